From an optimization exercise on the open Yosys and OpenROAD flow, aimed at small area; shortcuts taken in it are not production practice. At most, simulation tests tie the RTL to the original design; equivalence was not proved. The runs stand in the order in which they began. Some may have run side by side, so a run need not build on the results above it, and the first need not be the original design. Not every run is shown, and edits may drop behaviour that the tests do not exercise. For runs 7, 8 and 13, only the layout was checked, not whether the RTL still works.

==> design.v <==
package cis_pkg;
localparam int adc_w      = 12;                  
localparam int on_cnt_w   = 16;                  
typedef logic [adc_w-1:0] adc_sample_t;
localparam adc_sample_t const_pattern = 12'hA5A;     
typedef enum logic [1:0]
{
    color_red   = 2'd0,
    color_green = 2'd1,
    color_blue  = 2'd2
} color_t;
typedef enum logic [1:0]
{
    mode_off    = 2'd0,                          
    mode_mono   = 2'd1,                          
    mode_rgb    = 2'd2                           
} line_mode_t;
typedef enum logic [1:0]
{
    src_adc     = 2'd0,
    src_ramp    = 2'd1,
    src_const   = 2'd2
} pix_src_t;
typedef struct packed
{
    color_t         color;                       
    logic [5:0]     line_idx;                    
    adc_sample_t    samp0;                       
    adc_sample_t    samp1;                       
} pix_word_t;
endpackage
package mem_pkg;
localparam int addr_w     = 28;                  
localparam int done_cnt_w = 16;                  
typedef logic [addr_w-1:0] mem_addr_t;
localparam mem_addr_t word_bytes = 28'd4;        
typedef enum logic [1:0]
{
    wr_idle     = 2'd0,                          
    wr_pop      = 2'd1,                          
    wr_write    = 2'd2                           
} wr_state_t;
endpackage
`timescale 1ns/10ps
module cis_line_sequencer
#(
    parameter int LINE_CLKS = 64
)
(
    input  logic                            w_clk_1,
    input  logic                            w_adc_rst,
    input  cis_pkg::line_mode_t             mode,
    input  logic [cis_pkg::on_cnt_w-1:0]    r_on_cnt,
    input  logic [cis_pkg::on_cnt_w-1:0]    g_on_cnt,
    input  logic [cis_pkg::on_cnt_w-1:0]    b_on_cnt,
    output logic                            si,
    output cis_pkg::color_t                 color,
    output logic [2:0]                      lrgb         
);
localparam int pos_w = (LINE_CLKS > 1) ? $clog2(LINE_CLKS) : 1;
logic [pos_w-1:0]               pos_cnt;             
logic                           line_end;
logic                           line_start;
cis_pkg::color_t                color_nxt;
logic [cis_pkg::on_cnt_w-1:0]   on_cnt_nxt;
logic [cis_pkg::on_cnt_w-1:0]   led_left;            
logic                           led_on;
assign line_end   = (pos_cnt == pos_w'(LINE_CLKS - 1));
assign line_start = line_end && (mode != cis_pkg::mode_off);
always_comb
begin
    if (mode == cis_pkg::mode_rgb)
    begin
        case (color)
            cis_pkg::color_red:     color_nxt = cis_pkg::color_green;
            cis_pkg::color_green:   color_nxt = cis_pkg::color_blue;
            default:                color_nxt = cis_pkg::color_red;
        endcase
    end
    else
    begin
        color_nxt = cis_pkg::color_red;              
    end
end
always_comb
begin
    case (color_nxt)
        cis_pkg::color_green:   on_cnt_nxt = g_on_cnt;
        cis_pkg::color_blue:    on_cnt_nxt = b_on_cnt;
        default:                on_cnt_nxt = r_on_cnt;
    endcase
end
always_ff @(posedge w_clk_1)
begin
    if (w_adc_rst)
    begin
        pos_cnt  <= '0;
        si       <= 1'b0;
        color    <= cis_pkg::color_blue;             
        led_left <= '0;
    end
    else
    begin
        pos_cnt <= line_end ? '0 : pos_cnt + 1'b1;   
        si      <= line_start;
        if (line_start)
        begin
            color    <= color_nxt;
            led_left <= on_cnt_nxt;                  
        end
        else if (mode == cis_pkg::mode_off)
        begin
            led_left <= '0;
        end
        else if (led_on)
        begin
            led_left <= led_left - 1'b1;
        end
    end
end
assign led_on = (led_left != '0);
assign lrgb   = led_on ? ~(3'b001 << color) : 3'b111;
endmodule
`timescale 1ns/10ps
module pixel_packer
#(
    parameter int PIX_PER_LINE = 16
)
(
    input  logic                    w_clk_1,
    input  logic                    w_adc_rst,
    input  cis_pkg::adc_sample_t    dc,
    input  cis_pkg::pix_src_t       src_sel,
    input  logic                    si,
    input  cis_pkg::color_t         color,
    output cis_pkg::pix_word_t      pix_word,
    output logic                    pix_dv
);
localparam int k_w = (PIX_PER_LINE > 2) ? $clog2(PIX_PER_LINE) : 1;
cis_pkg::adc_sample_t   adc_q;                   
cis_pkg::adc_sample_t   src_val;
cis_pkg::adc_sample_t   first_q;                 
logic [k_w-1:0]         samp_k;                  
logic                   samp_act;
logic [5:0]             line_cnt;
logic [5:0]             line_l;
cis_pkg::color_t        color_l;
always_comb
begin
    case (src_sel)
        cis_pkg::src_ramp:  src_val = cis_pkg::adc_sample_t'(samp_k);
        cis_pkg::src_const: src_val = cis_pkg::const_pattern;
        default:            src_val = adc_q;
    endcase
end
always_ff @(posedge w_clk_1)
begin
    if (w_adc_rst)
    begin
        samp_act <= 1'b0;
        samp_k   <= '0;
        pix_dv   <= 1'b0;
        line_cnt <= '0;
    end
    else
    begin
        pix_dv <= samp_act && samp_k[0];         
        if (si)
        begin
            samp_act <= 1'b1;
            samp_k   <= '0;
            line_cnt <= line_cnt + 1'b1;         
        end
        else if (samp_act)
        begin
            samp_k <= samp_k + 1'b1;
            if (samp_k == k_w'(PIX_PER_LINE - 1))
                samp_act <= 1'b0;                
        end
    end
end
always_ff @(posedge w_clk_1)
begin
    adc_q <= dc;
    if (si)
    begin
        color_l <= color;
        line_l  <= line_cnt;
    end
    if (samp_act && !samp_k[0])
        first_q <= src_val;
    if (samp_act && samp_k[0])
    begin
        pix_word.color    <= color_l;
        pix_word.line_idx <= line_l;
        pix_word.samp0    <= first_q;
        pix_word.samp1    <= src_val;
    end
end
endmodule
`timescale 1ns/10ps
module pixel_fifo
#(
    parameter int FIFO_DEPTH  = 16,
    parameter int AFULL_LEVEL = 12
)
(
    input  logic                    w_clk_1,
    input  logic                    w_adc_rst,
    input  cis_pkg::pix_word_t      wr_data,
    input  logic                    wr_en,
    input  logic                    rd_en,
    output cis_pkg::pix_word_t      rd_data,     
    output logic                    empty,
    output logic                    afull,
    output logic                    ovr          
);
localparam int ptr_w = (FIFO_DEPTH > 1) ? $clog2(FIFO_DEPTH) : 1;
localparam int cnt_w = $clog2(FIFO_DEPTH + 1);
logic [31:0]            mem [0:FIFO_DEPTH-1];    
logic [ptr_w-1:0]       wr_ptr;
logic [ptr_w-1:0]       rd_ptr;
logic [cnt_w-1:0]       count;
logic                   full;
logic                   wr_ok;
logic                   rd_ok;
function automatic logic [ptr_w-1:0] ptr_inc(input logic [ptr_w-1:0] p);
    ptr_inc = (p == ptr_w'(FIFO_DEPTH - 1)) ? ptr_w'(0) : ptr_w'(p + 1'b1);
endfunction
assign full  = (count == cnt_w'(FIFO_DEPTH));
assign empty = (count == '0);
assign afull = (count >= cnt_w'(AFULL_LEVEL));
assign wr_ok = wr_en && !full;                   
assign rd_ok = rd_en && !empty;
assign rd_data = mem[rd_ptr];
always_ff @(posedge w_clk_1)
begin
    if (wr_ok)
        mem[wr_ptr] <= wr_data;
end
always_ff @(posedge w_clk_1)
begin
    if (w_adc_rst)
    begin
        wr_ptr <= '0;
        rd_ptr <= '0;
        count  <= '0;
        ovr    <= 1'b0;
    end
    else
    begin
        if (wr_ok)
            wr_ptr <= ptr_inc(wr_ptr);
        if (rd_ok)
            rd_ptr <= ptr_inc(rd_ptr);
        case ({wr_ok, rd_ok})
            2'b10:   count <= count + 1'b1;
            2'b01:   count <= count - 1'b1;
            default: count <= count;
        endcase
        if (wr_en && full)
            ovr <= 1'b1;
    end
end
endmodule
`timescale 1ns/10ps
module sdram_writer
(
    input  logic                                w_clk_1,
    input  logic                                w_adc_rst,
    input  logic                                dma_on,
    input  mem_pkg::mem_addr_t                  start_adr,
    input  mem_pkg::mem_addr_t                  buf_size,    
    input  cis_pkg::pix_word_t                  fifo_data,
    input  logic                                fifo_empty,
    output logic                                fifo_rd,
    output mem_pkg::mem_addr_t                  mem_address,
    output logic [31:0]                         mem_writedata,
    output logic                                mem_write,
    input  logic                                mem_waitrequest,
    output logic [mem_pkg::done_cnt_w-1:0]      done_cnt
);
mem_pkg::wr_state_t     state;
mem_pkg::mem_addr_t     beat_cnt;                
logic                   leave_idle;
logic                   beat_done;
logic                   buf_end;
assign leave_idle = (state == mem_pkg::wr_idle) && dma_on && !fifo_empty;
assign beat_done  = (state == mem_pkg::wr_write) && !mem_waitrequest;
assign buf_end    = beat_done && (beat_cnt + 1'b1 == buf_size);
assign fifo_rd    = (state == mem_pkg::wr_pop);
assign mem_write  = (state == mem_pkg::wr_write);
always_ff @(posedge w_clk_1)
begin
    if (w_adc_rst)
    begin
        state    <= mem_pkg::wr_idle;
        beat_cnt <= '0;
        done_cnt <= '0;
    end
    else
    begin
        case (state)
            mem_pkg::wr_idle:
            begin
                if (leave_idle)
                    state <= mem_pkg::wr_pop;
            end
            mem_pkg::wr_pop:
            begin
                state <= mem_pkg::wr_write;      
            end
            mem_pkg::wr_write:
            begin
                if (beat_done)
                    state <= mem_pkg::wr_idle;
            end
            default:
            begin
                state <= mem_pkg::wr_idle;
            end
        endcase
        if (buf_end)
        begin
            beat_cnt <= '0;                      
            done_cnt <= done_cnt + 1'b1;
        end
        else if (beat_done)
        begin
            beat_cnt <= beat_cnt + 1'b1;
        end
    end
end
always_ff @(posedge w_clk_1)
begin
    if (leave_idle && (beat_cnt == '0))
        mem_address <= start_adr;                
    else if (beat_done)
        mem_address <= mem_address + mem_pkg::word_bytes;
    if (state == mem_pkg::wr_pop)
        mem_writedata <= fifo_data;
end
endmodule
`timescale 1ns/10ps
module scan_top
#(
    parameter int LINE_CLKS    = 64,
    parameter int PIX_PER_LINE = 16,
    parameter int FIFO_DEPTH   = 16,
    parameter int AFULL_LEVEL  = 12
)
(
    input  logic                                w_clk_1,
    input  logic                                w_adc_rst,
    input  cis_pkg::adc_sample_t                dc,
    input  cis_pkg::line_mode_t                 mode,
    input  cis_pkg::pix_src_t                   src_sel,
    input  logic [cis_pkg::on_cnt_w-1:0]        r_on_cnt,
    input  logic [cis_pkg::on_cnt_w-1:0]        g_on_cnt,
    input  logic [cis_pkg::on_cnt_w-1:0]        b_on_cnt,
    output logic [2:0]                          lrgb,
    output logic                                si,
    input  logic                                dma_on,
    input  mem_pkg::mem_addr_t                  start_adr,
    input  mem_pkg::mem_addr_t                  buf_size,
    output mem_pkg::mem_addr_t                  mem_address,
    output logic [31:0]                         mem_writedata,
    output logic                                mem_write,
    input  logic                                mem_waitrequest,
    output logic [mem_pkg::done_cnt_w-1:0]      done_cnt,
    output logic                                fifo_afull,
    output logic                                fifo_ovr
);
cis_pkg::color_t        color;
cis_pkg::pix_word_t     pix_word;
logic                   pix_dv;
cis_pkg::pix_word_t     fifo_data;
logic                   fifo_empty;
logic                   fifo_rd;
cis_line_sequencer
#(
    .LINE_CLKS      ( LINE_CLKS     )
)
cis_line_sequencer
(
    .w_clk_1        ( w_clk_1       ),
    .w_adc_rst      ( w_adc_rst     ),
    .mode           ( mode          ),
    .r_on_cnt       ( r_on_cnt      ),
    .g_on_cnt       ( g_on_cnt      ),
    .b_on_cnt       ( b_on_cnt      ),
    .si             ( si            ),   
    .color          ( color         ),
    .lrgb           ( lrgb          )
);
pixel_packer
#(
    .PIX_PER_LINE   ( PIX_PER_LINE  )
)
pixel_packer
(
    .w_clk_1        ( w_clk_1       ),
    .w_adc_rst      ( w_adc_rst     ),
    .dc             ( dc            ),
    .src_sel        ( src_sel       ),
    .si             ( si            ),
    .color          ( color         ),
    .pix_word       ( pix_word      ),
    .pix_dv         ( pix_dv        )
);
pixel_fifo
#(
    .FIFO_DEPTH     ( FIFO_DEPTH    ),
    .AFULL_LEVEL    ( AFULL_LEVEL   )
)
pixel_fifo
(
    .w_clk_1        ( w_clk_1       ),
    .w_adc_rst      ( w_adc_rst     ),
    .wr_data        ( pix_word      ),
    .wr_en          ( pix_dv        ),   
    .rd_en          ( fifo_rd       ),
    .rd_data        ( fifo_data     ),
    .empty          ( fifo_empty    ),
    .afull          ( fifo_afull    ),
    .ovr            ( fifo_ovr      )
);
sdram_writer sdram_writer
(
    .w_clk_1            ( w_clk_1           ),
    .w_adc_rst          ( w_adc_rst         ),
    .dma_on             ( dma_on            ),
    .start_adr          ( start_adr         ),
    .buf_size           ( buf_size          ),
    .fifo_data          ( fifo_data         ),
    .fifo_empty         ( fifo_empty        ),
    .fifo_rd            ( fifo_rd           ),
    .mem_address        ( mem_address       ),
    .mem_writedata      ( mem_writedata     ),
    .mem_write          ( mem_write         ),
    .mem_waitrequest    ( mem_waitrequest   ),
    .done_cnt           ( done_cnt          )
);
endmodule
==> run.sh <==
#!/bin/bash
# synth_recipe.tcl (not shown) runs the flow's synth.tcl, then flattens the netlist and writes it again
# the make line also repeats each setting of config.mk as NAME=value (left out here)
make -C /OpenROAD-flow-scripts/flow DESIGN_CONFIG=/design/flow/config.mk WORK_HOME=/design/flow/orfs CLKGATE_MAP_FILE= SYNTH_SCRIPT=/design/flow/synth_recipe.tcl finish
==> config.mk <==
export PLATFORM = sky130hd
export DESIGN_NAME = scan_top
export DESIGN_NICKNAME = scan_top
export VERILOG_FILES = /design/flow/design.v
export SDC_FILE = /design/flow/constraint.sdc
export NUM_CORES = 4
export LEC_CHECK = 0
export CAP_MARGIN = 20
export CORE_MARGIN = 2
export CORE_UTILIZATION = 40
export SLEW_MARGIN = 20
==> constraint.sdc <==
create_clock -name core_clock -period 5.0 [get_ports {w_clk_1}]
set_input_delay 1.0000 -clock core_clock [delete_from_list [all_inputs] [get_ports {w_clk_1}]]
set_output_delay 1.0000 -clock core_clock [all_outputs]
set_load 0.01 [all_outputs]
==> impl_metrics.toml, run 1 <==
[sta]
max-slew-margin-rel_pct = 30.76
fmax_ghz = 0.2442
finalClockSkew_ns = 0.02407
hold_viol = 0
worst_slew_pin_slew_ns = 1.039
period_minus_slack_ns = 4.095
rsz0062_at_grt = "no"
finalMaxSlewViolations = 0
setup_tns_ns = 0
finalCritPeriodShare_pct = 81.90
setup_viol = 0

[hold_path]
hold_end = "pixel_packer.pix_word[31]"
hold_class = "flop to flop"
hold_start = "pixel_packer.color_l[1]"
holdPathStages = 0

[yosys]
syn_area_mm2 = 0.02970
ys_seq_elements = 733
avgSynthCellArea_um2 = 16.82
ys_dominant_reg_cell = "edfxtp_1"
async_flop_share_pct = 0
synth.distinct_cells = 66
synth_edf_count = 624
yosysWarnings = 4
syn_inst = 1766
syn_nets = 1912
seq_area_frac_synth_pct = 70.44

[floorplanning]
die_w_um = 276.5
dieArea_mm2 = 0.07644
fp.dieH_um = 276.5
start_util_pct = 40.57
core-area_mm2 = 0.07321
rows = 99
num_io_pins = 207

[clock_tree]
cts_resized = 0
clk-insertion-delay-late_ns = 0.62
path_clk_slew_ns = 0.06
hold_buffers = 0
htreeDepth = 3
postCtsSetupBuffers = 0
cts_buffer_depth = 3
cts-root-buf = "clkbuf_16"
clock_sinks = 733
cts_buffers = 78
cts_tree = "built"

[route]
drt_iter0_drc = 1472
dr.pass1.iters = 5
drc_errors = 0
drt_wl_total_mm = 67.53
vias = 16370
wl_per_cell_um = 22.44
vias_per_cell = 5.437
antenna_left = 0

[critical_path]
cpMaxStageDelayCell = "clkdlybuf4s50_1"
r2r_end = "sdram_writer.done_cnt[8]"
crit_path_end_kind = "output port"
start_kind = "flop"
crit_top_cell = "or3_1"
cp_cell_sequence = "or3_1, or3_1, nor2b_1, nand2_1, nand3b_1, clkdlybuf4s50_1"
r2r_cells = 9
r2r_setup_slack_ns = 1.23
reg2reg_from = "sdram_writer.beat_cnt[5]"
crit_path_max_fanout = 8
critPathKind = "flop to output port"
arrival_ns = 3.09
cp_top_family = "simple AND/OR/NAND/NOR gates"
crit_required_ns = 4.00
cp.buffers_inverters = 1
slowest_delay_ns = 0.55

[cells_and_area]
layout-drive-gt1-share_pct = 17.61
final_nets = 2133
final_util_pct = 48.44
area_growth_pct = 19.41
fillers = 6075

[global_route]
grt_pass1_vias = 16820
grt_antenna_before_repair = 2
grt_max_degree = 77
track_usage_pct = 17.70
overflow = 0
grt_first_pass_wirelength_mm = 102.7

[flow_run]
max_cap_viol_count = 0

[run_status]
outcome = "timing/DRC/antenna clean"

[placement]
io_buffer_count = 206
globalplace.congestion = 0.8339
dp_hpwl_mm = 39.09
## cell usage in the layout (no fill, tap or decap), types with 11 or more instances in the layout
master,netlist,final
and2_1,12,11
ha_1,21,21
dfxtp_1,109,105
nor2_1,129,117
inv_1,28,28
xnor2_1,55,55
mux4_2,160,160
a211oi_1,17,17
nand4_1,19,19
clkbuf_1,63,19
clkdlybuf4s50_1,0,205
nor4_1,22,22
clkbuf_16,0,79
a22oi_1,19,19
o21ai_0,49,49
nor3_1,30,25
nand3_1,34,34
a21oi_1,30,30
nand2b_1,12,12
clkinv_2,0,15
edfxtp_1,624,624
nor2b_1,19,17
and3_1,24,24
mux2_2,14,14
xor2_1,56,56
buf_4,3,28
nand2_1,102,102
nor2_4,0,12
## logic make-up (layout without fill, tap and decap cells)
logic type	Yosys count	in the layout	synth area share [%]
DFF	733	733	70.44
buffers and inverters	124	408	1.681
muxes	179	179	12.83
other	0	1	0
xor gates and xnor gates	111	111	3.274
adders and majority gates	22	22	0.9521
and+or+nand+nor	442	442	7.415
AOI/OAI and AO/OA	155	155	3.404
## how the worst max path moves through the flow
stage	startpoint	to	slack, ns	depth (start not counted)
2_1_floorplan	pixel_fifo.count[0]	pixel_fifo.mem[3][0]	1.21	4
3_3_place_gp	mode[1]	cis_line_sequencer.led_left[7]	1.27	10
3_5_place_dp	mode[1]	cis_line_sequencer.led_left[7]	1.18	10
4_1_cts	cis_line_sequencer.led_left[2]	lrgb[2]	0.88	6
5_1_grt	cis_line_sequencer.led_left[2]	lrgb[1]	0.75	6
6_report	cis_line_sequencer.led_left[2]	lrgb[2]	0.91	6
## synth_stat cells, types with 3 or more instances
master,n,area [um2]
edfxtp_1,624,18740
mux4_2,160,3603
nor2_1,129,484.2
dfxtp_1,109,2182
nand2_1,102,382.9
clkbuf_1,63,236.5
xor2_1,56,490.5
xnor2_1,55,481.7
o21ai_0,49,245.2
nand3_1,34,170.2
a21oi_1,30,150.1
nor3_1,30,150.1
inv_1,28,105.1
and3_1,24,150.1
nor4_1,22,137.6
ha_1,21,262.8
a22oi_1,19,142.6
nand4_1,19,118.9
nor2b_1,19,118.9
a211oi_1,17,127.6
buf_1,17,63.81
mux2_2,14,157.7
and2_1,12,75.07
nand2b_1,12,75.07
buf_2,10,50.05
and4_1,7,61.31
or3_1,7,43.79
a311oi_1,5,43.79
mux2i_1,5,50.05
a31oi_1,4,25.02
a32o_1,4,40.04
nand3b_1,4,30.03
o311ai_0,4,35.03
or2_2,4,25.02
buf_4,3,22.52
nor4b_1,3,26.28
o41ai_1,3,26.28
## layout make-up
cell class              count  area [um2]  area share [%]
clock buffers             107        2172           6.125
repair buffers            237        2327           6.563
multi-input cells         909        8407           23.71
clock inverters            36       317.8          0.8962
diodes                      1       2.502        0.007057
inverters                  28       105.1          0.2964
well taps                 959        1200           3.384
flip-flops and latches    733       20930           59.02
## state kept, by name, summed over array words and instances, names as in the netlist, 2 cells and up
register,count
cis_line_sequencer.color,2
cis_line_sequencer.led_left,16
cis_line_sequencer.pos_cnt,6
pixel_fifo.count,5
pixel_fifo.mem,512
pixel_fifo.rd_ptr,4
pixel_fifo.wr_ptr,4
pixel_packer.adc_q,12
pixel_packer.color_l,2
pixel_packer.first_q,12
pixel_packer.line_cnt,6
pixel_packer.line_l,6
pixel_packer.pix_word,32
pixel_packer.samp_k,4
sdram_writer.beat_cnt,28
sdram_writer.done_cnt,16
sdram_writer.mem_address,28
sdram_writer.mem_writedata,32
sdram_writer.state,2
## metal layers
layer  part of all wire [%]  GRT usage (%)  up-vias
li1                       -              -     7369
met1                     44          24.59     8397
met2                     49          29.16      497
met3                    5.0          3.042      100
met4                    1.9          4.189        2
met5                  0.018              0        -
## per-stage QoR
stage	setup WS [ns]	hold WS [ns]	std cells	cell area (um2)
5_1_grt	0.7461	0.4239	3010	35460
2_1_floorplan	1.208	0.4003	1766	29700
3_5_place_dp	1.184	0.4045	2866	32970
3_3_place_gp	1.271	0.4016	2866	32970
6_report	0.9051	0.4181	3010	35460
4_1_cts	0.8777	0.4185	3009	35460
Power of run 1 is not shown: the default activity estimate is doubtful for this run.
==> inputs of run 2 (changes only) <==
==> design.v (replaced) <==
package cis_pkg;
localparam int adc_w      = 12;                  
localparam int on_cnt_w   = 16;                  
typedef logic [adc_w-1:0] adc_sample_t;
localparam adc_sample_t const_pattern = 12'hA5A;     
typedef enum logic [1:0]
{
    color_red   = 2'd0,
    color_green = 2'd1,
    color_blue  = 2'd2
} color_t;
typedef enum logic [1:0]
{
    mode_off    = 2'd0,                          
    mode_mono   = 2'd1,                          
    mode_rgb    = 2'd2                           
} line_mode_t;
typedef enum logic [1:0]
{
    src_adc     = 2'd0,
    src_ramp    = 2'd1,
    src_const   = 2'd2
} pix_src_t;
typedef struct packed
{
    color_t         color;                       
    logic [5:0]     line_idx;                    
    adc_sample_t    samp0;                       
    adc_sample_t    samp1;                       
} pix_word_t;
endpackage
package mem_pkg;
localparam int addr_w     = 28;                  
localparam int done_cnt_w = 16;                  
typedef logic [addr_w-1:0] mem_addr_t;
localparam mem_addr_t word_bytes = 28'd4;        
typedef enum logic [1:0]
{
    wr_idle     = 2'd0,                          
    wr_pop      = 2'd1,                          
    wr_write    = 2'd2                           
} wr_state_t;
endpackage
`timescale 1ns/10ps
module scan_top
#(
    parameter int LINE_CLKS    = 64,
    parameter int PIX_PER_LINE = 16,
    parameter int FIFO_DEPTH   = 16,
    parameter int AFULL_LEVEL  = 12
)
(
    input  logic                                w_clk_1,
    input  logic                                w_adc_rst,
    input  cis_pkg::adc_sample_t                dc,
    input  cis_pkg::line_mode_t                 mode,
    input  cis_pkg::pix_src_t                   src_sel,
    input  logic [cis_pkg::on_cnt_w-1:0]        r_on_cnt,
    input  logic [cis_pkg::on_cnt_w-1:0]        g_on_cnt,
    input  logic [cis_pkg::on_cnt_w-1:0]        b_on_cnt,
    output logic [2:0]                          lrgb,
    output logic                                si,
    input  logic                                dma_on,
    input  mem_pkg::mem_addr_t                  start_adr,
    input  mem_pkg::mem_addr_t                  buf_size,
    output mem_pkg::mem_addr_t                  mem_address,
    output logic [31:0]                         mem_writedata,
    output logic                                mem_write,
    input  logic                                mem_waitrequest,
    output logic [mem_pkg::done_cnt_w-1:0]      done_cnt,
    output logic                                fifo_afull,
    output logic                                fifo_ovr
);
logic [5:0]     p;
logic           line_on;
logic [1:0]     color;
logic [1:0]     color_nxt;
logic [15:0]    on_nxt;
logic [15:0]    led_left;
logic           led_on;
logic           line_end;
logic           line_start;
logic           mode_off;
assign mode_off   = (mode == 2'd0);
assign line_end   = (p == 6'd62);
assign line_start = line_end && !mode_off;
always_comb
begin
    if (mode == 2'd2)
        color_nxt = (color == 2'd0) ? 2'd1 : (color == 2'd1) ? 2'd2 : 2'd0;
    else
        color_nxt = 2'd0;
    case (color_nxt)
        2'd1:    on_nxt = g_on_cnt;
        2'd2:    on_nxt = b_on_cnt;
        default: on_nxt = r_on_cnt;
    endcase
end
assign led_on = (led_left != '0);
always_ff @(posedge w_clk_1)
begin
    if (w_adc_rst)
    begin
        p        <= 6'h3F;
        line_on  <= 1'b0;
        color    <= 2'd2;
        led_left <= '0;
    end
    else
    begin
        p <= p + 1'b1;
        if (line_end)
            line_on <= !mode_off;
        if (line_start)
            color <= color_nxt;
        if (line_start)
            led_left <= on_nxt;
        else if (mode_off)
            led_left <= '0;
        else
            led_left <= led_left - {15'd0, led_on};
    end
end
assign si   = line_on && (p == 6'h3F);
assign lrgb = led_on ? ~(3'b001 << color) : 3'b111;
logic [11:0]    adc_q;
logic [11:0]    src_val;
logic [11:0]    first_q;             
logic [5:0]     line_tag;
logic           samp_act;
logic           form;                
logic           pix_dv;              
assign samp_act = line_on && (p[5:4] == 2'd0);
assign form     = samp_act && p[0];
always_comb
begin
    case (src_sel)
        2'd1:    src_val = {8'd0, p[3:0]};
        2'd2:    src_val = 12'hA5A;
        default: src_val = adc_q;
    endcase
end
always_ff @(posedge w_clk_1)
begin
    adc_q   <= dc;
    first_q <= src_val;
end
always_ff @(posedge w_clk_1)
begin
    if (w_adc_rst)
    begin
        pix_dv   <= 1'b0;
        line_tag <= 6'h3F;
    end
    else
    begin
        pix_dv <= form;
        if (line_start)
            line_tag <= line_tag + 1'b1;
    end
end
logic [31:0]    stage [0:15];
logic [4:0]     count;
logic           full;
logic           empty;
logic           pop;
logic           shift_in;
logic           wr_ok;
logic [3:0]     head;
logic [31:0]    head_word;
assign full     = count[4];
assign empty    = (count == 5'd0);
assign shift_in = form && (!full || pop);
assign wr_ok    = pix_dv && !full;
assign head     = wr_ok ? count[3:0] : count[3:0] - 1'b1;
assign head_word = stage[head];
always_ff @(posedge w_clk_1)
begin
    if (shift_in)
    begin
        stage[0] <= {color, line_tag, first_q, src_val};
        for (int i = 1; i < 16; i++)
            stage[i] <= stage[i-1];
    end
end
always_ff @(posedge w_clk_1)
begin
    if (w_adc_rst)
    begin
        count    <= '0;
        fifo_ovr <= 1'b0;
    end
    else
    begin
        count <= count + {4'd0, wr_ok} - {4'd0, pop};
        if (pix_dv && full)
            fifo_ovr <= 1'b1;
    end
end
assign fifo_afull = (count >= 5'd12);
localparam logic [1:0] WR_IDLE = 2'd0, WR_POP = 2'd1, WR_WRITE = 2'd2;
logic [1:0]     state;
logic [27:0]    beat_cnt;
logic [27:0]    beat_inc;
logic           leave_idle;
logic           beat_done;
logic           buf_end;
assign pop        = (state == WR_POP);
assign mem_write  = (state == WR_WRITE);
assign leave_idle = (state == WR_IDLE) && dma_on && !empty;
assign beat_done  = mem_write && !mem_waitrequest;
assign beat_inc   = beat_cnt + 1'b1;
assign buf_end    = beat_done && (beat_inc == buf_size);
always_ff @(posedge w_clk_1)
begin
    if (w_adc_rst)
    begin
        state    <= WR_IDLE;
        beat_cnt <= '0;
        done_cnt <= '0;
    end
    else
    begin
        case (state)
            WR_IDLE:  if (leave_idle) state <= WR_POP;
            WR_POP:   state <= WR_WRITE;
            WR_WRITE: if (beat_done) state <= WR_IDLE;
            default:  state <= WR_IDLE;
        endcase
        if (buf_end)
            beat_cnt <= '0;
        else if (beat_done)
            beat_cnt <= beat_inc;
        done_cnt <= done_cnt + {15'd0, buf_end};
    end
end
always_ff @(posedge w_clk_1)
begin
    if (leave_idle && (beat_cnt == '0))
        mem_address <= start_adr;
    else
        mem_address <= mem_address + {25'd0, beat_done, 2'b00};
    if (pop)
        mem_writedata <= head_word;
end
endmodule
==> run 2 against run 1 <==
Net effect:
- critical endpoint is now done_cnt[12]
- worst hold slack got worse by 0.017 ns
- highest routed layer unchanged
- core utilization decreased by 0.064 points
- largest cell class unchanged
- worst setup slack got worse by 0.22 ns
==> impl_metrics.toml, run 2 <==
[yosys]
synth.top_cell.area_share_pct = 60.75
yosysMostFrequentCell = "edfxtp_1"
synth_area_leaders = "edfxtp_1, dfxtp_1, a22oi_1"
ys_dominant_reg_cell = "edfxtp_1"
ys_seq_elements = 680
seq_area_frac_synth_pct = 70.69
netlist_top_cells_count = "edfxtp_1, a22oi_1, dfxtp_1"
avgSynthCellArea_um2 = 14.33
syn_nets = 2033
syn_inst = 1883
syn_area_mm2 = 0.02699
synth_edf_count = 546
yosysWarnings = 2
async_flop_share_pct = 0
synth.largest_area_cell = "edfxtp_1"
synth.distinct_cells = 80

[floorplanning]
dieArea_mm2 = 0.06956
die_w_um = 263.7
core-area_mm2 = 0.06704
fp.dieH_um = 263.7
start_util_pct = 40.26
num_io_pins = 207
rows = 95

[clock_tree]
cts-root-buf = "clkbuf_16"
postCtsSetupBuffers = 0
cts_tree = "built"
path_clk_slew_ns = 0.06
cts_buffers = 72
htreeDepth = 3
hold_buffers = 0
cts_resized = 0
clk-insertion-delay-late_ns = 0.61
cts_buffer_depth = 3
clock_sinks = 680

[critical_path]
slowest_delay_ns = 0.67
crit_path_end_kind = "flop"
start_kind = "flop"
critPathKind = "flop to flop"
cpMaxStageDelayCell = "nor4_1"
crit_required_ns = 5.48
cp_cell_sequence = "ha_1, nand3_2, nor4_1, xor2_1, a2111oi_0, nand4_1, a211oi_1, ha_1, ha_1, nand2_1, nor3_1, nand3_1, xor2_1, nor2_1"
crit_path_max_fanout = 9
arrival_ns = 4.79
r2r_setup_slack_ns = 0.69
crit_top_cell = "ha_1"

[global_route]
grt_max_degree = 205
grt_antenna_before_repair = 1
track_usage_pct = 19.06
grt_pass1_vias = 17270
overflow = 0
grt_first_pass_wirelength_mm = 103.1

[cells_and_area]
layout-drive-gt1-share_pct = 8.573
fin_cells = 3031
largest_register_ffs = 512
top_register = "stage"
area_growth_pct = 20.17
antenna_cells = 0
layout_common_cells = "edfxtp_1, clkdlybuf4s50_1, a22oi_1"
top_regs = "stage (512), mem_writedata (32)"
final_common_cell = "edfxtp_1"
final_nets = 2251

[placement]
place_inst = 2900
io_buffer_count = 206
dp_hpwl_mm = 39.00
globalplace.congestion = 0.8348

[route]
vias_per_cell = 5.737
dr.pass1.iters = 6
drt_iter0_drc = 1867
vias = 17390
drt_wl_total_mm = 67.40
drc_errors = 0
antenna_left = 0
wl_per_cell_um = 22.24

[flow_run]
max_cap_viol_count = 0

[sta]
fmax_ghz = 0.2318
setup_viol = 0
worst_slew_pin_slew_ns = 1.141
hold_viol = 0
holdWs_ns = 0.4014
finalMaxSlewViolations = 0
finalCritPeriodShare_pct = 86.29
period_minus_slack_ns = 4.315
max-slew-margin-rel_pct = 23.95
rsz0062_at_grt = "no"
finalClockSkew_ns = 0.01993

[run_status]
outcome = "timing/DRC/antenna clean"

[hold_path]
hold_class = "flop to flop"
[run 2: changes by cell type in the layout (fill, tap and decap cells not counted), moves of 23 or more]
cell      delta
o21ai_0     -29
mux4_2     -160
a221oi_1    +25
a21oi_1     +50
a22oi_1    +159
nand4_1     +49
dfxtp_1     +29
a22o_1      +23
nor3_1      +24
o22a_1      +32
edfxtp_1    -78
[run 2: kinds of logic after synthesis]
| kind of cell | share of synthesized area [%] |
|---|---|
| flops | 70.69 |
| buf+inv | 2.541 |
| simple gates | 9.217 |
| xor+xnor | 4.047 |
| fa+ha+maj | 1.233 |
| compound gates | 11.60 |
| mux | 0.6676 |
[run 2: metal layers]
layer | part of all wire [%] | global-route usage [%] | up-vias | routed length [um]
met1 | 42 | 26.37 | 8596 | 28550
li1 | - | - | 7835 | -
met5 | 0.016 | 0 | - | 11
met2 | 45 | 29.59 | 839 | 30650
met4 | 2.5 | 5.283 | 2 | 1687
met3 | 9.6 | 5.220 | 117 | 6496
[run 2: worst paths after layout]
path,from,end,cells after the start
max reg2reg,beat_cnt[0],done_cnt[12],14
min reg2reg,first_q[5],stage[0][17],0
max,beat_cnt[0],done_cnt[12],14
min,first_q[5],stage[0][17],0
[run 2: final cells by class]
| class | instances | area (um2) |
|---|---|---|
| Fill cell | 5799 | 34610 |
| Sequential cell | 680 | 19080 |
| Multi-Input combinational cell | 1071 | 7400 |
| Timing Repair Buffer | 245 | 2404 |
| Clock buffer | 94 | 1946 |
| Tap cell | 873 | 1092 |
| Clock inverter | 37 | 395.4 |
| Inverter | 31 | 116.4 |
[run 2: critical path: cells and delay by family (launching register included)]
family	cells	cell delay (ns)
AND/OR/NAND/NOR	7	1.75
AO/OA/AOI/OAI	2	0.82
flip-flops	1	0.43
adder cells (fa/ha/maj)	3	0.76
XOR/XNOR	2	0.42
[run 2: through the flow]
stage / setup slack [ns] / setup TNS [ns] / util [%] / area [um2]
floorplan: -4.487 / -2297.55 / - / 27000
finish: 0.6855 / 0 / 48.38 / 32430
CTS: 0.7524 / 0 / 48.36 / 32420
global placement: 0.3542 / 0 / 44.85 / 30070
global route: 0.2703 / 0 / 48.38 / 32430
detailed placement: 0.2360 / 0 / 44.87 / 30080
Power of run 2 is not shown: the default activity estimate is doubtful for this run.
==> inputs of run 3 (changes only) <==
==> flow/run.sh (new file) <==
#!/bin/bash
# Standard ORFS layout with smaller port buffers and a leaner clock tree.
set -euo pipefail
export BUFFER_PORTS_ARGS="-buffer_cell sky130_fd_sc_hd__buf_1"
export CTS_ARGS="-sink_clustering_enable -repair_clock_nets -dont_use_dummy_load -buf_list {sky130_fd_sc_hd__clkbuf_4 sky130_fd_sc_hd__clkbuf_8}"
bash standard.sh > standard.log 2>&1
==> standard.sh (new file) <==
#!/bin/bash
# synth_recipe.tcl (not shown) runs the flow's synth.tcl, then flattens the netlist and writes it again
# the make line also repeats each setting of config.mk as NAME=value (left out here)
make -C /OpenROAD-flow-scripts/flow DESIGN_CONFIG=/design/flow/config.mk WORK_HOME=/design/flow/orfs CLKGATE_MAP_FILE= SYNTH_SCRIPT=/design/flow/synth_recipe.tcl "${@:-finish}"
removed: run.sh
==> run 3 against run 2 <==
Net effect:
- still clean on timing, DRC and antenna
- die area did not move
- flip-flop and latch count did not move
- design area shrank 6.5%
- clock skew is 0.029 ns higher
- sequential share of layout area rose by 4.1 points
- fmax rose by 5.4%
- via count about the same
- highest routed layer is now met4
==> impl_metrics.toml, run 3 <==
[run_status]
outcome = "timing/DRC/antenna clean"

[flow_run]
max_cap_viol_count = 0

[clock_tree]
cts_buffer_depth = 3
path_clk_slew_ns = 0.05
cts_tree = "built"
hold_buffers = 0
cts-root-buf = "clkbuf_8"
htreeDepth = 3
postCtsSetupBuffers = 0
cts_buffers = 109
clock_sinks = 680
clk-insertion-delay-late_ns = 0.69
cts_resized = 0

[placement]
io_buffer_count = 206
dp_hpwl_mm = 38.97
preCtsSetupSlack_ns = 0.7476
globalplace.congestion = 0.8638
place_inst = 2900

[cells_and_area]
multi_input_area_mm2 = 0.007396
area_growth_pct = 12.36
regArea_mm2 = 0.01908
top_regs = "stage (512), mem_writedata (32)"
antenna_cells = 0
final_common_cell = "edfxtp_1"
fin_cells = 3010
layout-drive-gt1-share_pct = 8.797
largest_register_ffs = 512
layout_common_cells = "edfxtp_1, buf_1, a22oi_1"
fillers = 6100
top_register = "stage"
final_nets = 2289
final_util_pct = 45.23

[critical_path]
r2r_end = "done_cnt[12]"
slowest_delay_ns = 0.51
cpMaxStageDelayCell = "nor4_4"
arrival_ns = 4.63
r2r_cells = 14
start_kind = "flop"
crit_path_end_kind = "flop"
cp_top_family = "simple AND/OR/NAND/NOR gates"
r2r_setup_slack_ns = 0.91
crit_required_ns = 5.53
cp.buffers_inverters = 0
crit_path_max_fanout = 10
reg2reg_from = "beat_cnt[2]"
cp_cell_sequence = "nand4_2, nor4_4, nor2_1, or3_1, a2111oi_0, nand4_1, a211oi_1, ha_1, ha_1, nand2_1, nor3_1, nand3_1, xor2_1, nor2_1"
critPathKind = "flop to flop"

[yosys]
syn_inst = 1883
seq_area_frac_synth_pct = 70.69
synth_area_leaders = "edfxtp_1, dfxtp_1, a22oi_1"
syn_nets = 2033
yosysWarnings = 2
avgSynthCellArea_um2 = 14.33
async_flop_share_pct = 0
netlist_top_cells_count = "edfxtp_1, a22oi_1, dfxtp_1"
ys_dominant_reg_cell = "edfxtp_1"
synth.top_cell.area_share_pct = 60.75
ys_seq_elements = 680
yosysMostFrequentCell = "edfxtp_1"
synth.distinct_cells = 80
synth_edf_count = 546
synth.largest_area_cell = "edfxtp_1"
syn_area_mm2 = 0.02699

[global_route]
track_usage_pct = 18.96
grt_first_pass_wirelength_mm = 102.5
grt_max_degree = 132
grt_pass1_vias = 17480
grt_antenna_before_repair = 0
overflow = 0

[sta]
hold_viol = 0
holdWs_ns = 0.3635
rsz0062_at_grt = "no"
finalCritPeriodShare_pct = 81.85
period_minus_slack_ns = 4.093
max-slew-margin-rel_pct = 32.27
finalMaxSlewViolations = 0
worst_slew_pin_slew_ns = 1.011
finalWorstSetupSlack_ns = 0.9073
finalClockSkew_ns = 0.04899
fmax_ghz = 0.2443
setup_viol = 0

[hold_path]
hold_end = "stage[0][20]"
hold_class = "flop to flop"
hold_start = "first_q[8]"
holdPathStages = 0

[floorplanning]
core-area_mm2 = 0.06704
fp.dieH_um = 263.7
num_io_pins = 207
start_util_pct = 40.26
die_w_um = 263.7
dieArea_mm2 = 0.06956
rows = 95

[route]
dr.pass1.iters = 6
drt_iter0_drc = 1572
wl_per_cell_um = 22.38
antenna_left = 0
vias = 17370
drt_wl_total_mm = 67.37
drc_errors = 0
vias_per_cell = 5.771
-- run 3: cell counts after synthesis --
Identical to the previous run, type by type.
-- run 3: cells by family (layout without fill, tap and decap cells) --
kind of cell	after synthesis	count (layout)	synth area share (%)
compound gates	427	427	11.60
xor+xnor	123	123	4.047
fa+ha+maj	26	26	1.233
buf+inv	132	386	2.541
flops	680	680	70.69
mux	18	18	0.6676
simple gates	477	477	9.217
-- run 3: how the worst max path moves through the flow --
stage	from	endpoint	slack [ns]	cells past startpoint
finish	beat_cnt[2]	done_cnt[12]	0.91	14
floorplan	count[4]	stage[0][0]	-4.49	2
CTS	beat_cnt[2]	done_cnt[12]	0.94	14
global placement	mem_waitrequest	done_cnt[12]	0.67	14
global route	beat_cnt[0]	done_cnt[12]	0.42	14
detailed placement	mem_waitrequest	mem_address[27]	0.75	12
-- run 3: worst register-to-register path, cell delays in order (launching register included) --
cell and delay [ns]:
dfxtp_1 0.50, nand4_2 0.32, nor4_4 0.51, nor2_1 0.13, or3_1 0.40, a2111oi_0 0.38, nand4_1 0.19, a211oi_1 0.31
ha_1 0.23, ha_1 0.21, nand2_1 0.11, nor3_1 0.32, nand3_1 0.15, xor2_1 0.15, nor2_1 0.05
-- run 3: through the flow --
step	instance area (um2)	TNS [ns]
after floorplan	27000	-2297.55
after global placement	28810	0
after detailed placement	28820	0
after CTS	30320	0
after global routing	30320	0
final	30320	0
-- run 3: cell type report --
type                            count  share of cell area (%)
Tap cell                          873                   3.602
Inverter                           31                  0.3838
Sequential cell                   680                   62.92
Timing Repair Buffer              246                   3.755
Multi-Input combinational cell   1071                   24.39
Clock buffer                      109                   4.948
-- run 3: per-layer routing --
| layer | vias to the layer above | track usage, % | part of all wire, % |
|---|---|---|---|
| met5 | - | 0 | 0 |
| met4 | 0 | 5.498 | 2.5 |
| met3 | 138 | 4.288 | 8.7 |
| met2 | 816 | 29.76 | 46 |
| met1 | 8586 | 26.47 | 43 |
| li1 | 7832 | - | - |
Power of run 3 is not shown: the default activity estimate is doubtful for this run.
==> inputs of run 4 (changes only) <==
==> flow/run.sh (replaced) <==
#!/bin/bash
# Standard ORFS layout with smaller port buffers and a leaner clock tree.
set -euo pipefail
export BUFFER_PORTS_ARGS="-buffer_cell sky130_fd_sc_hd__buf_1"
export CTS_ARGS="-sink_clustering_enable -repair_clock_nets -dont_use_dummy_load -buf_list {sky130_fd_sc_hd__clkbuf_8 sky130_fd_sc_hd__clkbuf_16} -sink_clustering_size 24 -sink_clustering_max_diameter 60"
bash standard.sh > standard.log 2>&1
--- a/config.mk
+++ b/config.mk
@@ -8,4 +8,4 @@
 export CAP_MARGIN = 20
 export CORE_MARGIN = 2
-export CORE_UTILIZATION = 40
+export CORE_UTILIZATION = 65
 export SLEW_MARGIN = 20
==> run 4 against run 3 <==
Net effect:
- critical path depth did not move
- via count fell by 0.98%
- synthesized cell count did not move
- worst setup slack got worse by 0.20 ns
- flip-flop and latch count did not move
- fmax fell by 4.6%
- count of clock-buffer cells in the layout fell by 68
- wire length fell by 6.9%
- die area fell by 38%
- clock skew rose by 0.034 ns
==> impl_metrics.toml, run 4 <==
[cells_and_area]
antenna_cells = 0
area_growth_pct = 8.827
top_regs = "stage (512), mem_writedata (32)"
final_nets = 2216
final_common_cell = "edfxtp_1"
largest_register_ffs = 512
fillers = 2744
layout-drive-gt1-share_pct = 5.620
final_util_pct = 71.77
top_register = "stage"
layout_common_cells = "edfxtp_1, buf_1, a22oi_1"
fin_cells = 2596

[global_route]
track_usage_pct = 28.50
grt_pass1_vias = 16670
grt_antenna_before_repair = 3
grt_max_degree = 206
grt_first_pass_wirelength_mm = 95.14
overflow = 0

[critical_path]
slowest_delay_ns = 0.63
critPathKind = "flop to flop"
cp_cell_sequence = "nand4_2, nor3_1, xnor2_1, or3_1, a2111oi_0, nand4_1, a211oi_1, ha_1, ha_1, nand2_1, nor3_1, nand3_1, xor2_1, nor2_1"
r2r_cells = 14
crit_path_end_kind = "flop"
start_kind = "flop"
cp.buffers_inverters = 0
cp_top_family = "simple AND/OR/NAND/NOR gates"
crit_required_ns = 5.40
r2r_setup_slack_ns = 0.71
cpMaxStageDelayCell = "nor3_1"
r2r_end = "done_cnt[12]"
crit_path_max_fanout = 10
arrival_ns = 4.69
reg2reg_from = "beat_cnt[2]"

[yosys]
syn_nets = 2033
synthAdderAreaFrac_pct = 1.233
synth_compound_area_share_pct = 11.60
synth_xor_area_share_pct = 4.047
ys_seq_elements = 680
yosys.area_share.simple_pct = 9.217
avgSynthCellArea_um2 = 14.33
synth.top_cell.area_share_pct = 60.75
synth.distinct_cells = 80
yosysWarnings = 2
synth.area.mux_share_pct = 0.6676
syn_inst = 1883
syn_area_mm2 = 0.02699
synth_comb_area_leader = "compound AO/OA/AOI/OAI gates"
ys_dominant_reg_cell = "edfxtp_1"
seq_area_frac_synth_pct = 70.69
yosysMostFrequentCell = "edfxtp_1"
synth.largest_area_cell = "edfxtp_1"
synth_edf_count = 546
netlist_top_cells_count = "edfxtp_1, a22oi_1, dfxtp_1"
async_flop_share_pct = 0
synth_area_leaders = "edfxtp_1, dfxtp_1, a22oi_1"

[sta]
finalMaxSlewViolations = 0
setup_viol = 0
rsz0062_at_grt = "no"
finalWorstSetupSlack_ns = 0.7104
period_minus_slack_ns = 4.290
hold_viol = 0
max-slew-margin-rel_pct = 27.10
finalCritPeriodShare_pct = 85.79
worst_slew_pin_slew_ns = 1.094
fmax_ghz = 0.2331
holdWs_ns = 0.3771
finalClockSkew_ns = 0.08253

[floorplanning]
num_io_pins = 207
die_w_um = 207.8
fp.dieH_um = 207.8
dieArea_mm2 = 0.04316
core-area_mm2 = 0.04092
rows = 74
start_util_pct = 65.94

[route]
wl_per_cell_um = 24.15
vias_per_cell = 6.626
dr.pass1.iters = 6
drt_wl_total_mm = 62.70
met1_length_mm = 26.07
drc_errors = 0
drt_iter0_drc = 1977
met3_length_mm = 5.910
antenna_left = 0
vias = 17200
wl_met2_mm = 29.27
routed.top_layer = "met5"

[flow_run]
max_cap_viol_count = 0

[placement]
preCtsSetupSlack_ns = 0.7221
globalplace.congestion = 0.9518
dp_hpwl_mm = 37.03
io_buffer_count = 206
place_inst = 2555

[clock_tree]
postCtsSetupBuffers = 0
cts_tree = "built"
cts-root-buf = "clkbuf_16"
cts_buffer_depth = 3
cts_resized = 0
cts_buffers = 41
clock_sinks = 680
clk-insertion-delay-late_ns = 0.60
path_clk_slew_ns = 0.08
hold_buffers = 0
htreeDepth = 2

[hold_path]
hold_start = "stage[7][29]"
hold_end = "stage[8][29]"
hold_class = "flop to flop"
holdPathStages = 0

[run_status]
outcome = "timing/DRC/antenna clean"
## run 4: cell counts after synthesis
No cell type changed its count.
## run 4: cell type report
cell class,instances,area [um2],share of cell area [%]
repair buffers,241,1087,3.702
multi-input cells,1071,7396,25.18
well taps,532,665.6,2.266
clock buffers,41,1026,3.493
flip-flops and latches,680,19080,64.96
inverters,31,116.4,0.3962
## run 4: kinds of logic after synthesis
kind of cell             after synthesis
flip-flops                           680
AND/OR/NAND/NOR                      477
AO/OA/AOI/OAI                        427
buffers and inverters                132
XOR/XNOR                             123
adder cells (fa/ha/maj)               26
multiplexers                          18
## run 4: metrics by stage
step           setup TNS, ns  cell area (um2)
4_1_cts                    0            29370
6_report                   0            29370
2_1_floorplan       -2297.55            27000
3_3_place_gp               0            28340
3_5_place_dp               0            28340
5_1_grt                    0            29370
## run 4: worst max path at each step
stage	start	slack (ns)	cells past startpoint	end
after global placement	mem_waitrequest	0.75	14	done_cnt[12]
after detailed placement	buf_size[2]	0.72	15	done_cnt[12]
final	beat_cnt[2]	0.71	14	done_cnt[12]
after global routing	beat_cnt[2]	0.32	14	done_cnt[14]
after floorplan	count[4]	-4.49	2	stage[0][0]
after CTS	beat_cnt[2]	0.73	14	done_cnt[12]
## run 4: worst reg2reg max path, stage by stage, from the launching register on
cell       delay, ns
dfxtp_1         0.51
nand4_2         0.32
nor3_1          0.63
xnor2_1         0.20
or3_1           0.37
a2111oi_0       0.38
nand4_1         0.18
a211oi_1        0.29
ha_1            0.23
ha_1            0.21
nand2_1         0.11
nor3_1          0.34
nand3_1         0.15
xor2_1          0.17
nor2_1          0.06
## run 4: per-layer routing
layer  GRT usage [%]  vias to the layer above
li1                -                     7701
met1           41.45                     8493
met2           44.66                      890
met3           5.794                      114
met4           7.386                        4
met5               0                        -
Power of run 4 is not shown: the default activity estimate is doubtful for this run.
==> inputs of run 5 (changes only) <==
==> flow/run.sh (replaced) <==
#!/bin/bash
# Standard ORFS layout with smaller port buffers and a leaner clock tree.
set -euo pipefail
export BUFFER_PORTS_ARGS="-buffer_cell sky130_fd_sc_hd__buf_1"
export CTS_ARGS="-sink_clustering_enable -repair_clock_nets -dont_use_dummy_load -buf_list {sky130_fd_sc_hd__clkbuf_8} -sink_clustering_size 14"
bash standard.sh > standard.log 2>&1
==> run 5 against run 4 <==
Net effect:
- worst hold slack better by 0.0069 ns
- die area did not move
- clock skew is 0.0085 ns higher
- worst setup slack worse by 0.056 ns
- highest routed layer unchanged
==> impl_metrics.toml, run 5 <==
[critical_path]
r2r_setup_slack_ns = 0.65
cp_cell_sequence = "nand4_2, nor3_1, xnor2_1, or3_1, a2111oi_0, nand4_1, a211oi_1, ha_1, ha_1, nand2_1, nor3_1, nand3_1, xor2_1, nor2_1"
reg2reg_from = "beat_cnt[2]"
crit_required_ns = 5.49
r2r_cells = 14
critPathKind = "flop to flop"
cpMaxStageDelayCell = "nor3_1"
cp.buffers_inverters = 0
start_kind = "flop"
r2r_end = "done_cnt[12]"
crit_path_max_fanout = 10
slowest_delay_ns = 0.65
crit_path_end_kind = "flop"
cp_top_family = "simple AND/OR/NAND/NOR gates"
arrival_ns = 4.84

[floorplanning]
die_w_um = 207.8
num_io_pins = 207
rows = 74
fp.dieH_um = 207.8
core-area_mm2 = 0.04092
dieArea_mm2 = 0.04316
start_util_pct = 65.94

[clock_tree]
cts_buffers = 105
postCtsSetupBuffers = 0
cts_resized = 0
clk-insertion-delay-late_ns = 0.71
cts_tree = "built"
clock_sinks = 680
hold_buffers = 0
path_clk_slew_ns = 0.06
htreeDepth = 3
cts-root-buf = "clkbuf_8"
cts_buffer_depth = 3

[yosys]
synth_xor_area_share_pct = 4.047
async_flop_share_pct = 0
syn_area_mm2 = 0.02699
syn_nets = 2033
netlist_top_cells_count = "edfxtp_1, a22oi_1, dfxtp_1"
synth_edf_count = 546
yosysWarnings = 2
synth_comb_area_leader = "compound AO/OA/AOI/OAI gates"
synth.largest_area_cell = "edfxtp_1"
ys_seq_elements = 680
synth.top_cell.area_share_pct = 60.75
syn_inst = 1883
synth.area.mux_share_pct = 0.6676
synth.distinct_cells = 80
yosysMostFrequentCell = "edfxtp_1"
seq_area_frac_synth_pct = 70.69
avgSynthCellArea_um2 = 14.33
ys_dominant_reg_cell = "edfxtp_1"
synthAdderAreaFrac_pct = 1.233
yosys.area_share.simple_pct = 9.217
synth_compound_area_share_pct = 11.60
synth_area_leaders = "edfxtp_1, dfxtp_1, a22oi_1"

[route]
drt_iter0_drc = 2008
dr.pass1.iters = 6
vias = 17580
drc_errors = 0
antenna_left = 0
drt_wl_total_mm = 64.29
vias_per_cell = 6.608
wl_per_cell_um = 24.17

[placement]
dp_hpwl_mm = 37.03
io_buffer_count = 206
place_area_mm2 = 0.02834
place_inst = 2555
globalplace.congestion = 0.9518

[cells_and_area]
top_register = "stage"
multi_input_area_mm2 = 0.007396
largest_register_ffs = 512
area_growth_pct = 10.38
regArea_mm2 = 0.01908
layout_common_cells = "edfxtp_1, buf_1, a22oi_1"
final_common_cell = "edfxtp_1"
top_regs = "stage (512), mem_writedata (32)"
final_area_mm2 = 0.02979
final_nets = 2280
antenna_cells = 0
final_util_pct = 72.79
fillers = 2688
layout-drive-gt1-share_pct = 8.459
fin_cells = 2660

[sta]
rsz0062_at_grt = "no"
fmax_ghz = 0.2301
finalClockSkew_ns = 0.09107
hold_viol = 0
max-slew-margin-rel_pct = 27.62
holdWs_ns = 0.3840
finalMaxSlewViolations = 0
finalCritPeriodShare_pct = 86.92
worst_slew_pin_slew_ns = 1.086
setup_viol = 0
period_minus_slack_ns = 4.346

[global_route]
grt_max_degree = 206
overflow = 0
track_usage_pct = 29.33
grt_pass1_vias = 17320
grt_antenna_before_repair = 2
grt_first_pass_wirelength_mm = 97.50

[run_status]
outcome = "timing/DRC/antenna clean"

[hold_path]
hold_end = "stage[0][16]"
hold_class = "flop to flop"
holdPathStages = 0
hold_start = "first_q[4]"

[flow_run]
max_cap_viol_count = 0
run 5: worst max-delay path by stage:
stage / start / endpoint / depth (start not counted)
floorplan: count[4] / stage[0][0] / 2
global placement: mem_waitrequest / done_cnt[12] / 14
detailed placement: buf_size[2] / done_cnt[12] / 15
CTS: beat_cnt[2] / done_cnt[12] / 14
global route: beat_cnt[2] / done_cnt[14] / 14
finish: beat_cnt[2] / done_cnt[12] / 14
run 5: cells by family after synthesis:
logic type / after synthesis
xor gates and xnor gates: 123
and+or+nand+nor: 477
DFF: 680
buffers and inverters: 132
AOI/OAI and AO/OA: 427
adders and majority gates: 26
muxes: 18
run 5: final cells by class:
| cell class | count | area share (%) |
|---|---|---|
| flip-flops and latches | 680 | 64.05 |
| inverters | 31 | 0.3906 |
| repair buffers | 241 | 3.650 |
| multi-input cells | 1071 | 24.83 |
| well taps | 532 | 2.235 |
| clock buffers | 105 | 4.851 |
run 5: worst register-to-register path, cell delays in order, from the launching register on:
cell and delay, ns:
dfxtp_1 0.51, nand4_2 0.32, nor3_1 0.66, xnor2_1 0.19, or3_1 0.37, a2111oi_0 0.40, nand4_1 0.19, a211oi_1 0.30
ha_1 0.23, ha_1 0.21, nand2_1 0.11, nor3_1 0.34, nand3_1 0.15, xor2_1 0.17, nor2_1 0.05
run 5: per-stage QoR:
step | TNS [ns] | setup slack [ns]
after detailed placement | 0 | 0.7221
after global routing | 0 | 0.3017
after floorplan | -2297.55 | -4.487
after global placement | 0 | 0.7461
after CTS | 0 | 0.7205
final | 0 | 0.6540
run 5: per-layer routing:
metal / up-vias / global-route usage [%] / part of all wire [%]
li1: 7812 / - / -
met1: 8629 / 41.80 / 41
met5: - / 0 / 0.040
met3: 144 / 6.868 / 10
met4: 4 / 9.562 / 2.6
met2: 989 / 45.24 / 46
Power of run 5 is not shown: the default activity estimate is doubtful for this run.
==> inputs of run 6 (changes only) <==
==> flow/run.sh (replaced) <==
#!/bin/bash
# Standard ORFS layout with smaller port buffers and a leaner clock tree.
set -euo pipefail
export BUFFER_PORTS_ARGS="-buffer_cell sky130_fd_sc_hd__buf_1"
export CTS_ARGS="-sink_clustering_enable -repair_clock_nets -dont_use_dummy_load -buf_list {sky130_fd_sc_hd__clkbuf_8} -sink_clustering_size 18 -sink_clustering_max_diameter 70"
bash standard.sh > standard.log 2>&1
==> run 6 against run 5 <==
Net effect:
- highest routed layer unchanged
- sequential share of layout area increased by 1.8 points
- count of clock-buffer cells in the layout fell by 60
- design area decreased by 2.8%
- clock skew down 0.0093 ns
- area after synthesis stayed put
- wire length shrank 2.1%
- synthesized cell count did not move
- core utilization down 2.0 points
- global-route usage fell by 0.71 points
- via count decreased by 2.8%
- die area is the same
==> impl_metrics.toml, run 6 <==
[global_route]
track_usage_pct = 28.61
gr-usage-met1_pct = 41.32
met3_usage_pct = 5.855
grt_use_met2_pct = 44.40
grt_first_pass_wirelength_mm = 95.29
grt_antenna_before_repair = 5
overflow = 0
busiest_layer = "met2"
grt_pass1_vias = 16750
grt_max_degree = 206

[cells_and_area]
final_common_cell = "edfxtp_1"
largest_register_ffs = 512
final_nets = 2220
antenna_cells = 0
top_register = "stage"
top_regs = "stage (512), mem_writedata (32)"
layout-drive-gt1-share_pct = 5.803
area_growth_pct = 7.321
layout_common_cells = "edfxtp_1, buf_1, a22oi_1"

[floorplanning]
num_io_pins = 207
dieArea_mm2 = 0.04316
start_util_pct = 65.94
fp.dieH_um = 207.8
rows = 74
die_w_um = 207.8
core-area_mm2 = 0.04092

[sta]
finalCritPeriodShare_pct = 85.89
setup_viol = 0
rsz0062_at_grt = "no"
fmax_ghz = 0.2328
holdWs_ns = 0.4071
max-slew-margin-rel_pct = 25.47
hold_viol = 0
worst_slew_pin_slew_ns = 1.118
period_minus_slack_ns = 4.295
finalClockSkew_ns = 0.08178
finalMaxSlewViolations = 0

[flow_run]
max_cap_viol_count = 0

[placement]
globalplace.congestion = 0.9518
io_buffer_count = 206
dp_hpwl_mm = 37.03

[route]
drc_errors = 0
vias = 17090
drt_wl_total_mm = 62.92
drt_iter0_drc = 1965
vias_per_cell = 6.572
wl_per_cell_um = 24.20
antenna_left = 0
dr.pass1.iters = 6

[yosys]
synth.top_cell.area_share_pct = 60.75
synth.area.mux_share_pct = 0.6676
syn_area_mm2 = 0.02699
synth_compound_area_share_pct = 11.60
synth.largest_area_cell = "edfxtp_1"
synth_edf_count = 546
synthAdderAreaFrac_pct = 1.233
synth_comb_area_leader = "compound AO/OA/AOI/OAI gates"
synth_xor_area_share_pct = 4.047
synth_area_leaders = "edfxtp_1, dfxtp_1, a22oi_1"
yosysWarnings = 2
ys_seq_elements = 680
yosys.area_share.simple_pct = 9.217
synth.distinct_cells = 80
netlist_top_cells_count = "edfxtp_1, a22oi_1, dfxtp_1"
avgSynthCellArea_um2 = 14.33
syn_nets = 2033
async_flop_share_pct = 0
ys_dominant_reg_cell = "edfxtp_1"
yosysMostFrequentCell = "edfxtp_1"
syn_inst = 1883
seq_area_frac_synth_pct = 70.69

[critical_path]
crit_path_end_kind = "flop"
crit_path_max_fanout = 10
arrival_ns = 4.74
start_kind = "flop"
crit_required_ns = 5.44
critPathKind = "flop to flop"
r2r_setup_slack_ns = 0.71

[clock_tree]
postCtsSetupBuffers = 0
clock_sinks = 680
cts-root-buf = "clkbuf_8"
cts_buffers = 45
path_clk_slew_ns = 0.11
htreeDepth = 2
cts_tree = "built"
clk-insertion-delay-late_ns = 0.67
cts_buffer_depth = 3
cts_resized = 0
hold_buffers = 0

[hold_path]
hold_class = "flop to flop"

[run_status]
outcome = "timing/DRC/antenna clean"
[run 6: cell counts after synthesis]
Identical to the previous run, type by type.
[run 6: cell families (layout without fill, tap and decap cells)]
family | after synthesis | after routing
flops | 680 | 680
simple gates | 477 | 477
xor+xnor | 123 | 123
fa+ha+maj | 26 | 26
compound gates | 427 | 427
buf+inv | 132 | 317
mux | 18 | 18
[run 6: layout make-up]
cell class,count,area (um2)
multi-input cells,1071,7396
clock buffers,45,619.3
inverters,31,116.4
well taps,532,665.6
fillers,2796,11960
flip-flops and latches,680,19080
repair buffers,241,1087
[run 6: critical path, stage by stage (launching register included)]
cell,delay [ns]
dfxtp_1,0.52
nand4_2,0.32
nor3_1,0.62
xnor2_1,0.18
or3_1,0.37
a2111oi_0,0.39
nand4_1,0.18
a211oi_1,0.29
ha_1,0.22
ha_1,0.21
nand2_1,0.11
nor3_1,0.34
nand3_1,0.15
xor2_1,0.17
nor2_1,0.05
[run 6: metrics by stage]
stage	util (%)	TNS, ns	cells	worst slack [ns]	instance area (um2)
floorplan	-	-2297.55	1883	-4.487	27000
finish	70.77	0	2600	0.7053	28960
detailed placement	69.26	0	2555	0.7221	28340
global placement	69.26	0	2555	0.7461	28340
CTS	70.77	0	2600	0.7014	28960
global route	70.77	0	2600	0.2839	28960
[run 6: final timing paths]
check                                     to    startpoint  cells after the start
worst max-delay path            done_cnt[12]   beat_cnt[2]                     14
worst max register to register  done_cnt[12]   beat_cnt[2]                     14
worst min register to register  stage[1][18]  stage[0][18]                      0
worst min-delay path            stage[1][18]  stage[0][18]                      0
[run 6: layer usage]
metal	wire, um	vias to the layer above
met4	1664	4
met5	26	-
met3	5760	116
met2	29110	862
met1	26360	8428
li1	-	7677
Power of run 6 is not shown: the default activity estimate is doubtful for this run.
==> inputs of run 7 (changes only) <==
--- a/design.v
+++ b/design.v
@@ -167,5 +167,5 @@
 logic           shift_in;
 logic           wr_ok;
-logic [3:0]     head;
+logic [3:0]     head;                
 logic [31:0]    head_word;
 assign full     = count[4];
@@ -173,5 +173,4 @@
 assign shift_in = form && (!full || pop);
 assign wr_ok    = pix_dv && !full;
-assign head     = wr_ok ? count[3:0] : count[3:0] - 1'b1;
 assign head_word = stage[head];
 always_ff @(posedge w_clk_1)
@@ -190,8 +189,10 @@
         count    <= '0;
         fifo_ovr <= 1'b0;
+        head     <= 4'hF;
     end
     else
     begin
         count <= count + {4'd0, wr_ok} - {4'd0, pop};
+        head  <= head + {3'd0, shift_in} - {3'd0, pop};
         if (pix_dv && full)
             fifo_ovr <= 1'b1;
@@ -201,15 +202,39 @@
 localparam logic [1:0] WR_IDLE = 2'd0, WR_POP = 2'd1, WR_WRITE = 2'd2;
 logic [1:0]     state;
-logic [27:0]    beat_cnt;
-logic [27:0]    beat_inc;
-logic           leave_idle;
+logic [27:0]    beat_n;
+logic [27:0]    beat_n_inc;
+logic [27:0]    adr_inc;
+logic [15:0]    done_inc;
+logic           idle;
 logic           beat_done;
 logic           buf_end;
-assign pop        = (state == WR_POP);
-assign mem_write  = (state == WR_WRITE);
-assign leave_idle = (state == WR_IDLE) && dma_on && !empty;
-assign beat_done  = mem_write && !mem_waitrequest;
-assign beat_inc   = beat_cnt + 1'b1;
-assign buf_end    = beat_done && (beat_inc == buf_size);
+assign idle      = (state == WR_IDLE);
+assign pop       = (state == WR_POP);
+assign mem_write = (state == WR_WRITE);
+assign beat_done = mem_write && !mem_waitrequest;
+assign buf_end   = beat_done && (beat_n == buf_size);
+always_comb
+begin
+    logic c;
+    c = beat_done;
+    for (int i = 0; i < 28; i++)
+    begin
+        beat_n_inc[i] = beat_n[i] ^ c;
+        c = c & beat_n[i];
+    end
+    adr_inc[1:0] = mem_address[1:0];
+    c = beat_done;
+    for (int i = 2; i < 28; i++)
+    begin
+        adr_inc[i] = mem_address[i] ^ c;
+        c = c & mem_address[i];
+    end
+    c = buf_end;
+    for (int i = 0; i < 16; i++)
+    begin
+        done_inc[i] = done_cnt[i] ^ c;
+        c = c & done_cnt[i];
+    end
+end
 always_ff @(posedge w_clk_1)
 begin
@@ -217,5 +242,5 @@
     begin
         state    <= WR_IDLE;
-        beat_cnt <= '0;
+        beat_n   <= 28'd1;
         done_cnt <= '0;
     end
@@ -223,22 +248,19 @@
     begin
         case (state)
-            WR_IDLE:  if (leave_idle) state <= WR_POP;
+            WR_IDLE:  if (dma_on && !empty) state <= WR_POP;
             WR_POP:   state <= WR_WRITE;
             WR_WRITE: if (beat_done) state <= WR_IDLE;
             default:  state <= WR_IDLE;
         endcase
-        if (buf_end)
-            beat_cnt <= '0;
-        else if (beat_done)
-            beat_cnt <= beat_inc;
-        done_cnt <= done_cnt + {15'd0, buf_end};
-    end
-end
-always_ff @(posedge w_clk_1)
-begin
-    if (leave_idle && (beat_cnt == '0))
+        beat_n   <= buf_end ? 28'd1 : beat_n_inc;
+        done_cnt <= done_inc;
+    end
+end
+always_ff @(posedge w_clk_1)
+begin
+    if (idle && (beat_n == 28'd1))
         mem_address <= start_adr;
     else
-        mem_address <= mem_address + {25'd0, beat_done, 2'b00};
+        mem_address <= adr_inc;
     if (pop)
         mem_writedata <= head_word;
==> run 7 against run 6 <==
Net effect:
- the layout now fails its checks (negative setup slack)
- worst setup slack got worse by 0.76 ns
- global-route usage decreased by 0.70 points
- wire length shrank 2.7%
- cell count shrank 2.3%
- design area rose by 2.8%
- sequential share of layout area down 1.5 points
- synthesized cell count is 1.5% lower
- first-iteration DRC count up 7.7%
- area after synthesis is 0.89% higher
- count of clock-buffer cells in the layout shrank 1
- register-to-register slack got worse by 0.75 ns
- die area grew 0.87%
- critical endpoint is now beat_n[26]
- largest cell class unchanged
- highest routed layer is now met4
==> impl_metrics.toml, run 7 <==
[placement]
globalplace.congestion = 0.8412
place_inst = 2497
preCtsSetupSlack_ns = -0.8354
io_buffer_count = 206
dp_hpwl_mm = 37.60

[route]
dr.pass1.iters = 8
drt_iter0_drc = 2116
wl_per_cell_um = 24.09
vias = 16830
vias_per_cell = 6.624
drt_wl_total_mm = 61.23
antenna_left = 0
drc_errors = 0

[global_route]
grt_antenna_before_repair = 0
grt_pass1_vias = 16500
grt_max_degree = 157
overflow = 0
track_usage_pct = 27.91
grt_first_pass_wirelength_mm = 94.02

[cells_and_area]
final_common_cell = "edfxtp_1"
final_util_pct = 72.44
layout-drive-gt1-share_pct = 9.507
top_regs = "stage (512), mem_writedata (32)"
final_nets = 2227
layout_common_cells = "edfxtp_1, buf_1, dfxtp_1"
top_register = "stage"
area_growth_pct = 9.379
largest_register_ffs = 512
fin_cells = 2541
antenna_cells = 0

[sta]
max-slew-margin-rel_pct = 26.23
rsz0062_at_grt = "yes"
finalWorstSetupSlack_ns = -0.05352
setup_tns_ns = -0.1099
fmax_ghz = 0.1979
setup_viol = 3
finalClockSkew_ns = 0.05798
worst_slew_pin_slew_ns = 1.107
period_minus_slack_ns = 5.054
finalCritPeriodShare_pct = 101.1
finalMaxSlewViolations = 0
hold_viol = 0

[clock_tree]
cts_buffers = 44
path_clk_slew_ns = 0.11
clk-insertion-delay-late_ns = 0.67
cts_tree = "built"
htreeDepth = 2
clock_sinks = 684
cts_buffer_depth = 3
cts-root-buf = "clkbuf_8"
hold_buffers = 0

[yosys]
ys_dominant_reg_cell = "edfxtp_1"
avgSynthCellArea_um2 = 14.69
yosysWarnings = 2
syn_inst = 1854
syn_nets = 2070
synth.distinct_cells = 71
netlist_top_cells_count = "edfxtp_1, dfxtp_1, ha_1"
syn_area_mm2 = 0.02723
synth.largest_area_cell = "edfxtp_1"
seq_area_frac_synth_pct = 70.36
async_flop_share_pct = 0
synth.top_cell.area_share_pct = 60.22
ys_seq_elements = 684
synth_edf_count = 546
yosysMostFrequentCell = "edfxtp_1"
synth_area_leaders = "edfxtp_1, dfxtp_1, ha_1"

[critical_path]
crit_top_cell = "ha_4"
crit_required_ns = 5.54
arrival_ns = 5.59
slowest_delay_ns = 0.25
r2r_cells = 30
r2r_setup_slack_ns = -0.04
reg2reg_from = "state[1]"
cpMaxStageDelayCell = "ha_4"
r2r_end = "beat_n[26]"
start_kind = "primary input"
crit_path_end_kind = "flop"
critPathKind = "primary input to flop"
crit_path_max_fanout = 2

[flow_run]
max_cap_viol_count = 0

[floorplanning]
start_util_pct = 66.23
rows = 74
fp.dieH_um = 208.7
num_io_pins = 207
core-area_mm2 = 0.04111
dieArea_mm2 = 0.04354
die_w_um = 208.7

[hold_path]
hold_class = "flop to flop"
hold_start = "stage[7][25]"
holdPathStages = 0
hold_end = "stage[8][25]"

[run_status]
violatedChecks = "negative setup slack"
outcome = "complete, but fails checks"
[run 7: timing repair]
action,CTS,global route
setup buffers,0,0
pin swaps,0,0
gates resized for setup,6,0
hold endpoints to repair,0,0
setup endpoints to repair,5,5
[run 7: layout make-up]
cell class	instances	area [um2]
clock buffers	44	605.6
fillers	2762	11330
inverters	52	195.2
multi-input cells	998	8114
flip-flops and latches	684	19170
well taps	532	665.6
repair buffers	231	1032
[run 7: worst max-delay path by stage]
| stage | from | slack, ns | to | cells past startpoint |
|---|---|---|---|---|
| 2_1_floorplan | count[4] | -5.48 | head[2] | 6 |
| 3_3_place_gp | mem_waitrequest | -0.74 | beat_n[26] | 31 |
| 3_5_place_dp | mem_waitrequest | -0.84 | beat_n[26] | 31 |
| 4_1_cts | state[1] | -0.06 | beat_n[27] | 30 |
| 5_1_grt | state[1] | -0.18 | beat_n[27] | 30 |
| 6_report | mem_waitrequest | -0.05 | beat_n[26] | 31 |
[run 7: per-layer routing]
layer / up-vias / share of wire (%) / GRT usage (%)
met1: 8400 / 43 / 41.21
met5: - / 0 / 0
met3: 71 / 8.8 / 4.959
li1: 7509 / - / -
met4: 0 / 1.6 / 6.404
met2: 851 / 47 / 44.03
[run 7: critical path: cells and delay by family]
kind                     cells  cell delay, ns
buffers and inverters        2            0.11
AO/OA/AOI/OAI                1            0.14
adder cells (fa/ha/maj)     27            4.25
AND/OR/NAND/NOR              1            0.04
[run 7: cells by family (layout without fill, tap and decap cells)]
logic type | count (synthesis) | after routing | share of synthesized area (%)
AO/OA/AOI/OAI | 417 | 417 | 10.97
flip-flops | 684 | 684 | 70.36
buffers and inverters | 172 | 327 | 2.504
AND/OR/NAND/NOR | 347 | 347 | 6.631
XOR/XNOR | 49 | 49 | 1.576
adder cells (fa/ha/maj) | 92 | 92 | 4.283
multiplexers | 93 | 93 | 3.667
[run 7: stage by stage]
step,hold WS (ns),area [um2]
floorplan,0.3855,27880
global placement,0.3861,29160
detailed placement,0.3896,29160
CTS,0.3917,29780
global route,0.4025,29780
finish,0.4033,29780
Power of run 7 is not shown: the default activity estimate is doubtful for this run.
==> inputs of run 8 (changes only) <==
==> flow/run.sh (replaced) <==
#!/bin/bash
# Standard ORFS layout (standard.sh) with three changes:
#  - ABC maps for area: a copy of ORFS's scripts folder whose abc_speed.script
#    is replaced by flow/abc_area_map.script (registers are untouched by ABC);
#  - port buffers are buf_1 instead of the default clkdlybuf4s50_1;
#  - the clock tree uses clkbuf_8 clusters of up to 18 sinks and no dummy loads.
set -euo pipefail
cd "$(dirname "$0")/.."
rm -rf scripts_area
cp -r "$FLOW_HOME/scripts" scripts_area
cp flow/abc_area_map.script scripts_area/abc_speed.script
export BUFFER_PORTS_ARGS="-buffer_cell sky130_fd_sc_hd__buf_1"
export CTS_ARGS="-sink_clustering_enable -repair_clock_nets -dont_use_dummy_load -buf_list {sky130_fd_sc_hd__clkbuf_8} -sink_clustering_size 18 -sink_clustering_max_diameter 70"
bash standard.sh SCRIPTS_DIR="$PWD/scripts_area" finish > layout.log 2>&1
==> flow/abc_area_map.script (new file) <==
strash
&get -n
&st
&dch -f
&nf -R 1000
&put
==> run 8 against run 7 <==
Net effect:
- critical path depth is the same
- largest cell class unchanged
- design area shrank 5.3%
- first-iteration DRC count shrank 22%
- global-route usage shrank 2.3 points
- area after synthesis shrank 7.4%
- still fails the layout checks on negative setup slack
- synthesized cell count shrank 17%
- non-clock buffer count grew 5
- highest routed layer unchanged
- worst hold slack gained 0.012 ns
==> impl_metrics.toml, run 8 <==
[run_status]
outcome = "complete, but fails checks"
violatedChecks = "negative setup slack"

[critical_path]
cp_top_family = "adder cells"
reg2reg_from = "state[1]"
crit_path_end_kind = "flop"
start_kind = "flop"
cpMaxStageDelayCell = "dfxtp_2"
critPathKind = "flop to flop"
arrival_ns = 5.58
crit_top_cell = "ha_4"
slowest_delay_ns = 0.33
crit_required_ns = 5.56
cp.buffers_inverters = 0
crit_path_max_fanout = 2
startpoint = "state[1]"

[sta]
period_minus_slack_ns = 5.021
finalMaxSlewViolations = 0
finalCritPeriodShare_pct = 100.4
finalWorstSetupSlack_ns = -0.02062
hold_viol = 0
worst_slew_pin_slew_ns = 1.153
fmax_ghz = 0.1992
rsz0062_at_grt = "yes"
max-slew-margin-rel_pct = 23.16
holdWs_ns = 0.4157
setup_viol = 1
setup_tns_ns = -0.02062
finalClockSkew_ns = 0.03427

[yosys]
yosysWarnings = 2
syn_nets = 1751
synth_edf_count = 546
syn_area_mm2 = 0.02522
synth.top_cell.area_share_pct = 65.02
ys_dominant_reg_cell = "edfxtp_1"
ys_seq_elements = 684
async_flop_share_pct = 0
syn_inst = 1535
yosysMostFrequentCell = "edfxtp_1"
netlist_top_cells_count = "edfxtp_1, dfxtp_1, a22oi_1"
synth.largest_area_cell = "edfxtp_1"
avgSynthCellArea_um2 = 16.43
synth.distinct_cells = 42
seq_area_frac_synth_pct = 75.98
synth_area_leaders = "edfxtp_1, dfxtp_1, ha_1"

[cells_and_area]
area_growth_pct = 11.85
final_nets = 2033
fillers = 2463
antenna_cells = 0
regArea_mm2 = 0.01916
multi_input_area_mm2 = 0.006628
layout-drive-gt1-share_pct = 7.713
top_register = "stage"
largest_register_ffs = 512
layout_common_cells = "edfxtp_1, buf_1, a22oi_1, dfxtp_1, nand2_1"
final_common_cell = "edfxtp_1"
fin_cells = 2333
top_regs = "stage (512), mem_writedata (32)"

[placement]
dp_hpwl_mm = 31.09
place_inst = 2289
globalplace.congestion = 0.8281
io_buffer_count = 206

[clock_tree]
cts_tree = "built"
clk-insertion-delay-late_ns = 0.64
cts_buffers = 44
path_clk_slew_ns = 0.11
cts-root-buf = "clkbuf_8"
hold_buffers = 0
htreeDepth = 2
cts_buffer_depth = 3
clock_sinks = 684

[floorplanning]
start_util_pct = 65.55
core-area_mm2 = 0.03847
dieArea_mm2 = 0.04038
die_w_um = 201.0
num_io_pins = 207
rows = 72
fp.dieH_um = 201.0

[route]
antenna_left = 0
vias = 14780
drt_iter0_drc = 1650
drt_wl_total_mm = 51.78
wl_per_cell_um = 22.19
dr.pass1.iters = 8
vias_per_cell = 6.334
drc_errors = 0

[global_route]
overflow = 0
grt_antenna_before_repair = 0
grt_max_degree = 209
grt_first_pass_wirelength_mm = 80.46
track_usage_pct = 25.61
grt_pass1_vias = 14530

[flow_run]
max_cap_viol_count = 0

[hold_path]
hold_start = "first_q[11]"
hold_class = "flop to flop"
[run 8: final timing paths]
check / endpoint / slack (ns) / cells after the start
min: stage[0][23] / 0.42 / 0
min reg2reg: stage[0][23] / 0.42 / 0
max reg2reg: beat_n[27] / -0.02 / 31
max: beat_n[27] / -0.02 / 31
[run 8: layer usage]
metal	wire (um)	vias up	global-route usage, %
li1	-	6709	-
met1	21730	7344	36.53
met2	24090	652	39.72
met3	4849	72	6.347
met4	1098	0	7.566
met5	0	-	0
[run 8: kinds of logic (layout without fill, tap and decap cells)]
kind of cell | count (synthesis) | count (layout) | synth area share [%]
flip-flops | 684 | 684 | 75.98
AND/OR/NAND/NOR | 344 | 344 | 6.828
AO/OA/AOI/OAI | 322 | 322 | 9.726
adder cells (fa/ha/maj) | 92 | 92 | 4.625
XOR/XNOR | 36 | 36 | 1.250
buffers and inverters | 32 | 312 | 0.4764
multiplexers | 25 | 25 | 1.116
[run 8: cell type report]
cell class	instances	area share (%)
inverters	32	0.4259
clock buffers	44	2.147
flip-flops and latches	684	67.95
repair buffers	236	3.682
well taps	518	2.298
multi-input cells	819	23.50
[run 8: per-stage QoR]
stage               instance area (um2)  setup WS [ns]  util, %
floorplan                         25880         -5.482        -
global placement                  27570        -0.7007    71.66
detailed placement                27570        -0.7814    71.66
CTS                               28190       -0.08844    73.28
global route                      28200        -0.1191    73.32
finish                            28200       -0.02062    73.32
[run 8: worst register-to-register path: cells and delay by family, from the launching register on]
family                     cells  cell delay (ns)
adders and majority gates     27             4.11
and+or+nand+nor                3             0.37
DFF                            1             0.33
xor gates and xnor gates       1             0.12
[run 8: repair_timing]
item                                    CTS  global route
resized for setup                         5             2
setup buffers                             0             0
cloned                                    0             0
endpoints found under the setup margin    3             3
Power of run 8 is not shown: the default activity estimate is doubtful for this run.
==> inputs of run 9 (changes only) <==
==> design.v: back to that of run 2 <==
==> run 9 against run 8 <==
Net effect:
- the run now finishes clean
- worst hold slack worse by 0.017 ns
- design area shrank 1.2%
- worst setup slack improved by 0.47 ns
- count of clock-buffer cells in the layout is 1 higher
- area after synthesis up 0.70%
- register-to-register slack better by 0.47 ns
- flip-flop and latch count shrank 4
- critical path depth is 12 lower
- cell count is 5.0% higher
- highest routed layer unchanged
==> impl_metrics.toml, run 9 <==
[yosys]
ys_seq_elements = 680
yosysMostFrequentCell = "edfxtp_1"
syn_inst = 1642
synth_area_leaders = "edfxtp_1, dfxtp_1, a222oi_1"
synth_edf_count = 546
avgSynthCellArea_um2 = 15.46
ys_dominant_reg_cell = "edfxtp_1"
async_flop_share_pct = 0
synth.distinct_cells = 45
netlist_top_cells_count = "edfxtp_1, nor2_1, dfxtp_1"
yosysWarnings = 2
syn_area_mm2 = 0.02539
syn_nets = 1792
synth.largest_area_cell = "edfxtp_1"
seq_area_frac_synth_pct = 75.14
synth.top_cell.area_share_pct = 64.57

[floorplanning]
fp.dieH_um = 201.6
core-area_mm2 = 0.03865
rows = 72
start_util_pct = 65.70
num_io_pins = 207
dieArea_mm2 = 0.04066
die_w_um = 201.6

[route]
wl_per_cell_um = 22.65
dr.pass1.iters = 6
drt_wl_total_mm = 55.48
vias_per_cell = 6.410
drt_iter0_drc = 1929
vias = 15700
antenna_left = 0
drc_errors = 0

[hold_path]
hold_start = "first_q[9]"
hold_class = "flop to flop"

[global_route]
grt_antenna_before_repair = 0
grt_first_pass_wirelength_mm = 85.91
overflow = 0
grt_pass1_vias = 15230
grt_max_degree = 181
track_usage_pct = 27.39

[sta]
setup_viol = 0
worst_slew_pin_slew_ns = 1.037
period_minus_slack_ns = 4.548
max-slew-margin-rel_pct = 30.66
finalCritPeriodShare_pct = 90.96
finalClockSkew_ns = 0.07853
rsz0062_at_grt = "no"
finalMaxSlewViolations = 0
hold_viol = 0
fmax_ghz = 0.2199

[clock_tree]
postCtsSetupBuffers = 0
cts_buffer_depth = 3
htreeDepth = 2
cts-root-buf = "clkbuf_8"
cts_tree = "built"
path_clk_slew_ns = 0.10
clk-insertion-delay-late_ns = 0.67
cts_resized = 0
cts_buffers = 45
clock_sinks = 680
hold_buffers = 0

[critical_path]
cp_cell_sequence = "nand3_1, or2_0, or4_1, or4_1, xor2_1, xnor2_1, a211oi_1, o2111ai_1, nor4_2, ha_2, ha_1, and3_1, nand3_1, nor3_2, nand3_1, nor2_2, nand3_1, xor2_1, nor2_1"
cp.buffers_inverters = 0
crit_path_end_kind = "flop"
crit_path_max_fanout = 5
crit_top_cell = "nand3_1"
start_kind = "flop"
slowest_delay_ns = 0.56
reg2reg_from = "beat_cnt[2]"
arrival_ns = 5.09
critPathKind = "flop to flop"
cpMaxStageDelayCell = "or4_1"
startpoint = "beat_cnt[2]"
crit_required_ns = 5.54
cp_top_family = "simple AND/OR/NAND/NOR gates"

[cells_and_area]
multi_input_area_mm2 = 0.006314
final_nets = 2083
final_common_cell = "edfxtp_1"
layout_common_cells = "edfxtp_1, buf_1, nor2_1"
fillers = 2556
largest_register_ffs = 512
top_regs = "stage (512), mem_writedata (32)"
area_growth_pct = 9.766
fin_cells = 2449
layout-drive-gt1-share_pct = 5.748
antenna_cells = 0
regArea_mm2 = 0.01908
top_register = "stage"

[placement]
dp_hpwl_mm = 33.77
io_buffer_count = 206
place_inst = 2404
globalplace.congestion = 0.8424

[flow_run]
max_cap_viol_count = 0

[run_status]
outcome = "timing/DRC/antenna clean"
[run 9: per-stage QoR]
stage	hold WS (ns)	instance area, um2	TNS, ns	util [%]	worst slack [ns]
floorplan	0.3855	25410	-2105.04	-	-4.111
CTS	0.3932	27850	0	72.07	0.1864
finish	0.3985	27870	0	72.12	0.4522
global route	0.4085	27870	0	72.12	0.05264
global placement	0.3861	27230	0	70.47	0.2311
detailed placement	0.3887	27230	0	70.47	0.1777
[run 9: kinds of logic after synthesis]
group / count (synthesis) / synth area share [%]
buffers and inverters: 23 / 0.3400
AND/OR/NAND/NOR: 440 / 8.140
AO/OA/AOI/OAI: 377 / 11.74
flip-flops: 680 / 75.14
adder cells (fa/ha/maj): 26 / 1.311
XOR/XNOR: 94 / 3.242
multiplexers: 2 / 0.08869
[run 9: worst register-to-register path: stages, from the launching register on]
cell and delay (ns):
dfxtp_2 0.38, nand3_1 0.15, or2_0 0.31, or4_1 0.51, or4_1 0.56, xor2_1 0.26
xnor2_1 0.10, a211oi_1 0.18, o2111ai_1 0.16, nor4_2 0.23, ha_2 0.28, ha_1 0.19
and3_1 0.20, nand3_1 0.14, nor3_2 0.19, nand3_1 0.16, nor2_2 0.15, nand3_1 0.11
xor2_1 0.15, nor2_1 0.05
[run 9: worst paths after layout]
path | to | slack [ns] | cells past startpoint
worst max-delay path | done_cnt[14] | 0.45 | 19
worst min-delay path | stage[0][21] | 0.40 | 0
worst max register to register | done_cnt[14] | 0.45 | 19
worst min register to register | stage[0][21] | 0.40 | 0
[run 9: final cells by class]
| class | count | share of cell area (%) |
|---|---|---|
| inverter | 23 | 0.3098 |
| timing repair buffer | 244 | 4.027 |
| clock buffer | 45 | 2.222 |
| sequential | 680 | 68.46 |
| tap | 518 | 2.325 |
| multi-input combinational | 939 | 22.65 |
[run 9: layer usage]
layer	up-vias	part of all wire (%)	track usage, %	wire length (um)
met1	7699	42	40.10	23440
met2	719	46	42.65	25690
met3	77	9.0	4.908	5010
li1	7203	-	-	-
met4	0	2.4	8.456	1342
met5	-	0	0	0
Power of run 9 is not shown: the default activity estimate is doubtful for this run.
==> inputs of run 10 (changes only) <==
--- a/design.v
+++ b/design.v
@@ -167,5 +167,5 @@
 logic           shift_in;
 logic           wr_ok;
-logic [3:0]     head;
+logic [3:0]     head;                
 logic [31:0]    head_word;
 assign full     = count[4];
@@ -173,5 +173,4 @@
 assign shift_in = form && (!full || pop);
 assign wr_ok    = pix_dv && !full;
-assign head     = wr_ok ? count[3:0] : count[3:0] - 1'b1;
 assign head_word = stage[head];
 always_ff @(posedge w_clk_1)
@@ -190,8 +189,10 @@
         count    <= '0;
         fifo_ovr <= 1'b0;
+        head     <= 4'hF;
     end
     else
     begin
         count <= count + {4'd0, wr_ok} - {4'd0, pop};
+        head  <= head + {3'd0, shift_in} - {3'd0, pop};
         if (pix_dv && full)
             fifo_ovr <= 1'b1;
@@ -201,15 +202,19 @@
 localparam logic [1:0] WR_IDLE = 2'd0, WR_POP = 2'd1, WR_WRITE = 2'd2;
 logic [1:0]     state;
-logic [27:0]    beat_cnt;
-logic [27:0]    beat_inc;
-logic           leave_idle;
+logic [27:0]    beat_n;
+logic [27:0]    beat_n_inc;
+logic [27:0]    adr_inc;
+logic [15:0]    done_inc;
+logic           idle;
 logic           beat_done;
 logic           buf_end;
-assign pop        = (state == WR_POP);
-assign mem_write  = (state == WR_WRITE);
-assign leave_idle = (state == WR_IDLE) && dma_on && !empty;
-assign beat_done  = mem_write && !mem_waitrequest;
-assign beat_inc   = beat_cnt + 1'b1;
-assign buf_end    = beat_done && (beat_inc == buf_size);
+assign idle      = (state == WR_IDLE);
+assign pop       = (state == WR_POP);
+assign mem_write = (state == WR_WRITE);
+assign beat_done = mem_write && !mem_waitrequest;
+assign buf_end   = beat_done && (beat_n == buf_size);
+assign beat_n_inc = beat_n + {27'd0, beat_done};
+assign adr_inc = mem_address + {25'd0, beat_done, 2'b0};
+assign done_inc = done_cnt + {15'd0, buf_end};
 always_ff @(posedge w_clk_1)
 begin
@@ -217,5 +222,5 @@
     begin
         state    <= WR_IDLE;
-        beat_cnt <= '0;
+        beat_n   <= 28'd1;
         done_cnt <= '0;
     end
@@ -223,22 +228,19 @@
     begin
         case (state)
-            WR_IDLE:  if (leave_idle) state <= WR_POP;
+            WR_IDLE:  if (dma_on && !empty) state <= WR_POP;
             WR_POP:   state <= WR_WRITE;
             WR_WRITE: if (beat_done) state <= WR_IDLE;
             default:  state <= WR_IDLE;
         endcase
-        if (buf_end)
-            beat_cnt <= '0;
-        else if (beat_done)
-            beat_cnt <= beat_inc;
-        done_cnt <= done_cnt + {15'd0, buf_end};
-    end
-end
-always_ff @(posedge w_clk_1)
-begin
-    if (leave_idle && (beat_cnt == '0))
+        beat_n   <= buf_end ? 28'd1 : beat_n_inc;
+        done_cnt <= done_inc;
+    end
+end
+always_ff @(posedge w_clk_1)
+begin
+    if (idle && (beat_n == 28'd1))
         mem_address <= start_adr;
     else
-        mem_address <= mem_address + {25'd0, beat_done, 2'b00};
+        mem_address <= adr_inc;
     if (pop)
         mem_writedata <= head_word;
==> run 10 against run 9 <==
Net effect:
- still clean on timing, DRC and antenna
- fmax increased by 26%
- area after synthesis decreased by 0.12%
- non-clock buffer count decreased by 12
- core utilization decreased by 0.45 points
- clock skew decreased by 0.045 ns
- critical path type unchanged
- critical endpoint is now done_cnt[15]
==> impl_metrics.toml, run 10 <==
[run_status]
outcome = "timing/DRC/antenna clean"

[critical_path]
slowest_delay_ns = 0.51
cp_top_family = "simple AND/OR/NAND/NOR gates"
start_kind = "flop"
r2r_setup_slack_ns = 1.38
cp_cell_sequence = "nor2b_1, nor2b_1, buf_4, nand4_1, nor4_1, nand3_1, nor4_1, ha_1, nand3_1, nor2_1, and3_1, and3_1, and3_1, nor3b_1, o21bai_1, a21oi_1"
crit_path_end_kind = "flop"
crit_path_max_fanout = 3
critPathKind = "flop to flop"
arrival_ns = 4.21
crit_top_cell = "and3_1"
crit_required_ns = 5.59
r2r_end = "done_cnt[15]"
r2r_cells = 16
reg2reg_from = "state[1]"
cp.buffers_inverters = 1
cp_num_cells = 16
cpMaxStageDelayCell = "nor4_1"

[sta]
finalCritPeriodShare_pct = 72.42
worst_slew_pin_slew_ns = 1.171
rsz0062_at_grt = "no"
finalClockSkew_ns = 0.03339
finalMaxSlewViolations = 0
hold_viol = 0
max-slew-margin-rel_pct = 21.95
setup_tns_ns = 0
setup_viol = 0
period_minus_slack_ns = 3.621
fmax_ghz = 0.2762

[global_route]
track_usage_pct = 26.03
grt_antenna_before_repair = 0
grt_pass1_vias = 14850
overflow = 0
gr-usage-met1_pct = 38.14
busiest_layer = "met2"
grt_max_degree = 203
met3_usage_pct = 4.956
grt_first_pass_wirelength_mm = 82.27
grt_use_met2_pct = 41.31

[hold_path]
holdPathStages = 0
hold_class = "flop to flop"
hold_start = "first_q[3]"
hold_end = "stage[0][15]"

[yosys]
yosysWarnings = 2
synth_xor_area_share_pct = 3.350
synth.top_cell.area_share_pct = 64.65
synth.largest_area_cell = "edfxtp_1"
yosys.area_share.simple_pct = 8.929
async_flop_share_pct = 0
synth.area.mux_share_pct = 0.08880
yosysMostFrequentCell = "edfxtp_1"
synth_compound_area_share_pct = 10.06
avgSynthCellArea_um2 = 15.34
syn_inst = 1653
syn_area_mm2 = 0.02536
synth.distinct_cells = 43
synth_edf_count = 546
seq_area_frac_synth_pct = 75.54
ys_dominant_reg_cell = "edfxtp_1"
netlist_top_cells_count = "edfxtp_1, dfxtp_1, nor2_1"
synth_area_leaders = "edfxtp_1, dfxtp_1, a22oi_1"
ys_seq_elements = 684
synthAdderAreaFrac_pct = 1.589
syn_nets = 1808
synth_comb_area_leader = "compound AO/OA/AOI/OAI gates"

[floorplanning]
dieArea_mm2 = 0.04061
rows = 72
fp.dieH_um = 201.5
core-area_mm2 = 0.03856
start_util_pct = 65.78
die_w_um = 201.5
num_io_pins = 207

[placement]
globalplace.congestion = 0.8241
io_buffer_count = 206
place_area_mm2 = 0.02703
dp_hpwl_mm = 31.71

[route]
vias = 15420
dr.pass1.iters = 9
drt_wl_total_mm = 52.95
drc_errors = 0
vias_per_cell = 6.302
antenna_left = 0
drt_iter0_drc = 1719
wl_per_cell_um = 21.64

[clock_tree]
cts-root-buf = "clkbuf_8"
cts_resized = 0
clock_sinks = 684
postCtsSetupBuffers = 0
htreeDepth = 2
cts_buffer_depth = 3
hold_buffers = 0
clk-insertion-delay-late_ns = 0.65
cts_buffers = 44
cts_tree = "built"
path_clk_slew_ns = 0.11

[cells_and_area]
fillers = 2651
final_common_cell = "edfxtp_1"
final_nets = 2086
layout-drive-gt1-share_pct = 4.044
largest_register_ffs = 512
regArea_mm2 = 0.01916
top_register = "stage"
area_growth_pct = 8.959
top_regs = "stage (512), mem_writedata (32)"
final_area_mm2 = 0.02763
multi_input_area_mm2 = 0.006112
layout_common_cells = "edfxtp_1, buf_1, dfxtp_1"
antenna_cells = 0

[flow_run]
max_cap_viol_count = 0
run 10: metal layers:
layer	routed length, um	share of wire [%]
met3	4113	7.8
met2	24910	47
met4	904	1.7
met1	23020	43
met5	0	0
run 10: stage by stage:
step | hold slack, ns | cells | utilization [%] | setup slack [ns]
global route | 0.4044 | 2447 | 71.67 | 0.9457
CTS | 0.4028 | 2447 | 71.66 | 1.332
global placement | 0.3855 | 2403 | 70.09 | 0.9272
finish | 0.4107 | 2447 | 71.67 | 1.379
detailed placement | 0.3887 | 2403 | 70.09 | 0.8260
floorplan | 0.3855 | 1653 | - | -5.444
run 10: worst max-delay path by stage:
stage / start / end / slack (ns)
6_report: state[1] / done_cnt[15] / 1.38
3_3_place_gp: buf_size[13] / done_cnt[15] / 0.93
4_1_cts: state[1] / done_cnt[15] / 1.33
2_1_floorplan: count[4] / head[1] / -5.44
3_5_place_dp: mem_waitrequest / done_cnt[15] / 0.83
5_1_grt: state[1] / done_cnt[15] / 0.95
run 10: cell type report:
class | instances | share of cell area (%)
flip-flops and latches | 684 | 69.34
multi-input cells | 939 | 22.12
repair buffers | 232 | 3.600
well taps | 518 | 2.345
clock buffers | 44 | 2.191
inverters | 30 | 0.4075
run 10: worst reg2reg max path: stages, from the launching register on:
cell and delay, ns:
dfxtp_1 0.35, nor2b_1 0.23, nor2b_1 0.17, buf_4 0.15, nand4_1 0.16, nor4_1 0.24
nand3_1 0.11, nor4_1 0.51, ha_1 0.27, nand3_1 0.11, nor2_1 0.18, and3_1 0.21
and3_1 0.21, and3_1 0.20, nor3b_1 0.25, o21bai_1 0.09, a21oi_1 0.11
run 10: kinds of logic after synthesis:
kind of cell / after synthesis
AOI/OAI and AO/OA: 335
xor gates and xnor gates: 97
buffers and inverters: 30
and+or+nand+nor: 474
muxes: 2
adders and majority gates: 31
DFF: 684
Power of run 10 is not shown: the default activity estimate is doubtful for this run.
==> inputs of run 11 (changes only) <==
--- a/config.mk
+++ b/config.mk
@@ -6,6 +6,6 @@
 export NUM_CORES = 4
 export LEC_CHECK = 0
-export CAP_MARGIN = 20
+export CAP_MARGIN = 0
 export CORE_MARGIN = 2
-export CORE_UTILIZATION = 65
-export SLEW_MARGIN = 20
+export CORE_UTILIZATION = 75
+export SLEW_MARGIN = 0
==> run 11 against run 10 <==
Net effect:
- register-to-register slack gained 0.09 ns
- via count is 3.1% higher
- design area shrank 0.21%
- sequential share of layout area up 0.14 points
- wire length is essentially flat
- non-clock buffer count is the same
- worst setup slack better by 0.086 ns
- synthesized cell count unchanged
- critical endpoint is now done_cnt[14]
- largest cell class unchanged
==> impl_metrics.toml, run 11 <==
[run_status]
outcome = "timing/DRC/antenna clean"

[critical_path]
cp_cell_sequence = "nor2b_1, nor2b_1, nand4_1, nor4_1, nand3_1, nor4_1, ha_1, ha_1, nand2_1, nor2_1, and2_0, and3_1, nand3_1, nor3_1, o21bai_1, a21oi_1"
r2r_cells = 16
cp_top_family = "simple AND/OR/NAND/NOR gates"
r2r_end = "done_cnt[14]"
cpMaxStageDelayCell = "nor4_1"
arrival_ns = 4.07
reg2reg_from = "state[1]"
cp.buffers_inverters = 0
start_kind = "flop"
critPathKind = "flop to flop"
crit_path_end_kind = "flop"
crit_required_ns = 5.54
slowest_delay_ns = 0.47
crit_path_max_fanout = 3
r2r_setup_slack_ns = 1.46

[yosys]
syn_inst = 1653
avgSynthCellArea_um2 = 15.34
netlist_top_cells_count = "edfxtp_1, dfxtp_1, nor2_1"
yosysMostFrequentCell = "edfxtp_1"
synth_edf_count = 546
ys_dominant_reg_cell = "edfxtp_1"
async_flop_share_pct = 0
ys_seq_elements = 684
seq_area_frac_synth_pct = 75.54
syn_area_mm2 = 0.02536
synth_area_leaders = "edfxtp_1, dfxtp_1, a22oi_1"
synth.distinct_cells = 43
synth.top_cell.area_share_pct = 64.65
synth.largest_area_cell = "edfxtp_1"
yosysWarnings = 2
syn_nets = 1808

[clock_tree]
clk-insertion-delay-late_ns = 0.60
hold_buffers = 0
cts_buffer_depth = 3
htreeDepth = 2
cts_resized = 0
cts-root-buf = "clkbuf_8"
cts_buffers = 44
path_clk_slew_ns = 0.11
clock_sinks = 684
postCtsSetupBuffers = 0
cts_tree = "built"

[sta]
finalCritPeriodShare_pct = 70.71
setup_viol = 0
period_minus_slack_ns = 3.535
max-slew-margin-rel_pct = 24.74
finalMaxSlewViolations = 0
finalClockSkew_ns = 0.02867
fmax_ghz = 0.2829
setup_tns_ns = 0
hold_viol = 0
rsz0062_at_grt = "no"
worst_slew_pin_slew_ns = 1.129

[floorplanning]
start_util_pct = 75.82
die_w_um = 187.9
core-area_mm2 = 0.03345
fp.dieH_um = 187.9
rows = 67
num_io_pins = 207
dieArea_mm2 = 0.03530

[cells_and_area]
largest_register_ffs = 512
top_register = "stage"
layout-drive-gt1-share_pct = 3.888
area_growth_pct = 8.732
final_nets = 2086
antenna_cells = 0
final_common_cell = "edfxtp_1"
layout_common_cells = "edfxtp_1, buf_1, dfxtp_1"
top_regs = "stage (512), mem_writedata (32)"

[route]
vias_per_cell = 6.689
drt_wl_total_mm = 52.91
vias = 15900
drt_iter0_drc = 1838
antenna_left = 0
drc_errors = 0
dr.pass1.iters = 6
wl_per_cell_um = 22.26

[placement]
globalplace.congestion = 0.8492
dp_hpwl_mm = 32.55
io_buffer_count = 206

[hold_path]
hold_class = "flop to flop"
holdPathStages = 0
hold_end = "stage[0][21]"
hold_start = "first_q[9]"

[global_route]
grt_first_pass_wirelength_mm = 82.40
overflow = 0
grt_pass1_vias = 15360
track_usage_pct = 30.16
grt_antenna_before_repair = 0
grt_max_degree = 147

[flow_run]
max_cap_viol_count = 0
[run 11: per-layer routing]
metal / share of wire, % / global-route usage [%] / routed length [um] / vias up
li1: - / - / - / 7128
met3: 9.9 / 5.428 / 5245 / 124
met2: 48 / 48.89 / 25350 / 909
met5: 0 / 0 / 0 / -
met4: 2.7 / 9.631 / 1453 / 0
met1: 39 / 42.58 / 20860 / 7739
[run 11: worst reg2reg max path: stages (launching register included)]
cell and delay (ns):
dfxtp_1 0.34, nor2b_1 0.23, nor2b_1 0.34, nand4_1 0.16
nor4_1 0.19, nand3_1 0.11, nor4_1 0.47, ha_1 0.27
ha_1 0.21, nand2_1 0.07, nor2_1 0.12, and2_0 0.20
and3_1 0.21, nand3_1 0.14, nor3_1 0.22, o21bai_1 0.09
a21oi_1 0.11
[run 11: logic make-up after synthesis]
| kind of cell | Yosys count | synth area share, % |
|---|---|---|
| multiplexers | 2 | 0.08879 |
| buffers and inverters | 30 | 0.4440 |
| adder cells (fa/ha/maj) | 31 | 1.589 |
| XOR/XNOR | 97 | 3.350 |
| AO/OA/AOI/OAI | 335 | 10.06 |
| AND/OR/NAND/NOR | 474 | 8.929 |
| flip-flops | 684 | 75.54 |
[run 11: cell type report]
class                   count  area [um2]
multi-input cells         939        6117
inverters                  30       112.6
clock buffers              44       605.6
fillers                  1735        5872
flip-flops and latches    684       19160
repair buffers            232        1020
well taps                 448       560.5
[run 11: worst max-delay path by stage]
stage                             from            to  slack, ns  depth (start not counted)
after floorplan               count[4]       head[1]      -5.44                          5
after global placement    buf_size[13]  done_cnt[15]       0.92                         15
after detailed placement  buf_size[13]  done_cnt[15]       0.82                         15
after CTS                     state[1]  done_cnt[14]       1.40                         16
after global routing          state[1]  done_cnt[14]       1.04                         16
final                         state[1]  done_cnt[14]       1.46                         16
[run 11: per-stage QoR]
stage	hold WS (ns)	worst slack (ns)	instance area, um2	util (%)	instances
2_1_floorplan	0.3855	-5.444	25380	-	1653
3_3_place_gp	0.3869	0.9222	26970	80.63	2333
3_5_place_dp	0.3887	0.8236	26970	80.63	2333
4_1_cts	0.4139	1.401	27580	82.44	2377
5_1_grt	0.4168	1.037	27580	82.44	2377
6_report	0.4135	1.465	27580	82.44	2377
Power of run 11 is not shown: the default activity estimate is doubtful for this run.
==> inputs of run 12 (changes only) <==
--- a/config.mk
+++ b/config.mk
@@ -8,4 +8,5 @@
 export CAP_MARGIN = 0
 export CORE_MARGIN = 2
-export CORE_UTILIZATION = 75
+export CORE_UTILIZATION = 65
+export GPL_TIMING_DRIVEN = 0
 export SLEW_MARGIN = 0
==> run 12 against run 11 <==
Net effect:
- still clean on timing, DRC and antenna
- worst hold slack got worse by 0.0021 ns
- count of clock-buffer cells in the layout did not move
- clock skew increased by 0.0083 ns
- worst setup slack worse by 0.080 ns
- die area up 15%
- cell count rose by 3.4%
- first-iteration DRC count fell by 4.5%
- critical path type unchanged
- largest cell class unchanged
==> impl_metrics.toml, run 12 <==
[placement]
dp_hpwl_mm = 33.85
globalplace.congestion = 0.8268
io_buffer_count = 206

[hold_path]
holdPathStages = 0
hold_start = "first_q[10]"
hold_end = "stage[0][22]"
hold_class = "flop to flop"

[global_route]
grt_pass1_vias = 15070
grt_first_pass_wirelength_mm = 84.23
overflow = 0
grt_antenna_before_repair = 0
grt_max_degree = 36
track_usage_pct = 26.67

[yosys]
netlist_top_cells_count = "edfxtp_1, dfxtp_1, nor2_1"
syn_nets = 1808
ys_dominant_reg_cell = "edfxtp_1"
synth_area_leaders = "edfxtp_1, dfxtp_1, a22oi_1"
syn_inst = 1653
synth.distinct_cells = 43
yosysMostFrequentCell = "edfxtp_1"
async_flop_share_pct = 0
seq_area_frac_synth_pct = 75.54
syn_area_mm2 = 0.02536
synth.top_cell.area_share_pct = 64.65
synth.largest_area_cell = "edfxtp_1"
avgSynthCellArea_um2 = 15.34
yosysWarnings = 2
synth_edf_count = 546
ys_seq_elements = 684

[cells_and_area]
final_common_cell = "edfxtp_1"
largest_register_ffs = 512
layout-drive-gt1-share_pct = 5.258
layout_common_cells = "edfxtp_1, buf_1, dfxtp_1"
top_register = "stage"
antenna_cells = 0
fillers = 2614
final_nets = 2097
top_regs = "stage (512), mem_writedata (32)"
final_util_pct = 73.15
area_growth_pct = 11.21
regArea_mm2 = 0.01916
multi_input_area_mm2 = 0.006127

[clock_tree]
htreeDepth = 2
cts_buffer_depth = 3
clock_sinks = 684
cts_resized = 0
cts_tree = "built"
hold_buffers = 0
clk-insertion-delay-late_ns = 0.63
postCtsSetupBuffers = 0
cts-root-buf = "clkbuf_8"
cts_buffers = 44
path_clk_slew_ns = 0.11

[flow_run]
max_cap_viol_count = 0

[route]
wl_per_cell_um = 21.93
antenna_left = 0
dr.pass1.iters = 7
drt_iter0_drc = 1755
drc_errors = 0
drt_wl_total_mm = 53.91
vias = 15600
vias_per_cell = 6.345

[critical_path]
crit_path_max_fanout = 3
r2r_setup_slack_ns = 1.38
crit_required_ns = 5.57
start_kind = "flop"
crit_path_end_kind = "flop"
critPathKind = "flop to flop"
arrival_ns = 4.19
reg2reg_from = "state[1]"
r2r_end = "done_cnt[15]"
r2r_cells = 15

[floorplanning]
dieArea_mm2 = 0.04061
fp.dieH_um = 201.5
rows = 72
start_util_pct = 65.78
num_io_pins = 207
die_w_um = 201.5
core-area_mm2 = 0.03856

[run_status]
outcome = "timing/DRC/antenna clean"

[sta]
finalMaxSlewViolations = 0
hold_viol = 0
max-slew-margin-rel_pct = 25.31
finalCritPeriodShare_pct = 72.31
worst_slew_pin_slew_ns = 1.120
rsz0062_at_grt = "no"
finalClockSkew_ns = 0.03693
period_minus_slack_ns = 3.616
fmax_ghz = 0.2766
setup_viol = 0
==> run 12: layout make-up <==
| type | count | share of cell area [%] |
|---|---|---|
| Multi-Input combinational cell | 939 | 21.72 |
| Clock buffer | 44 | 2.147 |
| Inverter | 30 | 0.4037 |
| Tap cell | 518 | 2.298 |
| Sequential cell | 684 | 67.93 |
| Timing Repair Buffer | 243 | 5.496 |
==> run 12: cells by family (layout without fill, tap and decap cells) <==
group           count (synthesis)  count (layout)  synth area share [%]
flops                         684             684                 75.54
fa+ha+maj                      31              31                 1.589
buf+inv                        30             317                0.4440
compound gates                335             335                 10.06
simple gates                  474             474                 8.929
mux                             2               2               0.08879
xor+xnor                       97              97                 3.350
==> run 12: per-stage QoR <==
step	setup TNS [ns]	hold WS [ns]	std cells	setup slack (ns)	cell area (um2)
floorplan	-2273.37	0.3855	1653	-5.444	25380
global placement	-3644.44	0.3856	2377	-8.310	26800
detailed placement	0	0.3887	2414	0.8547	27600
CTS	0	0.4066	2458	1.300	28210
global route	0	0.4153	2458	0.9709	28210
finish	0	0.4114	2458	1.384	28210
==> run 12: worst max path at each step <==
stage	startpoint	to	cells after the start
final	state[1]	done_cnt[15]	15
after global routing	state[1]	done_cnt[14]	16
after CTS	state[1]	done_cnt[15]	15
after detailed placement	mem_waitrequest	done_cnt[15]	15
after global placement	count[4]	head[2]	7
after floorplan	count[4]	head[1]	5
==> run 12: routing by layer <==
metal / up-vias / share of wire, % / global-route usage (%)
met5: - / 0 / 0
met4: 0 / 2.2 / 7.379
met3: 76 / 8.2 / 4.114
met2: 701 / 47 / 42.11
met1: 7664 / 43 / 39.33
li1: 7155 / - / -
==> run 12: worst max-delay path: stages (launching register included) <==
cell      delay [ns]
dfxtp_1         0.35
nor2b_1         0.24
nor2b_1         0.35
nand4_1         0.18
nor4_1          0.21
nand3_1         0.11
nor4_1          0.49
ha_1            0.27
nand3_1         0.10
nor2_1          0.16
and3_1          0.22
and3_1          0.22
and3_1          0.21
nor3b_1         0.26
o21bai_1        0.09
a21oi_1         0.10
Power of run 12 is not shown: the default activity estimate is doubtful for this run.
==> inputs of run 13 (changes only) <==
--- a/design.v
+++ b/design.v
@@ -133,4 +133,5 @@
 assign samp_act = line_on && (p[5:4] == 2'd0);
 assign form     = samp_act && p[0];
+assign pix_dv   = line_on && !p[0] && ((p[5:4] == 2'd0) ? (p[3:1] != 3'd0) : (p == 6'd16));
 always_comb
 begin
@@ -150,10 +151,8 @@
     if (w_adc_rst)
     begin
-        pix_dv   <= 1'b0;
         line_tag <= 6'h3F;
     end
     else
     begin
-        pix_dv <= form;
         if (line_start)
             line_tag <= line_tag + 1'b1;
@@ -168,9 +167,11 @@
 logic           wr_ok;
 logic [3:0]     head;                
+logic           pend;                
 logic [31:0]    head_word;
 assign full     = count[4];
 assign empty    = (count == 5'd0);
 assign shift_in = form && (!full || pop);
-assign wr_ok    = pix_dv && !full;
+assign wr_ok    = pend;               
+assign head     = pend ? count[3:0] : count[3:0] - 1'b1;
 assign head_word = stage[head];
 always_ff @(posedge w_clk_1)
@@ -189,10 +190,10 @@
         count    <= '0;
         fifo_ovr <= 1'b0;
-        head     <= 4'hF;
+        pend     <= 1'b0;
     end
     else
     begin
         count <= count + {4'd0, wr_ok} - {4'd0, pop};
-        head  <= head + {3'd0, shift_in} - {3'd0, pop};
+        pend  <= shift_in;
         if (pix_dv && full)
             fifo_ovr <= 1'b1;
--- a/config.mk
+++ b/config.mk
@@ -6,7 +6,6 @@
 export NUM_CORES = 4
 export LEC_CHECK = 0
-export CAP_MARGIN = 0
+export CAP_MARGIN = 20
 export CORE_MARGIN = 2
 export CORE_UTILIZATION = 65
-export GPL_TIMING_DRIVEN = 0
-export SLEW_MARGIN = 0
+export SLEW_MARGIN = 20
==> run 13 against run 12 <==
Net effect:
- critical endpoint is now beat_n[25]
- sequential share of layout area increased by 1.1 points
- worst setup slack got worse by 0.046 ns
- design area decreased by 2.0%
- die area decreased by 0.51%
- flip-flop and latch count decreased by 4
- still clean on timing, DRC and antenna
- clock skew increased by 0.030 ns
- synthesized cell count decreased by 0.24%
- core utilization decreased by 1.3 points
- worst hold slack improved by 0.0025 ns
==> impl_metrics.toml, run 13 <==
[route]
vias_per_cell = 6.322
drt_wl_total_mm = 54.19
drt_iter0_drc = 1771
wl_per_cell_um = 22.14
vias = 15480
antenna_left = 0
dr.pass1.iters = 6
drc_errors = 0

[sta]
finalMaxSlewViolations = 0
finalClockSkew_ns = 0.06717
hold_viol = 0
setup_viol = 0
finalWorstSetupSlack_ns = 1.338
worst_slew_pin_slew_ns = 0.9328
fmax_ghz = 0.2731
period_minus_slack_ns = 3.662
max-slew-margin-rel_pct = 37.75
finalCritPeriodShare_pct = 73.24
rsz0062_at_grt = "no"

[clock_tree]
clk-insertion-delay-late_ns = 0.62
clock_sinks = 680
cts-root-buf = "clkbuf_8"
path_clk_slew_ns = 0.10
cts_tree = "built"
cts_resized = 0
postCtsSetupBuffers = 0
htreeDepth = 2
cts_buffers = 45
hold_buffers = 0
cts_buffer_depth = 3

[global_route]
grt_antenna_before_repair = 0
grt_pass1_vias = 15030
grt_max_degree = 146
overflow = 0
track_usage_pct = 26.79
grt_first_pass_wirelength_mm = 83.76

[critical_path]
cp.buffers_inverters = 1
reg2reg_from = "state[1]"
cpMaxStageDelayCell = "or3_1"
critPathKind = "flop to flop"
crit_path_end_kind = "flop"
crit_path_max_fanout = 4
r2r_cells = 13
arrival_ns = 4.20
r2r_setup_slack_ns = 1.34
start_kind = "flop"
cp_cell_sequence = "nor2b_1, nor2b_1, ha_1, and3_1, nand3_1, or3_1, or3_1, nor3_1, nand3_1, clkinv_1, nand3_1, or3_1, a21oi_1"
cp_num_cells = 13
slowest_delay_ns = 0.45
r2r_end = "beat_n[25]"
cp_top_family = "simple AND/OR/NAND/NOR gates"
crit_required_ns = 5.53

[yosys]
ys_dominant_reg_cell = "edfxtp_1"
syn_area_mm2 = 0.02523
ys_seq_elements = 680
avgSynthCellArea_um2 = 15.30
syn_inst = 1649
netlist_top_cells_count = "edfxtp_1, nor2_1, dfxtp_1"
synth.largest_area_cell = "edfxtp_1"
synth_edf_count = 546
async_flop_share_pct = 0
synth.distinct_cells = 42
synth.top_cell.area_share_pct = 64.98
yosysWarnings = 2
yosysMostFrequentCell = "edfxtp_1"
seq_area_frac_synth_pct = 75.62
syn_nets = 1800
synth_area_leaders = "edfxtp_1, dfxtp_1, a22oi_1"

[floorplanning]
fp.dieH_um = 201.0
core-area_mm2 = 0.03847
die_w_um = 201.0
num_io_pins = 207
dieArea_mm2 = 0.04041
rows = 72
start_util_pct = 65.59

[cells_and_area]
final_common_cell = "edfxtp_1"
final_nets = 2083
largest_register_ffs = 512
layout_common_cells = "edfxtp_1, buf_1, nor2_1"
layout-drive-gt1-share_pct = 5.130
area_growth_pct = 9.571
final_util_pct = 71.87
antenna_cells = 0
top_register = "stage"
top_regs = "stage (512), mem_writedata (32)"

[placement]
dp_hpwl_mm = 31.72
globalplace.congestion = 0.8218
io_buffer_count = 206
preCtsSetupSlack_ns = 0.8928

[run_status]
outcome = "timing/DRC/antenna clean"

[hold_path]
hold_class = "flop to flop"
holdPathStages = 0
hold_end = "stage[0][15]"
hold_start = "first_q[3]"

[flow_run]
max_cap_viol_count = 0
run 13: changes by cell type after synthesis, sizes merged, moves of 5 or more:
cell    before  now
and2        12    7
a221oi      14   39
nand2      118  106
a22o        15   41
or3          1    7
a22oi      112  124
nand4       63   47
nor2       130  168
xnor2       58   47
a211oi      13    2
a21oi       60   46
a21o         9   17
nand3       64   48
a222oi      66   44
run 13: cell type report:
class	count	area, um2
clock buffers	45	619.3
inverters	31	116.4
flip-flops and latches	680	19080
multi-input cells	938	6105
repair buffers	236	1075
fillers	2639	10820
well taps	518	648.1
run 13: logic make-up after synthesis:
group	after synthesis	share of synthesized area, %
xor gates and xnor gates	89	3.089
AOI/OAI and AO/OA	352	10.83
buffers and inverters	31	0.4612
DFF	680	75.62
adders and majority gates	27	1.369
and+or+nand+nor	470	8.639
run 13: worst register-to-register path, cell delays in order (launching register included):
cell and delay [ns]:
dfxtp_1 0.35, nor2b_1 0.25, nor2b_1 0.27, ha_1 0.22
and3_1 0.20, nand3_1 0.14, or3_1 0.45, or3_1 0.44
nor3_1 0.37, nand3_1 0.17, clkinv_1 0.07, nand3_1 0.14
or3_1 0.35, a21oi_1 0.17
run 13: worst max-delay path by stage:
stage | start | end | slack [ns]
after floorplan | count[4] | stage[0][0] | -4.39
after global placement | mem_waitrequest | beat_n[27] | 0.95
after detailed placement | mem_waitrequest | beat_n[25] | 0.89
after CTS | state[1] | beat_n[25] | 1.30
after global routing | state[1] | beat_n[27] | 0.94
final | state[1] | beat_n[25] | 1.34
run 13: per-stage QoR:
step / TNS, ns / std cells / instance area, um2 / hold slack, ns
floorplan: -2252.68 / 1649 / 25250 / 0.3855
global placement: 0 / 2403 / 27020 / 0.3865
detailed placement: 0 / 2403 / 27020 / 0.3897
CTS: 0 / 2448 / 27640 / 0.3992
global route: 0 / 2448 / 27650 / 0.4160
finish: 0 / 2448 / 27650 / 0.4139
run 13: metal layers:
| metal | global-route usage (%) | vias to the layer above | wire length, um |
|---|---|---|---|
| li1 | - | 7091 | - |
| met5 | 0 | - | 0 |
| met4 | 7.302 | 0 | 1075 |
| met2 | 41.84 | 701 | 25160 |
| met3 | 4.789 | 83 | 4847 |
| met1 | 39.56 | 7601 | 23110 |
Power of run 13 is not shown: the default activity estimate is doubtful for this run.
==> inputs of run 14 (changes only) <==
--- a/design.v
+++ b/design.v
@@ -174,5 +174,19 @@
 assign wr_ok    = pend;               
 assign head     = pend ? count[3:0] : count[3:0] - 1'b1;
-assign head_word = stage[head];
+logic [15:0]    head_oh;
+logic [31:0]    part [0:5];
+always_comb
+begin
+    head_oh = '0;
+    head_oh[head] = 1'b1;
+    for (int g = 0; g < 6; g++)
+    begin
+        part[g] = '0;
+        for (int i = 0; i < 3; i++)
+            if (3*g+i < 16)
+                part[g] = part[g] | ({32{head_oh[3*g+i]}} & stage[3*g+i]);
+    end
+    head_word = part[0] | part[1] | part[2] | part[3] | part[4] | part[5];
+end
 always_ff @(posedge w_clk_1)
 begin
==> run 14 against run 13 <==
Net effect:
- clock skew decreased by 0.014 ns
- first-iteration DRC count is 18% higher
- via count fell by 2.5%
- fmax shrank 8.1%
- global-route usage down 1.5 points
- worst setup slack worse by 0.32 ns
- critical path type unchanged
- critical endpoint is now mem_writedata[15]
==> impl_metrics.toml, run 14 <==
[sta]
rsz0062_at_grt = "no"
finalMaxSlewViolations = 0
hold_viol = 0
finalClockSkew_ns = 0.05325
period_minus_slack_ns = 3.986
worst_slew_pin_slew_ns = 1.000
fmax_ghz = 0.2509
finalCritPeriodShare_pct = 79.72
max-slew-margin-rel_pct = 33.06
setup_viol = 0

[route]
wl_per_cell_um = 21.64
vias_per_cell = 6.417
drt_iter0_drc = 2087
drc_errors = 0
dr.pass1.iters = 8
drt_wl_total_mm = 50.89
vias = 15090
antenna_left = 0

[yosys]
netlist_top_cells_count = "edfxtp_1, a222oi_1, nor2_1"
synth.distinct_cells = 40
avgSynthCellArea_um2 = 15.97
ys_dominant_reg_cell = "edfxtp_1"
synth_edf_count = 546
syn_inst = 1565
ys_seq_elements = 680
yosysMostFrequentCell = "edfxtp_1"
synth.top_cell.area_share_pct = 65.61
synth.largest_area_cell = "edfxtp_1"
syn_nets = 1717
syn_area_mm2 = 0.02499
yosysWarnings = 3
synth_area_leaders = "edfxtp_1, dfxtp_1, a222oi_1"
async_flop_share_pct = 0
seq_area_frac_synth_pct = 76.35

[critical_path]
r2r_cells = 11
crit_path_end_kind = "flop"
r2r_end = "mem_writedata[15]"
crit_required_ns = 5.34
critPathKind = "flop to flop"
start_kind = "flop"
reg2reg_from = "count[2]"
crit_path_max_fanout = 17
r2r_setup_slack_ns = 1.01
arrival_ns = 4.32

[placement]
globalplace.congestion = 0.8549
place_area_mm2 = 0.02671
dp_hpwl_mm = 30.12
io_buffer_count = 206
place_inst = 2307

[cells_and_area]
layout-drive-gt1-share_pct = 4.837
fillers = 2532
antenna_cells = 0
top_register = "stage"
final_nets = 1994
layout_common_cells = "edfxtp_1, buf_1, a222oi_1"
fin_cells = 2351
largest_register_ffs = 512
final_common_cell = "edfxtp_1"
area_growth_pct = 9.318
top_regs = "stage (512), mem_writedata (32)"
final_area_mm2 = 0.02732

[clock_tree]
cts_resized = 0
hold_buffers = 0
htreeDepth = 2
postCtsSetupBuffers = 0
cts-root-buf = "clkbuf_8"
cts_buffer_depth = 3
clock_sinks = 680
cts_tree = "built"
cts_buffers = 44
path_clk_slew_ns = 0.10
clk-insertion-delay-late_ns = 0.64

[global_route]
grt_pass1_vias = 14180
grt_first_pass_wirelength_mm = 77.76
track_usage_pct = 25.33
grt_antenna_before_repair = 1
overflow = 0
grt_max_degree = 170

[floorplanning]
num_io_pins = 207
start_util_pct = 66.19
rows = 71
dieArea_mm2 = 0.04003
fp.dieH_um = 200.1
core-area_mm2 = 0.03776
die_w_um = 200.1

[hold_path]
hold_class = "flop to flop"
hold_end = "stage[0][13]"
hold_start = "first_q[1]"
holdPathStages = 0

[run_status]
outcome = "timing/DRC/antenna clean"

[flow_run]
max_cap_viol_count = 0
[run 14: final cells by class]
class	count	area [um2]	share of cell area, %
clock buffer	44	605.6	2.217
sequential	680	19080	69.85
timing repair buffer	231	1012	3.705
inverter	31	116.4	0.4260
tap	511	639.4	2.340
multi-input combinational	854	5863	21.46
[run 14: cell families after synthesis]
group                      Yosys count  share of synthesized area (%)
AOI/OAI and AO/OA                  276                          9.283
buffers and inverters               31                         0.4656
and+or+nand+nor                    453                          9.023
xor gates and xnor gates            92                          3.225
muxes                                5                         0.2253
DFF                                680                          76.35
adders and majority gates           28                          1.432
[run 14: per-stage QoR]
stage	utilization (%)	TNS [ns]	worst slack, ns	hold WS [ns]
after global placement	70.74	0	0.5799	0.3869
after CTS	72.35	0	1.009	0.3967
after global routing	72.35	0	0.7095	0.4173
after floorplan	-	-2252.42	-4.391	0.3855
final	72.35	0	1.014	0.4088
after detailed placement	70.74	0	0.5047	0.3887
[run 14: worst max-delay path by stage]
stage,slack (ns),start,to
2_1_floorplan,-4.39,count[4],stage[0][0]
3_3_place_gp,0.58,buf_size[26],done_cnt[14]
3_5_place_dp,0.50,buf_size[26],done_cnt[14]
4_1_cts,1.01,count[1],mem_writedata[15]
5_1_grt,0.71,count[1],mem_writedata[15]
6_report,1.01,count[2],mem_writedata[15]
[run 14: layer usage]
layer,GRT usage (%),share of wire (%)
met4,8.121,2.2
met1,36.95,42
met5,0,0
met3,3.646,8.0
met2,40.12,48
[run 14: critical path, stage by stage (launching register included)]
cell,delay [ns]
dfxtp_1,0.47
clkinv_1,0.19
ha_1,0.21
nand2_1,0.06
nand3_1,0.09
xnor2_1,0.46
xor2_1,0.64
nor2_2,0.37
buf_4,0.34
a222oi_1,0.44
and4_1,0.26
nand3_1,0.14
Power of run 14 is not shown: the default activity estimate is doubtful for this run.
==> inputs of run 15 (changes only) <==
--- a/flow/run.sh
+++ b/flow/run.sh
@@ -11,4 +11,4 @@
 cp flow/abc_area_map.script scripts_area/abc_speed.script
 export BUFFER_PORTS_ARGS="-buffer_cell sky130_fd_sc_hd__buf_1"
-export CTS_ARGS="-sink_clustering_enable -repair_clock_nets -dont_use_dummy_load -buf_list {sky130_fd_sc_hd__clkbuf_8} -sink_clustering_size 18 -sink_clustering_max_diameter 70"
+export CTS_ARGS="-sink_clustering_enable -repair_clock_nets -dont_use_dummy_load -buf_list {sky130_fd_sc_hd__clkbuf_4 sky130_fd_sc_hd__clkbuf_8} -sink_clustering_size 12 -sink_clustering_max_diameter 50"
 bash standard.sh SCRIPTS_DIR="$PWD/scripts_area" finish > layout.log 2>&1
==> run 15 against run 14 <==
Net effect:
- register-to-register slack about the same
- synthesized cell count is the same
- clock skew grew 0.010 ns
- worst hold slack got worse by 0.0099 ns
- die area unchanged
- first-iteration DRC count fell by 0.14%
- sequential share of layout area shrank 0.87 points
- global-route usage rose by 0.57 points
- highest routed layer unchanged
- non-clock buffer count stayed put
==> impl_metrics.toml, run 15 <==
[route]
drt_wl_total_mm = 51.63
vias_per_cell = 6.421
wl_met2_mm = 24.43
vias = 15260
met1_length_mm = 21.73
drc_errors = 0
antenna_left = 0
routed.top_layer = "met4"
wl_per_cell_um = 21.73
met3_length_mm = 4.259
dr.pass1.iters = 12
drt_iter0_drc = 2084

[yosys]
netlist_top_cells_count = "edfxtp_1, a222oi_1, nor2_1"
synth.distinct_cells = 40
avgSynthCellArea_um2 = 15.97
synth_area_leaders = "edfxtp_1, dfxtp_1, a222oi_1"
syn_nets = 1717
yosysMostFrequentCell = "edfxtp_1"
ys_seq_elements = 680
async_flop_share_pct = 0
synth.top_cell.area_share_pct = 65.61
yosysWarnings = 3
ys_dominant_reg_cell = "edfxtp_1"
synth.largest_area_cell = "edfxtp_1"
syn_area_mm2 = 0.02499
synth_edf_count = 546
seq_area_frac_synth_pct = 76.35
syn_inst = 1565

[sta]
rsz0062_at_grt = "no"
finalCritPeriodShare_pct = 79.43
worst_slew_pin_slew_ns = 0.9866
finalClockSkew_ns = 0.06329
setup_viol = 0
fmax_ghz = 0.2518
finalMaxSlewViolations = 0
max-slew-margin-rel_pct = 33.99
hold_viol = 0
period_minus_slack_ns = 3.971

[floorplanning]
die_w_um = 200.1
start_util_pct = 66.19
dieArea_mm2 = 0.04003
num_io_pins = 207
rows = 71
fp.dieH_um = 200.1
core-area_mm2 = 0.03776

[critical_path]
crit_path_end_kind = "flop"
crit_path_max_fanout = 17
critPathKind = "flop to flop"
cp_cell_sequence = "clkinv_1, ha_1, nor2b_1, xnor2_1, nand3_1, xor2_1, nor2_2, buf_4, a222oi_1, and4_1, nand3_1"
r2r_cells = 11
crit_required_ns = 5.34
cpMaxStageDelayCell = "xor2_1"
cp_top_family = "simple AND/OR/NAND/NOR gates"
cp.buffers_inverters = 2
slowest_delay_ns = 0.64
arrival_ns = 4.31
crit_top_cell = "nand3_1"
reg2reg_from = "count[1]"
start_kind = "flop"
startpoint = "count[1]"
cp_num_cells = 11

[hold_path]
hold_start = "first_q[1]"
hold_class = "flop to flop"
holdPathStages = 0

[clock_tree]
clock_sinks = 680
cts_tree = "built"
clk-insertion-delay-late_ns = 0.65
postCtsSetupBuffers = 0
htreeDepth = 3
path_clk_slew_ns = 0.07
cts_resized = 0
cts_buffer_depth = 3
cts_buffers = 69
hold_buffers = 0
cts-root-buf = "clkbuf_8"

[flow_run]
max_cap_viol_count = 0

[global_route]
track_usage_pct = 25.91
overflow = 0
grt_pass1_vias = 14510
grt_max_degree = 170
grt_first_pass_wirelength_mm = 79.26
grt_antenna_before_repair = 0

[placement]
place_inst = 2307
dp_hpwl_mm = 30.12
io_buffer_count = 206
globalplace.congestion = 0.8549

[cells_and_area]
top_register = "stage"
largest_register_ffs = 512
fin_cells = 2376
area_growth_pct = 10.69
final_common_cell = "edfxtp_1"
top_regs = "stage (512), mem_writedata (32)"
antenna_cells = 0
layout-drive-gt1-share_pct = 6.113
layout_common_cells = "edfxtp_1, buf_1, a222oi_1"
final_nets = 2019

[run_status]
outcome = "timing/DRC/antenna clean"
## run 15: cell counts after synthesis
Identical to the previous run, type by type.
## run 15: final timing paths
path / to / slack [ns]
hold reg to reg: stage[0][13] / 0.40
hold / removal: stage[0][13] / 0.40
setup reg to reg: mem_writedata[15] / 1.03
setup / recovery: mem_writedata[15] / 1.03
## run 15: per-stage QoR
step / setup TNS, ns / hold slack (ns) / instance area, um2 / util (%) / setup WS [ns]
global route: 0 / 0.3976 / 27660 / 73.27 / 0.6891
global placement: 0 / 0.3869 / 26710 / 70.74 / 0.5799
detailed placement: 0 / 0.3887 / 26710 / 70.74 / 0.5047
CTS: 0 / 0.3888 / 27660 / 73.26 / 0.9974
finish: 0 / 0.3989 / 27660 / 73.27 / 1.029
floorplan: -2252.42 / 0.3855 / 25020 / - / -4.391
## run 15: final cells by class
class	count	area, um2
Tap cell	511	639.4
Fill cell	2491	10090
Multi-Input combinational cell	854	5863
Inverter	31	116.4
Clock buffer	69	949.7
Sequential cell	680	19080
Timing Repair Buffer	231	1012
## run 15: logic make-up after synthesis
| kind of cell | share of synthesized area, % |
|---|---|
| DFF | 76.35 |
| and+or+nand+nor | 9.023 |
| AOI/OAI and AO/OA | 9.283 |
| xor gates and xnor gates | 3.225 |
| buffers and inverters | 0.4656 |
| adders and majority gates | 1.432 |
| muxes | 0.2253 |
## run 15: layer usage
metal | global-route usage (%) | vias to the layer above
met4 | 8.340 | 0
li1 | - | 6978
met3 | 4.654 | 98
met5 | 0 | -
met1 | 37.04 | 7442
met2 | 41.11 | 739
Power of run 15 is not shown: the default activity estimate is doubtful for this run.
==> inputs of run 16 (changes only) <==
--- a/design.v
+++ b/design.v
@@ -98,4 +98,23 @@
 end
 assign led_on = (led_left != '0);
+logic [15:0]    led_dec;
+logic           ld_r, ld_g, ld_b, led_keep;
+always_comb
+begin
+    logic z;
+    z = 1'b1;                                
+    for (int i = 0; i < 16; i++)
+    begin
+        led_dec[i] = led_left[i] ^ z;
+        z = z & !led_left[i];
+    end
+end
+assign ld_r     = !w_adc_rst && line_start && (color_nxt == 2'd0);
+assign ld_g     = !w_adc_rst && line_start && (color_nxt == 2'd1);
+assign ld_b     = !w_adc_rst && line_start && (color_nxt == 2'd2);
+assign led_keep = !w_adc_rst && !line_start && !mode_off && led_on;
+always_ff @(posedge w_clk_1)
+    led_left <= ({16{ld_r}} & r_on_cnt) | ({16{ld_g}} & g_on_cnt) |
+                ({16{ld_b}} & b_on_cnt) | ({16{led_keep}} & led_dec);
 always_ff @(posedge w_clk_1)
 begin
@@ -105,5 +124,4 @@
         line_on  <= 1'b0;
         color    <= 2'd2;
-        led_left <= '0;
     end
     else
@@ -114,10 +132,4 @@
         if (line_start)
             color <= color_nxt;
-        if (line_start)
-            led_left <= on_nxt;
-        else if (mode_off)
-            led_left <= '0;
-        else
-            led_left <= led_left - {15'd0, led_on};
     end
 end
@@ -221,4 +233,5 @@
 logic [27:0]    adr_inc;
 logic [15:0]    done_inc;
+logic           adr_load;
 logic           idle;
 logic           beat_done;
@@ -229,7 +242,23 @@
 assign beat_done = mem_write && !mem_waitrequest;
 assign buf_end   = beat_done && (beat_n == buf_size);
-assign beat_n_inc = beat_n + {27'd0, beat_done};
-assign adr_inc = mem_address + {25'd0, beat_done, 2'b0};
+always_comb
+begin
+    logic t;
+    t = 1'b1;
+    for (int i = 0; i < 28; i++)
+    begin
+        beat_n_inc[i] = beat_n[i] ^ (beat_done & t);
+        t = t & beat_n[i];
+    end
+    adr_inc[1:0] = 2'b00;                
+    t = 1'b1;
+    for (int i = 2; i < 28; i++)
+    begin
+        adr_inc[i] = mem_address[i] ^ (beat_done & t);
+        t = t & mem_address[i];
+    end
+end
 assign done_inc = done_cnt + {15'd0, buf_end};
+assign adr_load = idle && (beat_n == 28'd1);
 always_ff @(posedge w_clk_1)
 begin
@@ -254,8 +283,7 @@
 always_ff @(posedge w_clk_1)
 begin
-    if (idle && (beat_n == 28'd1))
-        mem_address <= start_adr;
-    else
-        mem_address <= adr_inc;
+    mem_address[27:2] <= ({26{adr_load}} & start_adr[27:2]) | ({26{!adr_load}} & adr_inc[27:2]);
+    if (adr_load)
+        mem_address[1:0] <= start_adr[1:0];
     if (pop)
         mem_writedata <= head_word;
--- a/flow/run.sh
+++ b/flow/run.sh
@@ -11,4 +11,4 @@
 cp flow/abc_area_map.script scripts_area/abc_speed.script
 export BUFFER_PORTS_ARGS="-buffer_cell sky130_fd_sc_hd__buf_1"
-export CTS_ARGS="-sink_clustering_enable -repair_clock_nets -dont_use_dummy_load -buf_list {sky130_fd_sc_hd__clkbuf_4 sky130_fd_sc_hd__clkbuf_8} -sink_clustering_size 12 -sink_clustering_max_diameter 50"
+export CTS_ARGS="-sink_clustering_enable -repair_clock_nets -dont_use_dummy_load -buf_list {sky130_fd_sc_hd__clkbuf_8} -sink_clustering_size 18 -sink_clustering_max_diameter 70"
 bash standard.sh SCRIPTS_DIR="$PWD/scripts_area" finish > layout.log 2>&1
==> run 16 against run 15 <==
Net effect:
- global-route usage shrank 0.36 points
- critical endpoint is now beat_n[27]
- still clean
- design area decreased by 2.6%
- flip-flop and latch count unchanged
- cell count decreased by 4.4%
- core utilization shrank 1.4 points
- via count decreased by 4.9%
- first-iteration DRC count decreased by 1.1%
- register-to-register slack lost 0.33 ns
- clock skew down 0.037 ns
==> impl_metrics.toml, run 16 <==
[route]
antenna_left = 0
drt_wl_total_mm = 50.41
vias = 14520
dr.pass1.iters = 12
wl_per_cell_um = 22.20
drc_errors = 0
drt_iter0_drc = 2061
vias_per_cell = 6.392

[cells_and_area]
layout_common_cells = "edfxtp_1, buf_1, a222oi_1"
layout-drive-gt1-share_pct = 5.511
top_regs = "stage (512), mem_writedata (32)"
antenna_cells = 0
final_nets = 1924
largest_register_ffs = 512
top_register = "stage"
final_common_cell = "edfxtp_1"
fin_cells = 2271
area_growth_pct = 9.562
fillers = 2526

[critical_path]
arrival_ns = 4.80
critPathKind = "flop to flop"
r2r_cells = 19
crit_path_max_fanout = 5
crit_required_ns = 5.50
start_kind = "flop"
crit_path_end_kind = "flop"

[sta]
finalClockSkew_ns = 0.02582
worst_slew_pin_slew_ns = 1.178
finalCritPeriodShare_pct = 86.03
setup_viol = 0
finalMaxSlewViolations = 0
finalWorstSetupSlack_ns = 0.6984
fmax_ghz = 0.2325
period_minus_slack_ns = 4.302
max-slew-margin-rel_pct = 21.49
rsz0062_at_grt = "no"
hold_viol = 0

[hold_path]
holdPathStages = 0
hold_class = "flop to flop"

[placement]
dp_hpwl_mm = 29.50
io_buffer_count = 206
globalplace.congestion = 0.8021
preCtsSetupSlack_ns = 0.2005
place_inst = 2228

[floorplanning]
dieArea_mm2 = 0.03940
num_io_pins = 207
fp.dieH_um = 198.5
core-area_mm2 = 0.03749
start_util_pct = 65.58
rows = 71
die_w_um = 198.5

[yosys]
ys_dominant_reg_cell = "edfxtp_1"
syn_inst = 1480
syn_area_mm2 = 0.02459
synth_edf_count = 546
synth.largest_area_cell = "edfxtp_1"
syn_nets = 1642
seq_area_frac_synth_pct = 77.60
synth_area_leaders = "edfxtp_1, dfxtp_1, a222oi_1"
async_flop_share_pct = 0
ys_seq_elements = 680
synth.top_cell.area_share_pct = 66.69
avgSynthCellArea_um2 = 16.61
yosysWarnings = 3
yosysMostFrequentCell = "edfxtp_1"
synth.distinct_cells = 44
netlist_top_cells_count = "edfxtp_1, a222oi_1, dfxtp_1"

[clock_tree]
hold_buffers = 0
cts_buffers = 43
cts-root-buf = "clkbuf_8"
postCtsSetupBuffers = 0
cts_tree = "built"
cts_resized = 0
path_clk_slew_ns = 0.11
htreeDepth = 2
clk-insertion-delay-late_ns = 0.61
cts_buffer_depth = 3
clock_sinks = 680

[global_route]
grt_first_pass_wirelength_mm = 76.61
grt_antenna_before_repair = 0
grt_pass1_vias = 13760
grt_max_degree = 205
overflow = 0
track_usage_pct = 25.54

[run_status]
outcome = "timing/DRC/antenna clean"

[flow_run]
max_cap_viol_count = 0
==> run 16: changes by cell type in the layout (fill, tap and decap cells not counted), sizes merged, moves of 7 or more <==
cell / before / now
o21ai: 15 / 44
xor2: 42 / 22
nand3: 64 / 52
ha: 27 / 37
clkinv: 31 / 47
nor2: 135 / 70
a211oi: 0 / 7
a21oi: 61 / 30
xnor2: 50 / 32
clkbuf: 70 / 44
==> run 16: cell families (layout without fill, tap and decap cells) <==
family	count (synthesis)	in the layout	synth area share (%)
AOI/OAI and AO/OA	293	293	10.02
xor gates and xnor gates	54	54	1.924
adders and majority gates	38	38	1.964
buffers and inverters	47	327	0.7176
DFF	680	680	77.60
muxes	1	1	0.04580
and+or+nand+nor	367	367	7.730
==> run 16: area by class of cell <==
type / count / area (um2) / area share, %
sequential: 680 / 19080 / 70.83
multi-input combinational: 753 / 5416 / 20.11
timing repair buffer: 237 / 1032 / 3.832
tap: 511 / 639.4 / 2.374
clock buffer: 43 / 591.8 / 2.197
inverter: 47 / 176.4 / 0.6549
==> run 16: critical path: stages, from the launching register on <==
cell and delay (ns):
dfxtp_1 0.40, nor2b_1 0.24, nand2b_1 0.13, nor3_1 0.24
nand2_1 0.14, nor3_1 0.26, and2_0 0.19, and3_1 0.23
and3_1 0.21, and2_0 0.25, and3_1 0.23, and2_0 0.15
and3_1 0.19, and2_0 0.15, and3_1 0.20, and2_0 0.24
and3_1 0.27, and3_1 0.26, and3_1 0.17, nor3_1 0.05
==> run 16: through the flow <==
stage / hold slack [ns] / area, um2 / TNS [ns] / utilization, %
floorplan: 0.3855 / 24610 / -2252.40 / -
global placement: 0.3869 / 26340 / 0 / 70.26
detailed placement: 0.3887 / 26350 / 0 / 70.28
CTS: 0.4128 / 26940 / 0 / 71.85
global route: 0.4224 / 26940 / 0 / 71.85
finish: 0.4137 / 26940 / 0 / 71.85
==> run 16: per-layer routing <==
metal	track usage [%]	routed length, um	vias to the layer above
li1	-	-	6682
met1	36.51	20870	7087
met2	41.26	23990	671
met3	4.713	4610	76
met4	6.578	937	0
met5	0	0	-
==> run 16: worst paths after layout <==
check / start / to / slack, ns
worst max-delay path: state[1] / beat_n[27] / 0.70
worst max register to register: state[1] / beat_n[27] / 0.70
worst min register to register: first_q[4] / stage[0][16] / 0.41
worst min-delay path: first_q[4] / stage[0][16] / 0.41
Power of run 16 is not shown: the default activity estimate is doubtful for this run.
==> inputs of run 17 (changes only) <==
--- a/config.mk
+++ b/config.mk
@@ -8,4 +8,4 @@
 export CAP_MARGIN = 20
 export CORE_MARGIN = 2
-export CORE_UTILIZATION = 65
+export CORE_UTILIZATION = 75
 export SLEW_MARGIN = 20
==> run 17 against run 16 <==
Net effect:
- still clean
- non-clock buffer count is 3 higher
- clock skew is 0.024 ns higher
- worst hold slack better by 0.0038 ns
- first-iteration DRC count is 18% higher
- flip-flop and latch count stayed put
- die area is 13% lower
- global-route usage is 4.0 points higher
- sequential share of layout area is 0.063 points higher
- cell count is 2.9% lower
- critical path depth stayed put
- worst setup slack worse by 0.11 ns
- wire length is 0.74% higher
==> impl_metrics.toml, run 17 <==
[route]
dr.pass1.iters = 10
drt_iter0_drc = 2438
met3_length_mm = 5.357
drt_wl_total_mm = 50.79
wl_per_cell_um = 23.02
vias = 14970
drc_errors = 0
vias_per_cell = 6.786
routed.top_layer = "met4"
antenna_left = 0
wl_met2_mm = 24.64
met1_length_mm = 19.52

[critical_path]
r2r_cells = 19
arrival_ns = 4.88
startpoint = "state[1]"
r2r_setup_slack_ns = 0.59
crit_required_ns = 5.47
r2r_end = "beat_n[27]"
reg2reg_from = "state[1]"
critPathKind = "flop to flop"
start_kind = "flop"
crit_path_end_kind = "flop"
crit_path_max_fanout = 5

[sta]
setup_viol = 0
worst_slew_pin_slew_ns = 1.107
fmax_ghz = 0.2267
hold_viol = 0
period_minus_slack_ns = 4.411
finalMaxSlewViolations = 0
max-slew-margin-rel_pct = 25.95
finalClockSkew_ns = 0.04993
setup_tns_ns = 0
finalCritPeriodShare_pct = 88.23
rsz0062_at_grt = "no"
finalWorstSetupSlack_ns = 0.5886

[global_route]
grt_first_pass_wirelength_mm = 77.07
grt_max_degree = 131
track_usage_pct = 29.57
overflow = 0
grt_antenna_before_repair = 0
grt_pass1_vias = 14120

[cells_and_area]
final_nets = 1928
layout_common_cells = "edfxtp_1, buf_1, a222oi_1"
fillers = 1687
layout-drive-gt1-share_pct = 5.782
final_common_cell = "edfxtp_1"
fin_cells = 2206
final_area_mm2 = 0.02691
largest_register_ffs = 512
area_growth_pct = 9.466
antenna_cells = 0
top_regs = "stage (512), mem_writedata (32)"
top_register = "stage"

[flow_run]
max_cap_viol_count = 0

[placement]
io_buffer_count = 206
globalplace.congestion = 0.8116
place_area_mm2 = 0.02629
dp_hpwl_mm = 31.11
place_inst = 2161
preCtsSetupSlack_ns = -0.03407

[clock_tree]
htreeDepth = 2
postCtsSetupBuffers = 0
cts-root-buf = "clkbuf_8"
hold_buffers = 0
clk-insertion-delay-late_ns = 0.57
cts_buffer_depth = 3
cts_tree = "built"
cts_buffers = 44
cts_resized = 0
clock_sinks = 680
path_clk_slew_ns = 0.11

[yosys]
netlist_top_cells_count = "edfxtp_1, a222oi_1, dfxtp_1"
avgSynthCellArea_um2 = 16.61
syn_area_mm2 = 0.02459
ys_seq_elements = 680
yosysMostFrequentCell = "edfxtp_1"
yosysWarnings = 3
syn_inst = 1480
synth.top_cell.area_share_pct = 66.69
seq_area_frac_synth_pct = 77.60
synth_area_leaders = "edfxtp_1, dfxtp_1, a222oi_1"
ys_dominant_reg_cell = "edfxtp_1"
synth.largest_area_cell = "edfxtp_1"
async_flop_share_pct = 0
syn_nets = 1642
synth_edf_count = 546
synth.distinct_cells = 44

[floorplanning]
num_io_pins = 207
dieArea_mm2 = 0.03425
die_w_um = 185.1
core-area_mm2 = 0.03237
start_util_pct = 75.95
rows = 66
fp.dieH_um = 185.1

[hold_path]
hold_end = "stage[0][15]"
hold_class = "flop to flop"
hold_start = "first_q[3]"
holdPathStages = 0

[run_status]
outcome = "timing/DRC/antenna clean"
[run 17: per-stage QoR]
stage / hold WS [ns] / util, %
6_report: 0.4175 / 83.14
5_1_grt: 0.4233 / 83.14
4_1_cts: 0.4194 / 83.09
3_5_place_dp: 0.3952 / 81.22
3_3_place_gp: 0.3862 / 81.22
2_1_floorplan: 0.3855 / -
[run 17: cell families after synthesis]
logic type | Yosys count | share of synthesized area, %
simple gates | 367 | 7.730
flops | 680 | 77.60
xor+xnor | 54 | 1.924
fa+ha+maj | 38 | 1.964
compound gates | 293 | 10.02
mux | 1 | 0.04580
buf+inv | 47 | 0.7176
[run 17: area by class of cell]
cell class                 instances  area (um2)  area share [%]
sequential                       680       19080           70.90
clock buffer                      44       605.6           2.250
multi-input combinational        753        5419           20.13
inverter                          47       176.4          0.6555
timing repair buffer             240        1079           4.007
tap                              442       553.0           2.055
[run 17: worst max path at each step]
stage / to / slack (ns)
CTS: beat_n[27] / 0.49
finish: beat_n[27] / 0.59
floorplan: stage[0][0] / -4.39
detailed placement: beat_n[27] / -0.03
global placement: beat_n[27] / 0.23
global route: beat_n[27] / 0.02
[run 17: routing by layer]
layer  global-route usage [%]  vias up
met2                    48.40      914
li1                         -     6689
met5                        0        -
met3                    5.446       95
met1                    41.07     7273
met4                    9.524        0
[run 17: critical path: stages, from the launching register on]
cell,delay (ns)
dfxtp_1,0.40
nor2b_1,0.24
nand2b_1,0.13
nor3_1,0.25
nand2_1,0.16
nor3_2,0.19
and2_0,0.27
and3_1,0.27
and3_1,0.22
and2_0,0.15
and3_1,0.19
and2_0,0.15
and3_1,0.20
and2_0,0.26
and3_1,0.24
and2_1,0.23
and3_1,0.26
and3_1,0.27
and3_1,0.17
nor3_1,0.04
Power of run 17 is not shown: the default activity estimate is doubtful for this run.
==> inputs of run 18 (changes only) <==
--- a/config.mk
+++ b/config.mk
@@ -8,4 +8,4 @@
 export CAP_MARGIN = 20
 export CORE_MARGIN = 2
-export CORE_UTILIZATION = 75
+export CORE_UTILIZATION = 55
 export SLEW_MARGIN = 20
==> run 18 against run 17 <==
Net effect:
- via count down 2.8%
- synthesized cell count stayed put
- critical path type unchanged
- cell count rose by 6.8%
- sequential share of layout area decreased by 0.47 points
- non-clock buffer count decreased by 2
- highest routed layer is now met5
- first-iteration DRC count down 7.3%
- core utilization decreased by 22 points
- wire length up 5.8%
- worst hold slack got worse by 0.0011 ns
- die area grew 36%
- still clean
==> impl_metrics.toml, run 18 <==
[critical_path]
arrival_ns = 4.86
start_kind = "flop"
crit_path_end_kind = "flop"
r2r_setup_slack_ns = 0.67
critPathKind = "flop to flop"
crit_path_max_fanout = 5
crit_required_ns = 5.53

[cells_and_area]
layout-drive-gt1-share_pct = 5.842
layout_common_cells = "edfxtp_1, buf_1, a222oi_1"
multi_input_area_mm2 = 0.005424
top_register = "stage"
largest_register_ffs = 512
final_nets = 1927
top_regs = "stage (512), mem_writedata (32)"
regArea_mm2 = 0.01908
area_growth_pct = 10.20
fillers = 3447
final_common_cell = "edfxtp_1"
antenna_cells = 0

[sta]
finalCritPeriodShare_pct = 86.67
finalMaxSlewViolations = 0
period_minus_slack_ns = 4.333
finalClockSkew_ns = 0.1065
holdWs_ns = 0.4164
setup_viol = 0
worst_slew_pin_slew_ns = 1.251
finalWorstSetupSlack_ns = 0.6667
hold_viol = 0
rsz0062_at_grt = "no"
fmax_ghz = 0.2308
max-slew-margin-rel_pct = 16.61

[route]
dr.pass1.iters = 8
drt_wl_total_mm = 53.72
antenna_left = 0
vias = 14550
vias_per_cell = 6.179
wl_per_cell_um = 22.81
drt_iter0_drc = 2260
drc_errors = 0

[yosys]
ys_seq_elements = 680
synth.largest_area_cell = "edfxtp_1"
avgSynthCellArea_um2 = 16.61
yosysMostFrequentCell = "edfxtp_1"
seq_area_frac_synth_pct = 77.60
synth_edf_count = 546
syn_area_mm2 = 0.02459
netlist_top_cells_count = "edfxtp_1, a222oi_1, dfxtp_1"
synth.top_cell.area_share_pct = 66.69
ys_dominant_reg_cell = "edfxtp_1"
synth_area_leaders = "edfxtp_1, dfxtp_1, a222oi_1"
synth.distinct_cells = 44
async_flop_share_pct = 0
yosysWarnings = 3
syn_nets = 1642
syn_inst = 1480

[hold_path]
hold_class = "flop to flop"

[floorplanning]
start_util_pct = 55.72
dieArea_mm2 = 0.04641
num_io_pins = 207
core-area_mm2 = 0.04412
die_w_um = 215.4
fp.dieH_um = 215.4
rows = 77

[clock_tree]
hold_buffers = 0
clk-insertion-delay-late_ns = 0.66
cts_buffers = 45
cts_resized = 0
postCtsSetupBuffers = 0
cts_buffer_depth = 3
cts-root-buf = "clkbuf_8"
clock_sinks = 680
path_clk_slew_ns = 0.11
htreeDepth = 2
cts_tree = "built"

[placement]
preCtsSetupSlack_ns = 0.08740
globalplace.congestion = 0.8185
io_buffer_count = 206
dp_hpwl_mm = 30.52

[run_status]
outcome = "timing/DRC/antenna clean"

[flow_run]
max_cap_viol_count = 0

[global_route]
grt_pass1_vias = 14070
grt_first_pass_wirelength_mm = 82.21
grt_max_degree = 209
track_usage_pct = 23.02
grt_antenna_before_repair = 1
overflow = 0
-- run 18: cell counts after synthesis --
No cell type changed its count.
-- run 18: path summary, 6_finish.rpt --
kind | to | start | cells after the start
setup reg to reg | beat_n[27] | state[1] | 19
hold reg to reg | stage[0][17] | first_q[5] | 0
setup / recovery | beat_n[27] | state[1] | 19
hold / removal | stage[0][17] | first_q[5] | 0
-- run 18: critical path: stages, from the launching register on --
cell and delay, ns:
dfxtp_1 0.41, nor2b_1 0.26, nand2b_1 0.14, nor3_1 0.25
nand2_1 0.15, nor3_2 0.19, and2_0 0.26, and3_1 0.26
and3_1 0.21, and2_0 0.19, and3_1 0.20, and2_0 0.17
and3_1 0.21, and2_0 0.15, and3_1 0.21, and2_0 0.24
and3_1 0.26, and3_1 0.26, and3_1 0.17, nor3_1 0.05
-- run 18: layer usage --
metal	part of all wire, %	vias up	routed length, um	global-route usage (%)
li1	-	6678	-	-
met1	42	7180	22590	32.86
met2	47	626	25300	36.84
met3	9.3	65	5019	5.060
met4	1.5	2	798	4.943
met5	0.024	-	13	0
-- run 18: layout make-up --
cell class | instances | area share (%)
Timing Repair Buffer | 238 | 3.884
Clock buffer | 45 | 2.286
Multi-Input combinational cell | 753 | 20.02
Inverter | 47 | 0.6511
Tap cell | 592 | 2.734
Sequential cell | 680 | 70.43
-- run 18: stage by stage --
stage	std cells	instance area, um2	TNS [ns]	util, %
6_report	2355	27090	0	61.40
3_3_place_gp	2309	26460	0	59.96
2_1_floorplan	1480	24610	-2252.40	-
3_5_place_dp	2309	26460	0	59.96
4_1_cts	2354	27080	0	61.37
5_1_grt	2355	27090	0	61.40
-- run 18: cells by family after synthesis --
logic type	share of synthesized area, %
flops	77.60
simple gates	7.730
fa+ha+maj	1.964
mux	0.04580
buf+inv	0.7176
compound gates	10.02
xor+xnor	1.924
Power of run 18 is not shown: the default activity estimate is doubtful for this run.
==> inputs of run 19 (changes only) <==
--- a/design.v
+++ b/design.v
@@ -180,5 +180,4 @@
 logic [3:0]     head;                
 logic           pend;                
-logic [31:0]    head_word;
 assign full     = count[4];
 assign empty    = (count == 5'd0);
@@ -188,8 +187,9 @@
 logic [15:0]    head_oh;
 logic [31:0]    part [0:5];
+logic [31:0]    wd_next;
 always_comb
 begin
     head_oh = '0;
-    head_oh[head] = 1'b1;
+    head_oh[head] = pop;
     for (int g = 0; g < 6; g++)
     begin
@@ -199,5 +199,6 @@
                 part[g] = part[g] | ({32{head_oh[3*g+i]}} & stage[3*g+i]);
     end
-    head_word = part[0] | part[1] | part[2] | part[3] | part[4] | part[5];
+    part[5] = part[5] | ({32{!pop}} & mem_writedata);
+    wd_next = part[0] | part[1] | part[2] | part[3] | part[4] | part[5];
 end
 always_ff @(posedge w_clk_1)
@@ -286,6 +287,5 @@
     if (adr_load)
         mem_address[1:0] <= start_adr[1:0];
-    if (pop)
-        mem_writedata <= head_word;
+    mem_writedata <= wd_next;
 end
 endmodule
--- a/config.mk
+++ b/config.mk
@@ -8,4 +8,4 @@
 export CAP_MARGIN = 20
 export CORE_MARGIN = 2
-export CORE_UTILIZATION = 55
+export CORE_UTILIZATION = 65
 export SLEW_MARGIN = 20
==> run 19 against run 18 <==
Net effect:
- still clean
- register-to-register slack worse by 0.17 ns
- non-clock buffer count is 1 higher
- design area is 1.2% lower
- area after synthesis is 0.75% lower
- worst setup slack worse by 0.17 ns
- clock skew is 0.064 ns lower
- via count is 0.45% higher
- first-iteration DRC count is 13% lower
- critical path depth stayed put
- critical endpoint unchanged
==> impl_metrics.toml, run 19 <==
[yosys]
synth_comb_area_leader = "compound AO/OA/AOI/OAI gates"
synth_edf_count = 514
yosysMostFrequentCell = "edfxtp_1"
yosys.area_share.simple_pct = 7.260
synth_compound_area_share_pct = 11.17
syn_inst = 1493
async_flop_share_pct = 0
syn_nets = 1655
synth.top_cell.area_share_pct = 63.25
synthAdderAreaFrac_pct = 1.979
ys_dominant_reg_cell = "edfxtp_1"
avgSynthCellArea_um2 = 16.34
synth.area.mux_share_pct = 0.04615
seq_area_frac_synth_pct = 76.87
syn_area_mm2 = 0.02440
netlist_top_cells_count = "edfxtp_1, a222oi_1, dfxtp_1"
synth.largest_area_cell = "edfxtp_1"
synth_area_leaders = "edfxtp_1, dfxtp_1, a222oi_1"
synth.distinct_cells = 43
synth_xor_area_share_pct = 1.902
yosysWarnings = 3
ys_seq_elements = 680

[cells_and_area]
layout-drive-gt1-share_pct = 5.631
final_nets = 1940
regArea_mm2 = 0.01876
final_common_cell = "edfxtp_1"
fillers = 2422
final_util_pct = 72.76
top_register = "stage"
largest_register_ffs = 512
top_regs = "stage (512), mem_writedata (32)"
multi_input_area_mm2 = 0.005529
area_growth_pct = 9.686
layout_common_cells = "edfxtp_1, buf_1, a222oi_1"
antenna_cells = 0

[clock_tree]
htreeDepth = 2
cts_tree = "built"
cts-root-buf = "clkbuf_8"
postCtsSetupBuffers = 0
path_clk_slew_ns = 0.11
cts_buffer_depth = 3
cts_buffers = 44
clock_sinks = 680
clk-insertion-delay-late_ns = 0.61
cts_resized = 0
hold_buffers = 0

[global_route]
met3_usage_pct = 4.701
grt_antenna_before_repair = 0
track_usage_pct = 25.44
grt_first_pass_wirelength_mm = 76.89
grt_max_degree = 164
grt_use_met2_pct = 40.60
grt_pass1_vias = 14110
busiest_layer = "met2"
gr-usage-met1_pct = 36.96
overflow = 0

[floorplanning]
num_io_pins = 207
dieArea_mm2 = 0.03911
fp.dieH_um = 197.8
start_util_pct = 66.34
core-area_mm2 = 0.03679
die_w_um = 197.8
rows = 70

[route]
antenna_left = 0
vias_per_cell = 6.514
drt_wl_total_mm = 49.42
vias = 14620
dr.pass1.iters = 10
drc_errors = 0
wl_per_cell_um = 22.02
drt_iter0_drc = 1976

[sta]
fmax_ghz = 0.2220
hold_viol = 0
finalCritPeriodShare_pct = 90.11
finalClockSkew_ns = 0.04246
rsz0062_at_grt = "no"
worst_slew_pin_slew_ns = 1.023
setup_viol = 0
period_minus_slack_ns = 4.505
finalMaxSlewViolations = 0
finalWorstSetupSlack_ns = 0.4946
max-slew-margin-rel_pct = 31.56

[placement]
preCtsSetupSlack_ns = -0.03339
dp_hpwl_mm = 29.71
globalplace.congestion = 0.8121
io_buffer_count = 206

[critical_path]
slowest_delay_ns = 0.37
cp_cell_sequence = "nor2b_1, nand2b_1, nor3_1, nand2_1, nor3_1, and2_0, and3_1, and3_1, and2_0, and3_1, and2_0, and3_1, and2_0, and3_1, and2_0, and3_1, and3_1, and3_1, nor3_1"
cpMaxStageDelayCell = "dfxtp_2"
arrival_ns = 4.99
crit_path_end_kind = "flop"
reg2reg_from = "state[1]"
crit_top_cell = "and3_1"
r2r_setup_slack_ns = 0.49
startpoint = "state[1]"
r2r_end = "beat_n[27]"
r2r_cells = 19
critPathKind = "flop to flop"
crit_path_max_fanout = 5
start_kind = "flop"
crit_required_ns = 5.48
crit_path_end = "beat_n[27]"

[hold_path]
hold_class = "flop to flop"

[run_status]
outcome = "timing/DRC/antenna clean"

[flow_run]
max_cap_viol_count = 0
run 19: worst max-delay path, delay by kind of cell (launching register included):
kind | cells | cell delay, ns
flops | 1 | 0.37
simple gates | 19 | 4.02
run 19: final cells by class:
type                            instances  share of cell area (%)
Inverter                               50                  0.7012
Sequential cell                       680                   70.09
Tap cell                              468                   2.188
Clock buffer                           44                   2.263
Timing Repair Buffer                  239                   4.100
Multi-Input combinational cell        763                   20.66
run 19: kinds of logic (layout without fill, tap and decap cells):
| family | after synthesis | after routing |
|---|---|---|
| AOI/OAI and AO/OA | 328 | 328 |
| xor gates and xnor gates | 53 | 53 |
| adders and majority gates | 38 | 38 |
| buffers and inverters | 50 | 333 |
| DFF | 680 | 680 |
| muxes | 1 | 1 |
| and+or+nand+nor | 343 | 343 |
run 19: worst min path at each step:
stage          startpoint      endpoint  cells past startpoint
6_report       first_q[3]  stage[0][15]                      0
5_1_grt        first_q[2]  stage[0][14]                      0
2_1_floorplan  first_q[0]  stage[0][12]                      0
4_1_cts        first_q[2]  stage[0][14]                      0
3_5_place_dp   first_q[7]  stage[0][19]                      0
3_3_place_gp   first_q[5]  stage[0][17]                      0
run 19: per-layer routing:
metal | share of wire (%) | up-vias | wire, um
met1 | 42 | 7174 | 20960
met3 | 8.7 | 67 | 4277
met4 | 1.9 | 0 | 925
met5 | 0 | - | 0
met2 | 47 | 625 | 23260
li1 | - | 6751 | -
run 19: through the flow:
step	cells	TNS, ns	instance area [um2]	hold WS (ns)
2_1_floorplan	1493	-2416.28	24420	0.3855
3_3_place_gp	2200	0	26160	0.3872
3_5_place_dp	2200	-0.03339	26160	0.3895
4_1_cts	2244	0	26760	0.3933
5_1_grt	2244	0	26770	0.3962
6_report	2244	0	26770	0.4004
Power of run 19 is not shown: the default activity estimate is doubtful for this run.
==> inputs of run 20 (changes only) <==
--- a/config.mk
+++ b/config.mk
@@ -6,6 +6,6 @@
 export NUM_CORES = 4
 export LEC_CHECK = 0
-export CAP_MARGIN = 20
+export CAP_MARGIN = 10
 export CORE_MARGIN = 2
 export CORE_UTILIZATION = 65
-export SLEW_MARGIN = 20
+export SLEW_MARGIN = 10
==> run 20 against run 19 <==
Net effect:
- area after synthesis did not move
- die area did not move
- flip-flop and latch count did not move
- clock skew rose by 0.0033 ns
- critical endpoint unchanged
- highest routed layer unchanged
- worst setup slack got worse by 0.0085 ns
- wire length barely moved
- cell count did not move
==> impl_metrics.toml, run 20 <==
[run_status]
outcome = "timing/DRC/antenna clean"

[yosys]
syn_area_mm2 = 0.02440
yosys.area_share.simple_pct = 7.260
syn_inst = 1493
seq_area_frac_synth_pct = 76.87
yosysWarnings = 3
ys_seq_elements = 680
async_flop_share_pct = 0
synth_comb_area_leader = "compound AO/OA/AOI/OAI gates"
synth_area_leaders = "edfxtp_1, dfxtp_1, a222oi_1"
synth_compound_area_share_pct = 11.17
synth_edf_count = 514
syn_nets = 1655
synth.distinct_cells = 43
yosysMostFrequentCell = "edfxtp_1"
synth_xor_area_share_pct = 1.902
synthAdderAreaFrac_pct = 1.979
netlist_top_cells_count = "edfxtp_1, a222oi_1, dfxtp_1"
avgSynthCellArea_um2 = 16.34
synth.top_cell.area_share_pct = 63.25
synth.largest_area_cell = "edfxtp_1"
ys_dominant_reg_cell = "edfxtp_1"
synth.area.mux_share_pct = 0.04615

[floorplanning]
die_w_um = 197.8
fp.dieH_um = 197.8
dieArea_mm2 = 0.03911
core-area_mm2 = 0.03679
num_io_pins = 207
start_util_pct = 66.34
rows = 70

[clock_tree]
clk-insertion-delay-late_ns = 0.61
path_clk_slew_ns = 0.11
cts-root-buf = "clkbuf_8"
clock_sinks = 680
cts_buffers = 44
cts_buffer_depth = 3
postCtsSetupBuffers = 0
cts_resized = 0
htreeDepth = 2
cts_tree = "built"
hold_buffers = 0

[route]
vias = 14670
vias_per_cell = 6.539
drt_wl_total_mm = 49.47
drc_errors = 0
wl_per_cell_um = 22.05
antenna_left = 0
drt_iter0_drc = 1983
dr.pass1.iters = 9

[flow_run]
max_cap_viol_count = 0

[global_route]
grt_pass1_vias = 14110
grt_antenna_before_repair = 0
grt_first_pass_wirelength_mm = 76.89
track_usage_pct = 25.44
grt_max_degree = 164
overflow = 0

[placement]
place_inst = 2200
place_area_mm2 = 0.02616
io_buffer_count = 206
dp_hpwl_mm = 29.71
globalplace.congestion = 0.8121
preCtsSetupSlack_ns = -0.03339

[cells_and_area]
final_nets = 1940
layout_common_cells = "edfxtp_1, buf_1, a222oi_1"
top_register = "stage"
top_regs = "stage (512), mem_writedata (32)"
final_common_cell = "edfxtp_1"
layout-drive-gt1-share_pct = 5.574
area_growth_pct = 9.676
largest_register_ffs = 512
fin_cells = 2244
antenna_cells = 0
final_util_pct = 72.76
final_area_mm2 = 0.02676

[critical_path]
critPathKind = "flop to flop"
crit_path_end_kind = "flop"
start_kind = "flop"
arrival_ns = 4.99
crit_required_ns = 5.48
crit_path_max_fanout = 5

[sta]
finalMaxSlewViolations = 0
setup_viol = 0
fmax_ghz = 0.2215
max-slew-margin-rel_pct = 29.25
finalClockSkew_ns = 0.04575
worst_slew_pin_slew_ns = 1.057
period_minus_slack_ns = 4.514
rsz0062_at_grt = "no"
finalWorstSetupSlack_ns = 0.4861
hold_viol = 0
finalCritPeriodShare_pct = 90.28

[hold_path]
hold_class = "flop to flop"
run 20: cell counts after synthesis:
Identical to the previous run, type by type.
run 20: worst paths after layout:
kind | start | endpoint | slack, ns | cells past startpoint
max | state[1] | beat_n[27] | 0.49 | 19
min | first_q[3] | stage[0][15] | 0.40 | 0
max reg2reg | state[1] | beat_n[27] | 0.49 | 19
min reg2reg | first_q[3] | stage[0][15] | 0.40 | 0
run 20: area by class of cell:
class                   instances  area, um2
multi-input cells             763       5527
repair buffers                239       1097
well taps                     468      585.6
inverters                      50      187.7
flip-flops and latches        680      18760
fillers                      2422      10020
clock buffers                  44      605.6
run 20: stage by stage:
step	hold WS (ns)	TNS [ns]
floorplan	0.3855	-2416.28
global route	0.3962	0
finish	0.4003	0
detailed placement	0.3895	-0.03339
CTS	0.3933	0
global placement	0.3872	0
run 20: layer usage:
layer / share of wire [%] / track usage [%] / up-vias / wire, um
li1: - / - / 6755 / -
met4: 1.9 / 6.126 / 0 / 928
met5: 0 / 0 / - / 0
met2: 47 / 40.60 / 667 / 23150
met3: 9.2 / 4.701 / 70 / 4540
met1: 42 / 36.96 / 7181 / 20850
run 20: logic make-up after synthesis:
logic type      Yosys count
flops                   680
simple gates            343
compound gates          328
xor+xnor                 53
buf+inv                  50
fa+ha+maj                38
mux                       1
run 20: worst max-delay path, stage by stage, from the launching register on:
cell	delay, ns
dfxtp_2	0.37
nor2b_1	0.21
nand2b_1	0.13
nor3_1	0.25
nand2_1	0.14
nor3_1	0.27
and2_0	0.30
and3_1	0.28
and3_1	0.22
and2_0	0.15
and3_1	0.20
and2_0	0.16
and3_1	0.20
and2_0	0.26
and3_1	0.23
and2_0	0.23
and3_1	0.27
and3_1	0.28
and3_1	0.20
nor3_1	0.05
Power of run 20 is not shown: the default activity estimate is doubtful for this run.
==> inputs of run 21 (changes only) <==
--- a/config.mk
+++ b/config.mk
@@ -6,6 +6,6 @@
 export NUM_CORES = 4
 export LEC_CHECK = 0
-export CAP_MARGIN = 10
+export CAP_MARGIN = 0
 export CORE_MARGIN = 2
 export CORE_UTILIZATION = 65
-export SLEW_MARGIN = 10
+export SLEW_MARGIN = 0
==> run 21 against run 20 <==
Net effect:
- still clean
- critical path depth did not move
- area after synthesis did not move
- wire length did not move
- die area did not move
- via count did not move
- worst hold slack did not move
- register-to-register slack barely moved
- clock skew did not move
- sequential share of layout area did not move
- synthesized cell count did not move
- worst setup slack did not move
- first-iteration DRC count did not move
- critical path type unchanged
==> impl_metrics.toml, run 21 <==
[route]
drc_errors = 0
drt_wl_total_mm = 49.47
vias = 14670
wl_per_cell_um = 22.05
vias_per_cell = 6.539
antenna_left = 0
dr.pass1.iters = 9
drt_iter0_drc = 1983

[yosys]
yosysMostFrequentCell = "edfxtp_1"
synth_area_leaders = "edfxtp_1, dfxtp_1, a222oi_1"
ys_seq_elements = 680
synth_edf_count = 514
synth.top_cell.area_share_pct = 63.25
seq_area_frac_synth_pct = 76.87
ys_dominant_reg_cell = "edfxtp_1"
syn_nets = 1655
synth.distinct_cells = 43
synth.largest_area_cell = "edfxtp_1"
syn_area_mm2 = 0.02440
yosysWarnings = 3
netlist_top_cells_count = "edfxtp_1, a222oi_1, dfxtp_1"
avgSynthCellArea_um2 = 16.34
async_flop_share_pct = 0
syn_inst = 1493

[floorplanning]
start_util_pct = 66.34
fp.dieH_um = 197.8
dieArea_mm2 = 0.03911
core-area_mm2 = 0.03679
die_w_um = 197.8
num_io_pins = 207
rows = 70

[global_route]
grt_antenna_before_repair = 0
overflow = 0
grt_first_pass_wirelength_mm = 76.89
grt_max_degree = 164
track_usage_pct = 25.44
grt_pass1_vias = 14110

[cells_and_area]
final_area_mm2 = 0.02676
top_register = "stage"
antenna_cells = 0
layout_common_cells = "edfxtp_1, buf_1, a222oi_1"
fillers = 2422
top_regs = "stage (512), mem_writedata (32)"
largest_register_ffs = 512
final_nets = 1940
final_common_cell = "edfxtp_1"
layout-drive-gt1-share_pct = 5.574
area_growth_pct = 9.676

[clock_tree]
cts_buffer_depth = 3
postCtsSetupBuffers = 0
cts_tree = "built"
cts_buffers = 44
cts_resized = 0
htreeDepth = 2
clock_sinks = 680
path_clk_slew_ns = 0.11
hold_buffers = 0
clk-insertion-delay-late_ns = 0.61
cts-root-buf = "clkbuf_8"

[critical_path]
crit_top_cell = "and3_1"
crit_required_ns = 5.48
slowest_delay_ns = 0.37
cp.buffers_inverters = 0
cp_cell_sequence = "nor2b_1, nand2b_1, nor3_1, nand2_1, nor3_1, and2_0, and3_1, and3_1, and2_0, and3_1, and2_0, and3_1, and2_0, and3_1, and2_0, and3_1, and3_1, and3_1, nor3_1"
start_kind = "flop"
cpMaxStageDelayCell = "dfxtp_2"
crit_path_max_fanout = 5
crit_path_end_kind = "flop"
critPathKind = "flop to flop"
arrival_ns = 4.99
startpoint = "state[1]"
cp_top_family = "simple AND/OR/NAND/NOR gates"
reg2reg_from = "state[1]"

[sta]
fmax_ghz = 0.2215
worst_slew_pin_slew_ns = 1.057
period_minus_slack_ns = 4.514
finalMaxSlewViolations = 0
rsz0062_at_grt = "no"
hold_viol = 0
finalClockSkew_ns = 0.04575
finalCritPeriodShare_pct = 90.28
setup_viol = 0
max-slew-margin-rel_pct = 29.25

[run_status]
outcome = "timing/DRC/antenna clean"

[hold_path]
hold_class = "flop to flop"
hold_start = "first_q[3]"

[placement]
place_area_mm2 = 0.02616
dp_hpwl_mm = 29.71
io_buffer_count = 206
globalplace.congestion = 0.8121

[flow_run]
max_cap_viol_count = 0
[run 21: cell counts after synthesis]
No cell type changed its count.
[run 21: area by class of cell]
type                            count  area [um2]  share of cell area [%]
Tap cell                          468       585.6                   2.188
Multi-Input combinational cell    763        5527                   20.65
Timing Repair Buffer              239        1097                   4.100
Inverter                           50       187.7                  0.7013
Clock buffer                       44       605.6                   2.263
Sequential cell                   680       18760                   70.10
[run 21: routing by layer]
layer	wire [um]	vias to the layer above	track usage (%)
li1	-	6755	-
met1	20850	7181	36.96
met2	23150	667	40.60
met3	4540	70	4.701
met4	928	0	6.126
met5	0	-	0
[run 21: path summary, 6_finish.rpt]
| kind | end | slack [ns] | cells past startpoint |
|---|---|---|---|
| setup / recovery | beat_n[27] | 0.49 | 19 |
| hold / removal | stage[0][15] | 0.40 | 0 |
| hold reg to reg | stage[0][15] | 0.40 | 0 |
| setup reg to reg | beat_n[27] | 0.49 | 19 |
[run 21: stage by stage]
step / instances / worst slack, ns / hold slack [ns] / util (%) / TNS (ns)
finish: 2244 / 0.4861 / 0.4003 / 72.76 / 0
global route: 2244 / 0.01734 / 0.3962 / 72.76 / 0
CTS: 2244 / 0.4909 / 0.3933 / 72.76 / 0
detailed placement: 2200 / -0.03339 / 0.3895 / 71.11 / -0.03339
global placement: 2200 / 0.2237 / 0.3872 / 71.11 / 0
floorplan: 1493 / -4.710 / 0.3855 / - / -2416.28
[run 21: cell families after synthesis]
family | share of synthesized area [%]
XOR/XNOR | 1.902
multiplexers | 0.04614
adder cells (fa/ha/maj) | 1.979
AND/OR/NAND/NOR | 7.261
buffers and inverters | 0.7691
AO/OA/AOI/OAI | 11.17
flip-flops | 76.87
Power of run 21 is not shown: the default activity estimate is doubtful for this run.

port drivers added, routing unchanged:
Ports are ideal in the flow. The routed layouts listed here were re-timed in OpenROAD.
Step 1, drivers: a clkbuf_16 drives w_clk_1 and a buf_2 each remaining input, both assumed.
Step 2 also shifts input and output timing later by t, the mid clock arrival at the registers, as if the neighbouring blocks saw the same clock.
a / b / c = ideal / step 1 / step 2; a / b = the first two.
| run | shift t [ns] | setup WS [ns] | worst setup path after step 2 | clock arrival spread, ns | slew at the worst register clock pin (ns) |
|---|---|---|---|---|---|
| run 1 | 0.676 | 0.905 / 0.836 / 1.061 | input to register | 0.025 / 0.025 | 0.06 / 0.06 |
| run 2 | 0.665 | 0.685 / 0.685 / 0.208 | input to register | 0.024 / 0.024 | 0.07 / 0.07 |
| run 3 | 0.722 | 0.907 / 0.907 / 0.667 | input to register | 0.059 / 0.059 | 0.07 / 0.07 |
| run 4 | 0.613 | 0.710 / 0.711 / 0.696 | input to register | 0.092 / 0.092 | 0.09 / 0.09 |
| run 5 | 0.715 | 0.654 / 0.654 / 0.646 | input to register | 0.100 / 0.101 | 0.07 / 0.07 |
| run 6 | 0.672 | 0.705 / 0.705 / 0.650 | input to register | 0.095 / 0.095 | 0.11 / 0.11 |
| run 7 | 0.693 | -0.054 / -0.039 / -0.732 | input to register | 0.080 / 0.081 | 0.11 / 0.11 |
| run 8 | 0.673 | -0.021 / -0.021 / -0.647 | input to register | 0.041 / 0.042 | 0.11 / 0.11 |
| run 9 | 0.686 | 0.452 / 0.452 / 0.452 | register to register | 0.079 / 0.079 | 0.12 / 0.12 |
| run 10 | 0.685 | 1.379 / 1.379 / 0.895 | input to register | 0.037 / 0.037 | 0.12 / 0.12 |
| run 11 | 0.637 | 1.465 / 1.465 / 0.901 | input to register | 0.030 / 0.030 | 0.11 / 0.11 |
| run 12 | 0.672 | 1.384 / 1.384 / 0.925 | input to register | 0.049 / 0.049 | 0.11 / 0.11 |
| run 13 | 0.652 | 1.338 / 1.338 / 0.892 | input to register | 0.087 / 0.087 | 0.11 / 0.11 |
| run 14 | 0.670 | 1.014 / 1.014 / 0.569 | input to register | 0.059 / 0.059 | 0.11 / 0.11 |
| run 15 | 0.667 | 1.029 / 1.029 / 0.581 | input to register | 0.069 / 0.069 | 0.08 / 0.08 |
| run 16 | 0.647 | 0.698 / 0.698 / 0.197 | input to register | 0.030 / 0.030 | 0.11 / 0.11 |
| run 17 | 0.611 | 0.589 / 0.589 / 0.094 | input to register | 0.071 / 0.071 | 0.11 / 0.11 |
| run 18 | 0.661 | 0.667 / 0.667 / 0.227 | input to register | 0.107 / 0.107 | 0.11 / 0.11 |
| run 19 | 0.643 | 0.495 / 0.495 / -0.079 | input to register | 0.043 / 0.043 | 0.11 / 0.11 |
| run 20 | 0.643 | 0.486 / 0.486 / -0.090 | input to register | 0.046 / 0.046 | 0.11 / 0.11 |
| run 21 | 0.643 | 0.486 / 0.486 / -0.090 | input to register | 0.046 / 0.046 | 0.11 / 0.11 |
Met with ideal ports but missed after step 2: setup timing in run 19, run 20 and run 21. The setup slack of run 7, which loses most, moves by +0.015 ns with the drivers and by -0.678 ns with both steps.
